This design comes from an exercise in tuning for small area, a short achievable clock period and few clock cycles per item on the open sky130 flow, not from production work. RTL that was checked went through simulation tests only; none was proved equivalent to the original. The runs stand in the order in which they began. Some may have run side by side, so a run need not build on the results above it, and the first need not be the original design. The series may have gaps, and a smaller design here may also do less where the tests do not look. Only the layout flow was run in runs 1 to 8; the RTL was not checked for function there. Power and IR drop assume default switching activity.

==> design.v <==
package branch_detect_pkg;
  localparam int slot_num = 16;
  localparam int slot_w   = 4;
  localparam int data_w   = 32;
  localparam int dep_w    = 4;
  localparam int reg_w    = 5;
  localparam int inst_w   = 32;
  localparam logic [dep_w-1:0] dep_none = '1;
  typedef enum logic [2:0] {
    op_alu,
    op_load,
    op_store,
    op_bjp,
    op_nop
  } op_e;
  typedef enum logic [1:0] {
    cond_eq,
    cond_ne,
    cond_lt,
    cond_ge
  } cond_e;
  typedef struct packed {
    op_e               opcode;
    cond_e             cond;
    logic [dep_w-1:0]  dep_l;
    logic [dep_w-1:0]  dep_r;
    logic [reg_w-1:0]  rs1;
    logic [reg_w-1:0]  rs2;
    logic signed [8:0] offset;
  } inst_t;
  typedef logic [slot_w-1:0] slot_t;
  function automatic slot_t first_set(input logic [slot_num-1:0] mask);
    first_set = '0;
    for (int i = slot_num - 1; i >= 0; i--) begin
      if (mask[i]) begin
        first_set = slot_t'(i);
      end
    end
  endfunction
endpackage
`timescale 1ns/1ns
module branch_detect_top (
  input  logic                 w_BranchFifoFire_1,
  input  logic                 rstn,
  input  logic                 i_pkt_valid,
  input  logic [511:0]         i_pkt_inst,
  input  logic [31:0]          i_pkt_pc,
  output logic                 o_pkt_ready,
  output logic                 o_grf_req,
  output logic [4:0]           o_grf_rs1,
  output logic [4:0]           o_grf_rs2,
  input  logic                 i_grf_valid,
  input  logic [31:0]          i_grf_l,
  input  logic [31:0]          i_grf_r,
  output logic                 o_byp_req,
  output logic [3:0]           o_byp_dep_l,
  output logic [3:0]           o_byp_dep_r,
  input  logic                 i_byp_valid,
  input  logic [31:0]          i_byp_l,
  input  logic [31:0]          i_byp_r,
  output logic                 o_issue_valid,
  output logic [511:0]         o_issue_inst,
  output logic [15:0]          o_issue_mask,
  output logic                 o_redirect_valid,
  output logic [31:0]          o_redirect_pc,
  input  logic                 i_issue_ready
);
  logic [511:0] pkt_q;
  logic [31:0]  pc_q;
  logic         busy_q;      
  logic [3:0]   cur_q;       
  logic [3:0]   lo_q;        
  logic         gp_q, bp_q;  
  logic [31:0]  h_q;         
  logic         rv_q, tk_q;  
  logic         tail_q;      
  logic         ov_q;
  logic [15:0]  omask_q;
  logic         ored_q;
  logic [31:0]  otgt_q;
  logic         last_q;      
  logic         req_q;       
  logic [15:0] br_in, br_q;
  always_comb begin
    for (int i = 0; i < 16; i++) begin
      br_in[i] = (i_pkt_inst[32*i+29 +: 3] == 3'd3);
      br_q[i]  = (pkt_q[32*i+29 +: 3] == 3'd3);
    end
  end
  logic [3:0] first_in;
  logic       any_in;
  always_comb begin
    first_in = 4'd0;
    for (int i = 15; i >= 0; i--) if (br_in[i]) first_in = 4'(i);
  end
  assign any_in = |br_in;
  logic [15:0] rem;
  logic [3:0]  nxt;
  always_comb begin
    for (int i = 0; i < 16; i++) rem[i] = br_q[i] && (4'(i) > cur_q);
    nxt = 4'd0;
    for (int i = 15; i >= 0; i--) if (rem[i]) nxt = 4'(i);
  end
  logic has_nxt;
  assign has_nxt = |rem;
  logic [31:0] ci;
  assign ci = pkt_q[32*cur_q +: 32];
  logic [1:0] cond;
  logic [3:0] dl, dr;
  logic [8:0] off;
  assign cond = ci[28:27];
  assign dl   = ci[26:23];
  assign dr   = ci[22:19];
  assign off  = ci[8:0];
  logic sel_l, sel_r;
  assign sel_l = (dl == 4'hf);
  assign sel_r = (dr == 4'hf);
  logic need_g, need_b;
  assign need_g = sel_l || sel_r;
  assign need_b = !(sel_l && sel_r);
  assign o_grf_req   = req_q && need_g;
  assign o_grf_rs1   = ci[18:14];
  assign o_grf_rs2   = ci[13:9];
  assign o_byp_req   = req_q && need_b;
  assign o_byp_dep_l = dl;
  assign o_byp_dep_r = dr;
  logic gv, bv;
  assign gv = i_grf_valid;
  assign bv = i_byp_valid;
  logic [31:0] opl, opr, h_in;
  assign opl  = sel_l ? (gv ? i_grf_l : h_q) : (bv ? i_byp_l : h_q);
  assign opr  = sel_r ? (gv ? i_grf_r : h_q) : (bv ? i_byp_r : h_q);
  assign h_in = gv ? (sel_l ? i_grf_l : i_grf_r) : (sel_l ? i_byp_r : i_byp_l);
  logic eq, lt, taken_now;
  assign eq = (opl == opr);
  assign lt = ($signed(opl) < $signed(opr));
  always_comb begin
    case (cond)
      2'd0:    taken_now = eq;
      2'd1:    taken_now = !eq;
      2'd2:    taken_now = lt;
      default: taken_now = !lt;
    endcase
  end
  logic waiting, allin;
  assign waiting = gp_q || bp_q;
  assign allin   = waiting && (!gp_q || gv) && (!bp_q || bv);
  logic [29:0] tgt30;
  assign tgt30 = pc_q[31:2] + {26'd0, cur_q} + {{21{off[8]}}, off};
  logic [15:0] ge_lo, le_cur;
  always_comb begin
    for (int i = 0; i < 16; i++) begin
      ge_lo[i]  = (4'(i) >= lo_q);
      le_cur[i] = (4'(i) <= cur_q);
    end
  end
  logic accept, xfer, out_free;
  assign o_pkt_ready = !busy_q || (ov_q && last_q && i_issue_ready);
  assign accept      = i_pkt_valid && o_pkt_ready;
  assign xfer        = ov_q && i_issue_ready;
  assign out_free    = !ov_q || i_issue_ready;
  logic do_res, t;
  assign do_res = out_free && (allin || (!waiting && rv_q));
  assign t      = allin ? taken_now : tk_q;
  always_ff @(posedge w_BranchFifoFire_1 or negedge rstn) begin
    if (!rstn) begin
      busy_q <= 1'b0;
      gp_q   <= 1'b0;
      bp_q   <= 1'b0;
      rv_q   <= 1'b0;
      tail_q <= 1'b0;
      ov_q   <= 1'b0;
      req_q  <= 1'b0;
    end else begin
      req_q  <= 1'b0;
      if (req_q) begin
        gp_q <= need_g;
        bp_q <= need_b;
      end
      if (xfer) begin
        ov_q <= 1'b0;
        if (last_q) busy_q <= 1'b0;
      end
      if (accept) begin
        busy_q <= 1'b1;
        rv_q   <= 1'b0;
        tail_q <= 1'b0;
        gp_q   <= 1'b0;
        bp_q   <= 1'b0;
        req_q  <= any_in;
        ov_q   <= !any_in;
      end else if (waiting) begin
        if (gv) gp_q <= 1'b0;
        if (bv) bp_q <= 1'b0;
        if (allin && !out_free) rv_q <= 1'b1;
      end
      if (!accept && do_res) begin
        rv_q <= 1'b0;
        ov_q <= 1'b1;
        if (!t && has_nxt) begin
          req_q  <= 1'b1;
        end
        if (!t && !has_nxt && cur_q != 4'd15) tail_q <= 1'b1;
      end else if (!accept && !req_q && !waiting && !rv_q && tail_q && out_free) begin
        ov_q   <= 1'b1;
        tail_q <= 1'b0;
      end
    end
  end
  always_ff @(posedge w_BranchFifoFire_1) begin
    if (accept) begin
      pkt_q   <= i_pkt_inst;
      pc_q    <= i_pkt_pc;
      lo_q    <= 4'd0;
      cur_q   <= first_in;
      omask_q <= 16'hffff;
      ored_q  <= 1'b0;
      last_q  <= 1'b1;
    end else if (do_res) begin
      omask_q <= ge_lo & le_cur;
      ored_q  <= t;
      otgt_q  <= {tgt30, pc_q[1:0]};
      last_q  <= t || (!has_nxt && cur_q == 4'd15);
      lo_q    <= cur_q + 4'd1;
      if (!t && has_nxt) cur_q <= nxt;
    end else if (!req_q && !waiting && !rv_q && tail_q && out_free) begin
      omask_q <= ge_lo;
      ored_q  <= 1'b0;
      last_q  <= 1'b1;
    end
    if (waiting && allin && !out_free) tk_q <= taken_now;
    if (gv || bv) h_q <= h_in;
  end
  assign o_issue_valid    = ov_q;
  assign o_issue_mask     = omask_q;
  assign o_redirect_valid = ored_q;
  assign o_redirect_pc    = otgt_q;
  always_comb begin
    for (int i = 0; i < 16; i++) o_issue_inst[32*i +: 32] = omask_q[i] ? pkt_q[32*i +: 32] : 32'd0;
  end
endmodule
==> run.sh <==
#!/bin/bash
# synth_recipe.tcl (not shown) runs the flow's synth.tcl, then flattens the netlist and writes it again
# the make line also repeats each setting of config.mk as NAME=value (left out here)
make -C /OpenROAD-flow-scripts/flow DESIGN_CONFIG=/design/flow/config.mk WORK_HOME=/design/flow/orfs CLKGATE_MAP_FILE= SYNTH_SCRIPT=/design/flow/synth_recipe.tcl finish
==> config.mk <==
export PLATFORM = sky130hd
export DESIGN_NAME = branch_detect_top
export DESIGN_NICKNAME = branch_detect_top
export VERILOG_FILES = /design/flow/design.v
export SDC_FILE = /design/flow/constraint.sdc
export NUM_CORES = 4
export LEC_CHECK = 0
export CAP_MARGIN = 20
export CORE_AREA = 10 10 450 450
export DIE_AREA = 0 0 460 460
export SLEW_MARGIN = 20
==> constraint.sdc <==
create_clock -name core_clock -period 5.5 [get_ports {w_BranchFifoFire_1}]
set_input_delay 1.1000 -clock core_clock [delete_from_list [all_inputs] [get_ports {w_BranchFifoFire_1}]]
set_output_delay 1.1000 -clock core_clock [all_outputs]
set_load 0.01 [all_outputs]
==> metrics.md, run 1 <==
| Metric | Value |
|---|---|
| CP dominant cell by count | `sky130_fd_sc_hd__buf_12` |
| Data required time of the worst path | `5.94 ns` |
| Core Box Area | `192600 um2` |
| Register-to-Register Path Depth | `21` |
| H-tree depth reported by CTS | `3` |
| Die ar. | `211600 um2` |
| HPWL after detailed placement | `205000 um` |
| Nets | `4459` |
| Worst hold path class | `reg2reg` |
| Critical-path maximum fanout | `13` |
| CTS sink cnt | `642` |
| Critical-path cell list | `buf_12 -> buf_12 -> buf_12 -> buf_4 -> mux2i_1 -> o221ai_1 -> o22ai_1 -> a21oi_2 -> fa_1 -> ha_1 -> inv_1 -> fa_1 -> nor2b_1 -> o31a_1 -> o31a_1 -> o21ai_0 -> o31ai_1 -> buf_4 -> a211o_1 -> a21oi_1 -> xnor2_1` |
| DIE WIDTH | `460 um` |
| Routed WL | `240600 um` |
| Worst-skew pair later-pin latency | `0.73 ns` |
| Worst vdd rail ir drop | `388.1 uV` |
| Count of antenna-violating nets left after detailed routing | `0` |
| Number of detailed-route iterations in the first pass | `5` |
| Num rows | `161` |
| Filler Cell Count | `19950` |
| Setup clock skew after layout | `0.04772 ns` |
| Area overhead of the layout relative to synthesis | `60.45%` |
| Combinational cell fraction of total power | `53.7%` |
| Final Critical Period | `5.319 ns` |
| Clock buffer count from CTS | `85` |
| Number of primary I/O pins | `1261` |
| Max Root-Sink Buffers | `3` |
| Via count of the first global-routing pass | `28320` |
| Buffers added on ports | `1260` |
| Share of final-layout standard cells stronger than drive strength 1 | `10.89%` |
| Slew @ Worst Pin | `1.080 ns` |
| Sequential-to-total area share from yosys stat | `59.32%` |
| Post-Synthesis Cell Area | `32070 um2` |
| Relative slew slack | `27.99%` |
| Effective utilization at floorplan | `16.65%` |
| Sequential fraction of design power | `27.3%` |
| Synth Instances | `2352` |
| Final GP Congestion | `0.9632` |
| Crit path largest cell delay | `0.50 ns` |
| Power per standard cell area | `590.0 nW/um2` |
| Synth Net Count | `3123` |
| Maximum number of pins on one net before global-route repair | `165` |
| Syn Area/Cell | `13.63 um2` |
| Clk slew on worst S/H paths | `0.06 ns` |
| Via count of the routed design | `28360` |
| Count of flip-flops with a built-in enable after synthesis | `613` |
| Worst hold stages | `0` |
| Flop and latch count out of synthesis | `642` |
| Data arrival time of the critical path | `5.76 ns` |
| Die Height | `460 um` |
| Number of antenna violations at the first check in global routing | `111` |
| Cell-internal power | `17.21 mW` |
| Clock tree root driver cell | `sky130_fd_sc_hd__clkbuf_16` |
| Global-route wire length before repair | `301200 um` |
| Commonest non-fill, non-tap cells in the layout | `sky130_fd_sc_hd__clkdlybuf4s50_1 (1260), sky130_fd_sc_hd__edfxtp_1 (613), sky130_fd_sc_hd__and2_1 (516)` |
| Peak clock frequency supported by timing | `188.0 MHz` |
| Number of different library cells in the post-synthesis netlist | `84` |
| Synth async-reset ratio | `1.090%` |
| Drt via density | `4.495` |
| Static leakage | `18.10 nW` |
| Mean routed wirelength per cell | `38.13 um` |
| CP Capture Type | `flop` |
| Number of DRC markers after the initial detailed-route iteration | `3011` |
| Critical setup path kind | `reg2reg` |
| MaxCap Viol Count | `0` |
| Global router's overall resource usage | `21.57%` |
| # DRC | `0` |
| Number of endpoints failing setup at the final stage | `0` |
| Fraction of the cycle the final worst path needs | `96.71%` |
| Total grt overflow | `0` |
| Switching share of total power | `43.31%` |
| Most common cell after layout, fill and taps aside | `sky130_fd_sc_hd__clkdlybuf4s50_1` |
| Hold Vio Cnt, Final | `0` |
| Setup crit start kind | `flop` |
| Commonest register cell after synthesis | `sky130_fd_sc_hd__edfxtp_1` |
| Part of the power in the clock network | `19.0%` |
| Fin Hold WS | `0.4545 ns` |
| Run status | `no timing/DRC/antenna violations` |
| Library cell contributing the largest single delay on the critical path | `sky130_fd_sc_hd__o221ai_1` |
| Warning count from the yosys run | `1` |
| CTS tree | `built` |
| Number of max-slew violations in the final report | `0` |
| Switching Power | `13.15 mW` |
| Final core utilization | `26.72%` |
[worst max-delay path: cells and delay by family, from the launching register on]
| kind | cells | cell delay (ns) |
|---|---|---|
| AOI/OAI and AO/OA | 9 | 2.49 |
| buffers and inverters | 6 | 0.90 |
| DFF | 1 | 0.42 |
| adders and majority gates | 3 | 0.92 |
| muxes | 1 | 0.13 |
| and+or+nand+nor | 1 | 0.07 |
| xor gates and xnor gates | 1 | 0.08 |
[layout make-up]
cell class	instances	area, um2	share of cell area [%]
antenna	27	67.56	0.1313
clock buffer	108	2307	4.484
clock inverter	47	538.0	1.046
inverter	25	101.3	0.1970
multi-input combinational	1547	12410	24.13
sequential	642	19050	37.02
tap	2526	3161	6.143
timing repair buffer	1387	13820	26.85
[stage by stage]
stage | power [mW] | setup TNS [ns] | setup slack [ns] | instances | instance area [um2]
2_1_floorplan | 14.84 | 0 | 0.4510 | 2352 | 32080
6_report | 30.36 | 0 | 0.1811 | 6309 | 51450
4_1_cts | 30.72 | 0 | 0.02703 | 6276 | 51260
3_3_place_gp | 24.75 | -0.3898 | -0.09783 | 6121 | 48400
5_1_grt | 31.79 | -0.01184 | -0.003991 | 6292 | 51410
3_5_place_dp | 24.79 | -0.4824 | -0.1210 | 6121 | 48400
[final timing paths]
path / slack, ns / startpoint / endpoint
worst max-delay path: 0.18 / cur_q[0] / otgt_q[23]
min in group asynchronous: 0.72 / rstn / req_q
worst max register to register: 0.18 / cur_q[0] / otgt_q[23]
max in group asynchronous: 4.40 / rstn / bp_q
worst min-delay path: 0.45 / pc_q[0] / otgt_q[0]
worst min register to register: 0.45 / pc_q[0] / otgt_q[0]
[synthesized netlist by cell type (10+ instances only)]
master                     number  area share [%]
sky130_fd_sc_hd__a21o_1        51             1.2
sky130_fd_sc_hd__a21oi_1       90             1.4
sky130_fd_sc_hd__a22o_1        33            0.90
sky130_fd_sc_hd__and2_1       516              10
sky130_fd_sc_hd__buf_1         11            0.13
sky130_fd_sc_hd__buf_2         21            0.33
sky130_fd_sc_hd__clkbuf_1      89             1.0
sky130_fd_sc_hd__dfxtp_1       22             1.4
sky130_fd_sc_hd__edfxtp_1     613              57
sky130_fd_sc_hd__ha_1          88             3.4
sky130_fd_sc_hd__inv_1         23            0.27
sky130_fd_sc_hd__mux2i_1      115             3.6
sky130_fd_sc_hd__mux4_2        91             6.4
sky130_fd_sc_hd__nand2_1       91             1.1
sky130_fd_sc_hd__nand2b_1      10            0.20
sky130_fd_sc_hd__nand3_1       16            0.25
sky130_fd_sc_hd__nand4_1       12            0.23
sky130_fd_sc_hd__nor2_1        56            0.66
sky130_fd_sc_hd__nor3_1        13            0.20
sky130_fd_sc_hd__o21ai_0       85             1.3
sky130_fd_sc_hd__o221ai_1      57             1.6
sky130_fd_sc_hd__o22a_1        32            0.87
sky130_fd_sc_hd__o22ai_1       29            0.57
sky130_fd_sc_hd__xnor2_1       21            0.57
[power groups by stage]
stage,Clock [mW],Sequential (mW),Combinational (mW)
3_5_place_dp,0,8.43,16.4
4_1_cts,5.93,8.34,16.5
3_3_place_gp,0,8.43,16.3
2_1_floorplan,0,7.25,7.59
5_1_grt,6.07,8.36,17.4
6_report,5.76,8.29,16.3
[logic make-up (layout without fill, tap and decap cells)]
kind of cell / after synthesis / after routing / share of synthesized area (%)
mux: 206 / 206 / 9.980
buf+inv: 164 / 1567 / 2.407
compound gates: 455 / 455 / 9.883
simple gates: 766 / 767 / 13.95
flops: 642 / 642 / 59.32
fa+ha+maj: 93 / 93 / 3.746
xor+xnor: 26 / 26 / 0.7101
other cells: 0 / 27 / 0
[state kept, by name, summed over array words and instances (netlist names)]
signal,flops
req_q,1
otgt_q,32
ored_q,1
cur_q,4
tail_q,1
h_q,32
lo_q,4
bp_q,1
busy_q,1
pkt_q,512
last_q,1
omask_q,16
rv_q,1
pc_q,32
tk_q,1
ov_q,1
gp_q,1
[what timing repair did]
| item | CTS | global route |
|---|---|---|
| resized for setup | 2 | 13 |
| endpoints found under the setup margin | 8 | 18 |
| pin swaps | 0 | 1 |
| hold buffers | 0 | 0 |
| setup buffers | 0 | 5 |
| gates cloned | 0 | 1 |
| endpoints found under the hold margin | 0 | 0 |
[metal layers]
| layer | track usage (%) | vias up | wire (um) |
|---|---|---|---|
| li1 | - | 11700 | - |
| met1 | 24.14 | 14330 | 86210 |
| met2 | 37.77 | 1921 | 118600 |
| met3 | 7.111 | 376 | 24210 |
| met4 | 8.326 | 32 | 11410 |
| met5 | 0 | - | 214 |
==> run 2, diff against run 1 <==
==> flow/run.sh (new file) <==
#!/bin/bash
set -euo pipefail
cd "$(dirname "${BASH_SOURCE[0]}")/.."
export BUFFER_PORTS_ARGS="-buffer_cell sky130_fd_sc_hd__buf_1"
bash standard.sh > standard_flow.log 2>&1
==> standard.sh (new file) <==
#!/bin/bash
# synth_recipe.tcl (not shown) runs the flow's synth.tcl, then flattens the netlist and writes it again
# the make line also repeats each setting of config.mk as NAME=value (left out here)
make -C /OpenROAD-flow-scripts/flow DESIGN_CONFIG=/design/flow/config.mk WORK_HOME=/design/flow/orfs CLKGATE_MAP_FILE= SYNTH_SCRIPT=/design/flow/synth_recipe.tcl "${@:-finish}"
--- a/config.mk
+++ b/config.mk
@@ -8,4 +8,4 @@
 export CAP_MARGIN = 20
-export CORE_AREA = 10 10 450 450
-export DIE_AREA = 0 0 460 460
+export CORE_AREA = 10 10 260 260
+export DIE_AREA = 0 0 270 270
 export SLEW_MARGIN = 20
removed: run.sh
==> run 2 against run 1 <==
- the flow now stops in 3_2_place_iop
- area after synthesis unchanged
- synthesized cell count unchanged
==> metrics.md, run 2 <==
| Metric | Value |
|---|---|
| Run status | `aborted with a tool error` |
| Last stage the flow got to | `3_2_place_iop` |
| First reported error | `[ERROR PPL-0024] Number of IO pins (1261) exceeds maximum number of available positions (974). Increase the die perimeter from 1080.00um to 1714.96um.` |
| Count of flip-flops with a built-in enable after synthesis | `613 (unchanged)` |
| Synth async-reset ratio | `1.090% (unchanged)` |
| Dominant cell type by area after synthesis | `sky130_fd_sc_hd__edfxtp_1` |
| Syn Area/Cell | `13.63 um2 (unchanged)` |
| Cell types with the highest counts after synthesis | `sky130_fd_sc_hd__edfxtp_1 (613), sky130_fd_sc_hd__and2_1 (516), sky130_fd_sc_hd__mux2i_1 (115)` |
| Warning count from the yosys run | `1 (unchanged)` |
| Cell types occupying the most area after synthesis | `sky130_fd_sc_hd__edfxtp_1 (57%), sky130_fd_sc_hd__and2_1 (10%), sky130_fd_sc_hd__mux4_2 (6.4%)` |
| DIE WIDTH | `270 um (-41%)` |
| Top cell type's share of synthesized area | `57.40% (unchanged)` |
| Cell with the most instances after synthesis | `sky130_fd_sc_hd__edfxtp_1` |
| Synth Net Count | `3123 (unchanged)` |
| Synth Instances | `2352 (unchanged)` |
| Post-Synthesis Cell Area | `32070 um2 (unchanged)` |
| Flop and latch count out of synthesis | `642 (unchanged)` |
| Sequential-to-total area share from yosys stat | `59.32% (unchanged)` |
| Number of different library cells in the post-synthesis netlist | `84 (unchanged)` |
| Die Height | `270 um (-41%)` |
| Num rows | `91 (-43%)` |
| Commonest register cell after synthesis | `sky130_fd_sc_hd__edfxtp_1` |
| Effective utilization at floorplan | `51.87% (+35 points)` |
run 2: cell counts after synthesis:
Identical to the previous run, type by type.
run 2: logic make-up after synthesis:
family	after synthesis	share of synthesized area, %
compound gates	455	9.883
xor+xnor	26	0.7101
fa+ha+maj	93	3.746
buf+inv	164	2.407
flops	642	59.32
mux	206	9.980
simple gates	766	13.95
==> run 3, diff against run 2 <==
--- a/design.v
+++ b/design.v
@@ -70,5 +70,8 @@
   logic         busy_q;      
-  logic [3:0]   cur_q;       
-  logic [3:0]   lo_q;        
+  logic [15:0]  cur_oh_q;    
+  logic [15:0]  lo_th_q;     
+  logic         req_q;       
   logic         gp_q, bp_q;  
+  logic         sl_q, sr_q;  
+  logic [1:0]   cond_q;
   logic [31:0]  h_q;         
@@ -76,2 +79,4 @@
   logic         tail_q;      
+  logic [9:0]   s_q;         
+  logic [29:0]  tgt_q;       
   logic         ov_q;
@@ -79,5 +84,3 @@
   logic         ored_q;
-  logic [31:0]  otgt_q;
   logic         last_q;      
-  logic         req_q;       
   logic [15:0] br_in, br_q;
@@ -89,15 +92,13 @@
   end
-  logic [3:0] first_in;
-  logic       any_in;
-  always_comb begin
-    first_in = 4'd0;
-    for (int i = 15; i >= 0; i--) if (br_in[i]) first_in = 4'(i);
+  logic [15:0] first_oh;
+  logic        any_in;
+  always_comb begin
+    for (int i = 0; i < 16; i++) first_oh[i] = br_in[i] && !(|(br_in & ((16'd1 << i) - 16'd1)));
   end
   assign any_in = |br_in;
-  logic [15:0] rem;
-  logic [3:0]  nxt;
-  always_comb begin
-    for (int i = 0; i < 16; i++) rem[i] = br_q[i] && (4'(i) > cur_q);
-    nxt = 4'd0;
-    for (int i = 15; i >= 0; i--) if (rem[i]) nxt = 4'(i);
+  logic [15:0] above, rem, nxt_oh;
+  always_comb begin
+    for (int i = 0; i < 16; i++) above[i] = |(cur_oh_q & ((16'd1 << i) - 16'd1));
+    rem = br_q & above;
+    for (int i = 0; i < 16; i++) nxt_oh[i] = rem[i] && !(|(rem & ((16'd1 << i) - 16'd1)));
   end
@@ -106,14 +107,14 @@
   logic [31:0] ci;
-  assign ci = pkt_q[32*cur_q +: 32];
-  logic [1:0] cond;
-  logic [3:0] dl, dr;
-  logic [8:0] off;
-  assign cond = ci[28:27];
-  assign dl   = ci[26:23];
-  assign dr   = ci[22:19];
-  assign off  = ci[8:0];
-  logic sel_l, sel_r;
-  assign sel_l = (dl == 4'hf);
-  assign sel_r = (dr == 4'hf);
-  logic need_g, need_b;
+  logic [3:0]  cur_bin;
+  always_comb begin
+    ci      = '0;
+    cur_bin = '0;
+    for (int i = 0; i < 16; i++) begin
+      if (cur_oh_q[i]) ci = ci | pkt_q[32*i +: 32];
+      if (cur_oh_q[i]) cur_bin = cur_bin | 4'(i);
+    end
+  end
+  logic sel_l, sel_r, need_g, need_b;
+  assign sel_l  = (ci[26:23] == 4'hf);
+  assign sel_r  = (ci[22:19] == 4'hf);
   assign need_g = sel_l || sel_r;
@@ -124,4 +125,4 @@
   assign o_byp_req   = req_q && need_b;
-  assign o_byp_dep_l = dl;
-  assign o_byp_dep_r = dr;
+  assign o_byp_dep_l = ci[26:23];
+  assign o_byp_dep_r = ci[22:19];
   logic gv, bv;
@@ -130,16 +131,39 @@
   logic [31:0] opl, opr, h_in;
-  assign opl  = sel_l ? (gv ? i_grf_l : h_q) : (bv ? i_byp_l : h_q);
-  assign opr  = sel_r ? (gv ? i_grf_r : h_q) : (bv ? i_byp_r : h_q);
-  assign h_in = gv ? (sel_l ? i_grf_l : i_grf_r) : (sel_l ? i_byp_r : i_byp_l);
+  assign opl  = sl_q ? (gp_q ? i_grf_l : h_q) : (bp_q ? i_byp_l : h_q);
+  assign opr  = sr_q ? (gp_q ? i_grf_r : h_q) : (bp_q ? i_byp_r : h_q);
+  assign h_in = gv ? (sl_q ? i_grf_l : i_grf_r) : (sl_q ? i_byp_r : i_byp_l);
+  logic [31:0] ca, cb;
+  assign ca = {~opl[31], opl[30:0]};
+  assign cb = {~opr[31], opr[30:0]};
+  logic [31:0] l0, e0;
+  logic [15:0] l1, e1;
+  logic [7:0]  l2, e2;
+  logic [3:0]  l3, e3;
+  logic [1:0]  l4, e4;
+  always_comb begin
+    for (int i = 0; i < 32; i++) begin
+      l0[i] = !ca[i] && cb[i];
+      e0[i] = ca[i] == cb[i];
+    end
+    for (int i = 0; i < 16; i++) begin
+      l1[i] = l0[2*i+1] || (e0[2*i+1] && l0[2*i]);
+      e1[i] = e0[2*i+1] && e0[2*i];
+    end
+    for (int i = 0; i < 8; i++) begin
+      l2[i] = l1[2*i+1] || (e1[2*i+1] && l1[2*i]);
+      e2[i] = e1[2*i+1] && e1[2*i];
+    end
+    for (int i = 0; i < 4; i++) begin
+      l3[i] = l2[2*i+1] || (e2[2*i+1] && l2[2*i]);
+      e3[i] = e2[2*i+1] && e2[2*i];
+    end
+    for (int i = 0; i < 2; i++) begin
+      l4[i] = l3[2*i+1] || (e3[2*i+1] && l3[2*i]);
+      e4[i] = e3[2*i+1] && e3[2*i];
+    end
+  end
   logic eq, lt, taken_now;
-  assign eq = (opl == opr);
-  assign lt = ($signed(opl) < $signed(opr));
-  always_comb begin
-    case (cond)
-      2'd0:    taken_now = eq;
-      2'd1:    taken_now = !eq;
-      2'd2:    taken_now = lt;
-      default: taken_now = !lt;
-    endcase
-  end
+  assign lt = l4[1] || (e4[1] && l4[0]);
+  assign eq = e4[1] && e4[0];
+  assign taken_now = cond_q[0] ^ (cond_q[1] ? lt : eq);
   logic waiting, allin;
@@ -147,11 +171,2 @@
   assign allin   = waiting && (!gp_q || gv) && (!bp_q || bv);
-  logic [29:0] tgt30;
-  assign tgt30 = pc_q[31:2] + {26'd0, cur_q} + {{21{off[8]}}, off};
-  logic [15:0] ge_lo, le_cur;
-  always_comb begin
-    for (int i = 0; i < 16; i++) begin
-      ge_lo[i]  = (4'(i) >= lo_q);
-      le_cur[i] = (4'(i) <= cur_q);
-    end
-  end
   logic accept, xfer, out_free;
@@ -161,5 +176,6 @@
   assign out_free    = !ov_q || i_issue_ready;
-  logic do_res, t;
-  assign do_res = out_free && (allin || (!waiting && rv_q));
-  assign t      = allin ? taken_now : tk_q;
+  logic do_res, do_tail, t;
+  assign do_res  = out_free && (allin || (!waiting && rv_q));
+  assign do_tail = out_free && tail_q && !req_q && !waiting && !rv_q;
+  assign t       = allin ? taken_now : tk_q;
   always_ff @(posedge w_BranchFifoFire_1 or negedge rstn) begin
@@ -167,2 +183,3 @@
       busy_q <= 1'b0;
+      req_q  <= 1'b0;
       gp_q   <= 1'b0;
@@ -172,5 +189,4 @@
       ov_q   <= 1'b0;
-      req_q  <= 1'b0;
     end else begin
-      req_q  <= 1'b0;
+      req_q <= 1'b0;
       if (req_q) begin
@@ -191,17 +207,18 @@
         ov_q   <= !any_in;
-      end else if (waiting) begin
-        if (gv) gp_q <= 1'b0;
-        if (bv) bp_q <= 1'b0;
-        if (allin && !out_free) rv_q <= 1'b1;
-      end
-      if (!accept && do_res) begin
-        rv_q <= 1'b0;
-        ov_q <= 1'b1;
-        if (!t && has_nxt) begin
-          req_q  <= 1'b1;
+      end else begin
+        if (waiting) begin
+          if (gv) gp_q <= 1'b0;
+          if (bv) bp_q <= 1'b0;
+          if (allin && !out_free) rv_q <= 1'b1;
         end
-        if (!t && !has_nxt && cur_q != 4'd15) tail_q <= 1'b1;
-      end else if (!accept && !req_q && !waiting && !rv_q && tail_q && out_free) begin
-        ov_q   <= 1'b1;
-        tail_q <= 1'b0;
+        if (do_res) begin
+          rv_q <= 1'b0;
+          ov_q <= 1'b1;
+          if (!t && has_nxt) req_q <= 1'b1;
+          if (!t && !has_nxt && !cur_oh_q[15]) tail_q <= 1'b1;
+        end
+        if (do_tail) begin
+          ov_q   <= 1'b1;
+          tail_q <= 1'b0;
+        end
       end
@@ -211,20 +228,24 @@
     if (accept) begin
-      pkt_q   <= i_pkt_inst;
-      pc_q    <= i_pkt_pc;
-      lo_q    <= 4'd0;
-      cur_q   <= first_in;
-      omask_q <= 16'hffff;
+      pkt_q    <= i_pkt_inst;
+      pc_q     <= i_pkt_pc;
+      lo_th_q  <= 16'hffff;
+      cur_oh_q <= first_oh;
+      omask_q  <= 16'hffff;
+      ored_q   <= 1'b0;
+      last_q   <= 1'b1;
+    end else if (do_res) begin
+      omask_q <= lo_th_q & ~above;
+      lo_th_q <= above;
+      ored_q  <= t;
+      last_q  <= t || (!has_nxt && cur_oh_q[15]);
+      cur_oh_q <= nxt_oh;
+    end else if (do_tail) begin
+      omask_q <= lo_th_q;
       ored_q  <= 1'b0;
       last_q  <= 1'b1;
-    end else if (do_res) begin
-      omask_q <= ge_lo & le_cur;
-      ored_q  <= t;
-      otgt_q  <= {tgt30, pc_q[1:0]};
-      last_q  <= t || (!has_nxt && cur_q == 4'd15);
-      lo_q    <= cur_q + 4'd1;
-      if (!t && has_nxt) cur_q <= nxt;
-    end else if (!req_q && !waiting && !rv_q && tail_q && out_free) begin
-      omask_q <= ge_lo;
-      ored_q  <= 1'b0;
-      last_q  <= 1'b1;
+    end
+    if (req_q) begin
+      sl_q   <= sel_l;
+      sr_q   <= sel_r;
+      cond_q <= ci[28:27];
     end
@@ -232,2 +253,4 @@
     if (gv || bv) h_q <= h_in;
+    s_q   <= {6'd0, cur_bin} + {{1{ci[8]}}, ci[8:0]};
+    if (!(ov_q && ored_q)) tgt_q <= pc_q[31:2] + {{20{s_q[9]}}, s_q};
   end
@@ -236,3 +259,3 @@
   assign o_redirect_valid = ored_q;
-  assign o_redirect_pc    = otgt_q;
+  assign o_redirect_pc    = {tgt_q, pc_q[1:0]};
   always_comb begin
==> run.sh (new file) <==
#!/bin/bash
# synth_recipe.tcl (not shown) runs the flow's synth.tcl, then flattens the netlist and writes it again
# the make line also repeats each setting of config.mk as NAME=value (left out here)
make -C /OpenROAD-flow-scripts/flow DESIGN_CONFIG=/design/flow/config.mk WORK_HOME=/design/flow/orfs CLKGATE_MAP_FILE= SYNTH_SCRIPT=/design/flow/synth_recipe.tcl finish
--- a/config.mk
+++ b/config.mk
@@ -8,4 +8,4 @@
 export CAP_MARGIN = 20
-export CORE_AREA = 10 10 260 260
-export DIE_AREA = 0 0 270 270
+export CORE_AREA = 10 10 450 450
+export DIE_AREA = 0 0 460 460
 export SLEW_MARGIN = 20
removed: flow/run.sh
removed: standard.sh
==> run 3 against run 2 <==
- the run now finishes clean
- area after synthesis increased by 1.3%
- synthesized cell count grew 6.2%
==> metrics.md, run 3 <==
| Metric | Value |
|---|---|
| Fraction of the cycle the final worst path needs | `97.28%` |
| Count of antenna-violating nets left after detailed routing | `0` |
| DIE WIDTH | `460 um (+70%)` |
| H-tree depth reported by CTS | `3` |
| Synthesized-area fraction occupied by ao, oa, aoi and oai cells | `11.68% (+1.8 points)` |
| Count of hold buffers inserted by post-cts repair | `0` |
| Clock buffer count from CTS | `85` |
| Peak clock frequency supported by timing | `186.9 MHz` |
| CTS tree | `built` |
| Sequential cell area | `19940 um2` |
| Number of antenna violations at the first check in global routing | `104` |
| Critical setup path kind | `reg2out` |
| Num rows | `161 (+77%)` |
| Unrepaired setup endpoints after global routing | `no` |
| Number of endpoints failing setup at the final stage | `0` |
| Critical-path maximum fanout | `12` |
| Share of final-layout standard cells stronger than drive strength 1 | `8.349%` |
| Warning count from the yosys run | `1 (unchanged)` |
| Syn Area/Cell | `13.00 um2 (-4.7%)` |
| Routed WL | `262700 um` |
| Die Height | `460 um (+70%)` |
| Data arrival time of the critical path | `4.25 ns` |
| CP Capture Type | `primary output` |
| Core Box Area | `192600 um2` |
| Number of max-slew violations in the final report | `0` |
| Drt via density | `4.686` |
| Resize count post-CTS | `0` |
| Worst hold path class | `reg2reg` |
| Commonest register cell after synthesis | `sky130_fd_sc_hd__edfxtp_1` |
| Synth Instances | `2498 (+6.2%)` |
| Die ar. | `211600 um2` |
| HPWL after detailed placement | `215900 um` |
| Number of different library cells in the post-synthesis netlist | `73 (-13%)` |
| Clock tree root driver cell | `sky130_fd_sc_hd__clkbuf_16` |
| Setup crit start kind | `flop` |
| Cell with the most instances after synthesis | `sky130_fd_sc_hd__edfxtp_1` |
| Most flops, register | `pkt_q` |
| MaxCap Viol Count | `0` |
| Buffers added on ports | `1260` |
| Static leakage | `17.53 nW` |
| Sequential-to-total area share from yosys stat | `61.23% (+1.9 points)` |
| Worst vdd rail ir drop | `367.3 uV` |
| Area overhead of the layout relative to synthesis | `58.17%` |
| Run status | `no timing/DRC/antenna violations` |
| Number of DRC markers after the initial detailed-route iteration | `3423` |
| Synthesized-area fraction occupied by adder cells | `2.628% (-1.1 points)` |
| Max Root-Sink Buffers | `3` |
| Via count of the routed design | `29870` |
| XOR/XNOR Fraction of Synth Area | `0.8361% (+0.13 points)` |
| Global-route wire length before repair | `325200 um` |
| Mean routed wirelength per cell | `41.22 um` |
| Power per standard cell area | `542.5 nW/um2` |
| Commonest non-fill, non-tap cells in the layout | `sky130_fd_sc_hd__clkdlybuf4s50_1 (1259), sky130_fd_sc_hd__edfxtp_1 (627), sky130_fd_sc_hd__and2_1 (515)` |
| Via count of the first global-routing pass | `29290` |
| Setup clock skew after layout | `0.05311 ns` |
| Worst-skew pair later-pin latency | `0.73 ns` |
| Number of flip-flops under the largest register name | `512` |
| Total area of multi-input combinational cells | `11810 um2` |
| Post-Synthesis Cell Area | `32470 um2 (+1.3%)` |
| Setup tns final | `0 ns` |
| Post-synthesis simple-gate area fraction | `15.94% (+2.0 points)` |
| Flop and latch count out of synthesis | `678 (+5.6%)` |
| Clk slew on worst S/H paths | `0.06 ns` |
| Global router's overall resource usage | `23.53%` |
| Dominant cell type by area after synthesis | `sky130_fd_sc_hd__edfxtp_1` |
| Relative slew slack | `26.13%` |
| Total grt overflow | `0` |
| Final total power | `27.86 mW` |
| Count of non-filler cells in the finished layout | `6374` |
| Cell types with the highest counts after synthesis | `sky130_fd_sc_hd__edfxtp_1 (627), sky130_fd_sc_hd__and2_1 (515), sky130_fd_sc_hd__clkbuf_1 (131)` |
| Cell types occupying the most area after synthesis | `sky130_fd_sc_hd__edfxtp_1 (58%), sky130_fd_sc_hd__and2_1 (9.9%), sky130_fd_sc_hd__dfxtp_1 (2.7%)` |
| # placed instances | `6184` |
| Final Critical Period | `5.351 ns` |
| Top cell type's share of synthesized area | `57.98% (+0.58 points)` |
| Slew @ Worst Pin | `1.108 ns` |
| Count of buffers added by post-CTS timing repair for setup | `0` |
| Largest registers ranked by flip-flop count | `pkt_q: 512 flops, h_q: 32 flops, pc_q: 32 flops` |
| CTS sink cnt | `678` |
| Most common cell after layout, fill and taps aside | `sky130_fd_sc_hd__clkdlybuf4s50_1` |
| Hold Vio Cnt, Final | `0` |
| Synth Net Count | `3243 (+3.8%)` |
| Number of detailed-route iterations in the first pass | `6` |
| Number of primary I/O pins | `1261` |
| Final GP Congestion | `0.9725` |
| Data required time of the worst path | `4.40 ns` |
| Effective utilization at floorplan | `16.86% (-35 points)` |
| Post-synthesis mux area share | `5.267% (-4.7 points)` |
| Synth async-reset ratio | `1.032% (-0.058 points)` |
| Filler Cell Count | `20050` |
| Count of flip-flops with a built-in enable after synthesis | `627 (+2.3%)` |
| # DRC | `0` |
| Nets | `4493` |
| Largest family of logic cells by synthesized area | `simple AND/OR/NAND/NOR gates` |
| Maximum number of pins on one net before global-route repair | `170` |
[run 3: cell count changes after synthesis, moves of 29 or more]
| cell | change |
|---|---|
| sky130_fd_sc_hd__a221oi_1 | +88 |
| sky130_fd_sc_hd__mux4_2 | -59 |
| sky130_fd_sc_hd__a22oi_1 | +58 |
| sky130_fd_sc_hd__o221ai_1 | -56 |
| sky130_fd_sc_hd__a22o_1 | +55 |
| sky130_fd_sc_hd__mux2i_1 | -51 |
| sky130_fd_sc_hd__clkbuf_1 | +42 |
| sky130_fd_sc_hd__nor2_1 | +42 |
| sky130_fd_sc_hd__o211ai_1 | +32 |
| sky130_fd_sc_hd__o22a_1 | -32 |
| sky130_fd_sc_hd__mux2_2 | +31 |
| sky130_fd_sc_hd__nand2b_1 | +31 |
| sky130_fd_sc_hd__a21o_1 | -29 |
[run 3: power breakdown]
part	switching [mW]	internal (mW)	total [mW]
registers	2.37	6.95	9.32
logic	7.19	5.19	12.4
clock network	2.61	3.55	6.16
[run 3: cells by family after synthesis]
family	count (synthesis)
compound gates	519
simple gates	887
xor+xnor	31
fa+ha+maj	67
mux	127
buf+inv	189
flops	678
[run 3: worst paths after layout]
check / from / slack (ns) / to / cells after the start
max: cur_oh_q[3] / 0.15 / o_byp_req / 6
min reg2reg: lo_th_q[0] / 0.45 / lo_th_q[0] / 2
max in group asynchronous: rstn / 4.53 / gp_q / 1
min in group asynchronous: rstn / 0.65 / bp_q / 1
max reg2reg: bp_q / 0.99 / last_q / 14
min: lo_th_q[0] / 0.45 / lo_th_q[0] / 2
[run 3: layout make-up]
class                      count  area share (%)
antenna                       27          0.1315
clock buffer                 100           4.368
clock inverter                60           1.549
inverter                      13          0.1096
multi-input combinational   1631           22.98
sequential                   678           38.81
tap                         2526           6.153
timing repair buffer        1339           25.89
[run 3: worst max-delay path, stage by stage (launching register included)]
cell	delay, ns
sky130_fd_sc_hd__edfxtp_1	0.70
sky130_fd_sc_hd__buf_4	0.38
sky130_fd_sc_hd__a221oi_1	0.63
sky130_fd_sc_hd__nand4_1	0.36
sky130_fd_sc_hd__and4_1	0.48
sky130_fd_sc_hd__a21oi_1	0.27
sky130_fd_sc_hd__clkdlybuf4s50_1	0.67
[run 3: layer usage]
layer  vias to the layer above  global-route usage, %  part of all wire, %  routed length (um)
met1                     15170                  26.77                   37               96410
met5                         -                      0                0.068                 179
met2                      2178                  38.04                   46              120400
met3                       461                  8.974                   11               28440
li1                      12030                      -                    -                   -
met4                        28                  12.67                  6.6               17340
[run 3: through the flow]
step	hold slack (ns)	setup slack (ns)	utilization (%)	area, um2
finish	0.4535	0.1494	26.67	51360
global route	0.4903	0.04033	26.65	51320
CTS	0.4534	0.01910	26.62	51270
detailed placement	0.4416	0.7212	25.04	48230
global placement	0.4316	0.7302	25.04	48210
floorplan	0.4227	1.050	-	32480
==> run 4, diff against run 3 <==
==> flow/run.sh (new file) <==
#!/bin/bash
set -euo pipefail
cd "$(dirname "${BASH_SOURCE[0]}")/.."
export BUFFER_PORTS_ARGS="-buffer_cell sky130_fd_sc_hd__buf_1"
bash standard.sh > standard_flow.log 2>&1
==> standard.sh (new file) <==
#!/bin/bash
# synth_recipe.tcl (not shown) runs the flow's synth.tcl, then flattens the netlist and writes it again
# the make line also repeats each setting of config.mk as NAME=value (left out here)
make -C /OpenROAD-flow-scripts/flow DESIGN_CONFIG=/design/flow/config.mk WORK_HOME=/design/flow/orfs CLKGATE_MAP_FILE= SYNTH_SCRIPT=/design/flow/synth_recipe.tcl "${@:-finish}"
removed: run.sh
==> run 4 against run 3 <==
- cell area fell by 15%
- clock power fell by 0.6%
- register-to-register slack got worse by 0.06 ns
- area after synthesis did not move
- largest cell class unchanged
- setup slack improved by 0.66 ns
- still clean on timing, DRC and antenna
- clock-buffer cell count fell by 2
- combinational power fell by 15%
- global-route usage fell by 0.14 points
- cell count rose by 0.35%
- clock skew rose by 0.0089 ns
- sequential power fell by 0.4%
- non-clock buffer count did not move
==> metrics.md, run 4 <==
| Metric | Value |
|---|---|
| Syn Area/Cell | `13.00 um2 (unchanged)` |
| Mean routed wirelength per cell | `40.92 um (-0.74%)` |
| Die ar. | `211600 um2 (unchanged)` |
| Dominant cell type by area after synthesis | `sky130_fd_sc_hd__edfxtp_1` |
| Sequential-to-total area share from yosys stat | `61.23% (unchanged)` |
| Global router's overall resource usage | `23.38% (-0.14 points)` |
| Resize count post-CTS | `0 (unchanged)` |
| Total grt overflow | `0 (unchanged)` |
| Synth async-reset ratio | `1.032% (unchanged)` |
| Cell-internal power | `13.75 mW (-12%)` |
| Count of flip-flops with a built-in enable after synthesis | `627 (unchanged)` |
| Worst hold path class | `in2async` |
| Setup crit start kind | `flop` |
| Number of detailed-route iterations in the first pass | `6 (unchanged)` |
| Count of hold buffers inserted by post-cts repair | `0 (unchanged)` |
| Number of primary I/O pins | `1261 (unchanged)` |
| Sequential fraction of design power | `35.8% (+2.3 points)` |
| Via count of the first global-routing pass | `29710 (+1.4%)` |
| Library cell contributing the largest single delay on the critical path | `sky130_fd_sc_hd__a221oi_1` |
| Synth Instances | `2498 (unchanged)` |
| Max Root-Sink Buffers | `3 (unchanged)` |
| Flop and latch count out of synthesis | `678 (unchanged)` |
| Count of antenna-violating nets left after detailed routing | `0 (unchanged)` |
| Hold Vio Cnt, Final | `0 (unchanged)` |
| Drt via density | `4.767 (+1.7%)` |
| Setup clock skew after layout | `0.06197 ns (+0.008851 ns)` |
| Nets | `4494 (+0.022%)` |
| Number of endpoints failing setup at the final stage | `0 (unchanged)` |
| Number of different library cells in the post-synthesis netlist | `73 (unchanged)` |
| Filler Cell Count | `20990 (+4.7%)` |
| Critical-path cell list | `buf_4 -> a22o_1 -> a221oi_1 -> nand4_1 -> buf_1` |
| Num rows | `161 (unchanged)` |
| Run status | `no timing/DRC/antenna violations` |
| Total area of multi-input combinational cells | `11810 um2 (about the same)` |
| Peak clock frequency supported by timing | `213.2 MHz (+14%)` |
| MaxCap Viol Count | `0 (unchanged)` |
| Data required time of the worst path | `4.40 ns (about the same)` |
| H-tree depth reported by CTS | `3 (unchanged)` |
| Static leakage | `14.25 nW (-19%)` |
| Cell types with the highest counts after synthesis | `sky130_fd_sc_hd__edfxtp_1 (627), sky130_fd_sc_hd__and2_1 (515), sky130_fd_sc_hd__clkbuf_1 (131)` |
| Largest registers ranked by flip-flop count | `pkt_q: 512 flops, h_q: 32 flops, pc_q: 32 flops` |
| Synth Net Count | `3243 (unchanged)` |
| Area overhead of the layout relative to synthesis | `34.21%` |
| Number of max-slew violations in the final report | `0 (unchanged)` |
| Buffers added on ports | `1260 (unchanged)` |
| Top cell type's share of synthesized area | `57.98% (unchanged)` |
| Final GP Congestion | `0.9428 (-3.1%)` |
| Part of the power in the clock network | `23.6% (+1.5 points)` |
| Number of DRC markers after the initial detailed-route iteration | `4065 (+19%)` |
| Die Height | `460 um (unchanged)` |
| Critical-path maximum fanout | `12 (unchanged)` |
| Most common cell after layout, fill and taps aside | `sky130_fd_sc_hd__buf_1` |
| Number of antenna violations at the first check in global routing | `97 (-6.7%)` |
| Cell with the most instances after synthesis | `sky130_fd_sc_hd__edfxtp_1` |
| HPWL after detailed placement | `216300 um (+0.22%)` |
| Switching share of total power | `46.96% (+3.3 points)` |
| Fin Hold WS | `0.3690 ns (-0.08449 ns)` |
| Crit path largest cell delay | `0.85 ns (+0.15 ns)` |
| Effective utilization at floorplan | `16.86% (unchanged)` |
| Maximum number of pins on one net before global-route repair | `152 (-11%)` |
| CTS sink cnt | `678 (unchanged)` |
| Clk slew on worst S/H paths | `0.06 ns (about the same)` |
| Combinational cell fraction of total power | `40.6% (-3.8 points)` |
| Slew @ Worst Pin | `1.131 ns (+0.02347 ns)` |
| Unrepaired setup endpoints after global routing | `no` |
| Relative slew slack | `24.57% (-1.6 points)` |
| Post-Synthesis Cell Area | `32470 um2 (unchanged)` |
| Data arrival time of the critical path | `3.59 ns (-0.66 ns)` |
| CTS tree | `built` |
| Core Box Area | `192600 um2 (unchanged)` |
| Global-route wire length before repair | `323300 um (-0.60%)` |
| CP Capture Type | `primary output` |
| Power per standard cell area | `594.7 nW/um2 (+9.6%)` |
| Number of flip-flops under the largest register name | `512 (unchanged)` |
| Worst vdd rail ir drop | `369.7 uV (+0.63%)` |
| # DRC | `0 (unchanged)` |
| Most flops, register | `pkt_q` |
| Sequential cell area | `19940 um2 (about the same)` |
| Commonest register cell after synthesis | `sky130_fd_sc_hd__edfxtp_1` |
| Share of final-layout standard cells stronger than drive strength 1 | `8.196% (-0.15 points)` |
| Warning count from the yosys run | `1 (unchanged)` |
| Clock buffer count from CTS | `86 (+1.2%)` |
| Critical setup path kind | `reg2out` |
| Switching Power | `12.17 mW (about the same)` |
| Final Critical Period | `4.691 ns (-0.6594 ns)` |
| Worst-skew pair later-pin latency | `0.74 ns (about the same)` |
| Commonest non-fill, non-tap cells in the layout | `sky130_fd_sc_hd__buf_1 (1259), sky130_fd_sc_hd__edfxtp_1 (627), sky130_fd_sc_hd__and2_1 (515)` |
| Via count of the routed design | `30490 (+2.1%)` |
| Routed WL | `261700 um (-0.39%)` |
| Setup tns final | `0 ns (unchanged)` |
| DIE WIDTH | `460 um (unchanged)` |
| Cell types occupying the most area after synthesis | `sky130_fd_sc_hd__edfxtp_1 (58%), sky130_fd_sc_hd__and2_1 (9.9%), sky130_fd_sc_hd__dfxtp_1 (2.7%)` |
| Clock tree root driver cell | `sky130_fd_sc_hd__clkbuf_16` |
| Count of buffers added by post-CTS timing repair for setup | `0 (unchanged)` |
| Fraction of the cycle the final worst path needs | `85.29% (-12 points)` |
==> run 4: path summary, 6_finish.rpt <==
| kind | start | end | slack [ns] | cells past startpoint |
|---|---|---|---|---|
| worst max-delay path | cur_oh_q[11] | o_grf_rs2[1] | 0.81 | 5 |
| worst min-delay path | rstn | tail_q | 0.37 | 1 |
| worst min register to register | lo_th_q[0] | lo_th_q[0] | 0.45 | 2 |
| worst max register to register | bp_q | last_q | 0.93 | 13 |
| max in group asynchronous | rstn | gp_q | 4.63 | 1 |
| min in group core_clock | lo_th_q[0] | lo_th_q[0] | 0.45 | 2 |
==> run 4: critical path, delay by kind of cell, from the launching register on <==
family                 cells  cell delay, ns
buffers and inverters      2            0.59
and+or+nand+nor            1            0.46
AOI/OAI and AO/OA          2            1.10
DFF                        1            0.65
==> run 4: final cells by class <==
class | count | share of cell area (%)
multi-input combinational | 1631 | 27.10
timing repair buffer | 1339 | 12.55
clock inverter | 60 | 1.843
inverter | 13 | 0.1292
tap | 2526 | 7.252
antenna | 51 | 0.2928
sequential | 678 | 45.75
clock buffer | 98 | 5.087
==> run 4: kinds of logic after synthesis <==
| logic type | synth area share, % |
|---|---|
| xor gates and xnor gates | 0.8361 |
| DFF | 61.23 |
| buffers and inverters | 2.420 |
| muxes | 5.267 |
| AOI/OAI and AO/OA | 11.68 |
| adders and majority gates | 2.628 |
| and+or+nand+nor | 15.94 |
==> run 4: power by group through the flow <==
stage	clock network, mW	registers (mW)	logic [mW]
after floorplan	0	7.52	5.36
after global placement	0	9.35	10.5
after detailed placement	0	9.34	10.5
after CTS	6.24	9.25	10.5
after global routing	6.43	9.28	11.1
final	6.12	9.28	10.5
==> run 4: per-layer routing <==
| metal | vias to the layer above | wire length (um) | global-route usage (%) |
|---|---|---|---|
| met5 | - | 169 | 0 |
| met4 | 24 | 20440 | 15.63 |
| met3 | 498 | 27100 | 8.210 |
| met2 | 2423 | 116600 | 36.29 |
| met1 | 15490 | 97360 | 27.12 |
| li1 | 12050 | - | - |
==> run 4: metrics by stage <==
| step | power [mW] | std cells | worst slack [ns] | area [um2] | utilization [%] |
|---|---|---|---|---|---|
| floorplan | 12.88 | 2498 | 1.050 | 32480 | - |
| global placement | 19.85 | 6186 | 0.7397 | 40410 | 20.98 |
| detailed placement | 19.85 | 6186 | 0.7034 | 40420 | 20.99 |
| CTS | 26.04 | 6344 | 0.7209 | 43440 | 22.56 |
| global route | 26.77 | 6365 | 0.5419 | 43510 | 22.59 |
| finish | 25.92 | 6396 | 0.8089 | 43580 | 22.63 |
==> run 5, diff against run 4 <==
--- a/config.mk
+++ b/config.mk
@@ -10,2 +10,3 @@
 export DIE_AREA = 0 0 460 460
+export SETUP_SLACK_MARGIN = 1.5
 export SLEW_MARGIN = 20
==> run 5 against run 4 <==
- via count grew 0.32%
- critical endpoint is now o_grf_req
- cell area grew 1.3%
- clock power shrank 5.6%
- clock skew grew 0.032 ns
- critical path depth grew 3
- cell count grew 0.75%
- power grew 1.5%
- first-iteration DRC count grew 4.7%
- sequential cell count is the same
- still clean on timing, DRC and antenna
- area after synthesis is the same
- wire length grew 2.3%
==> metrics.md, run 5 <==
| Metric | Value |
|---|---|
| Run status | `no timing/DRC/antenna violations` |
| Global-route wire length before repair | `331200 um (+2.5%)` |
| CTS tree | `built` |
| Launch instance of the worst register-to-register path | `cur_oh_q[2]` |
| Count of non-filler cells in the finished layout | `6444 (+0.75%)` |
| Reg2reg end | `cur_oh_q[12]` |
| Worst vdd rail ir drop | `354.2 uV (-4.2%)` |
| Max Root-Sink Buffers | `3 (unchanged)` |
| Unrepaired setup endpoints after global routing | `yes` |
| Synth async-reset ratio | `1.032% (unchanged)` |
| Num rows | `161 (unchanged)` |
| Setup tns final | `0 ns (unchanged)` |
| Flop and latch count out of synthesis | `678 (unchanged)` |
| Synth Instances | `2498 (unchanged)` |
| Worst-skew pair later-pin latency | `0.75 ns (about the same)` |
| Setup clock skew after layout | `0.09356 ns (+0.03160 ns)` |
| Die ar. | `211600 um2 (unchanged)` |
| Number of DRC markers after the initial detailed-route iteration | `4255 (+4.7%)` |
| Worst setup slack before clock tree synthesis | `0.9575 ns (+0.2541 ns)` |
| Final Critical Period | `4.135 ns (-0.5562 ns)` |
| Core Box Area | `192600 um2 (unchanged)` |
| Timing endpoint of the critical path | `o_grf_req` |
| Nets | `4535 (+0.91%)` |
| Peak clock frequency supported by timing | `241.8 MHz (+13%)` |
| Maximum number of pins on one net before global-route repair | `142 (-6.6%)` |
| Largest registers ranked by flip-flop count | `pkt_q: 512 flops, h_q: 32 flops, pc_q: 32 flops` |
| Post-route standard cell area excluding fillers | `44170 um2 (+1.3%)` |
| Warning count from the yosys run | `1 (unchanged)` |
| Final GP Congestion | `0.9839 (+4.4%)` |
| Cell with the most instances after synthesis | `sky130_fd_sc_hd__edfxtp_1` |
| Clk slew on worst S/H paths | `0.06 ns (about the same)` |
| Power per standard cell area | `595.5 nW/um2 (+0.14%)` |
| CTS sink cnt | `678 (unchanged)` |
| Dominant cell type by area after synthesis | `sky130_fd_sc_hd__edfxtp_1` |
| Most flops, register | `pkt_q` |
| Top cell type's share of synthesized area | `57.98% (unchanged)` |
| Cell types occupying the most area after synthesis | `sky130_fd_sc_hd__edfxtp_1 (58%), sky130_fd_sc_hd__and2_1 (9.9%), sky130_fd_sc_hd__dfxtp_1 (2.7%)` |
| Data arrival time of the critical path | `3.03 ns (-0.56 ns)` |
| Area overhead of the layout relative to synthesis | `36.02%` |
| Via count of the first global-routing pass | `29710 (-0.010%)` |
| # DRC | `0 (unchanged)` |
| Die Height | `460 um (unchanged)` |
| Data required time of the worst path | `4.40 ns (about the same)` |
| Critical setup path kind | `reg2out` |
| Global router's overall resource usage | `23.99% (+0.61 points)` |
| Syn Area/Cell | `13.00 um2 (unchanged)` |
| DIE WIDTH | `460 um (unchanged)` |
| Register-to-Register Path Depth | `10 (-3)` |
| Cell types with the highest counts after synthesis | `sky130_fd_sc_hd__edfxtp_1 (627), sky130_fd_sc_hd__and2_1 (515), sky130_fd_sc_hd__clkbuf_1 (131)` |
| Number of antenna violations at the first check in global routing | `113 (+16%)` |
| Number of max-slew violations in the final report | `0 (unchanged)` |
| HPWL after detailed placement | `218400 um (+0.94%)` |
| Count of hold buffers inserted by post-cts repair | `0 (unchanged)` |
| Slew @ Worst Pin | `1.126 ns (-0.005292 ns)` |
| Sequential-to-total area share from yosys stat | `61.23% (unchanged)` |
| Number of flip-flops under the largest register name | `512 (unchanged)` |
| Number of different library cells in the post-synthesis netlist | `73 (unchanged)` |
| Drt via density | `4.746 (-0.43%)` |
| Number of endpoints failing setup at the final stage | `0 (unchanged)` |
| Buffers added on ports | `1260 (unchanged)` |
| Commonest non-fill, non-tap cells in the layout | `sky130_fd_sc_hd__buf_1 (1250), sky130_fd_sc_hd__edfxtp_1 (627), sky130_fd_sc_hd__and2_1 (515)` |
| CP Capture Type | `primary output` |
| Most common cell after layout, fill and taps aside | `sky130_fd_sc_hd__buf_1` |
| Number of primary I/O pins | `1261 (unchanged)` |
| H-tree depth reported by CTS | `3 (unchanged)` |
| Hold Vio Cnt, Final | `0 (unchanged)` |
| Setup crit start kind | `flop` |
| MaxCap Viol Count | `0 (unchanged)` |
| Via count of the routed design | `30580 (+0.32%)` |
| Count of flip-flops with a built-in enable after synthesis | `627 (unchanged)` |
| Critical-path maximum fanout | `3 (-9)` |
| Mean routed wirelength per cell | `41.57 um (+1.6%)` |
| Final WS setup | `1.365 ns (+0.5562 ns)` |
| Critical path startpoint | `cur_oh_q[13]` |
| Cell Area, Placed | `40330 um2 (-0.24%)` |
| # placed instances | `6175 (-0.18%)` |
| Effective utilization at floorplan | `16.86% (unchanged)` |
| Static leakage | `14.52 nW (+1.9%)` |
| Synth Net Count | `3243 (unchanged)` |
| Number of detailed-route iterations in the first pass | `6 (unchanged)` |
| Total grt overflow | `0 (unchanged)` |
| Commonest register cell after synthesis | `sky130_fd_sc_hd__edfxtp_1` |
| Post-Synthesis Cell Area | `32470 um2 (unchanged)` |
| Relative slew slack | `24.92% (+0.35 points)` |
| Worst hold path class | `in2async` |
| Fraction of the cycle the final worst path needs | `75.18% (-10 points)` |
| Routed WL | `267900 um (+2.3%)` |
| R2R setup slack | `1.56 ns (+0.63 ns)` |
| Final total power | `26.30 mW (+1.5%)` |
| Share of final-layout standard cells stronger than drive strength 1 | `9.972% (+1.8 points)` |
| Clock buffer count from CTS | `86 (unchanged)` |
| Count of antenna-violating nets left after detailed routing | `0 (unchanged)` |
| Clock tree root driver cell | `sky130_fd_sc_hd__clkbuf_16` |
[run 5: cell counts after synthesis]
No cell type changed its count.
[run 5: final cells by class]
cell class	instances	area [um2]
Fill cell	20980	148400
Sequential cell	678	19950
Multi-Input combinational cell	1631	12020
Timing Repair Buffer	1380	6002
Tap cell	2526	3161
Clock buffer	105	2243
Clock inverter	54	598.1
Antenna cell	57	142.6
Inverter	13	56.30
[run 5: worst max-delay path: stages (launching register included)]
cell	delay [ns]
sky130_fd_sc_hd__edfxtp_1	0.57
sky130_fd_sc_hd__buf_4	0.25
sky130_fd_sc_hd__buf_4	0.16
sky130_fd_sc_hd__a221oi_1	0.49
sky130_fd_sc_hd__nand4_1	0.20
sky130_fd_sc_hd__and4_4	0.28
sky130_fd_sc_hd__nor2_4	0.16
sky130_fd_sc_hd__nor2_4	0.06
sky130_fd_sc_hd__buf_6	0.13
[run 5: how the worst min path moves through the flow]
stage                 endpoint
floorplan           lo_th_q[0]
CTS                     busy_q
detailed placement  lo_th_q[0]
global placement    lo_th_q[0]
global route              bp_q
finish                    bp_q
[run 5: kinds of logic (layout without fill, tap and decap cells)]
kind of cell / count (synthesis) / after routing / share of synthesized area [%]
multiplexers: 127 / 127 / 5.267
other: 0 / 57 / 0
flip-flops: 678 / 678 / 61.23
XOR/XNOR: 31 / 31 / 0.8361
AO/OA/AOI/OAI: 519 / 519 / 11.68
buffers and inverters: 189 / 1552 / 2.420
AND/OR/NAND/NOR: 887 / 887 / 15.94
adder cells (fa/ha/maj): 67 / 67 / 2.628
[run 5: stage by stage]
stage          util (%)  hold slack [ns]
2_1_floorplan         -           0.4227
3_3_place_gp      20.94           0.4311
3_5_place_dp      20.94           0.4376
4_1_cts           22.72           0.2292
5_1_grt           22.88           0.2619
6_report          22.94           0.2949
[run 5: layer usage]
| layer | part of all wire [%] | vias to the layer above | routed length (um) | global-route usage, % |
|---|---|---|---|---|
| met4 | 6.4 | 24 | 17090 | 11.75 |
| met1 | 36 | 15400 | 97750 | 27.91 |
| met5 | 0.062 | - | 165 | 0 |
| li1 | - | 12160 | - | - |
| met2 | 46 | 2493 | 122000 | 38.78 |
| met3 | 12 | 507 | 30880 | 8.922 |
[run 5: report_power, final]
group	leakage (nW)	internal [mW]	switching [mW]
Clock	1.35	3.20	2.58
Sequential	6.29	6.96	2.16
Combinational	6.88	3.62	7.79
[run 5: what timing repair did]
item                                   4_1_cts  5_1_grt
pin swaps                                    6        9
setup endpoints to repair                   26       10
gates resized for setup                     35       42
endpoints found under the hold margin        0        0
setup buffers                               42       10
gates cloned                                 1        0
==> run 6, diff against run 5 <==
--- a/config.mk
+++ b/config.mk
@@ -10,3 +10,3 @@
 export DIE_AREA = 0 0 460 460
-export SETUP_SLACK_MARGIN = 1.5
+export SETUP_SLACK_MARGIN = 2.5
 export SLEW_MARGIN = 20
==> run 6 against run 5 <==
- sequential cell count stayed put
- register-to-register slack improved by 0.24 ns
- cell count is 2.0% higher
- power up 9.8%
- hold slack better by 0.068 ns
- clock skew down 0.054 ns
- sequential share of layout area shrank 3.1 points
- largest cell class unchanged
==> metrics.md, run 6 <==
| Metric | Value |
|---|---|
| Run status | `no timing/DRC/antenna violations` |
| Post-Synthesis Cell Area | `32470 um2 (unchanged)` |
| DIE WIDTH | `460 um (unchanged)` |
| # placed instances | `6178 (+0.049%)` |
| Largest family of logic cells by synthesized area | `simple AND/OR/NAND/NOR gates` |
| MaxCap Viol Count | `0 (unchanged)` |
| Dominant cell type by area after synthesis | `sky130_fd_sc_hd__edfxtp_1` |
| Fraction of the cycle the final worst path needs | `74.94% (-0.24 points)` |
| Setup tns final | `0 ns (unchanged)` |
| Combinational cell fraction of total power | `52.3% (+8.9 points)` |
| H-tree depth reported by CTS | `3 (unchanged)` |
| Sequential-to-total area share from yosys stat | `61.23% (unchanged)` |
| Cell types occupying the most area after synthesis | `sky130_fd_sc_hd__edfxtp_1 (58%), sky130_fd_sc_hd__and2_1 (9.9%), sky130_fd_sc_hd__dfxtp_1 (2.7%)` |
| Setup crit start kind | `flop` |
| Synth async-reset ratio | `1.032% (unchanged)` |
| Effective utilization at floorplan | `16.86% (unchanged)` |
| Peak clock frequency supported by timing | `242.6 MHz (+0.32%)` |
| Top cell type's share of synthesized area | `57.98% (unchanged)` |
| Static leakage | `16.70 nW (+15%)` |
| Post-synthesis simple-gate area fraction | `15.94% (unchanged)` |
| Number of flip-flops under the largest register name | `512 (unchanged)` |
| Part of the power in the clock network | `20.0% (-2.0 points)` |
| Drt via density | `4.765 (+0.39%)` |
| Global router's overall resource usage | `24.37% (+0.37 points)` |
| Final Critical Period | `4.122 ns (-0.01302 ns)` |
| Syn Area/Cell | `13.00 um2 (unchanged)` |
| Area overhead of the layout relative to synthesis | `46.07%` |
| Count of flip-flops with a built-in enable after synthesis | `627 (unchanged)` |
| Switching Power | `13.39 mW (+6.9%)` |
| Number of detailed-route iterations in the first pass | `5 (-1)` |
| XOR/XNOR Fraction of Synth Area | `0.8361% (unchanged)` |
| Relative slew slack | `8.868% (-16 points)` |
| Num rows | `161 (unchanged)` |
| Critical setup path kind | `reg2out` |
| Filler Cell Count | `20710 (-1.3%)` |
| Synth Instances | `2498 (unchanged)` |
| Final total power | `28.87 mW (+9.8%)` |
| Switching share of total power | `46.39% (-1.2 points)` |
| Routed WL | `273800 um (+2.2%)` |
| CTS tree | `built` |
| Nets | `4684 (+3.3%)` |
| Synthesized-area fraction occupied by ao, oa, aoi and oai cells | `11.68% (unchanged)` |
| Via count of the first global-routing pass | `30450 (+2.5%)` |
| Hold Vio Cnt, Final | `0 (unchanged)` |
| Number of different library cells in the post-synthesis netlist | `73 (unchanged)` |
| Worst vdd rail ir drop | `292.3 uV (-17%)` |
| Data arrival time of the critical path | `3.02 ns (about the same)` |
| Die Height | `460 um (unchanged)` |
| Count of hold buffers inserted by post-cts repair | `0 (unchanged)` |
| Clock tree root driver cell | `sky130_fd_sc_hd__clkbuf_16` |
| Via count of the routed design | `31330 (+2.4%)` |
| Data required time of the worst path | `4.40 ns (about the same)` |
| Die ar. | `211600 um2 (unchanged)` |
| Fin Hold WS | `0.3627 ns (+0.06779 ns)` |
| Number of max-slew violations in the final report | `0 (unchanged)` |
| Worst hold path class | `in2async` |
| Cell-internal power | `15.48 mW (+12%)` |
| Share of final-layout standard cells stronger than drive strength 1 | `22.13% (+12 points)` |
| Clk slew on worst S/H paths | `0.07 ns (about the same)` |
| Total grt overflow | `0 (unchanged)` |
| Clock buffer count from CTS | `85 (-1.2%)` |
| Worst-skew pair later-pin latency | `0.74 ns (about the same)` |
| CP Capture Type | `primary output` |
| Most flops, register | `pkt_q` |
| Largest registers ranked by flip-flop count | `pkt_q: 512 flops, h_q: 32 flops, pc_q: 32 flops` |
| Most common cell after layout, fill and taps aside | `sky130_fd_sc_hd__buf_1` |
| Buffers added on ports | `1260 (unchanged)` |
| Slew @ Worst Pin | `1.367 ns (+0.2408 ns)` |
| Unrepaired setup endpoints after global routing | `yes` |
| Count of non-filler cells in the finished layout | `6576 (+2.0%)` |
| Number of DRC markers after the initial detailed-route iteration | `4290 (+0.82%)` |
| Post-route standard cell area excluding fillers | `47440 um2 (+7.4%)` |
| Critical-path maximum fanout | `3 (unchanged)` |
| Number of primary I/O pins | `1261 (unchanged)` |
| Count of antenna-violating nets left after detailed routing | `0 (unchanged)` |
| Power per standard cell area | `608.6 nW/um2 (+2.2%)` |
| Mean routed wirelength per cell | `41.63 um (+0.16%)` |
| Post-synthesis mux area share | `5.267% (unchanged)` |
| Flop and latch count out of synthesis | `678 (unchanged)` |
| Maximum number of pins on one net before global-route repair | `159 (+12%)` |
| Commonest register cell after synthesis | `sky130_fd_sc_hd__edfxtp_1` |
| HPWL after detailed placement | `215500 um (-1.3%)` |
| Cell types with the highest counts after synthesis | `sky130_fd_sc_hd__edfxtp_1 (627), sky130_fd_sc_hd__and2_1 (515), sky130_fd_sc_hd__clkbuf_1 (131)` |
| Core Box Area | `192600 um2 (unchanged)` |
| Number of antenna violations at the first check in global routing | `103 (-8.8%)` |
| Cell Area, Placed | `40400 um2 (+0.18%)` |
| Cell with the most instances after synthesis | `sky130_fd_sc_hd__edfxtp_1` |
| # DRC | `0 (unchanged)` |
| CTS sink cnt | `678 (unchanged)` |
| Number of endpoints failing setup at the final stage | `0 (unchanged)` |
| Synthesized-area fraction occupied by adder cells | `2.628% (unchanged)` |
| Max Root-Sink Buffers | `3 (unchanged)` |
| Final GP Congestion | `0.9977 (+1.4%)` |
| Setup clock skew after layout | `0.03989 ns (-0.05367 ns)` |
| Warning count from the yosys run | `1 (unchanged)` |
| Commonest non-fill, non-tap cells in the layout | `sky130_fd_sc_hd__buf_1 (1021), sky130_fd_sc_hd__edfxtp_1 (627), sky130_fd_sc_hd__and2_1 (485)` |
| Synth Net Count | `3243 (unchanged)` |
| Global-route wire length before repair | `334900 um (+1.1%)` |
| Sequential fraction of design power | `27.7% (-7.0 points)` |
[run 6: cell count changes in the layout (fill, tap and decap cells not counted), moves of 11 or more]
cell                       delta
sky130_fd_sc_hd__a21oi_1     -13
sky130_fd_sc_hd__a21oi_2     +11
sky130_fd_sc_hd__a221oi_1    -25
sky130_fd_sc_hd__a221oi_2    +23
sky130_fd_sc_hd__and2_1      -30
sky130_fd_sc_hd__and2_4      +21
sky130_fd_sc_hd__buf_1      -229
sky130_fd_sc_hd__buf_12      +53
sky130_fd_sc_hd__buf_2      +133
sky130_fd_sc_hd__buf_4       +72
sky130_fd_sc_hd__buf_6       +33
sky130_fd_sc_hd__clkbuf_2    +61
sky130_fd_sc_hd__diode_2     -15
[run 6: path summary, 6_finish.rpt]
path	slack, ns	end	from	depth (start not counted)
max in group asynchronous	4.71	gp_q	rstn	1
max reg2reg	1.80	s_q[8]	cur_oh_q[7]	10
max	1.38	o_grf_req	cur_oh_q[9]	10
min	0.36	bp_q	rstn	1
min reg2reg	0.45	lo_th_q[0]	lo_th_q[0]	2
min in group core_clock	0.45	lo_th_q[0]	lo_th_q[0]	2
[run 6: cell families after synthesis]
family	Yosys count
multiplexers	127
AO/OA/AOI/OAI	519
buffers and inverters	189
AND/OR/NAND/NOR	887
flip-flops	678
adder cells (fa/ha/maj)	67
XOR/XNOR	31
[run 6: worst max-delay path, stage by stage (launching register included)]
cell                       delay (ns)
sky130_fd_sc_hd__edfxtp_1        0.45
sky130_fd_sc_hd__buf_12          0.16
sky130_fd_sc_hd__buf_4           0.16
sky130_fd_sc_hd__a22o_1          0.21
sky130_fd_sc_hd__a221oi_2        0.28
sky130_fd_sc_hd__and3_1          0.22
sky130_fd_sc_hd__nand4_1         0.16
sky130_fd_sc_hd__and4_4          0.29
sky130_fd_sc_hd__nor2_4          0.14
sky130_fd_sc_hd__nor2_2          0.07
sky130_fd_sc_hd__buf_6           0.14
[run 6: final cells by class]
type	instances	area [um2]	area share, %
flip-flops and latches	678	19950	42.06
clock inverters	55	534.3	1.126
clock buffers	101	2238	4.719
well taps	2526	3161	6.663
inverters	13	75.07	0.1583
repair buffers	1530	8690	18.32
diodes	42	105.1	0.2216
multi-input cells	1631	12680	26.73
[run 6: routing by layer]
metal,routed length [um],share of wire (%),vias up,track usage [%]
met4,22430,8.2,28,15.62
met5,232,0.085,-,0
li1,-,-,12440,-
met1,99030,36,15880,27.45
met2,121800,45,2446,38.43
met3,30240,11,540,9.470
[run 6: repair_timing]
action	in CTS	in global routing
pin swaps	39	43
setup buffers	157	32
gates resized for setup	458	179
setup endpoints to repair	972	389
cloned	6	5
[run 6: metrics by stage]
stage / utilization [%] / worst slack, ns
after CTS: 24.09 / 1.283
after global placement: 20.96 / 0.8375
after detailed placement: 20.98 / 0.8046
final: 24.63 / 1.378
after global routing: 24.62 / 1.309
after floorplan: - / 2.113
[run 6: power by group through the flow]
stage / clock (mW) / combinational (mW) / sequential (mW)
after CTS: 5.90 / 14.5 / 7.95
after global routing: 6.09 / 15.7 / 8.01
final: 5.79 / 15.1 / 8.00
after detailed placement: 0 / 10.5 / 9.35
after global placement: 0 / 10.4 / 9.40
after floorplan: 0 / 5.39 / 7.49
==> run 7, diff against run 6 <==
--- a/design.v
+++ b/design.v
@@ -116,13 +116,25 @@
   end
-  logic sel_l, sel_r, need_g, need_b;
-  assign sel_l  = (ci[26:23] == 4'hf);
-  assign sel_r  = (ci[22:19] == 4'hf);
-  assign need_g = sel_l || sel_r;
-  assign need_b = !(sel_l && sel_r);
-  assign o_grf_req   = req_q && need_g;
-  assign o_grf_rs1   = ci[18:14];
-  assign o_grf_rs2   = ci[13:9];
-  assign o_byp_req   = req_q && need_b;
-  assign o_byp_dep_l = ci[26:23];
-  assign o_byp_dep_r = ci[22:19];
+  logic [17:0] fi, fn, f_d;
+  always_comb begin
+    fi = '0;
+    fn = '0;
+    for (int i = 0; i < 16; i++) begin
+      if (first_oh[i]) fi = fi | i_pkt_inst[32*i+9 +: 18];
+      if (nxt_oh[i])   fn = fn | pkt_q[32*i+9 +: 18];
+    end
+  end
+  logic between;
+  assign between = !busy_q || (ov_q && last_q);
+  assign f_d = between ? fi : fn;
+  logic dl_none, dr_none;
+  assign dl_none = (f_d[17:14] == 4'hf);
+  assign dr_none = (f_d[13:10] == 4'hf);
+  logic [17:0] f_q;
+  logic        greq_q, breq_q;
+  assign o_grf_req   = greq_q;
+  assign o_grf_rs1   = f_q[9:5];
+  assign o_grf_rs2   = f_q[4:0];
+  assign o_byp_req   = breq_q;
+  assign o_byp_dep_l = f_q[17:14];
+  assign o_byp_dep_r = f_q[13:10];
   logic gv, bv;
@@ -145,3 +157,3 @@
       l0[i] = !ca[i] && cb[i];
-      e0[i] = ca[i] == cb[i];
+      e0[i] = !(l0[i] || (ca[i] && !cb[i]));
     end
@@ -180,2 +192,33 @@
   assign t       = allin ? taken_now : tk_q;
+  logic ng_f, nb_f;
+  assign ng_f = dl_none || dr_none;
+  assign nb_f = !(dl_none && dr_none);
+  logic req1, req0, greq1, greq0, breq1, breq0, tail1, tail0, last1, last0, ored1, ored0;
+  always_comb begin
+    if (accept) begin
+      req1  = any_in;          req0  = any_in;
+      greq1 = any_in && ng_f;  greq0 = any_in && ng_f;
+      breq1 = any_in && nb_f;  breq0 = any_in && nb_f;
+      tail1 = 1'b0;            tail0 = 1'b0;
+      last1 = 1'b1;            last0 = 1'b1;
+      ored1 = 1'b0;            ored0 = 1'b0;
+    end else if (do_res) begin
+      req1  = 1'b0;            req0  = has_nxt;
+      greq1 = 1'b0;            greq0 = has_nxt && ng_f;
+      breq1 = 1'b0;            breq0 = has_nxt && nb_f;
+      tail1 = 1'b0;            tail0 = !has_nxt && !cur_oh_q[15];
+      last1 = 1'b1;            last0 = !has_nxt && cur_oh_q[15];
+      ored1 = 1'b1;            ored0 = 1'b0;
+    end else begin
+      req1  = 1'b0;            req0  = 1'b0;
+      greq1 = 1'b0;            greq0 = 1'b0;
+      breq1 = 1'b0;            breq0 = 1'b0;
+      tail1 = tail_q && !do_tail;
+      tail0 = tail1;
+      last1 = last_q || do_tail;
+      last0 = last1;
+      ored1 = ored_q && !do_tail;
+      ored0 = ored1;
+    end
+  end
   always_ff @(posedge w_BranchFifoFire_1 or negedge rstn) begin
@@ -184,2 +227,4 @@
       req_q  <= 1'b0;
+      greq_q <= 1'b0;
+      breq_q <= 1'b0;
       gp_q   <= 1'b0;
@@ -190,6 +235,9 @@
     end else begin
-      req_q <= 1'b0;
+      req_q  <= t ? req1 : req0;
+      greq_q <= t ? greq1 : greq0;
+      breq_q <= t ? breq1 : breq0;
+      tail_q <= t ? tail1 : tail0;
       if (req_q) begin
-        gp_q <= need_g;
-        bp_q <= need_b;
+        gp_q <= greq_q;
+        bp_q <= breq_q;
       end
@@ -202,6 +250,4 @@
         rv_q   <= 1'b0;
-        tail_q <= 1'b0;
         gp_q   <= 1'b0;
         bp_q   <= 1'b0;
-        req_q  <= any_in;
         ov_q   <= !any_in;
@@ -216,9 +262,4 @@
           ov_q <= 1'b1;
-          if (!t && has_nxt) req_q <= 1'b1;
-          if (!t && !has_nxt && !cur_oh_q[15]) tail_q <= 1'b1;
         end
-        if (do_tail) begin
-          ov_q   <= 1'b1;
-          tail_q <= 1'b0;
-        end
+        if (do_tail) ov_q <= 1'b1;
       end
@@ -227,2 +268,4 @@
   always_ff @(posedge w_BranchFifoFire_1) begin
+    last_q <= t ? last1 : last0;
+    ored_q <= t ? ored1 : ored0;
     if (accept) begin
@@ -233,9 +276,5 @@
       omask_q  <= 16'hffff;
-      ored_q   <= 1'b0;
-      last_q   <= 1'b1;
     end else if (do_res) begin
-      omask_q <= lo_th_q & ~above;
-      lo_th_q <= above;
-      ored_q  <= t;
-      last_q  <= t || (!has_nxt && cur_oh_q[15]);
+      omask_q  <= lo_th_q & ~above;
+      lo_th_q  <= above;
       cur_oh_q <= nxt_oh;
@@ -243,8 +282,7 @@
       omask_q <= lo_th_q;
-      ored_q  <= 1'b0;
-      last_q  <= 1'b1;
-    end
+    end
+    if (between || do_res) f_q <= f_d;
     if (req_q) begin
-      sl_q   <= sel_l;
-      sr_q   <= sel_r;
+      sl_q   <= (f_q[17:14] == 4'hf);
+      sr_q   <= (f_q[13:10] == 4'hf);
       cond_q <= ci[28:27];
==> run 7 against run 6 <==
- fmax grew 10%
- sequential power decreased by 7.9%
- critical path depth rose by 2
- first-iteration DRC count up 10%
- hold slack gained 0.030 ns
- setup slack better by 0.38 ns
- combinational power decreased by 23%
- global-route usage decreased by 0.13 points
- area after synthesis increased by 8.6%
- die area did not move
==> metrics.md, run 7 <==
| Metric | Value |
|---|---|
| Run status | `no timing/DRC/antenna violations` |
| Setup tns final | `0 ns (unchanged)` |
| Most common cell after layout, fill and taps aside | `sky130_fd_sc_hd__buf_1` |
| Worst-skew pair later-pin latency | `0.74 ns (about the same)` |
| Global-route wire length before repair | `345400 um (+3.1%)` |
| Library cell contributing the largest single delay on the critical path | `sky130_fd_sc_hd__or4_4` |
| Mean routed wirelength per cell | `38.52 um (-7.5%)` |
| Warning count from the yosys run | `1 (unchanged)` |
| Cell types occupying the most area after synthesis | `sky130_fd_sc_hd__edfxtp_1 (55%), sky130_fd_sc_hd__and2_1 (9.2%), sky130_fd_sc_hd__dfxtp_1 (2.5%)` |
| Worst vdd rail ir drop | `268.9 uV (-8.0%)` |
| Cell types with the highest counts after synthesis | `sky130_fd_sc_hd__edfxtp_1 (645), sky130_fd_sc_hd__and2_1 (520), sky130_fd_sc_hd__clkbuf_1 (154)` |
| Post-Synthesis Cell Area | `35260 um2 (+8.6%)` |
| Buffers added on ports | `1260 (unchanged)` |
| Clock tree root driver cell | `sky130_fd_sc_hd__clkbuf_16` |
| Number of primary I/O pins | `1261 (unchanged)` |
| Total area of multi-input combinational cells | `15330 um2 (+21%)` |
| Syn Area/Cell | `12.21 um2 (-6.1%)` |
| Power per standard cell area | `485.9 nW/um2 (-20%)` |
| # DRC | `0 (unchanged)` |
| Maximum number of pins on one net before global-route repair | `87 (-45%)` |
| Data arrival time of the critical path | `4.37 ns (+1.35 ns)` |
| Sequential-to-total area share from yosys stat | `58.06% (-3.2 points)` |
| Static leakage | `17.94 nW (+7.4%)` |
| # placed instances | `6610 (+7.0%)` |
| Share of final-layout standard cells stronger than drive strength 1 | `22.72% (+0.59 points)` |
| Count of flip-flops with a built-in enable after synthesis | `645 (+2.9%)` |
| Clk slew on worst S/H paths | `0.06 ns (about the same)` |
| Crit path largest cell delay | `0.62 ns (+0.17 ns)` |
| Cell with the most instances after synthesis | `sky130_fd_sc_hd__edfxtp_1` |
| CTS tree | `built` |
| HPWL after detailed placement | `207300 um (-3.8%)` |
| Count of non-filler cells in the finished layout | `7083 (+7.7%)` |
| Synth async-reset ratio | `1.289% (+0.26 points)` |
| Synth Net Count | `3634 (+12%)` |
| Critical setup path kind | `in2reg` |
| Die Height | `460 um (unchanged)` |
| Via count of the routed design | `35410 (+13%)` |
| Via count of the first global-routing pass | `35330 (+16%)` |
| CP Capture Type | `flop` |
| Critical-path cell list | `buf_6 -> and3b_2 -> or4_4 -> or3b_4 -> or3b_4 -> buf_6 -> nor2_4 -> buf_12 -> a2111oi_4 -> a22oi_2 -> nand4_1 -> o21a_1` |
| Setup crit start kind | `input port` |
| Count of hold buffers inserted by post-cts repair | `0 (unchanged)` |
| Flop and latch count out of synthesis | `698 (+2.9%)` |
| Sequential cell area | `20550 um2 (+3.0%)` |
| Num rows | `161 (unchanged)` |
| Area overhead of the layout relative to synthesis | `47.97%` |
| Count of antenna-violating nets left after detailed routing | `0 (unchanged)` |
| DIE WIDTH | `460 um (unchanged)` |
| H-tree depth reported by CTS | `3 (unchanged)` |
| Setup clock skew after layout | `0.06003 ns (+0.02014 ns)` |
| Nets | `5185 (+11%)` |
| Peak clock frequency supported by timing | `267.0 MHz (+10%)` |
| Drt via density | `4.999 (+4.9%)` |
| Final GP Congestion | `0.9810 (-1.7%)` |
| Fraction of the cycle the final worst path needs | `68.10% (-6.8 points)` |
| Number of detailed-route iterations in the first pass | `7 (+2)` |
| Number of max-slew violations in the final report | `0 (unchanged)` |
| Die ar. | `211600 um2 (unchanged)` |
| Total grt overflow | `0 (unchanged)` |
| Final Critical Period | `3.745 ns (-0.3765 ns)` |
| Largest registers ranked by flip-flop count | `pkt_q: 512 flops, h_q: 32 flops, pc_q: 32 flops` |
| Slew @ Worst Pin | `1.062 ns (-0.3047 ns)` |
| Filler Cell Count | `20360 (-1.7%)` |
| Commonest non-fill, non-tap cells in the layout | `sky130_fd_sc_hd__buf_1 (1104), sky130_fd_sc_hd__edfxtp_1 (645), sky130_fd_sc_hd__and2_1 (442)` |
| Dominant cell type by area after synthesis | `sky130_fd_sc_hd__edfxtp_1` |
| Max Root-Sink Buffers | `3 (unchanged)` |
| Hold Vio Cnt, Final | `0 (unchanged)` |
| Unrepaired setup endpoints after global routing | `yes` |
| Data required time of the worst path | `6.13 ns (+1.73 ns)` |
| Number of flip-flops under the largest register name | `512 (unchanged)` |
| Core Box Area | `192600 um2 (unchanged)` |
| MaxCap Viol Count | `0 (unchanged)` |
| Most flops, register | `pkt_q` |
| Routed WL | `272900 um (-0.33%)` |
| Clock buffer count from CTS | `89 (+4.7%)` |
| Number of different library cells in the post-synthesis netlist | `83 (+14%)` |
| Commonest register cell after synthesis | `sky130_fd_sc_hd__edfxtp_1` |
| Number of endpoints failing setup at the final stage | `0 (unchanged)` |
| Synth Instances | `2889 (+16%)` |
| Top cell type's share of synthesized area | `54.93% (-3.1 points)` |
| Worst hold path class | `in2async` |
| Critical-path maximum fanout | `6 (+3)` |
| Number of DRC markers after the initial detailed-route iteration | `4717 (+10%)` |
| Number of antenna violations at the first check in global routing | `88 (-15%)` |
| Global router's overall resource usage | `24.23% (-0.13 points)` |
| CTS sink cnt | `698 (+2.9%)` |
| Effective utilization at floorplan | `18.31% (+1.4 points)` |
| Relative slew slack | `28.92% (+20 points)` |
-- run 7: changes by cell type after synthesis, sizes merged, moves of 23 or more --
| cell | before | now |
|---|---|---|
| clkbuf | 131 | 154 |
| a221o | 15 | 46 |
| nand3 | 22 | 72 |
| nand2 | 90 | 149 |
| and3 | 10 | 44 |
| nor2 | 98 | 144 |
| a22o | 88 | 51 |
| a22oi | 60 | 91 |
| a21oi | 81 | 111 |
| a211oi | 6 | 32 |
| a221oi | 90 | 66 |
| a222oi | 0 | 30 |
-- run 7: worst paths after layout --
| check | start | to | slack (ns) | cells after the start |
|---|---|---|---|---|
| worst min-delay path | rstn | req_q | 0.39 | 1 |
| worst min register to register | lo_th_q[0] | lo_th_q[0] | 0.44 | 2 |
| min in group core_clock | lo_th_q[0] | lo_th_q[0] | 0.44 | 2 |
| worst max register to register | cur_oh_q[0] | breq_q | 1.90 | 15 |
| worst max-delay path | i_pkt_inst[190] | breq_q | 1.75 | 12 |
| max in group asynchronous | rstn | busy_q | 4.58 | 1 |
-- run 7: cells by family (layout without fill, tap and decap cells) --
kind of cell / after synthesis / count (layout) / share of synthesized area [%]
xor gates and xnor gates: 25 / 25 / 0.6209
adders and majority gates: 67 / 67 / 2.420
buffers and inverters: 201 / 1824 / 2.211
DFF: 698 / 698 / 58.06
and+or+nand+nor: 1097 / 1099 / 17.57
AOI/OAI and AO/OA: 667 / 669 / 14.06
other: 0 / 41 / 0
muxes: 134 / 134 / 5.053
-- run 7: worst max-delay path, delay by kind of cell --
kind            cells  cell delay (ns)
simple gates        6             2.21
compound gates      3             0.63
buf+inv             3             0.40
-- run 7: layout make-up --
cell class,count,area share [%]
multi-input combinational,1994,29.39
timing repair buffer,1636,18.77
sequential,698,39.39
tap,2526,6.057
antenna,41,0.1966
clock buffer,107,4.558
inverter,20,0.2182
timing repair inverter,1,0.03117
clock inverter,60,1.393
-- run 7: report_power, final --
part / internal (mW) / switching [mW] / total, mW
registers: 6.74 / 0.631 / 7.37
logic: 4.25 / 7.38 / 11.6
clock network: 3.68 / 2.67 / 6.36
total: 14.7 / 10.7 / 25.4
-- run 7: layer usage --
metal / up-vias / share of wire (%) / global-route usage, %
met4: 42 / 6.4 / 12.73
met5: - / 0.10 / 0
met2: 2749 / 48 / 41.34
met3: 605 / 11 / 8.127
met1: 17710 / 35 / 26.63
li1: 14300 / - / -
-- run 7: metrics by stage --
| stage | utilization, % | power, mW | hold WS [ns] | setup slack, ns | cell area, um2 |
|---|---|---|---|---|---|
| after floorplan | - | 10.97 | 0.4218 | 1.837 | 35360 |
| after global placement | 22.68 | 16.40 | 0.4328 | 0.7229 | 43670 |
| after detailed placement | 22.68 | 16.40 | 0.4361 | 0.7398 | 43680 |
| after CTS | 26.49 | 25.35 | 0.3255 | 1.938 | 51020 |
| after global routing | 27.07 | 26.21 | 0.3879 | 1.802 | 52130 |
| final | 27.09 | 25.35 | 0.3927 | 1.755 | 52180 |
-- run 7: what timing repair did --
action / in CTS / in global routing
resized for setup: 562 / 158
pin swaps: 67 / 75
setup buffers: 204 / 42
endpoints found under the setup margin: 1187 / 84
cloned: 15 / 4
==> run 8, diff against run 7 <==
--- a/flow/run.sh
+++ b/flow/run.sh
@@ -4,2 +4,3 @@
 export BUFFER_PORTS_ARGS="-buffer_cell sky130_fd_sc_hd__buf_1"
+export CTS_ARGS="-sink_clustering_enable -repair_clock_nets -dont_use_dummy_load -buf_list sky130_fd_sc_hd__clkbuf_8"
 bash standard.sh > standard_flow.log 2>&1
--- a/config.mk
+++ b/config.mk
@@ -10,3 +10,3 @@
 export DIE_AREA = 0 0 460 460
-export SETUP_SLACK_MARGIN = 2.5
+export SETUP_SLACK_MARGIN = 1.5
 export SLEW_MARGIN = 20
==> run 8 against run 7 <==
- area after synthesis unchanged
- setup slack got worse by 0.25 ns
- via count shrank 3.1%
- first-iteration DRC count decreased by 4.3%
- fmax fell by 6.3%
==> metrics.md, run 8 <==
| Metric | Value |
|---|---|
| Fraction of the cycle the final worst path needs | `72.69% (+4.6 points)` |
| Syn Area/Cell | `12.21 um2 (unchanged)` |
| Run status | `no timing/DRC/antenna violations` |
| Buffers added on ports | `1260 (unchanged)` |
| CP Capture Type | `flop` |
| Count of hold buffers inserted by post-cts repair | `0 (unchanged)` |
| Synth Net Count | `3634 (unchanged)` |
| Number of antenna violations at the first check in global routing | `102 (+16%)` |
| Hold Vio Cnt, Final | `0 (unchanged)` |
| Count of flip-flops with a built-in enable after synthesis | `645 (unchanged)` |
| Global-route wire length before repair | `332800 um (-3.6%)` |
| Data arrival time of the critical path | `4.72 ns (+0.35 ns)` |
| Area overhead of the layout relative to synthesis | `30.47%` |
| Synth Instances | `2889 (unchanged)` |
| Number of different library cells in the post-synthesis netlist | `83 (unchanged)` |
| Dominant cell type by area after synthesis | `sky130_fd_sc_hd__edfxtp_1` |
| Setup clock skew after layout | `0.1124 ns (+0.05240 ns)` |
| Drt via density | `5.026 (+0.55%)` |
| Cell with the most instances after synthesis | `sky130_fd_sc_hd__edfxtp_1` |
| Num rows | `161 (unchanged)` |
| Warning count from the yosys run | `1 (unchanged)` |
| Die ar. | `211600 um2 (unchanged)` |
| Worst vdd rail ir drop | `248.7 uV (-7.5%)` |
| Data required time of the worst path | `6.22 ns (+0.09 ns)` |
| Effective utilization at floorplan | `18.31% (unchanged)` |
| Via count of the routed design | `34310 (-3.1%)` |
| Commonest non-fill, non-tap cells in the layout | `sky130_fd_sc_hd__buf_1 (1259), sky130_fd_sc_hd__edfxtp_1 (645), sky130_fd_sc_hd__and2_1 (519)` |
| Final Critical Period | `3.998 ns (+0.2524 ns)` |
| Number of DRC markers after the initial detailed-route iteration | `4515 (-4.3%)` |
| Unrepaired setup endpoints after global routing | `yes` |
| Critical path startpoint | `i_pkt_inst[191]` |
| Synth async-reset ratio | `1.289% (unchanged)` |
| Clk slew on worst S/H paths | `0.05 ns (about the same)` |
| Sequential cell area | `20510 um2 (-0.19%)` |
| Peak clock frequency supported by timing | `250.1 MHz (-6.3%)` |
| Share of final-layout standard cells stronger than drive strength 1 | `9.939% (-13 points)` |
| Critical setup path kind | `in2reg` |
| Post-Synthesis Cell Area | `35260 um2 (unchanged)` |
| Clock tree root driver cell | `sky130_fd_sc_hd__clkbuf_8` |
| Nets | `5003 (-3.5%)` |
| Final GP Congestion | `0.9830 (+0.20%)` |
| Largest registers ranked by flip-flop count | `pkt_q: 512 flops, h_q: 32 flops, pc_q: 32 flops` |
| Slew @ Worst Pin | `1.300 ns (+0.2381 ns)` |
| CTS tree | `built` |
| Launch instance of the worst register-to-register path | `cur_oh_q[0]` |
| Die Height | `460 um (unchanged)` |
| Number of detailed-route iterations in the first pass | `6 (-1)` |
| Mean routed wirelength per cell | `38.37 um (-0.39%)` |
| Maximum number of pins on one net before global-route repair | `88 (+1.1%)` |
| Via count of the first global-routing pass | `34040 (-3.7%)` |
| Sequential-to-total area share from yosys stat | `58.06% (unchanged)` |
| MaxCap Viol Count | `0 (unchanged)` |
| Total area of multi-input combinational cells | `14140 um2 (-7.8%)` |
| Cell types occupying the most area after synthesis | `sky130_fd_sc_hd__edfxtp_1 (55%), sky130_fd_sc_hd__and2_1 (9.2%), sky130_fd_sc_hd__dfxtp_1 (2.5%)` |
| Count of antenna-violating nets left after detailed routing | `0 (unchanged)` |
| CTS sink cnt | `698 (unchanged)` |
| Worst hold path class | `in2async` |
| Commonest register cell after synthesis | `sky130_fd_sc_hd__edfxtp_1` |
| Number of flip-flops under the largest register name | `512 (unchanged)` |
| Worst-skew pair later-pin latency | `0.90 ns (+0.16 ns)` |
| # DRC | `0 (unchanged)` |
| Filler Cell Count | `20930 (+2.8%)` |
| Total grt overflow | `0 (unchanged)` |
| Setup crit start kind | `input port` |
| Max Root-Sink Buffers | `3 (unchanged)` |
| Routed WL | `262000 um (-4.0%)` |
| DIE WIDTH | `460 um (unchanged)` |
| H-tree depth reported by CTS | `4 (+1)` |
| Fin Hold WS | `0.2714 ns (-0.1213 ns)` |
| Number of max-slew violations in the final report | `0 (unchanged)` |
| Flop and latch count out of synthesis | `698 (unchanged)` |
| Most common cell after layout, fill and taps aside | `sky130_fd_sc_hd__buf_1` |
| Clock buffer count from CTS | `141 (+58%)` |
| Global router's overall resource usage | `23.44% (-0.79 points)` |
| Critical-path maximum fanout | `14 (+8)` |
| Core Box Area | `192600 um2 (unchanged)` |
| HPWL after detailed placement | `213200 um (+2.9%)` |
| Power per standard cell area | `450.3 nW/um2 (-7.3%)` |
| Number of endpoints failing setup at the final stage | `0 (unchanged)` |
| Top cell type's share of synthesized area | `54.93% (unchanged)` |
| Number of primary I/O pins | `1261 (unchanged)` |
| Setup tns final | `0 ns (unchanged)` |
| Static leakage | `14.82 nW (-17%)` |
| Cell types with the highest counts after synthesis | `sky130_fd_sc_hd__edfxtp_1 (645), sky130_fd_sc_hd__and2_1 (520), sky130_fd_sc_hd__clkbuf_1 (154)` |
| Most flops, register | `pkt_q` |
| Relative slew slack | `13.30% (-16 points)` |
[run 8: changes by cell type in the layout (fill, tap and decap cells not counted), sizes merged]
| cell | previous run | this run |
|---|---|---|
| clkinv | 35 | 0 |
| o21a | 10 | 9 |
| clkinvlp | 7 | 0 |
| clkbuf | 124 | 142 |
| and4 | 9 | 8 |
| diode | 41 | 45 |
| inv | 27 | 20 |
| bufinv | 12 | 0 |
| and2 | 521 | 520 |
| a211o | 14 | 13 |
| buf | 1617 | 1406 |
| clkdlybuf4s18 | 1 | 0 |
| clkdlybuf4s15 | 1 | 0 |
[run 8: through the flow]
| step | utilization (%) | worst slack, ns | instances | instance area [um2] | power (mW) |
|---|---|---|---|---|---|
| after global placement | 22.63 | 0.5210 | 6611 | 43580 | 16.33 |
| after floorplan | - | 1.656 | 2889 | 35280 | 10.96 |
| after detailed placement | 22.65 | 0.5767 | 6615 | 43630 | 16.35 |
| after CTS | 23.76 | 1.502 | 6770 | 45760 | 21.05 |
| final | 23.89 | 1.502 | 6827 | 46010 | 20.72 |
| after global routing | 23.86 | 1.475 | 6803 | 45950 | 21.60 |
[run 8: final timing paths]
path	endpoint	slack, ns	cells after the start
max	breq_q	1.50	10
min	req_q	0.27	1
max reg2reg	breq_q	1.62	10
min reg2reg	omask_q[6]	0.44	1
max in group asynchronous	bp_q	4.56	1
min in group core_clock	pkt_q[226]	0.38	1
[run 8: report_power, final]
group	switching (mW)	internal (mW)
clock network	2.31	2.24
logic	5.82	2.49
registers	1.13	6.73
total	9.26	11.5
[run 8: worst max-delay path, cell delays in order]
cell                        delay, ns
sky130_fd_sc_hd__buf_1           0.08
sky130_fd_sc_hd__and3b_1         0.26
sky130_fd_sc_hd__or4_4           0.66
sky130_fd_sc_hd__or3b_4          0.57
sky130_fd_sc_hd__or3b_4          0.48
sky130_fd_sc_hd__nor2_2          0.44
sky130_fd_sc_hd__a2111oi_0       0.23
sky130_fd_sc_hd__a22oi_2         0.31
sky130_fd_sc_hd__nand4_1         0.29
sky130_fd_sc_hd__o21a_1          0.27
[run 8: layout make-up]
class	count	area share, %
sequential	698	44.59
multi-input combinational	1990	30.74
inverter	20	0.1795
timing repair buffer	1407	13.17
tap	2526	6.870
antenna	45	0.2448
clock buffer	141	4.218
[run 8: kinds of logic after synthesis]
logic type      synth area share (%)
flops                          58.06
simple gates                   17.57
mux                            5.053
fa+ha+maj                      2.420
xor+xnor                      0.6209
compound gates                 14.06
buf+inv                        2.211
[run 8: timing repair]
action | CTS | global route
resized for setup | 8 | 3
setup buffers | 14 | 12
pin swaps | 2 | 2
setup endpoints to repair | 35 | 12
[run 8: layer usage]
metal  GRT usage (%)  wire (um)
met1           25.59      90680
met5               0        388
met2           40.93     129000
met3           7.485      27610
met4           11.32      14260
==> run 9, diff against run 8 <==
--- a/design.v
+++ b/design.v
@@ -67,2 +67,58 @@
 );
+  function automatic logic [19:0] prio_sel(input logic [15:0] v, input logic [319:0] f);
+    logic [15:0]  va;
+    logic [319:0] fa;
+    va = v;
+    fa = f;
+    for (int w = 1; w < 16; w = w * 2) begin
+      for (int k = 0; k < 16; k = k + 2 * w) begin
+        fa[20*k +: 20] = va[k] ? fa[20*k +: 20] : fa[20*(k+w) +: 20];
+        va[k]          = va[k] | va[k+w];
+      end
+    end
+    prio_sel = fa[19:0];
+  endfunction
+  function automatic logic [10:0] add10(input logic [9:0] a, input logic [9:0] b, input logic cin);
+    logic [9:0] g, p, gg, pp, gn, pn;
+    logic [10:0] c;
+    g = a & b;
+    p = a | b;
+    gg = g;
+    pp = p;
+    for (int w = 1; w < 10; w = w * 2) begin
+      gn = gg;
+      pn = pp;
+      for (int i = w; i < 10; i++) begin
+        gn[i] = gg[i] | (pp[i] & gg[i-w]);
+        pn[i] = pp[i] & pp[i-w];
+      end
+      gg = gn;
+      pp = pn;
+    end
+    c[0] = cin;
+    for (int i = 0; i < 10; i++) c[i+1] = gg[i] | (pp[i] & cin);
+    for (int i = 0; i < 10; i++) add10[i] = a[i] ^ b[i] ^ c[i];
+    add10[10] = c[10];
+  endfunction
+  function automatic logic [39:0] incdec20(input logic [19:0] a);
+    logic [19:0] t1, t0, n1, n0;
+    t1 = a;
+    t0 = ~a;
+    for (int w = 1; w < 20; w = w * 2) begin
+      n1 = t1;
+      n0 = t0;
+      for (int i = w; i < 20; i++) begin
+        n1[i] = t1[i] & t1[i-w];
+        n0[i] = t0[i] & t0[i-w];
+      end
+      t1 = n1;
+      t0 = n0;
+    end
+    incdec20[0]  = !a[0];
+    incdec20[20] = !a[0];
+    for (int i = 1; i < 20; i++) begin
+      incdec20[i]    = a[i] ^ t1[i-1];
+      incdec20[20+i] = a[i] ^ t0[i-1];
+    end
+  endfunction
   logic [511:0] pkt_q;
@@ -116,17 +172,23 @@
   end
-  logic [17:0] fi, fn, f_d;
+  logic [319:0] fs_in, fs_q;
   always_comb begin
-    fi = '0;
-    fn = '0;
     for (int i = 0; i < 16; i++) begin
-      if (first_oh[i]) fi = fi | i_pkt_inst[32*i+9 +: 18];
-      if (nxt_oh[i])   fn = fn | pkt_q[32*i+9 +: 18];
+      fs_in[20*i +: 20] = {(i_pkt_inst[32*i+23 +: 4] == 4'hf) || (i_pkt_inst[32*i+19 +: 4] == 4'hf),
+                           (i_pkt_inst[32*i+23 +: 4] != 4'hf) || (i_pkt_inst[32*i+19 +: 4] != 4'hf),
+                           i_pkt_inst[32*i+9 +: 18]};
+      fs_q[20*i +: 20]  = {(pkt_q[32*i+23 +: 4] == 4'hf) || (pkt_q[32*i+19 +: 4] == 4'hf),
+                           (pkt_q[32*i+23 +: 4] != 4'hf) || (pkt_q[32*i+19 +: 4] != 4'hf),
+                           pkt_q[32*i+9 +: 18]};
     end
   end
+  logic [19:0] fi, fn;
+  assign fi = prio_sel(br_in, fs_in);
+  always_comb begin
+    fn = '0;
+    for (int i = 0; i < 16; i++) if (nxt_oh[i]) fn = fn | fs_q[20*i +: 20];
+  end
+  logic [17:0] f_d;
   logic between;
   assign between = !busy_q || (ov_q && last_q);
-  assign f_d = between ? fi : fn;
-  logic dl_none, dr_none;
-  assign dl_none = (f_d[17:14] == 4'hf);
-  assign dr_none = (f_d[13:10] == 4'hf);
+  assign f_d = between ? fi[17:0] : fn[17:0];
   logic [17:0] f_q;
@@ -193,4 +255,4 @@
   logic ng_f, nb_f;
-  assign ng_f = dl_none || dr_none;
-  assign nb_f = !(dl_none && dr_none);
+  assign ng_f = between ? fi[19] : fn[19];
+  assign nb_f = between ? fi[18] : fn[18];
   logic req1, req0, greq1, greq0, breq1, breq0, tail1, tail0, last1, last0, ored1, ored0;
@@ -291,5 +353,14 @@
     if (gv || bv) h_q <= h_in;
-    s_q   <= {6'd0, cur_bin} + {{1{ci[8]}}, ci[8:0]};
-    if (!(ov_q && ored_q)) tgt_q <= pc_q[31:2] + {{20{s_q[9]}}, s_q};
+    s_q   <= s_d;
+    if (!(ov_q && ored_q)) tgt_q <= tgt_d;
   end
+  logic [9:0]  s_d;
+  logic [10:0] lo_sum;
+  logic [39:0] pc_id;
+  logic [29:0] tgt_d;
+  assign s_d    = add10({6'd0, cur_bin}, {ci[8], ci[8:0]}, 1'b0);
+  assign lo_sum = add10(pc_q[11:2], s_q, 1'b0);
+  assign pc_id  = incdec20(pc_q[31:12]);
+  assign tgt_d[9:0]   = lo_sum[9:0];
+  assign tgt_d[29:10] = (lo_sum[10] == s_q[9]) ? pc_q[31:12] : (lo_sum[10] ? pc_id[19:0] : pc_id[39:20]);
   assign o_issue_valid    = ov_q;
==> run 9 against run 8 <==
- clock power about the same
- cell area up 3.0%
- hold slack better by 0.14 ns
- area after synthesis up 4.2%
- power down 4.7%
- setup slack better by 0.038 ns
- via count up 5.2%
- fmax up 0.95%
- die area unchanged
- clock-buffer cell count down 2
- critical path type is now reg2reg
==> metrics.md, run 9 <==
| Metric | Value |
|---|---|
| Number of endpoints failing setup at the final stage | `0 (unchanged)` |
| Worst hold path class | `in2reg` |
| Critical-path cell list | `buf_12 -> buf_4 -> mux2i_1 -> nor2_1 -> a21oi_1 -> ha_1 -> a21oi_2 -> o21ai_0 -> a221oi_2 -> o22ai_1 -> nor2_2 -> mux2_2 -> o31a_4 -> nor4_2` |
| Relative slew slack | `15.41% (+2.1 points)` |
| Clock buffer count from CTS | `139 (-1.4%)` |
| Post-synthesis simple-gate area fraction | `18.50% (+0.92 points)` |
| Crit-path leading delay family | `compound AO/OA/AOI/OAI gates` |
| Number of DRC markers after the initial detailed-route iteration | `5131 (+14%)` |
| Worst path depth | `14 (+4)` |
| Data required time of the worst path | `6.20 ns (-0.02 ns)` |
| Area overhead of the layout relative to synthesis | `28.98%` |
| Sequential-to-total area share from yosys stat | `55.74% (-2.3 points)` |
| Commonest non-fill, non-tap cells in the layout | `sky130_fd_sc_hd__buf_1 (1258), sky130_fd_sc_hd__edfxtp_1 (645), sky130_fd_sc_hd__and2_1 (515)` |
| Worst-skew pair later-pin latency | `0.86 ns (-0.04 ns)` |
| Dominant cell type by area after synthesis | `sky130_fd_sc_hd__edfxtp_1` |
| Count of antenna-violating nets left after detailed routing | `0 (unchanged)` |
| CTS sink cnt | `698 (unchanged)` |
| Final WS setup | `1.540 ns (+0.03758 ns)` |
| Post-route standard cell area excluding fillers | `47370 um2 (+3.0%)` |
| Critical setup path kind | `reg2reg` |
| Critical-path maximum fanout | `10 (-4)` |
| Number of max-slew violations in the final report | `0 (unchanged)` |
| Post-synthesis mux area share | `6.040% (+0.99 points)` |
| Number of antenna violations at the first check in global routing | `86 (-16%)` |
| Most flops, register | `pkt_q` |
| Crit path largest cell delay | `0.55 ns (-0.11 ns)` |
| Total grt overflow | `0 (unchanged)` |
| HPWL after detailed placement | `216200 um (+1.4%)` |
| Mean routed wirelength per cell | `37.74 um (-1.7%)` |
| Global-route wire length before repair | `343400 um (+3.2%)` |
| Largest registers ranked by flip-flop count | `pkt_q: 512 flops, h_q: 32 flops, pc_q: 32 flops` |
| Buffers added on ports | `1260 (unchanged)` |
| Number of different library cells in the post-synthesis netlist | `80 (-3.6%)` |
| Syn Area/Cell | `11.51 um2 (-5.7%)` |
| Via count of the first global-routing pass | `36550 (+7.4%)` |
| Commonest register cell after synthesis | `sky130_fd_sc_hd__edfxtp_1` |
| Most common cell after layout, fill and taps aside | `sky130_fd_sc_hd__buf_1` |
| Drt via density | `5.075 (+0.97%)` |
| Effective utilization at floorplan | `19.07% (+0.76 points)` |
| Number of primary I/O pins | `1261 (unchanged)` |
| Cell with the most instances after synthesis | `sky130_fd_sc_hd__edfxtp_1` |
| Max Root-Sink Buffers | `3 (unchanged)` |
| Worst setup slack before clock tree synthesis | `0.5069 ns (-0.06977 ns)` |
| Synthesized-area fraction occupied by adder cells | `2.085% (-0.34 points)` |
| Via count of the routed design | `36080 (+5.2%)` |
| XOR/XNOR Fraction of Synth Area | `0.8584% (+0.24 points)` |
| Static leakage | `15.21 nW (+2.6%)` |
| Final Critical Period | `3.960 ns (-0.03758 ns)` |
| Hold Vio Cnt, Final | `0 (unchanged)` |
| Final GP Congestion | `0.9989 (+1.6%)` |
| Power per standard cell area | `416.8 nW/um2 (-7.5%)` |
| Worst hold stages | `1` |
| Library cell contributing the largest single delay on the critical path | `sky130_fd_sc_hd__dfrtp_4` |
| Clock tree root driver cell | `sky130_fd_sc_hd__clkbuf_8` |
| CP Capture Type | `flop` |
| Flop and latch count out of synthesis | `698 (unchanged)` |
| Routed WL | `268300 um (+2.4%)` |
| Synth async-reset ratio | `1.289% (unchanged)` |
| Fin Hold WS | `0.4108 ns (+0.1394 ns)` |
| Final total power | `19.74 mW (-4.7%)` |
| Fraction of the cycle the final worst path needs | `72.00% (-0.68 points)` |
| # DRC | `0 (unchanged)` |
| Cell Area, Placed | `45030 um2 (+3.2%)` |
| Number of detailed-route iterations in the first pass | `9 (+3)` |
| Core Box Area | `192600 um2 (unchanged)` |
| Run status | `no timing/DRC/antenna violations` |
| Slew @ Worst Pin | `1.268 ns (-0.03294 ns)` |
| Setup crit start kind | `flop` |
| Nets | `5267 (+5.3%)` |
| Share of final-layout standard cells stronger than drive strength 1 | `10.09% (+0.16 points)` |
| Post-Synthesis Cell Area | `36730 um2 (+4.2%)` |
| H-tree depth reported by CTS | `4 (unchanged)` |
| Unrepaired setup endpoints after global routing | `yes` |
| Peak clock frequency supported by timing | `252.5 MHz (+0.95%)` |
| Number of flip-flops under the largest register name | `512 (unchanged)` |
| Synth Instances | `3192 (+10%)` |
| Total area of multi-input combinational cells | `15350 um2 (+8.5%)` |
| CTS tree | `built` |
| Cell types with the highest counts after synthesis | `sky130_fd_sc_hd__edfxtp_1 (645), sky130_fd_sc_hd__and2_1 (515), sky130_fd_sc_hd__nand2_1 (194)` |
| Synthesized-area fraction occupied by ao, oa, aoi and oai cells | `13.81% (-0.24 points)` |
| Synth Net Count | `3930 (+8.1%)` |
| Num rows | `161 (unchanged)` |
| Worst path bufs/invs | `2 (+1)` |
| Register-to-Register Path Depth | `14 (+4)` |
| Warning count from the yosys run | `1 (unchanged)` |
| Global router's overall resource usage | `24.03% (+0.59 points)` |
| Worst vdd rail ir drop | `257.0 uV (+3.3%)` |
| DIE WIDTH | `460 um (unchanged)` |
| Die ar. | `211600 um2 (unchanged)` |
| Top cell type's share of synthesized area | `52.73% (-2.2 points)` |
| Clk slew on worst S/H paths | `0.06 ns (about the same)` |
| Largest family of logic cells by synthesized area | `simple AND/OR/NAND/NOR gates` |
| Cell types occupying the most area after synthesis | `sky130_fd_sc_hd__edfxtp_1 (53%), sky130_fd_sc_hd__and2_1 (8.8%), sky130_fd_sc_hd__mux2i_1 (2.9%)` |
| Setup clock skew after layout | `0.08010 ns (-0.03234 ns)` |
| Count of flip-flops with a built-in enable after synthesis | `645 (unchanged)` |
| Filler Cell Count | `20850 (-0.34%)` |
| MaxCap Viol Count | `0 (unchanged)` |
| Data arrival time of the critical path | `4.66 ns (-0.06 ns)` |
| Die Height | `460 um (unchanged)` |
| Sequential cell area | `20520 um2 (about the same)` |
| Maximum number of pins on one net before global-route repair | `95 (+8.0%)` |
| Setup tns final | `0 ns (unchanged)` |
[run 9: final cells by class]
class                      instances  area share [%]
sequential                       698           43.31
multi-input combinational       2224           32.40
timing repair buffer            1419           12.89
tap                             2526           6.672
clock buffer                     139           4.038
inverter                          47          0.3883
antenna                           57          0.3011
[run 9: cells by family (layout without fill, tap and decap cells)]
kind of cell,Yosys count,after routing
AND/OR/NAND/NOR,1223,1223
other,0,57
XOR/XNOR,36,36
adder cells (fa/ha/maj),60,60
buffers and inverters,270,1605
multiplexers,177,177
AO/OA/AOI/OAI,728,728
flip-flops,698,698
[run 9: worst paths after layout]
check / start / end / slack (ns)
worst min register to register: lo_th_q[7] / omask_q[7] / 0.43
max in group asynchronous: rstn / gp_q / 4.37
worst min-delay path: i_pkt_inst[135] / pkt_q[135] / 0.41
worst max-delay path: bp_q / greq_q / 1.54
worst max register to register: bp_q / greq_q / 1.54
min in group asynchronous: rstn / ov_q / 0.43
[run 9: what timing repair did]
action,in CTS,in global routing
setup buffers,9,8
pin swaps,1,2
setup endpoints to repair,28,5
hold buffers,0,0
resized for setup,9,11
[run 9: power breakdown]
part,total (mW),internal [mW],switching [mW]
logic,7.37,2.23,5.14
registers,7.84,6.54,1.30
clock network,4.53,2.21,2.32
[run 9: stage by stage]
stage / utilization (%) / instances
after floorplan: - / 3192
after global placement: 23.37 / 6896
after detailed placement: 23.38 / 6897
after CTS: 24.45 / 7045
after global routing: 24.55 / 7072
final: 24.60 / 7110
[run 9: worst register-to-register path, cell delays in order, from the launching register on]
cell                       delay (ns)
sky130_fd_sc_hd__dfrtp_4         0.55
sky130_fd_sc_hd__buf_12          0.18
sky130_fd_sc_hd__buf_4           0.13
sky130_fd_sc_hd__mux2i_1         0.13
sky130_fd_sc_hd__nor2_1          0.05
sky130_fd_sc_hd__a21oi_1         0.15
sky130_fd_sc_hd__ha_1            0.28
sky130_fd_sc_hd__a21oi_2         0.19
sky130_fd_sc_hd__o21ai_0         0.13
sky130_fd_sc_hd__a221oi_2        0.50
sky130_fd_sc_hd__o22ai_1         0.20
sky130_fd_sc_hd__nor2_2          0.28
sky130_fd_sc_hd__mux2_2          0.42
sky130_fd_sc_hd__o31a_4          0.42
sky130_fd_sc_hd__nor4_2          0.25
[run 9: layer usage]
layer | part of all wire (%) | global-route usage [%]
met1 | 34 | 25.37
met2 | 50 | 42.98
met3 | 8.9 | 6.776
met4 | 6.2 | 13.10
met5 | 0.12 | 0
Testbench counts for the RTL of run 9, summed over its fixed seeds: cycles 24,708, packets 2,400.
==> run 10, diff against run 9 <==
--- a/config.mk
+++ b/config.mk
@@ -10,3 +10,3 @@
 export DIE_AREA = 0 0 460 460
-export SETUP_SLACK_MARGIN = 1.5
+export SETUP_SLACK_MARGIN = 2.5
 export SLEW_MARGIN = 20
==> run 10 against run 9 <==
- die area unchanged
- wire length up 9.8%
- synthesized cell count unchanged
- critical path depth down 1
- first-iteration DRC count hardly changed
- global-route usage grew 2.2 points
- cell area grew 20%
- still clean on timing, DRC and antenna
- area after synthesis unchanged
- clock skew is 0.024 ns higher
- via count grew 6.7%
- register-to-register slack gained 0.41 ns
==> metrics.md, run 10 <==
| Metric | Value |
|---|---|
| Run status | `no timing/DRC/antenna violations` |
| Mean routed wirelength per cell | `39.84 um (+5.6%)` |
| Worst-skew pair later-pin latency | `0.90 ns (+0.04 ns)` |
| Die ar. | `211600 um2 (unchanged)` |
| Count of flip-flops with a built-in enable after synthesis | `645 (unchanged)` |
| Synth Instances | `3192 (unchanged)` |
| Number of max-slew violations in the final report | `0 (unchanged)` |
| Number of antenna violations at the first check in global routing | `76 (-12%)` |
| DIE WIDTH | `460 um (unchanged)` |
| CTS sink cnt | `698 (unchanged)` |
| Drt via density | `5.206 (+2.6%)` |
| Cell-internal power | `15.36 mW (+40%)` |
| Clk slew on worst S/H paths | `0.06 ns (about the same)` |
| Cell types occupying the most area after synthesis | `sky130_fd_sc_hd__edfxtp_1 (53%), sky130_fd_sc_hd__and2_1 (8.8%), sky130_fd_sc_hd__mux2i_1 (2.9%)` |
| Count of antenna-violating nets left after detailed routing | `0 (unchanged)` |
| Routed WL | `294500 um (+9.8%)` |
| Setup tns final | `0 ns (unchanged)` |
| Sequential-to-total area share from yosys stat | `55.74% (unchanged)` |
| H-tree depth reported by CTS | `4 (unchanged)` |
| Nets | `5550 (+5.4%)` |
| Number of DRC markers after the initial detailed-route iteration | `5132 (+0.019%)` |
| Total grt overflow | `0 (unchanged)` |
| Synth async-reset ratio | `1.289% (unchanged)` |
| Via count of the first global-routing pass | `38340 (+4.9%)` |
| Switching Power | `10.73 mW (+22%)` |
| Dominant cell type by area after synthesis | `sky130_fd_sc_hd__edfxtp_1` |
| Share of final-layout standard cells stronger than drive strength 1 | `35.65% (+26 points)` |
| Worst vdd rail ir drop | `235.6 uV (-8.3%)` |
| HPWL after detailed placement | `214800 um (-0.65%)` |
| Number of different library cells in the post-synthesis netlist | `80 (unchanged)` |
| Commonest register cell after synthesis | `sky130_fd_sc_hd__edfxtp_1` |
| Critical-path maximum fanout | `6 (-4)` |
| MaxCap Viol Count | `0 (unchanged)` |
| Combinational cell fraction of total power | `54.9% (+18 points)` |
| Final GP Congestion | `1.010 (+1.1%)` |
| Cell with the most instances after synthesis | `sky130_fd_sc_hd__edfxtp_1` |
| Relative slew slack | `26.02% (+11 points)` |
| Num rows | `161 (unchanged)` |
| Synth Net Count | `3930 (unchanged)` |
| Part of the power in the clock network | `17.5% (-5.5 points)` |
| Critical path startpoint | `gp_q` |
| Count of hold buffers inserted by post-cts repair | `0 (unchanged)` |
| Peak clock frequency supported by timing | `282.0 MHz (+12%)` |
| Clock buffer count from CTS | `141 (+1.4%)` |
| CTS tree | `built` |
| Unrepaired setup endpoints after global routing | `yes` |
| Post-Synthesis Cell Area | `36730 um2 (unchanged)` |
| Buffers added on ports | `1260 (unchanged)` |
| Largest registers ranked by flip-flop count | `pkt_q: 512 flops, h_q: 32 flops, pc_q: 32 flops` |
| Post-route standard cell area excluding fillers | `56630 um2 (+20%)` |
| R2R setup slack | `1.95 ns (+0.41 ns)` |
| Most common cell after layout, fill and taps aside | `sky130_fd_sc_hd__buf_1` |
| Power per standard cell area | `460.7 nW/um2 (+11%)` |
| Clock tree root driver cell | `sky130_fd_sc_hd__clkbuf_8` |
| Critical setup path kind | `reg2reg` |
| Top cell type's share of synthesized area | `52.73% (unchanged)` |
| Area overhead of the layout relative to synthesis | `54.19%` |
| Fraction of the cycle the final worst path needs | `64.47% (-7.5 points)` |
| Cell Area, Placed | `45020 um2 (about the same)` |
| Warning count from the yosys run | `1 (unchanged)` |
| Most flops, register | `pkt_q` |
| Number of endpoints failing setup at the final stage | `0 (unchanged)` |
| Number of primary I/O pins | `1261 (unchanged)` |
| Hold Vio Cnt, Final | `0 (unchanged)` |
| Static leakage | `20.62 nW (+36%)` |
| Effective utilization at floorplan | `19.07% (unchanged)` |
| Launch instance of the worst register-to-register path | `gp_q` |
| Via count of the routed design | `38480 (+6.7%)` |
| Maximum number of pins on one net before global-route repair | `118 (+24%)` |
| Hold Startpoint | `i_pkt_inst[195]` |
| Switching share of total power | `41.12% (-3.3 points)` |
| Commonest non-fill, non-tap cells in the layout | `sky130_fd_sc_hd__buf_1 (774), sky130_fd_sc_hd__edfxtp_1 (645), sky130_fd_sc_hd__buf_6 (398)` |
| Data required time of the worst path | `6.24 ns (+0.04 ns)` |
| Setup clock skew after layout | `0.1046 ns (+0.02446 ns)` |
| Global router's overall resource usage | `26.19% (+2.2 points)` |
| Final Critical Period | `3.546 ns (-0.4143 ns)` |
| Max Root-Sink Buffers | `3 (unchanged)` |
| Number of detailed-route iterations in the first pass | `10 (+1)` |
| Syn Area/Cell | `11.51 um2 (unchanged)` |
| Sequential fraction of design power | `27.6% (-12 points)` |
| Data arrival time of the critical path | `4.28 ns (-0.38 ns)` |
| Core Box Area | `192600 um2 (unchanged)` |
| # DRC | `0 (unchanged)` |
| Die Height | `460 um (unchanged)` |
| Setup crit start kind | `flop` |
| Slew @ Worst Pin | `1.110 ns (-0.1578 ns)` |
| CP Capture Type | `flop` |
| Cell types with the highest counts after synthesis | `sky130_fd_sc_hd__edfxtp_1 (645), sky130_fd_sc_hd__and2_1 (515), sky130_fd_sc_hd__nand2_1 (194)` |
| Global-route wire length before repair | `370900 um (+8.0%)` |
| Worst hold path class | `in2reg` |
| Number of flip-flops under the largest register name | `512 (unchanged)` |
| Flop and latch count out of synthesis | `698 (unchanged)` |
run 10: cell counts after synthesis:
Identical to the previous run, type by type.
run 10: power by group through the flow:
stage,logic (mW),clock network [mW],registers (mW)
final,14.3,4.57,7.19
after detailed placement,7.30,0,8.00
after global placement,7.29,0,7.98
after floorplan,3.38,0,6.97
after CTS,13.2,4.67,7.16
after global routing,14.8,4.88,7.22
run 10: path summary, 6_finish.rpt:
check                              to  cells past startpoint
hold / removal             pkt_q[195]                      1
min in group asynchronous      busy_q                      1
setup reg to reg               breq_q                     13
max in group asynchronous        bp_q                      1
hold reg to reg            lo_th_q[0]                      2
setup / recovery               breq_q                     13
run 10: logic make-up after synthesis:
family,after synthesis,synth area share [%]
buf+inv,270,2.964
compound gates,728,13.81
simple gates,1223,18.50
mux,177,6.040
xor+xnor,36,0.8584
fa+ha+maj,60,2.085
flops,698,55.74
run 10: metal layers:
metal  vias up  track usage, %  routed length, um
li1      15430               -                  -
met1     19090           28.83             102500
met4        32           17.62              23580
met3       783           7.643              29430
met2      3149           43.66             138800
met5         -               0                226
run 10: timing repair:
| action | 4_1_cts | 5_1_grt |
|---|---|---|
| gates resized for setup | 1286 | 546 |
| setup endpoints to repair | 636 | 470 |
| pin swaps | 83 | 71 |
| setup buffers | 229 | 35 |
| gates cloned | 43 | 4 |
run 10: critical path, stage by stage (launching register included):
cell and delay, ns:
sky130_fd_sc_hd__dfrtp_4 0.50, sky130_fd_sc_hd__buf_12 0.17, sky130_fd_sc_hd__buf_4 0.17, sky130_fd_sc_hd__mux2_2 0.23, sky130_fd_sc_hd__a21oi_2 0.06, sky130_fd_sc_hd__ha_1 0.33
sky130_fd_sc_hd__nand4_1 0.16, sky130_fd_sc_hd__buf_4 0.19, sky130_fd_sc_hd__nor4_4 0.27, sky130_fd_sc_hd__buf_6 0.17, sky130_fd_sc_hd__a31oi_2 0.15, sky130_fd_sc_hd__a221o_1 0.42
sky130_fd_sc_hd__o31a_4 0.43, sky130_fd_sc_hd__nor3b_2 0.18
run 10: final cells by class:
cell class	count	area, um2
multi-input cells	2227	17080
repair buffers	1697	13580
well taps	2526	3161
flip-flops and latches	698	20540
clock buffers	141	1941
fillers	19910	135900
diodes	56	140.1
inverters	47	183.9
run 10: per-stage QoR:
step | util, % | power (mW) | hold WS, ns | setup slack, ns | instances
detailed placement | 23.38 | 15.30 | 0.4429 | 1.006 | 6884
CTS | 28.25 | 25.03 | 0.2476 | 2.015 | 7297
finish | 29.41 | 26.09 | 0.3579 | 1.954 | 7392
global route | 29.37 | 26.86 | 0.2737 | 1.857 | 7365
floorplan | - | 10.35 | 0.4227 | 2.025 | 3192
global placement | 23.38 | 15.27 | 0.4310 | 1.063 | 6884
==> run 11, diff against run 10 <==
--- a/config.mk
+++ b/config.mk
@@ -10,3 +10,3 @@
 export DIE_AREA = 0 0 460 460
-export SETUP_SLACK_MARGIN = 2.5
+export SETUP_SLACK_MARGIN = 3.0
 export SLEW_MARGIN = 20
==> run 11 against run 10 <==
- area after synthesis unchanged
- still clean
- combinational power up 11%
- largest power group unchanged
- core utilization increased by 2.1 points
- largest cell class unchanged
- power up 5.8%
==> metrics.md, run 11 <==
| Metric | Value |
|---|---|
| Commonest register cell after synthesis | `sky130_fd_sc_hd__edfxtp_1` |
| Flop and latch count out of synthesis | `698 (unchanged)` |
| Number of different library cells in the post-synthesis netlist | `80 (unchanged)` |
| HPWL after detailed placement | `217200 um (+1.1%)` |
| Switching share of total power | `39.47% (-1.7 points)` |
| Via count of the first global-routing pass | `38770 (+1.1%)` |
| Data arrival time of the critical path | `4.22 ns (-0.06 ns)` |
| Power per standard cell area | `454.1 nW/um2 (-1.4%)` |
| Core Box Area | `192600 um2 (unchanged)` |
| Most common cell after layout, fill and taps aside | `sky130_fd_sc_hd__buf_1` |
| Critical-path maximum fanout | `7 (+1)` |
| Final total power | `27.60 mW (+5.8%)` |
| Die ar. | `211600 um2 (unchanged)` |
| Library cell contributing the largest single delay on the critical path | `sky130_fd_sc_hd__dfrtp_4` |
| Top cell type's share of synthesized area | `52.73% (unchanged)` |
| Global-route wire length before repair | `372900 um (+0.53%)` |
| # DRC | `0 (unchanged)` |
| Critical-path cell list | `buf_12 -> buf_16 -> mux2_2 -> a21oi_1 -> ha_1 -> nand4_1 -> nor4_4 -> inv_1 -> o22ai_2 -> nor2_2 -> buf_6 -> mux2_4 -> o31a_1 -> nor3b_2` |
| Worst-skew pair later-pin latency | `0.91 ns (about the same)` |
| Share of final-layout standard cells stronger than drive strength 1 | `43.66% (+8.0 points)` |
| MaxCap Viol Count | `0 (unchanged)` |
| Count of antenna-violating nets left after detailed routing | `0 (unchanged)` |
| Clock buffer count from CTS | `141 (unchanged)` |
| Hold Vio Cnt, Final | `0 (unchanged)` |
| Cell types occupying the most area after synthesis | `sky130_fd_sc_hd__edfxtp_1 (53%), sky130_fd_sc_hd__and2_1 (8.8%), sky130_fd_sc_hd__mux2i_1 (2.9%)` |
| CTS sink cnt | `698 (unchanged)` |
| Worst vdd rail ir drop | `257.8 uV (+9.4%)` |
| Commonest non-fill, non-tap cells in the layout | `sky130_fd_sc_hd__buf_1 (676), sky130_fd_sc_hd__edfxtp_1 (645), sky130_fd_sc_hd__buf_6 (638)` |
| Crit path largest cell delay | `0.51 ns (about the same)` |
| Slew @ Worst Pin | `1.010 ns (-0.09963 ns)` |
| Via count of the routed design | `38980 (+1.3%)` |
| Number of primary I/O pins | `1261 (unchanged)` |
| Combinational cell fraction of total power | `57.5% (+2.6 points)` |
| Filler Cell Count | `19500 (-2.0%)` |
| CP Capture Type | `flop` |
| Num rows | `161 (unchanged)` |
| Sequential-to-total area share from yosys stat | `55.74% (unchanged)` |
| Routed WL | `297200 um (+0.93%)` |
| Total grt overflow | `0 (unchanged)` |
| Die Height | `460 um (unchanged)` |
| Number of max-slew violations in the final report | `0 (unchanged)` |
| Static leakage | `22.58 nW (+9.5%)` |
| Number of flip-flops under the largest register name | `512 (unchanged)` |
| Peak clock frequency supported by timing | `288.3 MHz (+2.2%)` |
| Nets | `5685 (+2.4%)` |
| Data required time of the worst path | `6.25 ns (about the same)` |
| Cell-internal power | `16.71 mW (+8.7%)` |
| Critical setup path kind | `reg2reg` |
| Mean routed wirelength per cell | `39.51 um (-0.83%)` |
| Synth async-reset ratio | `1.289% (unchanged)` |
| Setup tns final | `0 ns (unchanged)` |
| Syn Area/Cell | `11.51 um2 (unchanged)` |
| Fraction of the cycle the final worst path needs | `63.06% (-1.4 points)` |
| Count of flip-flops with a built-in enable after synthesis | `645 (unchanged)` |
| Largest registers ranked by flip-flop count | `pkt_q: 512 flops, h_q: 32 flops, pc_q: 32 flops` |
| Global router's overall resource usage | `26.23% (+0.046 points)` |
| Setup crit start kind | `flop` |
| Number of detailed-route iterations in the first pass | `10 (unchanged)` |
| Switching Power | `10.89 mW (+1.5%)` |
| Cell with the most instances after synthesis | `sky130_fd_sc_hd__edfxtp_1` |
| Sequential fraction of design power | `25.9% (-1.7 points)` |
| Number of DRC markers after the initial detailed-route iteration | `4595 (-10%)` |
| Part of the power in the clock network | `16.6% (-0.9 points)` |
| Area overhead of the layout relative to synthesis | `65.45%` |
| Register-to-Register Path Depth | `14 (+1)` |
| Maximum number of pins on one net before global-route repair | `84 (-29%)` |
| Final Critical Period | `3.468 ns (-0.07769 ns)` |
| Dominant cell type by area after synthesis | `sky130_fd_sc_hd__edfxtp_1` |
| Effective utilization at floorplan | `19.07% (unchanged)` |
| Launch instance of the worst register-to-register path | `gp_q` |
| R2R setup slack | `2.03 ns (+0.08 ns)` |
| Clk slew on worst S/H paths | `0.06 ns (about the same)` |
| Count of hold buffers inserted by post-cts repair | `0 (unchanged)` |
| Most flops, register | `pkt_q` |
| Number of endpoints failing setup at the final stage | `0 (unchanged)` |
| Max Root-Sink Buffers | `3 (unchanged)` |
| Unrepaired setup endpoints after global routing | `yes` |
| Worst hold path class | `in2async` |
| Reg2reg end | `breq_q` |
| Post-Synthesis Cell Area | `36730 um2 (unchanged)` |
| Cell types with the highest counts after synthesis | `sky130_fd_sc_hd__edfxtp_1 (645), sky130_fd_sc_hd__and2_1 (515), sky130_fd_sc_hd__nand2_1 (194)` |
| Setup clock skew after layout | `0.07876 ns (-0.02579 ns)` |
| Warning count from the yosys run | `1 (unchanged)` |
| Relative slew slack | `32.66% (+6.6 points)` |
| Clock tree root driver cell | `sky130_fd_sc_hd__clkbuf_8` |
| Number of antenna violations at the first check in global routing | `106 (+39%)` |
| DIE WIDTH | `460 um (unchanged)` |
| Synth Instances | `3192 (unchanged)` |
| Run status | `no timing/DRC/antenna violations` |
| Buffers added on ports | `1260 (unchanged)` |
| H-tree depth reported by CTS | `4 (unchanged)` |
| Drt via density | `5.181 (-0.49%)` |
| Final GP Congestion | `0.9639 (-4.5%)` |
| CTS tree | `built` |
| Synth Net Count | `3930 (unchanged)` |
run 11: kinds of logic after synthesis:
logic type	Yosys count	synth area share (%)
adders and majority gates	60	2.085
muxes	177	6.040
and+or+nand+nor	1223	18.50
AOI/OAI and AO/OA	728	13.81
buffers and inverters	270	2.964
DFF	698	55.74
xor gates and xnor gates	36	0.8584
run 11: through the flow:
step	utilization, %	hold slack [ns]	worst slack [ns]	cells	instance area (um2)
2_1_floorplan	-	0.4227	2.025	3192	37180
3_3_place_gp	23.50	0.4309	1.208	6894	45250
3_5_place_dp	23.51	0.4346	1.242	6895	45270
4_1_cts	29.78	0.1762	2.086	7389	57350
5_1_grt	31.51	0.2223	1.827	7488	60680
6_report	31.56	0.2618	2.032	7523	60770
run 11: area by class of cell:
| type | count | area [um2] | share of cell area, % |
|---|---|---|---|
| clock buffer | 141 | 1941 | 3.193 |
| antenna | 52 | 130.1 | 0.2141 |
| inverter | 47 | 192.7 | 0.3171 |
| tap | 2526 | 3161 | 5.201 |
| multi-input combinational | 2228 | 18040 | 29.69 |
| sequential | 698 | 20550 | 33.82 |
| timing repair buffer | 1829 | 16730 | 27.54 |
| timing repair inverter | 2 | 17.52 | 0.02882 |
run 11: per-layer routing:
metal  part of all wire [%]  wire (um)  track usage, %  vias up
li1                       -          -               -    15710
met1                     34     100200           28.05    19420
met2                     48     143300           45.43     3008
met3                     11      33070           9.217      748
met4                    6.8      20130           13.69       88
met5                   0.18        539               0        -
run 11: what timing repair did:
item                                    4_1_cts  5_1_grt
gates resized for setup                    1871      657
gates cloned                                 49       12
setup buffers                               304       70
endpoints found under the setup margin     1216      879
pin swaps                                   166       96
run 11: worst max path at each step:
stage | from | to | cells past startpoint
6_report | gp_q | breq_q | 14
5_1_grt | gp_q | greq_q | 14
3_5_place_dp | i_grf_r[1] | greq_q | 13
4_1_cts | gp_q | greq_q | 14
2_1_floorplan | i_issue_ready | cur_oh_q[1] | 7
3_3_place_gp | i_grf_r[1] | greq_q | 13
run 11: power groups by stage:
stage / Sequential (mW) / Combinational (mW) / Clock [mW]
floorplan: 6.97 / 3.47 / 0
global placement: 7.81 / 7.35 / 0
detailed placement: 7.82 / 7.36 / 0
CTS: 7.12 / 14.1 / 4.66
global route: 7.18 / 16.3 / 4.87
finish: 7.15 / 15.9 / 4.58
run 11: critical path: cells and delay by family, from the launching register on:
kind                     cells  cell delay, ns
multiplexers                 2            0.53
flip-flops                   1            0.51
AND/OR/NAND/NOR              4            0.85
adder cells (fa/ha/maj)      1            0.37
AO/OA/AOI/OAI                3            0.54
buffers and inverters        4            0.55
==> run 12, diff against run 11 <==
--- a/config.mk
+++ b/config.mk
@@ -10,3 +10,3 @@
 export DIE_AREA = 0 0 460 460
-export SETUP_SLACK_MARGIN = 3.0
+export SETUP_SLACK_MARGIN = 2.0
 export SLEW_MARGIN = 20
==> run 12 against run 11 <==
- combinational power decreased by 48%
- sequential power increased by 4.9%
- sequential cell count unchanged
- clock-buffer cell count decreased by 3
- sequential share of layout area increased by 8.6 points
- largest cell class unchanged
- highest routed layer unchanged
==> metrics.md, run 12 <==
| Metric | Value |
|---|---|
| CP dominant cell by count | `sky130_fd_sc_hd__buf_4` |
| Hold Vio Cnt, Final | `0 (unchanged)` |
| Slew @ Worst Pin | `1.174 ns (+0.1635 ns)` |
| Routed WL | `269000 um (-9.5%)` |
| Setup tns final | `0 ns (unchanged)` |
| Count of antenna-violating nets left after detailed routing | `0 (unchanged)` |
| Final Critical Period | `3.578 ns (+0.1098 ns)` |
| Worst path bufs/invs | `5 (+1)` |
| Number of primary I/O pins | `1261 (unchanged)` |
| Number of flip-flops under the largest register name | `512 (unchanged)` |
| Relative slew slack | `21.68% (-11 points)` |
| Run status | `no timing/DRC/antenna violations` |
| Critical-path cell list | `buf_12 -> buf_4 -> clkbuf_16 -> mux2_2 -> a21oi_1 -> ha_1 -> nand4_1 -> nor4_2 -> buf_4 -> a31oi_2 -> nor3_1 -> mux2_4 -> o31a_4 -> buf_4 -> nor2_4` |
| Post-Synthesis Cell Area | `36730 um2 (unchanged)` |
| MaxCap Viol Count | `0 (unchanged)` |
| Cell with the most instances after synthesis | `sky130_fd_sc_hd__edfxtp_1` |
| Fraction of the cycle the final worst path needs | `65.06% (+2.0 points)` |
| Data required time of the worst path | `6.25 ns (about the same)` |
| Number of antenna violations at the first check in global routing | `102 (-3.8%)` |
| Clock buffer count from CTS | `138 (-2.1%)` |
| H-tree depth reported by CTS | `4 (unchanged)` |
| Worst path depth | `15 (+1)` |
| Data arrival time of the critical path | `4.33 ns (+0.11 ns)` |
| HPWL after detailed placement | `215700 um (-0.72%)` |
| Unrepaired setup endpoints after global routing | `yes` |
| Top cell type's share of synthesized area | `52.73% (unchanged)` |
| Cell Area, Placed | `45100 um2 (-0.36%)` |
| Share of final-layout standard cells stronger than drive strength 1 | `12.11% (-32 points)` |
| Clk slew on worst S/H paths | `0.04 ns (-0.02 ns)` |
| Total grt overflow | `0 (unchanged)` |
| Clock tree root driver cell | `sky130_fd_sc_hd__clkbuf_8` |
| Setup crit start kind | `flop` |
| Register-to-Register Path Depth | `15 (+1)` |
| Power per standard cell area | `415.8 nW/um2 (-8.4%)` |
| Count of hold buffers inserted by post-cts repair | `0 (unchanged)` |
| GR peak layer | `met2` |
| Most common cell after layout, fill and taps aside | `sky130_fd_sc_hd__buf_1` |
| Warning count from the yosys run | `1 (unchanged)` |
| Synth Instances | `3192 (unchanged)` |
| CTS tree | `built` |
| Nets | `5324 (-6.4%)` |
| Buffers added on ports | `1260 (unchanged)` |
| Dominant cell type by area after synthesis | `sky130_fd_sc_hd__edfxtp_1` |
| Via count of the routed design | `36690 (-5.9%)` |
| Cell types with the highest counts after synthesis | `sky130_fd_sc_hd__edfxtp_1 (645), sky130_fd_sc_hd__and2_1 (515), sky130_fd_sc_hd__nand2_1 (194)` |
| Worst setup slack before clock tree synthesis | `0.9222 ns (-0.3199 ns)` |
| Area overhead of the layout relative to synthesis | `31.81%` |
| Final core utilization | `25.14% (-6.4 points)` |
| Final WS setup | `1.922 ns (-0.1098 ns)` |
| Met1 track demand over resource in global routing | `24.78% (-3.3 points)` |
| Syn Area/Cell | `11.51 um2 (unchanged)` |
| Number of endpoints failing setup at the final stage | `0 (unchanged)` |
| Count of flip-flops with a built-in enable after synthesis | `645 (unchanged)` |
| Num rows | `161 (unchanged)` |
| Core Box Area | `192600 um2 (unchanged)` |
| Die ar. | `211600 um2 (unchanged)` |
| Most flops, register | `pkt_q` |
| Worst-skew pair later-pin latency | `0.89 ns (-0.02 ns)` |
| Global-route wire length before repair | `343900 um (-7.8%)` |
| Number of detailed-route iterations in the first pass | `9 (-1)` |
| Synth Net Count | `3930 (unchanged)` |
| Number of DRC markers after the initial detailed-route iteration | `4911 (+6.9%)` |
| Filler Cell Count | `20760 (+6.5%)` |
| Sequential-to-total area share from yosys stat | `55.74% (unchanged)` |
| Number of max-slew violations in the final report | `0 (unchanged)` |
| Worst hold path class | `in2async` |
| Setup clock skew after layout | `0.09484 ns (+0.01607 ns)` |
| Maximum number of pins on one net before global-route repair | `86 (+2.4%)` |
| Mean routed wirelength per cell | `37.57 um (-4.9%)` |
| Final total power | `20.13 mW (-27%)` |
| Drt via density | `5.124 (-1.1%)` |
| Die Height | `460 um (unchanged)` |
| Effective utilization at floorplan | `19.07% (unchanged)` |
| Cell types occupying the most area after synthesis | `sky130_fd_sc_hd__edfxtp_1 (53%), sky130_fd_sc_hd__and2_1 (8.8%), sky130_fd_sc_hd__mux2i_1 (2.9%)` |
| Critical-path maximum fanout | `16 (+9)` |
| Via count of the first global-routing pass | `36810 (-5.1%)` |
| Commonest non-fill, non-tap cells in the layout | `sky130_fd_sc_hd__buf_1 (1247), sky130_fd_sc_hd__edfxtp_1 (645), sky130_fd_sc_hd__and2_1 (515)` |
| Worst vdd rail ir drop | `219.8 uV (-15%)` |
| Final GP Congestion | `1.010 (+4.8%)` |
| Post-route standard cell area excluding fillers | `48410 um2 (-20%)` |
| Met3 capacity usage during global routing | `7.099% (-2.1 points)` |
| Peak clock frequency supported by timing | `279.5 MHz (-3.1%)` |
| Largest registers ranked by flip-flop count | `pkt_q: 512 flops, h_q: 32 flops, pc_q: 32 flops` |
| Global Route met2 Usage | `43.12% (-2.3 points)` |
| DIE WIDTH | `460 um (unchanged)` |
| # DRC | `0 (unchanged)` |
| Crit path largest cell delay | `0.49 ns (-0.02 ns)` |
| Critical setup path kind | `reg2reg` |
| Library cell contributing the largest single delay on the critical path | `sky130_fd_sc_hd__dfrtp_4` |
| Crit-path leading delay family | `compound AO/OA/AOI/OAI gates` |
| CTS sink cnt | `698 (unchanged)` |
| CP Capture Type | `flop` |
| Synth async-reset ratio | `1.289% (unchanged)` |
| Static leakage | `15.69 nW (-31%)` |
| Commonest register cell after synthesis | `sky130_fd_sc_hd__edfxtp_1` |
| Max Root-Sink Buffers | `3 (unchanged)` |
| Number of different library cells in the post-synthesis netlist | `80 (unchanged)` |
| Flop and latch count out of synthesis | `698 (unchanged)` |
| Global router's overall resource usage | `23.98% (-2.3 points)` |
==> run 12: power breakdown <==
part / total [mW] / switching (mW) / internal, mW
logic: 8.19 / 5.64 / 2.55
clock network: 4.45 / 2.25 / 2.19
registers: 7.50 / 0.943 / 6.55
total: 20.1 / 8.84 / 11.3
==> run 12: layout make-up <==
type                    count  area (um2)  area share [%]
diodes                     50       125.1          0.2584
flip-flops and latches    698       20540           42.42
inverters                  47       186.4          0.3851
repair buffers           1477        6952           14.36
multi-input cells        2224       15550           32.12
well taps                2526        3161           6.528
clock buffers             138        1899           3.923
==> run 12: cell families (layout without fill, tap and decap cells) <==
logic type	count (synthesis)	after routing	synth area share, %
adder cells (fa/ha/maj)	60	60	2.085
XOR/XNOR	36	36	0.8584
flip-flops	698	698	55.74
AO/OA/AOI/OAI	728	728	13.81
multiplexers	177	177	6.040
other	0	50	0
buffers and inverters	270	1662	2.964
AND/OR/NAND/NOR	1223	1223	18.50
==> run 12: worst reg2reg max path: stages (launching register included) <==
cell	delay [ns]
sky130_fd_sc_hd__dfrtp_4	0.49
sky130_fd_sc_hd__buf_12	0.16
sky130_fd_sc_hd__buf_4	0.15
sky130_fd_sc_hd__clkbuf_16	0.18
sky130_fd_sc_hd__mux2_2	0.28
sky130_fd_sc_hd__a21oi_1	0.15
sky130_fd_sc_hd__ha_1	0.28
sky130_fd_sc_hd__nand4_1	0.12
sky130_fd_sc_hd__nor4_2	0.04
sky130_fd_sc_hd__buf_4	0.16
sky130_fd_sc_hd__a31oi_2	0.41
sky130_fd_sc_hd__nor3_1	0.10
sky130_fd_sc_hd__mux2_4	0.33
sky130_fd_sc_hd__o31a_4	0.41
sky130_fd_sc_hd__buf_4	0.17
sky130_fd_sc_hd__nor2_4	0.07
==> run 12: timing repair <==
action	CTS	global route
resized for setup	69	42
endpoints found under the setup margin	373	51
pin swaps	11	21
setup buffers	55	16
cloned	0	2
==> run 12: metrics by stage <==
step / instances / hold WS [ns]
2_1_floorplan: 3192 / 0.4227
3_3_place_gp: 6897 / 0.4295
3_5_place_dp: 6899 / 0.4335
4_1_cts: 7092 / 0.1423
5_1_grt: 7124 / 0.1636
6_report: 7160 / 0.2269
==> run 12: routing by layer <==
layer	up-vias	wire, um
met2	2811	134900
met3	722	25400
met4	54	18000
li1	14960	-
met1	18140	90340
met5	-	369
==> run 12: path summary, 6_finish.rpt <==
| kind | startpoint | endpoint | slack (ns) |
|---|---|---|---|
| setup / recovery | gp_q | req_q | 1.92 |
| hold / removal | rstn | greq_q | 0.23 |
| setup reg to reg | gp_q | req_q | 1.92 |
| hold reg to reg | lo_th_q[0] | lo_th_q[0] | 0.44 |
| max in group asynchronous | rstn | gp_q | 4.90 |
| min in group core_clock | i_pkt_inst[454] | pkt_q[454] | 0.38 |
==> run 13, diff against run 12 <==
--- a/design.v
+++ b/design.v
@@ -154,3 +154,3 @@
   assign any_in = |br_in;
-  logic [15:0] above, rem, nxt_oh;
+  logic [15:0] above, rem, nxt_oh, nxt_oh_q;
   always_comb begin
@@ -161,3 +161,3 @@
   logic has_nxt;
-  assign has_nxt = |rem;
+  assign has_nxt = |nxt_oh_q;
   logic [31:0] ci;
@@ -187,3 +187,3 @@
     fn = '0;
-    for (int i = 0; i < 16; i++) if (nxt_oh[i]) fn = fn | fs_q[20*i +: 20];
+    for (int i = 0; i < 16; i++) if (nxt_oh_q[i]) fn = fn | fs_q[20*i +: 20];
   end
@@ -205,4 +205,5 @@
   logic [31:0] opl, opr, h_in;
-  assign opl  = sl_q ? (gp_q ? i_grf_l : h_q) : (bp_q ? i_byp_l : h_q);
-  assign opr  = sr_q ? (gp_q ? i_grf_r : h_q) : (bp_q ? i_byp_r : h_q);
+  logic lg_q, lb_q, rg_q, rb_q;    
+  assign opl  = ({32{lg_q}} & i_grf_l) | ({32{lb_q}} & i_byp_l) | ({32{!(lg_q || lb_q)}} & h_q);
+  assign opr  = ({32{rg_q}} & i_grf_r) | ({32{rb_q}} & i_byp_r) | ({32{!(rg_q || rb_q)}} & h_q);
   assign h_in = gv ? (sl_q ? i_grf_l : i_grf_r) : (sl_q ? i_byp_r : i_byp_l);
@@ -241,3 +242,5 @@
   assign eq = e4[1] && e4[0];
-  assign taken_now = cond_q[0] ^ (cond_q[1] ? lt : eq);
+  logic late;
+  assign late      = cond_q[1] ? lt : eq;
+  assign taken_now = cond_q[0] ^ late;
   logic waiting, allin;
@@ -254,2 +257,8 @@
   assign t       = allin ? taken_now : tk_q;
+  function automatic logic tsel(input logic x1, input logic x0);
+    logic a1, a0;
+    a1 = allin ? (cond_q[0] ? x0 : x1) : (tk_q ? x1 : x0);
+    a0 = allin ? (cond_q[0] ? x1 : x0) : (tk_q ? x1 : x0);
+    tsel = late ? a1 : a0;
+  endfunction
   logic ng_f, nb_f;
@@ -285,2 +294,17 @@
   end
+  logic gp_n, bp_n, sl_n, sr_n;
+  always_comb begin
+    sl_n = req_q ? (f_q[17:14] == 4'hf) : sl_q;
+    sr_n = req_q ? (f_q[13:10] == 4'hf) : sr_q;
+    if (accept) begin
+      gp_n = 1'b0;
+      bp_n = 1'b0;
+    end else if (req_q) begin
+      gp_n = greq_q;
+      bp_n = breq_q;
+    end else begin
+      gp_n = gp_q && !gv;
+      bp_n = bp_q && !bv;
+    end
+  end
   always_ff @(posedge w_BranchFifoFire_1 or negedge rstn) begin
@@ -297,6 +321,6 @@
     end else begin
-      req_q  <= t ? req1 : req0;
-      greq_q <= t ? greq1 : greq0;
-      breq_q <= t ? breq1 : breq0;
-      tail_q <= t ? tail1 : tail0;
+      req_q  <= tsel(req1, req0);
+      greq_q <= tsel(greq1, greq0);
+      breq_q <= tsel(breq1, breq0);
+      tail_q <= tsel(tail1, tail0);
       if (req_q) begin
@@ -330,4 +354,5 @@
   always_ff @(posedge w_BranchFifoFire_1) begin
-    last_q <= t ? last1 : last0;
-    ored_q <= t ? ored1 : ored0;
+    nxt_oh_q <= nxt_oh;
+    last_q <= tsel(last1, last0);
+    ored_q <= tsel(ored1, ored0);
     if (accept) begin
@@ -341,3 +366,3 @@
       lo_th_q  <= above;
-      cur_oh_q <= nxt_oh;
+      cur_oh_q <= nxt_oh_q;
     end else if (do_tail) begin
@@ -346,7 +371,9 @@
     if (between || do_res) f_q <= f_d;
-    if (req_q) begin
-      sl_q   <= (f_q[17:14] == 4'hf);
-      sr_q   <= (f_q[13:10] == 4'hf);
-      cond_q <= ci[28:27];
-    end
+    sl_q <= sl_n;
+    sr_q <= sr_n;
+    lg_q <= sl_n && gp_n;
+    lb_q <= !sl_n && bp_n;
+    rg_q <= sr_n && gp_n;
+    rb_q <= !sr_n && bp_n;
+    if (req_q) cond_q <= ci[28:27];
     if (waiting && allin && !out_free) tk_q <= taken_now;
==> run 13 against run 12 <==
- still clean
- non-clock buffer count is 60 lower
- area after synthesis decreased by 3.0%
- global-route usage rose by 1.9 points
- synthesized cell count fell by 5.6%
- sequential share of layout area grew 2.3 points
- critical endpoint is now f_q[9]
- largest cell class unchanged
==> metrics.md, run 13 <==
| Metric | Value |
|---|---|
| Run status | `no timing/DRC/antenna violations` |
| HPWL after detailed placement | `231200 um (+7.2%)` |
| Core Box Area | `192600 um2 (unchanged)` |
| Num rows | `161 (unchanged)` |
| Post-Synthesis Cell Area | `35640 um2 (-3.0%)` |
| Share of final-layout standard cells stronger than drive strength 1 | `9.671% (-2.4 points)` |
| Cell with the most instances after synthesis | `sky130_fd_sc_hd__edfxtp_1` |
| CTS sink cnt | `717 (+2.7%)` |
| Setup clock skew after layout | `0.09389 ns (-0.0009484 ns)` |
| Static leakage | `15.35 nW (-2.2%)` |
| Library cell contributing the largest single delay on the critical path | `sky130_fd_sc_hd__a31oi_1` |
| # DRC | `0 (unchanged)` |
| Peak clock frequency supported by timing | `286.7 MHz (+2.6%)` |
| Fraction of the cycle the final worst path needs | `63.41% (-1.6 points)` |
| Cell types occupying the most area after synthesis | `sky130_fd_sc_hd__edfxtp_1 (54%), sky130_fd_sc_hd__and2_1 (9.1%), sky130_fd_sc_hd__a22oi_1 (3.7%)` |
| Hold Vio Cnt, Final | `0 (unchanged)` |
| Critical-path maximum fanout | `16 (unchanged)` |
| Synth async-reset ratio | `1.255% (-0.034 points)` |
| DIE WIDTH | `460 um (unchanged)` |
| Via count of the routed design | `35930 (-2.1%)` |
| CTS tree | `built` |
| Count of flip-flops with a built-in enable after synthesis | `643 (-0.31%)` |
| Number of primary I/O pins | `1261 (unchanged)` |
| Cell types with the highest counts after synthesis | `sky130_fd_sc_hd__edfxtp_1 (643), sky130_fd_sc_hd__and2_1 (520), sky130_fd_sc_hd__nand2_1 (219)` |
| Largest registers ranked by flip-flop count | `pkt_q: 512 flops, h_q: 32 flops, pc_q: 32 flops` |
| Worst hold path class | `in2reg` |
| Data arrival time of the critical path | `4.09 ns (-0.24 ns)` |
| Critical-path cell list | `buf_1 -> and3b_1 -> nor3_2 -> buf_4 -> and2_1 -> o211ai_1 -> a31oi_1 -> a21oi_1` |
| Warning count from the yosys run | `1 (unchanged)` |
| Top cell type's share of synthesized area | `54.18% (+1.4 points)` |
| Die ar. | `211600 um2 (unchanged)` |
| Global-route wire length before repair | `364500 um (+6.0%)` |
| Setup tns final | `0 ns (unchanged)` |
| Final GP Congestion | `1.010 (unchanged)` |
| Die Height | `460 um (unchanged)` |
| Flop and latch count out of synthesis | `717 (+2.7%)` |
| Slew @ Worst Pin | `1.346 ns (+0.1727 ns)` |
| Synth Net Count | `3751 (-4.6%)` |
| Clock tree root driver cell | `sky130_fd_sc_hd__clkbuf_8` |
| Mean routed wirelength per cell | `41.70 um (+11%)` |
| Count of hold buffers inserted by post-cts repair | `0 (unchanged)` |
| Number of endpoints failing setup at the final stage | `0 (unchanged)` |
| Count of non-filler cells in the finished layout | `6950 (-2.9%)` |
| Worst vdd rail ir drop | `245.1 uV (+12%)` |
| Nets | `5114 (-3.9%)` |
| Via count of the first global-routing pass | `35740 (-2.9%)` |
| Commonest non-fill, non-tap cells in the layout | `sky130_fd_sc_hd__buf_1 (1239), sky130_fd_sc_hd__edfxtp_1 (643), sky130_fd_sc_hd__and2_1 (520)` |
| Clk slew on worst S/H paths | `0.06 ns (+0.02 ns)` |
| # placed instances | `6711 (-2.7%)` |
| Global router's overall resource usage | `25.89% (+1.9 points)` |
| Most flops, register | `pkt_q` |
| Most common cell after layout, fill and taps aside | `sky130_fd_sc_hd__buf_1` |
| Effective utilization at floorplan | `18.51% (-0.57 points)` |
| Number of max-slew violations in the final report | `0 (unchanged)` |
| R2R setup slack | `2.14 ns (+0.22 ns)` |
| Syn Area/Cell | `11.83 um2 (+2.8%)` |
| Total grt overflow | `0 (unchanged)` |
| Setup crit start kind | `input port` |
| Routed WL | `289800 um (+7.7%)` |
| Number of detailed-route iterations in the first pass | `10 (+1)` |
| Number of different library cells in the post-synthesis netlist | `79 (-1.3%)` |
| Power per standard cell area | `494.1 nW/um2 (+19%)` |
| Relative slew slack | `10.25% (-11 points)` |
| Sequential-to-total area share from yosys stat | `58.46% (+2.7 points)` |
| Commonest register cell after synthesis | `sky130_fd_sc_hd__edfxtp_1` |
| Number of DRC markers after the initial detailed-route iteration | `4916 (+0.10%)` |
| Fin Hold WS | `0.3531 ns (+0.1262 ns)` |
| MaxCap Viol Count | `0 (unchanged)` |
| Worst-skew pair later-pin latency | `0.92 ns (+0.03 ns)` |
| Dominant cell type by area after synthesis | `sky130_fd_sc_hd__edfxtp_1` |
| Final Critical Period | `3.488 ns (-0.09051 ns)` |
| Crit path largest cell delay | `0.90 ns (+0.41 ns)` |
| Synth Instances | `3013 (-5.6%)` |
| H-tree depth reported by CTS | `4 (unchanged)` |
| Unrepaired setup endpoints after global routing | `yes` |
| Critical setup path kind | `in2reg` |
| Drt via density | `5.170 (+0.91%)` |
| Count of antenna-violating nets left after detailed routing | `0 (unchanged)` |
| CP Capture Type | `flop` |
| Data required time of the worst path | `6.10 ns (-0.15 ns)` |
| Final total power | `23.07 mW (+15%)` |
| Area overhead of the layout relative to synthesis | `31.02%` |
| Max Root-Sink Buffers | `3 (unchanged)` |
| Buffers added on ports | `1260 (unchanged)` |
| Number of antenna violations at the first check in global routing | `91 (-11%)` |
| Clock buffer count from CTS | `145 (+5.1%)` |
| Maximum number of pins on one net before global-route repair | `95 (+10%)` |
| Number of flip-flops under the largest register name | `512 (unchanged)` |
-- run 13: cell count changes in the layout (fill, tap and decap cells not counted), moves of 33 or more --
cell	delta
sky130_fd_sc_hd__a22o_1	+45
sky130_fd_sc_hd__a22oi_1	+109
sky130_fd_sc_hd__buf_4	-48
sky130_fd_sc_hd__mux2_2	-33
sky130_fd_sc_hd__mux2i_1	-67
sky130_fd_sc_hd__nor2_1	-56
sky130_fd_sc_hd__o211ai_1	-34
sky130_fd_sc_hd__o21ai_0	-54
-- run 13: stage by stage --
stage                     setup WS, ns  instance area [um2]  utilization, %
after floorplan                  2.024                35660               -
after global placement           1.269                43730           22.71
after detailed placement         1.182                43740           22.71
after CTS                        2.004                46350           24.07
after global routing             1.984                46600           24.20
final                            2.012                46700           24.25
-- run 13: timing repair --
action	CTS	global route
gates resized for setup	58	23
cloned	0	3
pin swaps	2	5
setup endpoints to repair	372	15
setup buffers	36	4
-- run 13: worst paths after layout --
check / start / endpoint / depth (start not counted)
worst min register to register: lo_th_q[10] / omask_q[10] / 1
worst max register to register: lg_q / greq_q / 11
worst min-delay path: i_pkt_inst[488] / pkt_q[488] / 1
min in group asynchronous: rstn / busy_q / 1
worst max-delay path: i_pkt_inst[95] / f_q[9] / 8
max in group asynchronous: rstn / bp_q / 1
-- run 13: power breakdown --
part	internal [mW]	leakage [nW]	switching [mW]
clock network	2.30	1.04	2.41
logic	2.82	7.68	7.07
registers	7.21	6.63	1.27
-- run 13: area by class of cell --
type | count | area [um2]
Fill cell | 20850 | 145900
Sequential cell | 717 | 20890
Timing Repair Buffer | 1417 | 6365
Antenna cell | 50 | 125.1
Tap cell | 2526 | 3161
Inverter | 46 | 180.2
Clock buffer | 145 | 1996
Multi-Input combinational cell | 2049 | 13980
-- run 13: critical path: cells and delay by family --
| kind | cells | cell delay, ns |
|---|---|---|
| AO/OA/AOI/OAI | 3 | 1.27 |
| buffers and inverters | 2 | 0.41 |
| AND/OR/NAND/NOR | 3 | 1.29 |
-- run 13: metal layers --
layer / track usage (%) / vias to the layer above / part of all wire, %
met1: 26.74 / 17960 / 33
li1: - / 14300 / -
met2: 45.98 / 2976 / 50
met3: 8.955 / 659 / 11
met5: 0 / - / 0.11
met4: 13.74 / 44 / 6.4
-- run 13: cell families after synthesis --
logic type | synth area share [%]
buffers and inverters | 2.665
XOR/XNOR | 0.8601
flip-flops | 58.46
multiplexers | 3.237
adder cells (fa/ha/maj) | 2.149
AO/OA/AOI/OAI | 14.15
AND/OR/NAND/NOR | 18.48
Testbench counts for the RTL of run 13, summed over its fixed seeds: cycles 24,708, packets 2,400.
==> run 14, diff against run 13 <==
--- a/config.mk
+++ b/config.mk
@@ -10,3 +10,3 @@
 export DIE_AREA = 0 0 460 460
-export SETUP_SLACK_MARGIN = 2.0
+export SETUP_SLACK_MARGIN = 2.3
 export SLEW_MARGIN = 20
==> run 14 against run 13 <==
- global-route usage grew 0.63 points
- highest routed layer unchanged
- hold slack gained 0.0082 ns
- still clean
- register-to-register slack gained 0.11 ns
- fmax grew 7.4%
- wire length grew 2.0%
- combinational power grew 7%
- setup slack gained 0.24 ns
==> metrics.md, run 14 <==
| Metric | Value |
|---|---|
| Run status | `no timing/DRC/antenna violations` |
| Unrepaired setup endpoints after global routing | `yes` |
| Crit path largest cell delay | `0.44 ns (-0.46 ns)` |
| Syn Area/Cell | `11.83 um2 (unchanged)` |
| Worst vdd rail ir drop | `245.9 uV (+0.34%)` |
| Max Root-Sink Buffers | `3 (unchanged)` |
| Buffers added on ports | `1260 (unchanged)` |
| Drt via density | `5.156 (-0.28%)` |
| Worst-skew pair later-pin latency | `0.88 ns (-0.04 ns)` |
| Synth async-reset ratio | `1.255% (unchanged)` |
| Crit-path leading delay family | `simple AND/OR/NAND/NOR gates` |
| Critical path startpoint | `lg_q` |
| Sequential-to-total area share from yosys stat | `58.46% (unchanged)` |
| Share of final-layout standard cells stronger than drive strength 1 | `12.96% (+3.3 points)` |
| Post-synthesis mux area share | `3.237% (unchanged)` |
| H-tree depth reported by CTS | `4 (unchanged)` |
| Routed WL | `295500 um (+2.0%)` |
| CP Capture Type | `flop` |
| Number of primary I/O pins | `1261 (unchanged)` |
| Setup tns final | `0 ns (unchanged)` |
| Data required time of the worst path | `6.23 ns (+0.13 ns)` |
| Number of antenna violations at the first check in global routing | `83 (-8.8%)` |
| Synthesized-area fraction occupied by adder cells | `2.148% (unchanged)` |
| Post-synthesis simple-gate area fraction | `18.48% (unchanged)` |
| Final total power | `23.69 mW (+2.7%)` |
| Via count of the routed design | `36190 (+0.71%)` |
| Relative slew slack | `28.73% (+18 points)` |
| Slew @ Worst Pin | `1.069 ns (-0.2772 ns)` |
| Count of antenna-violating nets left after detailed routing | `0 (unchanged)` |
| Met3 capacity usage during global routing | `8.754% (-0.20 points)` |
| Effective utilization at floorplan | `18.51% (unchanged)` |
| Count of flip-flops with a built-in enable after synthesis | `643 (unchanged)` |
| Via count of the first global-routing pass | `36020 (+0.77%)` |
| Combinational cell fraction of total power | `44.8% (+2.0 points)` |
| Worst setup slack before clock tree synthesis | `1.209 ns (+0.02632 ns)` |
| Flop and latch count out of synthesis | `717 (unchanged)` |
| Area overhead of the layout relative to synthesis | `34.11%` |
| Num rows | `161 (unchanged)` |
| Maximum number of pins on one net before global-route repair | `122 (+28%)` |
| Final GP Congestion | `0.9914 (-1.9%)` |
| Power per standard cell area | `495.7 nW/um2 (+0.33%)` |
| Switching Power | `10.96 mW (+2.0%)` |
| HPWL after detailed placement | `232800 um (+0.67%)` |
| Mean routed wirelength per cell | `42.10 um (+0.95%)` |
| Number of flip-flops under the largest register name | `512 (unchanged)` |
| Commonest non-fill, non-tap cells in the layout | `sky130_fd_sc_hd__buf_1 (1193), sky130_fd_sc_hd__edfxtp_1 (643), sky130_fd_sc_hd__and2_1 (519)` |
| Part of the power in the clock network | `19.9% (-0.5 points)` |
| Number of endpoints failing setup at the final stage | `0 (unchanged)` |
| Switching share of total power | `46.25% (-0.31 points)` |
| Launch instance of the worst register-to-register path | `lg_q` |
| Synth Net Count | `3751 (unchanged)` |
| Final WS setup | `2.253 ns (+0.2410 ns)` |
| Die Height | `460 um (unchanged)` |
| CTS sink cnt | `717 (unchanged)` |
| Top cell type's share of synthesized area | `54.18% (unchanged)` |
| Final Critical Period | `3.247 ns (-0.2410 ns)` |
| MaxCap Viol Count | `0 (unchanged)` |
| Number of DRC markers after the initial detailed-route iteration | `5149 (+4.7%)` |
| Number of max-slew violations in the final report | `0 (unchanged)` |
| Critical-path maximum fanout | `7 (-9)` |
| XOR/XNOR Fraction of Synth Area | `0.8601% (unchanged)` |
| Largest registers ranked by flip-flop count | `pkt_q: 512 flops, h_q: 32 flops, pc_q: 32 flops` |
| Library cell contributing the largest single delay on the critical path | `sky130_fd_sc_hd__a222oi_1` |
| Number of different library cells in the post-synthesis netlist | `79 (unchanged)` |
| Setup clock skew after layout | `0.09270 ns (-0.001186 ns)` |
| Die ar. | `211600 um2 (unchanged)` |
| Static leakage | `16.01 nW (+4.3%)` |
| Synthesized-area fraction occupied by ao, oa, aoi and oai cells | `14.15% (unchanged)` |
| Global router's overall resource usage | `26.52% (+0.63 points)` |
| CTS tree | `built` |
| Cell with the most instances after synthesis | `sky130_fd_sc_hd__edfxtp_1` |
| Largest family of logic cells by synthesized area | `simple AND/OR/NAND/NOR gates` |
| Post-Synthesis Cell Area | `35640 um2 (unchanged)` |
| Sequential fraction of design power | `35.2% (-1.6 points)` |
| Global-route wire length before repair | `371300 um (+1.8%)` |
| Data arrival time of the critical path | `3.98 ns (-0.11 ns)` |
| Clk slew on worst S/H paths | `0.06 ns (about the same)` |
| Hold Startpoint | `i_pkt_inst[487]` |
| # DRC | `0 (unchanged)` |
| Warning count from the yosys run | `1 (unchanged)` |
| Dominant cell type by area after synthesis | `sky130_fd_sc_hd__edfxtp_1` |
| GR peak layer | `met2` |
| Number of detailed-route iterations in the first pass | `7 (-3)` |
| Filler Cell Count | `20810 (-0.17%)` |
| Clock buffer count from CTS | `145 (unchanged)` |
| Core Box Area | `192600 um2 (unchanged)` |
| DIE WIDTH | `460 um (unchanged)` |
| Most common cell after layout, fill and taps aside | `sky130_fd_sc_hd__buf_1` |
| Critical setup path kind | `reg2reg` |
| Nets | `5184 (+1.4%)` |
| Met1 track demand over resource in global routing | `27.46% (+0.72 points)` |
| Most flops, register | `pkt_q` |
| Worst hold path class | `in2reg` |
| Clock tree root driver cell | `sky130_fd_sc_hd__clkbuf_8` |
| Hold Vio Cnt, Final | `0 (unchanged)` |
| Total grt overflow | `0 (unchanged)` |
| Commonest register cell after synthesis | `sky130_fd_sc_hd__edfxtp_1` |
| Peak clock frequency supported by timing | `308.0 MHz (+7.4%)` |
| Cell types with the highest counts after synthesis | `sky130_fd_sc_hd__edfxtp_1 (643), sky130_fd_sc_hd__and2_1 (520), sky130_fd_sc_hd__nand2_1 (219)` |
| Cell-internal power | `12.74 mW (+3.3%)` |
| CP dominant cell by count | `sky130_fd_sc_hd__buf_12` |
| Worst path bufs/invs | `5 (+3)` |
| Fraction of the cycle the final worst path needs | `59.03% (-4.4 points)` |
| Cell types occupying the most area after synthesis | `sky130_fd_sc_hd__edfxtp_1 (54%), sky130_fd_sc_hd__and2_1 (9.1%), sky130_fd_sc_hd__a22oi_1 (3.7%)` |
| Critical-path cell list | `buf_12 -> nor2_4 -> buf_12 -> buf_8 -> a21oi_1 -> ha_1 -> nand4_1 -> buf_4 -> nor4_4 -> a31oi_4 -> a222oi_1 -> nand2_4 -> buf_6 -> o32a_1` |
| Setup crit start kind | `flop` |
| Synth Instances | `3013 (unchanged)` |
| Global Route met2 Usage | `47.24% (+1.3 points)` |
[run 14: cell counts after synthesis]
Identical to the previous run, type by type.
[run 14: final timing paths]
| kind | slack (ns) | cells after the start | to |
|---|---|---|---|
| worst min-delay path | 0.36 | 1 | pkt_q[487] |
| worst max register to register | 2.25 | 14 | last_q |
| min in group asynchronous | 0.37 | 1 | busy_q |
| worst max-delay path | 2.25 | 14 | last_q |
| max in group asynchronous | 4.39 | 1 | ov_q |
| worst min register to register | 0.45 | 2 | omask_q[14] |
[run 14: kinds of logic (layout without fill, tap and decap cells)]
kind of cell,Yosys count,after routing
AOI/OAI and AO/OA,693,693
xor gates and xnor gates,35,35
adders and majority gates,60,60
buffers and inverters,247,1678
DFF,717,717
muxes,75,75
other,0,49
and+or+nand+nor,1186,1186
[run 14: worst register-to-register path, cell delays in order (launching register included)]
cell	delay (ns)
sky130_fd_sc_hd__dfxtp_4	0.35
sky130_fd_sc_hd__buf_12	0.15
sky130_fd_sc_hd__nor2_4	0.12
sky130_fd_sc_hd__buf_12	0.14
sky130_fd_sc_hd__buf_8	0.12
sky130_fd_sc_hd__a21oi_1	0.07
sky130_fd_sc_hd__ha_1	0.29
sky130_fd_sc_hd__nand4_1	0.22
sky130_fd_sc_hd__buf_4	0.23
sky130_fd_sc_hd__nor4_4	0.34
sky130_fd_sc_hd__a31oi_4	0.15
sky130_fd_sc_hd__a222oi_1	0.44
sky130_fd_sc_hd__nand2_4	0.21
sky130_fd_sc_hd__buf_6	0.18
sky130_fd_sc_hd__o32a_1	0.14
[run 14: power groups by stage]
stage	clock, mW	sequential [mW]	combinational, mW
2_1_floorplan	0	7.77	4.04
3_3_place_gp	0	9.16	8.73
3_5_place_dp	0	9.14	8.76
4_1_cts	4.83	8.35	10.6
5_1_grt	5.02	8.38	11.1
6_report	4.72	8.35	10.6
[run 14: routing by layer]
layer / vias up / wire length [um]
met5: - / 311
met4: 46 / 18450
met3: 653 / 30340
met2: 2974 / 148400
met1: 18090 / 98000
li1: 14430 / -
[run 14: repair_timing]
item                                    in CTS  in global routing
pin swaps                                   18                 17
cloned                                       5                  0
endpoints found under the setup margin     541                 29
hold buffers                                 0                  0
setup buffers                               94                  8
resized for setup                          157                 38
[run 14: layout make-up]
type / instances / area (um2) / area share (%)
Antenna cell: 49 / 122.6 / 0.2565
Inverter: 46 / 188.9 / 0.3953
Sequential cell: 717 / 20910 / 43.75
Clock buffer: 145 / 1996 / 4.175
Multi-Input combinational cell: 2049 / 14190 / 29.70
Tap cell: 2526 / 3161 / 6.613
Timing Repair Buffer: 1487 / 7222 / 15.11
[run 14: through the flow]
step	util (%)	cells	hold WS [ns]	cell area [um2]
global route	24.77	6982	0.2759	47700
floorplan	-	3013	0.4218	35690
global placement	22.75	6716	0.4290	43820
finish	24.82	7019	0.3612	47800
CTS	24.63	6962	0.2539	47440
detailed placement	22.77	6718	0.4400	43850
==> run 15, diff against run 14 <==
==> flow/run.sh (replaced) <==
#!/bin/bash
set -euo pipefail
cd "$(dirname "${BASH_SOURCE[0]}")/.."
export BUFFER_PORTS_ARGS="-buffer_cell sky130_fd_sc_hd__buf_1"
export CTS_ARGS="-sink_clustering_enable -repair_clock_nets -dont_use_dummy_load -buf_list sky130_fd_sc_hd__clkbuf_8 -sink_clustering_size 12 -sink_clustering_max_diameter 60"
bash standard.sh > standard_flow.log 2>&1
--- a/config.mk
+++ b/config.mk
@@ -10,3 +10,3 @@
 export DIE_AREA = 0 0 460 460
-export SETUP_SLACK_MARGIN = 2.3
+export SETUP_SLACK_MARGIN = 2.0
 export SLEW_MARGIN = 20
==> run 15 against run 14 <==
- area after synthesis unchanged
- sequential cell count unchanged
- critical path type is now reg2out
- clock power is 22% lower
- core utilization down 0.96 points
- critical path depth shrank 11
- clock-buffer cell count down 48
==> metrics.md, run 15 <==
| Metric | Value |
|---|---|
| Via count of the routed design | `35460 (-2.0%)` |
| Maximum number of pins on one net before global-route repair | `95 (-22%)` |
| Nets | `5061 (-2.4%)` |
| Cell with the most instances after synthesis | `sky130_fd_sc_hd__edfxtp_1` |
| Sequential-to-total area share from yosys stat | `58.46% (unchanged)` |
| Setup crit start kind | `flop` |
| Static leakage | `14.97 nW (-6.5%)` |
| Core Box Area | `192600 um2 (unchanged)` |
| Hold Vio Cnt, Final | `0 (unchanged)` |
| Drt via density | `5.146 (-0.20%)` |
| MaxCap Viol Count | `0 (unchanged)` |
| Syn Area/Cell | `11.83 um2 (unchanged)` |
| Data required time of the worst path | `4.40 ns (-1.83 ns)` |
| Area overhead of the layout relative to synthesis | `28.94%` |
| Run status | `no timing/DRC/antenna violations` |
| Die Height | `460 um (unchanged)` |
| Count of flip-flops with a built-in enable after synthesis | `643 (unchanged)` |
| Relative slew slack | `8.758% (-20 points)` |
| Setup clock skew after layout | `0.1295 ns (+0.03681 ns)` |
| Clock tree root driver cell | `sky130_fd_sc_hd__clkbuf_8` |
| Critical-path maximum fanout | `26 (+19)` |
| Mean routed wirelength per cell | `41.83 um (-0.63%)` |
| Buffers added on ports | `1260 (unchanged)` |
| CTS sink cnt | `717 (unchanged)` |
| Most flops, register | `pkt_q` |
| Synth Instances | `3013 (unchanged)` |
| Flop and latch count out of synthesis | `717 (unchanged)` |
| Number of detailed-route iterations in the first pass | `8 (+1)` |
| Data arrival time of the critical path | `2.31 ns (-1.67 ns)` |
| Power per standard cell area | `478.9 nW/um2 (-3.4%)` |
| # DRC | `0 (unchanged)` |
| Number of DRC markers after the initial detailed-route iteration | `4788 (-7.0%)` |
| Post-Synthesis Cell Area | `35640 um2 (unchanged)` |
| Total area of multi-input combinational cells | `13980 um2 (-1.5%)` |
| Most common cell after layout, fill and taps aside | `sky130_fd_sc_hd__buf_1` |
| Dominant cell type by area after synthesis | `sky130_fd_sc_hd__edfxtp_1` |
| Number of different library cells in the post-synthesis netlist | `79 (unchanged)` |
| Number of primary I/O pins | `1261 (unchanged)` |
| DIE WIDTH | `460 um (unchanged)` |
| Cell types with the highest counts after synthesis | `sky130_fd_sc_hd__edfxtp_1 (643), sky130_fd_sc_hd__and2_1 (520), sky130_fd_sc_hd__nand2_1 (219)` |
| Worst setup slack before clock tree synthesis | `1.182 ns (-0.02632 ns)` |
| Share of final-layout standard cells stronger than drive strength 1 | `8.586% (-4.4 points)` |
| Launch instance of the worst register-to-register path | `lg_q` |
| Critical setup path kind | `reg2out` |
| Final Critical Period | `3.415 ns (+0.1684 ns)` |
| R2R setup slack | `2.11 ns (-0.14 ns)` |
| CP Capture Type | `primary output` |
| Setup tns final | `0 ns (unchanged)` |
| Fraction of the cycle the final worst path needs | `62.09% (+3.1 points)` |
| Commonest register cell after synthesis | `sky130_fd_sc_hd__edfxtp_1` |
| Count of antenna-violating nets left after detailed routing | `0 (unchanged)` |
| Worst-skew pair later-pin latency | `0.89 ns (about the same)` |
| Routed WL | `288200 um (-2.5%)` |
| Reg2reg end | `breq_q` |
| Number of max-slew violations in the final report | `0 (unchanged)` |
| Final GP Congestion | `1.010 (+1.9%)` |
| HPWL after detailed placement | `231200 um (-0.67%)` |
| Worst hold path class | `in2async` |
| Number of antenna violations at the first check in global routing | `95 (+14%)` |
| Commonest non-fill, non-tap cells in the layout | `sky130_fd_sc_hd__buf_1 (1238), sky130_fd_sc_hd__edfxtp_1 (643), sky130_fd_sc_hd__and2_1 (520)` |
| Peak clock frequency supported by timing | `292.8 MHz (-4.9%)` |
| H-tree depth reported by CTS | `3 (-1)` |
| Filler Cell Count | `20930 (+0.58%)` |
| Unrepaired setup endpoints after global routing | `no` |
| Die ar. | `211600 um2 (unchanged)` |
| Clk slew on worst S/H paths | `0.08 ns (+0.02 ns)` |
| Sequential cell area | `20890 um2 (about the same)` |
| Worst vdd rail ir drop | `219.6 uV (-11%)` |
| Largest registers ranked by flip-flop count | `pkt_q: 512 flops, h_q: 32 flops, pc_q: 32 flops` |
| Cell types occupying the most area after synthesis | `sky130_fd_sc_hd__edfxtp_1 (54%), sky130_fd_sc_hd__and2_1 (9.1%), sky130_fd_sc_hd__a22oi_1 (3.7%)` |
| Slew @ Worst Pin | `1.369 ns (+0.2996 ns)` |
| Effective utilization at floorplan | `18.51% (unchanged)` |
| Warning count from the yosys run | `1 (unchanged)` |
| Final WS setup | `2.085 ns (-0.1684 ns)` |
| CTS tree | `built` |
| Number of endpoints failing setup at the final stage | `0 (unchanged)` |
| Num rows | `161 (unchanged)` |
| Clock buffer count from CTS | `97 (-33%)` |
| Top cell type's share of synthesized area | `54.18% (unchanged)` |
| Register-to-Register Path Depth | `12 (-2)` |
| Synth async-reset ratio | `1.255% (unchanged)` |
| Global router's overall resource usage | `25.72% (-0.80 points)` |
| Number of flip-flops under the largest register name | `512 (unchanged)` |
| Synth Net Count | `3751 (unchanged)` |
| Critical path startpoint | `omask_q[15]` |
| Global-route wire length before repair | `362400 um (-2.4%)` |
| Via count of the first global-routing pass | `35320 (-1.9%)` |
| Max Root-Sink Buffers | `3 (unchanged)` |
| Total grt overflow | `0 (unchanged)` |
## run 15: cell families (layout without fill, tap and decap cells)
family                   Yosys count  count (layout)  synth area share, %
AO/OA/AOI/OAI                    693             693                14.15
XOR/XNOR                          35              35               0.8601
adder cells (fa/ha/maj)           60              60                2.149
buffers and inverters            247            1555                2.665
flip-flops                       717             717                58.46
multiplexers                      75              75                3.237
other                              0              43                    0
AND/OR/NAND/NOR                 1186            1186                18.48
## run 15: worst max-delay path by stage
| stage | to | cells after the start | slack, ns |
|---|---|---|---|
| finish | o_issue_inst[497] | 3 | 2.09 |
| global route | breq_q | 11 | 2.00 |
| CTS | o_issue_inst[81] | 3 | 2.01 |
| detailed placement | greq_q | 10 | 1.18 |
| global placement | greq_q | 10 | 1.27 |
| floorplan | pc_q[0] | 5 | 2.02 |
## run 15: worst max-delay path, stage by stage (launching register included)
cell	delay [ns]
sky130_fd_sc_hd__dfxtp_2	0.58
sky130_fd_sc_hd__buf_8	0.28
sky130_fd_sc_hd__and2_1	0.17
sky130_fd_sc_hd__buf_1	0.43
## run 15: stage by stage
step / power (mW) / cells / hold slack (ns) / utilization, % / area (um2)
after floorplan: 11.80 / 3013 / 0.4218 / - / 35660
after global placement: 17.91 / 6709 / 0.4289 / 22.71 / 43730
after detailed placement: 17.87 / 6711 / 0.4322 / 22.71 / 43740
after CTS: 22.08 / 6837 / 0.2883 / 23.69 / 45630
after global routing: 22.73 / 6859 / 0.3380 / 23.82 / 45880
final: 22.01 / 6890 / 0.3750 / 23.86 / 45960
## run 15: per-layer routing
metal | up-vias | global-route usage [%] | share of wire [%]
li1 | 14180 | - | -
met4 | 48 | 13.83 | 6.4
met3 | 598 | 8.709 | 11
met5 | - | 0 | 0.11
met2 | 2777 | 45.87 | 50
met1 | 17850 | 26.46 | 33
## run 15: repair_timing
| action | in CTS | in global routing |
|---|---|---|
| setup buffers | 29 | 7 |
| endpoints found under the setup margin | 331 | 15 |
| gates resized for setup | 59 | 17 |
| gates cloned | 0 | 3 |
| hold buffers | 0 | 0 |
| pin swaps | 2 | 6 |
## run 15: area by class of cell
type                            instances  share of cell area (%)
Sequential cell                       717                   45.46
Clock buffer                           97                   2.905
Multi-Input combinational cell       2049                   30.42
Timing Repair Buffer                 1412                   13.71
Tap cell                             2526                   6.877
Antenna cell                           43                  0.2341
Inverter                               46                  0.3921
## run 15: power breakdown
part	leakage (nW)	internal [mW]	switching, mW	total (mW)
Sequential	6.63	7.20	1.35	8.54
Combinational	7.64	2.78	6.98	9.76
Clock	0.698	1.54	2.15	3.70
==> run 16, diff against run 15 <==
--- a/config.mk
+++ b/config.mk
@@ -10,3 +10,3 @@
 export DIE_AREA = 0 0 460 460
-export SETUP_SLACK_MARGIN = 2.0
+export SETUP_SLACK_MARGIN = 2.4
 export SLEW_MARGIN = 20
==> run 16 against run 15 <==
- largest power group unchanged
- clock power hardly changed
- cell area is 8.7% higher
- non-clock buffer count is 157 higher
- critical path depth grew 8
- global-route usage up 1.4 points
- clock-buffer cell count fell by 1
- synthesized cell count stayed put
==> metrics.md, run 16 <==
| Metric | Value |
|---|---|
| Timing endpoint of the critical path | `greq_q` |
| Relative slew slack | `9.539% (+0.78 points)` |
| Number of primary I/O pins | `1261 (unchanged)` |
| Num rows | `161 (unchanged)` |
| Power per standard cell area | `501.2 nW/um2 (+4.7%)` |
| Share of final-layout standard cells stronger than drive strength 1 | `22.11% (+14 points)` |
| H-tree depth reported by CTS | `3 (unchanged)` |
| Data arrival time of the critical path | `3.85 ns (+1.54 ns)` |
| Number of endpoints failing setup at the final stage | `0 (unchanged)` |
| Post-route standard cell area excluding fillers | `49950 um2 (+8.7%)` |
| Top cell type's share of synthesized area | `54.18% (unchanged)` |
| Cell with the most instances after synthesis | `sky130_fd_sc_hd__edfxtp_1` |
| Clock tree root driver cell | `sky130_fd_sc_hd__clkbuf_8` |
| Static leakage | `17.60 nW (+18%)` |
| Final Critical Period | `3.103 ns (-0.3121 ns)` |
| Sequential fraction of design power | `32.8% (-6.0 points)` |
| Combinational cell fraction of total power | `52.4% (+8.0 points)` |
| Setup crit start kind | `input port` |
| Die Height | `460 um (unchanged)` |
| Count of antenna-violating nets left after detailed routing | `0 (unchanged)` |
| Effective utilization at floorplan | `18.51% (unchanged)` |
| Number of different library cells in the post-synthesis netlist | `79 (unchanged)` |
| Number of detailed-route iterations in the first pass | `8 (unchanged)` |
| Reg2reg end | `tgt_q[25]` |
| Syn Area/Cell | `11.83 um2 (unchanged)` |
| Data required time of the worst path | `6.25 ns (+1.85 ns)` |
| CP Capture Type | `flop` |
| Via count of the first global-routing pass | `36220 (+2.6%)` |
| Hold Vio Cnt, Final | `0 (unchanged)` |
| Final core utilization | `25.94% (+2.1 points)` |
| Drt via density | `5.193 (+0.92%)` |
| Most flops, register | `pkt_q` |
| CP dominant cell by count | `sky130_fd_sc_hd__buf_4` |
| Dominant cell type by area after synthesis | `sky130_fd_sc_hd__edfxtp_1` |
| Core Box Area | `192600 um2 (unchanged)` |
| Cell Area, Placed | `43880 um2 (+0.31%)` |
| Post-Synthesis Cell Area | `35640 um2 (unchanged)` |
| Cell-internal power | `13.56 mW (+18%)` |
| Crit path largest cell delay | `0.56 ns (-0.02 ns)` |
| Fraction of the cycle the final worst path needs | `56.41% (-5.7 points)` |
| Worst hold path class | `in2async` |
| Launch instance of the worst register-to-register path | `pc_q[2]` |
| Worst vdd rail ir drop | `235.7 uV (+7.3%)` |
| Maximum number of pins on one net before global-route repair | `133 (+40%)` |
| Number of max-slew violations in the final report | `0 (unchanged)` |
| Run status | `no timing/DRC/antenna violations` |
| Commonest non-fill, non-tap cells in the layout | `sky130_fd_sc_hd__buf_1 (947), sky130_fd_sc_hd__edfxtp_1 (643), sky130_fd_sc_hd__and2_1 (401)` |
| Switching share of total power | `45.84% (-1.8 points)` |
| Library cell contributing the largest single delay on the critical path | `sky130_fd_sc_hd__or4_1` |
| Mean routed wirelength per cell | `43.04 um (+2.9%)` |
| Die ar. | `211600 um2 (unchanged)` |
| Final total power | `25.03 mW (+14%)` |
| Clk slew on worst S/H paths | `0.08 ns (about the same)` |
| Sequential-to-total area share from yosys stat | `58.46% (unchanged)` |
| Synth async-reset ratio | `1.255% (unchanged)` |
| Count of flip-flops with a built-in enable after synthesis | `643 (unchanged)` |
| Part of the power in the clock network | `14.8% (-2.0 points)` |
| Critical setup path kind | `in2reg` |
| Setup tns final | `0 ns (unchanged)` |
| Via count of the routed design | `36550 (+3.1%)` |
| Global-route wire length before repair | `379400 um (+4.7%)` |
| Cell types with the highest counts after synthesis | `sky130_fd_sc_hd__edfxtp_1 (643), sky130_fd_sc_hd__and2_1 (520), sky130_fd_sc_hd__nand2_1 (219)` |
| Worst-skew pair later-pin latency | `0.89 ns (about the same)` |
| HPWL after detailed placement | `230000 um (-0.53%)` |
| Synth Net Count | `3751 (unchanged)` |
| Routed WL | `302900 um (+5.1%)` |
| Worst path depth | `11 (+8)` |
| Clock buffer count from CTS | `96 (-1.0%)` |
| Global router's overall resource usage | `27.15% (+1.4 points)` |
| Most common cell after layout, fill and taps aside | `sky130_fd_sc_hd__buf_1` |
| Total grt overflow | `0 (unchanged)` |
| Worst path bufs/invs | `4 (+2)` |
| Register-to-Register Path Depth | `11 (-1)` |
| Commonest register cell after synthesis | `sky130_fd_sc_hd__edfxtp_1` |
| Peak clock frequency supported by timing | `322.3 MHz (+10%)` |
| DIE WIDTH | `460 um (unchanged)` |
| Unrepaired setup endpoints after global routing | `yes` |
| Number of antenna violations at the first check in global routing | `73 (-23%)` |
| Nets | `5217 (+3.1%)` |
| MaxCap Viol Count | `0 (unchanged)` |
| Max Root-Sink Buffers | `3 (unchanged)` |
| Area overhead of the layout relative to synthesis | `40.14%` |
| Synth Instances | `3013 (unchanged)` |
| Flop and latch count out of synthesis | `717 (unchanged)` |
| Switching Power | `11.48 mW (+9.5%)` |
| CTS sink cnt | `717 (unchanged)` |
| R2R setup slack | `2.44 ns (+0.33 ns)` |
| Number of DRC markers after the initial detailed-route iteration | `5434 (+13%)` |
| Critical-path cell list | `buf_1 -> nand3b_1 -> buf_6 -> nand4_1 -> buf_4 -> or4_1 -> buf_4 -> nor3_4 -> a41oi_2 -> nand3_1 -> o41ai_4` |
| Cell types occupying the most area after synthesis | `sky130_fd_sc_hd__edfxtp_1 (54%), sky130_fd_sc_hd__and2_1 (9.1%), sky130_fd_sc_hd__a22oi_1 (3.7%)` |
| Critical path startpoint | `i_pkt_inst[31]` |
| CTS tree | `built` |
| # DRC | `0 (unchanged)` |
| Warning count from the yosys run | `1 (unchanged)` |
| Number of flip-flops under the largest register name | `512 (unchanged)` |
| Slew @ Worst Pin | `1.357 ns (-0.01172 ns)` |
| Final GP Congestion | `0.9630 (-4.7%)` |
| Setup clock skew after layout | `0.1217 ns (-0.007799 ns)` |
| Buffers added on ports | `1260 (unchanged)` |
| Crit-path leading delay family | `simple AND/OR/NAND/NOR gates` |
| Critical-path maximum fanout | `23 (-12%)` |
| Largest registers ranked by flip-flop count | `pkt_q: 512 flops, h_q: 32 flops, pc_q: 32 flops` |
-- run 16: cell counts after synthesis --
No cell type changed its count.
-- run 16: stage by stage --
stage	instances	hold slack [ns]	setup slack [ns]
2_1_floorplan	3013	0.4218	2.284
3_3_place_gp	6724	0.4290	0.9446
3_5_place_dp	6726	0.4392	0.9335
4_1_cts	6986	0.2651	2.267
5_1_grt	7017	0.3025	2.281
6_report	7038	0.3913	2.397
-- run 16: worst min path at each step --
| stage | slack, ns | depth (start not counted) | to |
|---|---|---|---|
| 2_1_floorplan | 0.42 | 2 | lo_th_q[0] |
| 3_3_place_gp | 0.43 | 2 | lo_th_q[0] |
| 3_5_place_dp | 0.44 | 2 | lo_th_q[0] |
| 4_1_cts | 0.27 | 1 | busy_q |
| 5_1_grt | 0.30 | 1 | busy_q |
| 6_report | 0.39 | 1 | busy_q |
-- run 16: per-layer routing --
metal / wire (um) / global-route usage [%]
met3: 30580 / 7.850
met4: 19490 / 13.60
met1: 101800 / 29.09
met5: 202 / 0
met2: 150800 / 48.47
-- run 16: timing repair --
action / 4_1_cts / 5_1_grt
gates cloned: 24 / 1
setup buffers: 140 / 16
gates resized for setup: 662 / 179
setup endpoints to repair: 576 / 153
hold buffers: 0 / 0
pin swaps: 31 / 26
-- run 16: cell type report --
type | instances | area, um2
inverter | 46 | 188.9
fill | 20600 | 142600
clock buffer | 96 | 1321
tap | 2526 | 3161
sequential | 717 | 20920
antenna | 35 | 87.58
timing repair buffer | 1569 | 9676
multi-input combinational | 2049 | 14600
-- run 16: logic make-up after synthesis --
group,Yosys count,synth area share (%)
mux,75,3.237
buf+inv,247,2.665
fa+ha+maj,60,2.149
simple gates,1186,18.48
xor+xnor,35,0.8601
flops,717,58.46
compound gates,693,14.15
-- run 16: power by group through the flow --
| stage | clock network [mW] | logic [mW] | registers, mW |
|---|---|---|---|
| floorplan | 0 | 4.04 | 7.77 |
| global placement | 0 | 8.77 | 9.08 |
| detailed placement | 0 | 8.80 | 9.05 |
| CTS | 3.80 | 12.8 | 8.20 |
| global route | 3.98 | 13.6 | 8.25 |
| finish | 3.70 | 13.1 | 8.22 |
==> run 17, diff against run 16 <==
--- a/config.mk
+++ b/config.mk
@@ -10,3 +10,3 @@
 export DIE_AREA = 0 0 460 460
-export SETUP_SLACK_MARGIN = 2.4
+export SETUP_SLACK_MARGIN = 2.3
 export SLEW_MARGIN = 20
==> run 17 against run 16 <==
- global-route usage shrank 0.57 points
- power shrank 7.8%
- fmax shrank 4.9%
- clock skew grew 0.0083 ns
- clock power grew 1%
- first-iteration DRC count shrank 3.6%
- wire length shrank 1.9%
- critical endpoint is now f_q[8]
- setup slack lost 0.16 ns
- core utilization shrank 1.3 points
- clock-buffer cell count grew 2
- largest power group unchanged
- critical path depth shrank 3
- register-to-register slack lost 0.14 ns
==> metrics.md, run 17 <==
| Metric | Value |
|---|---|
| Post-synthesis mux area share | `3.237% (unchanged)` |
| Core Box Area | `192600 um2 (unchanged)` |
| Reg2reg end | `last_q` |
| Cell with the most instances after synthesis | `sky130_fd_sc_hd__edfxtp_1` |
| Critical-path maximum fanout | `23 (unchanged)` |
| Sequential fraction of design power | `36.1% (+3.3 points)` |
| Clk slew on worst S/H paths | `0.10 ns (+0.02 ns)` |
| Static leakage | `15.96 nW (-9.3%)` |
| Clock tree root driver cell | `sky130_fd_sc_hd__clkbuf_8` |
| Final total power | `23.09 mW (-7.8%)` |
| Largest registers ranked by flip-flop count | `pkt_q: 512 flops, h_q: 32 flops, pc_q: 32 flops` |
| MaxCap Viol Count | `0 (unchanged)` |
| Warning count from the yosys run | `1 (unchanged)` |
| Setup crit start kind | `input port` |
| Library cell contributing the largest single delay on the critical path | `sky130_fd_sc_hd__or4_1` |
| Nets | `5149 (-1.3%)` |
| # placed instances | `6718 (-0.12%)` |
| Flop and latch count out of synthesis | `717 (unchanged)` |
| Via count of the first global-routing pass | `35680 (-1.5%)` |
| Largest family of logic cells by synthesized area | `simple AND/OR/NAND/NOR gates` |
| Cell types with the highest counts after synthesis | `sky130_fd_sc_hd__edfxtp_1 (643), sky130_fd_sc_hd__and2_1 (520), sky130_fd_sc_hd__nand2_1 (219)` |
| Setup tns final | `0 ns (unchanged)` |
| CP Capture Type | `flop` |
| Register-to-Register Path Depth | `14 (+3)` |
| Hold Vio Cnt, Final | `0 (unchanged)` |
| Hold Startpoint | `i_pkt_inst[104]` |
| Worst vdd rail ir drop | `218.6 uV (-7.2%)` |
| Die Height | `460 um (unchanged)` |
| Post-synthesis simple-gate area fraction | `18.48% (unchanged)` |
| Count of non-filler cells in the finished layout | `6981 (-0.81%)` |
| DIE WIDTH | `460 um (unchanged)` |
| CP dominant cell by count | `sky130_fd_sc_hd__buf_4` |
| Final core utilization | `24.67% (-1.3 points)` |
| Commonest non-fill, non-tap cells in the layout | `sky130_fd_sc_hd__buf_1 (1158), sky130_fd_sc_hd__edfxtp_1 (643), sky130_fd_sc_hd__and2_1 (512)` |
| Maximum number of pins on one net before global-route repair | `122 (-8.3%)` |
| Synth async-reset ratio | `1.255% (unchanged)` |
| # DRC | `0 (unchanged)` |
| Crit path largest cell delay | `0.86 ns (+0.30 ns)` |
| Cell types occupying the most area after synthesis | `sky130_fd_sc_hd__edfxtp_1 (54%), sky130_fd_sc_hd__and2_1 (9.1%), sky130_fd_sc_hd__a22oi_1 (3.7%)` |
| Final GP Congestion | `0.9914 (+2.9%)` |
| Run status | `no timing/DRC/antenna violations` |
| Most common cell after layout, fill and taps aside | `sky130_fd_sc_hd__buf_1` |
| Top cell type's share of synthesized area | `54.18% (unchanged)` |
| Final WS setup | `2.239 ns (-0.1584 ns)` |
| Relative slew slack | `27.30% (+18 points)` |
| Sequential-to-total area share from yosys stat | `58.46% (unchanged)` |
| Die ar. | `211600 um2 (unchanged)` |
| Worst-skew pair later-pin latency | `0.91 ns (+0.02 ns)` |
| Fraction of the cycle the final worst path needs | `59.30% (+2.9 points)` |
| Mean routed wirelength per cell | `42.54 um (-1.1%)` |
| Slew @ Worst Pin | `1.091 ns (-0.2663 ns)` |
| Global-route wire length before repair | `371500 um (-2.1%)` |
| Count of flip-flops with a built-in enable after synthesis | `643 (unchanged)` |
| Launch instance of the worst register-to-register path | `lg_q` |
| Number of max-slew violations in the final report | `0 (unchanged)` |
| Max Root-Sink Buffers | `3 (unchanged)` |
| Fin Hold WS | `0.3621 ns (-0.02916 ns)` |
| CTS sink cnt | `717 (unchanged)` |
| Data arrival time of the critical path | `3.90 ns (+0.05 ns)` |
| Synthesized-area fraction occupied by adder cells | `2.148% (unchanged)` |
| Critical setup path kind | `in2reg` |
| Number of DRC markers after the initial detailed-route iteration | `5239 (-3.6%)` |
| Part of the power in the clock network | `16.2% (+1.4 points)` |
| H-tree depth reported by CTS | `3 (unchanged)` |
| Count of antenna-violating nets left after detailed routing | `0 (unchanged)` |
| Number of primary I/O pins | `1261 (unchanged)` |
| Cell-internal power | `12.21 mW (-9.9%)` |
| Filler Cell Count | `20840 (+1.2%)` |
| Synth Instances | `3013 (unchanged)` |
| Routed WL | `297000 um (-1.9%)` |
| End of the worst hold path | `pkt_q[104]` |
| Commonest register cell after synthesis | `sky130_fd_sc_hd__edfxtp_1` |
| Combinational cell fraction of total power | `47.7% (-4.7 points)` |
| Post-Synthesis Cell Area | `35640 um2 (unchanged)` |
| Worst hold stages | `1` |
| CTS tree | `built` |
| Switching share of total power | `47.10% (+1.3 points)` |
| Synthesized-area fraction occupied by ao, oa, aoi and oai cells | `14.15% (unchanged)` |
| Total grt overflow | `0 (unchanged)` |
| Drt via density | `5.142 (-0.99%)` |
| Via count of the routed design | `35900 (-1.8%)` |
| Count of hold buffers inserted by post-cts repair | `0 (unchanged)` |
| Syn Area/Cell | `11.83 um2 (unchanged)` |
| Number of antenna violations at the first check in global routing | `88 (+21%)` |
| Setup clock skew after layout | `0.1300 ns (+0.008280 ns)` |
| Effective utilization at floorplan | `18.51% (unchanged)` |
| XOR/XNOR Fraction of Synth Area | `0.8601% (unchanged)` |
| Unrepaired setup endpoints after global routing | `yes` |
| Area overhead of the layout relative to synthesis | `33.29%` |
| Dominant cell type by area after synthesis | `sky130_fd_sc_hd__edfxtp_1` |
| Cell Area, Placed | `43850 um2 (about the same)` |
| Data required time of the worst path | `6.14 ns (-0.11 ns)` |
| Most flops, register | `pkt_q` |
| Peak clock frequency supported by timing | `306.6 MHz (-4.9%)` |
| Number of flip-flops under the largest register name | `512 (unchanged)` |
| Clock buffer count from CTS | `98 (+2.1%)` |
| Buffers added on ports | `1260 (unchanged)` |
| Final Critical Period | `3.261 ns (+0.1584 ns)` |
| Num rows | `161 (unchanged)` |
| Worst setup slack before clock tree synthesis | `1.209 ns (+0.2751 ns)` |
| Worst hold path class | `in2reg` |
| R2R setup slack | `2.30 ns (-0.14 ns)` |
| Post-route standard cell area excluding fillers | `47510 um2 (-4.9%)` |
| Number of different library cells in the post-synthesis netlist | `79 (unchanged)` |
| Switching Power | `10.88 mW (-5.2%)` |
| Number of endpoints failing setup at the final stage | `0 (unchanged)` |
| Critical-path cell list | `buf_1 -> nand3b_1 -> nand2b_1 -> buf_4 -> or4_1 -> buf_4 -> a31oi_1 -> a21oi_1` |
| Global router's overall resource usage | `26.57% (-0.57 points)` |
| Synth Net Count | `3751 (unchanged)` |
| HPWL after detailed placement | `232800 um (+1.2%)` |
| Share of final-layout standard cells stronger than drive strength 1 | `13.27% (-8.8 points)` |
| Power per standard cell area | `486.1 nW/um2 (-3.0%)` |
| Number of detailed-route iterations in the first pass | `6 (-2)` |
## run 17: cells by family after synthesis
family | count (synthesis)
buf+inv | 247
fa+ha+maj | 60
simple gates | 1186
flops | 717
mux | 75
compound gates | 693
xor+xnor | 35
## run 17: power by group through the flow
stage,sequential (mW),clock [mW],combinational [mW]
after global placement,9.16,0,8.73
after global routing,8.38,3.98,11.5
final,8.34,3.74,11.0
after CTS,8.34,3.81,11.0
after detailed placement,9.14,0,8.76
after floorplan,7.77,0,4.04
## run 17: area by class of cell
| class | count | area (um2) | share of cell area [%] |
|---|---|---|---|
| Sequential cell | 717 | 20910 | 44.02 |
| Multi-Input combinational cell | 2049 | 14230 | 29.96 |
| Timing Repair Buffer | 1499 | 7547 | 15.89 |
| Tap cell | 2526 | 3161 | 6.653 |
| Clock buffer | 98 | 1349 | 2.839 |
| Inverter | 46 | 188.9 | 0.3977 |
| Antenna cell | 46 | 115.1 | 0.2423 |
## run 17: worst max-delay path by stage
| stage | from | endpoint | slack, ns |
|---|---|---|---|
| floorplan | i_issue_ready | pc_q[0] | 2.28 |
| global placement | i_pkt_inst[63] | f_q[11] | 1.23 |
| detailed placement | i_grf_l[31] | greq_q | 1.21 |
| CTS | lg_q | greq_q | 2.22 |
| global route | lg_q | last_q | 2.10 |
| finish | i_pkt_inst[191] | f_q[8] | 2.24 |
## run 17: critical path, delay by kind of cell
family	cells	cell delay, ns
and+or+nand+nor	3	1.24
buffers and inverters	3	0.73
AOI/OAI and AO/OA	2	0.79
## run 17: what timing repair did
| action | CTS | global route |
|---|---|---|
| resized for setup | 210 | 47 |
| pin swaps | 23 | 28 |
| setup endpoints to repair | 544 | 33 |
| setup buffers | 101 | 8 |
| gates cloned | 10 | 0 |
## run 17: layer usage
metal  track usage, %  up-vias  wire (um)
li1                 -    14380          -
met1            27.94    17950      99260
met2            46.89     2888     147300
met3            7.914      637      29420
met4            15.51       44      20680
met5                0        -        315
==> run 18, diff against run 17 <==
--- a/config.mk
+++ b/config.mk
@@ -10,3 +10,4 @@
 export DIE_AREA = 0 0 460 460
-export SETUP_SLACK_MARGIN = 2.3
+export PLACE_DENSITY = 0.7
+export SETUP_SLACK_MARGIN = 2.2
 export SLEW_MARGIN = 20
==> run 18 against run 17 <==
- register-to-register slack worse by 0.05 ns
- hold slack got worse by 0.021 ns
- synthesized cell count did not move
- critical path depth grew 3
- die area unchanged
- cell count decreased by 0.54%
- combinational power is 8% lower
- wire length shrank 0.36%
- power decreased by 3.4%
- clock-buffer cell count up 3
- sequential share of layout area increased by 0.96 points
- non-clock buffer count decreased by 58
==> metrics.md, run 18 <==
| Metric | Value |
|---|---|
| Final Critical Period | `3.249 ns (-0.01252 ns)` |
| Global router's overall resource usage | `26.44% (-0.13 points)` |
| Synth Net Count | `3751 (unchanged)` |
| Flop and latch count out of synthesis | `717 (unchanged)` |
| Crit-path leading delay family | `simple AND/OR/NAND/NOR gates` |
| Worst vdd rail ir drop | `267.6 uV (+22%)` |
| CP Capture Type | `flop` |
| Nets | `5096 (-1.0%)` |
| Synth async-reset ratio | `1.255% (unchanged)` |
| Relative slew slack | `32.28% (+5.0 points)` |
| DIE WIDTH | `460 um (unchanged)` |
| Count of antenna-violating nets left after detailed routing | `0 (unchanged)` |
| Syn Area/Cell | `11.83 um2 (unchanged)` |
| # DRC | `0 (unchanged)` |
| Hold Vio Cnt, Final | `0 (unchanged)` |
| Cell with the most instances after synthesis | `sky130_fd_sc_hd__edfxtp_1` |
| Dominant cell type by area after synthesis | `sky130_fd_sc_hd__edfxtp_1` |
| Number of endpoints failing setup at the final stage | `0 (unchanged)` |
| Library cell contributing the largest single delay on the critical path | `sky130_fd_sc_hd__or4_4` |
| Number of flip-flops under the largest register name | `512 (unchanged)` |
| Drt via density | `5.219 (+1.5%)` |
| Peak clock frequency supported by timing | `307.8 MHz (+0.39%)` |
| Share of final-layout standard cells stronger than drive strength 1 | `10.10% (-3.2 points)` |
| Unrepaired setup endpoints after global routing | `no` |
| Effective utilization at floorplan | `18.51% (unchanged)` |
| Launch instance of the worst register-to-register path | `pc_q[2]` |
| Clk slew on worst S/H paths | `0.09 ns (about the same)` |
| Core Box Area | `192600 um2 (unchanged)` |
| Critical path startpoint | `pc_q[2]` |
| Synth Instances | `3013 (unchanged)` |
| Post-route standard cell area excluding fillers | `46490 um2 (-2.1%)` |
| Number of DRC markers after the initial detailed-route iteration | `5400 (+3.1%)` |
| Slew @ Worst Pin | `1.016 ns (-0.07474 ns)` |
| Power per standard cell area | `480.1 nW/um2 (-1.2%)` |
| Critical-path maximum fanout | `8 (-65%)` |
| Number of detailed-route iterations in the first pass | `7 (+1)` |
| Cell Area, Placed | `43840 um2 (about the same)` |
| Data arrival time of the critical path | `3.92 ns (+0.02 ns)` |
| Count of flip-flops with a built-in enable after synthesis | `643 (unchanged)` |
| Worst-skew pair later-pin latency | `0.87 ns (-0.04 ns)` |
| Via count of the routed design | `36240 (+0.94%)` |
| Commonest register cell after synthesis | `sky130_fd_sc_hd__edfxtp_1` |
| Warning count from the yosys run | `1 (unchanged)` |
| CTS tree | `built` |
| Die Height | `460 um (unchanged)` |
| Cell types with the highest counts after synthesis | `sky130_fd_sc_hd__edfxtp_1 (643), sky130_fd_sc_hd__and2_1 (520), sky130_fd_sc_hd__nand2_1 (219)` |
| Setup tns final | `0 ns (unchanged)` |
| Area overhead of the layout relative to synthesis | `30.43%` |
| Commonest non-fill, non-tap cells in the layout | `sky130_fd_sc_hd__buf_1 (1225), sky130_fd_sc_hd__edfxtp_1 (643), sky130_fd_sc_hd__and2_1 (519)` |
| Critical setup path kind | `reg2reg` |
| Routed WL | `295900 um (-0.36%)` |
| Maximum number of pins on one net before global-route repair | `150 (+23%)` |
| Setup crit start kind | `flop` |
| Num rows | `161 (unchanged)` |
| Final total power | `22.32 mW (-3.4%)` |
| # placed instances | `6716 (-0.030%)` |
| Max Root-Sink Buffers | `3 (unchanged)` |
| Number of primary I/O pins | `1261 (unchanged)` |
| Most common cell after layout, fill and taps aside | `sky130_fd_sc_hd__buf_1` |
| Count of hold buffers inserted by post-cts repair | `0 (unchanged)` |
| MaxCap Viol Count | `0 (unchanged)` |
| Filler Cell Count | `20850 (+0.082%)` |
| Top cell type's share of synthesized area | `54.18% (unchanged)` |
| Fraction of the cycle the final worst path needs | `59.07% (-0.23 points)` |
| Final GP Congestion | `0.9854 (-0.61%)` |
| Fin Hold WS | `0.3415 ns (-0.02058 ns)` |
| Buffers added on ports | `1260 (unchanged)` |
| Global-route wire length before repair | `371300 um (about the same)` |
| Mean routed wirelength per cell | `42.62 um (+0.19%)` |
| Static leakage | `15.23 nW (-4.6%)` |
| Via count of the first global-routing pass | `35880 (+0.55%)` |
| Crit path largest cell delay | `0.44 ns (-0.42 ns)` |
| Total grt overflow | `0 (unchanged)` |
| Post-Synthesis Cell Area | `35640 um2 (unchanged)` |
| Number of max-slew violations in the final report | `0 (unchanged)` |
| CTS sink cnt | `717 (unchanged)` |
| Critical-path cell list | `ha_1 -> inv_1 -> fa_1 -> o21ba_2 -> or4_4 -> and3_2 -> nor4_4 -> buf_6 -> and4_1 -> a41oi_1 -> xnor2_1` |
| Count of non-filler cells in the finished layout | `6943 (-0.54%)` |
| Most flops, register | `pkt_q` |
| Clock buffer count from CTS | `101 (+3.1%)` |
| H-tree depth reported by CTS | `3 (unchanged)` |
| Worst path bufs/invs | `2 (-1)` |
| Die ar. | `211600 um2 (unchanged)` |
| Clock tree root driver cell | `sky130_fd_sc_hd__clkbuf_8` |
| HPWL after detailed placement | `239400 um (+2.8%)` |
| Cell types occupying the most area after synthesis | `sky130_fd_sc_hd__edfxtp_1 (54%), sky130_fd_sc_hd__and2_1 (9.1%), sky130_fd_sc_hd__a22oi_1 (3.7%)` |
| Largest registers ranked by flip-flop count | `pkt_q: 512 flops, h_q: 32 flops, pc_q: 32 flops` |
| Worst hold path class | `in2async` |
| Number of different library cells in the post-synthesis netlist | `79 (unchanged)` |
| Run status | `no timing/DRC/antenna violations` |
| Sequential-to-total area share from yosys stat | `58.46% (unchanged)` |
| Data required time of the worst path | `6.17 ns (+0.03 ns)` |
| Setup clock skew after layout | `0.1442 ns (+0.01423 ns)` |
| Number of antenna violations at the first check in global routing | `122 (+39%)` |
==> run 18: cell counts after synthesis <==
Identical to the previous run, type by type.
==> run 18: layer usage <==
layer  share of wire (%)  track usage, %  vias up
met5                0.13               0        -
met4                 7.1           15.43       58
met3                  11           8.806      691
met2                  49           46.14     3102
met1                  33           27.65    18100
li1                    -               -    14280
==> run 18: cell families after synthesis <==
family	after synthesis	share of synthesized area, %
multiplexers	75	3.237
AO/OA/AOI/OAI	693	14.15
adder cells (fa/ha/maj)	60	2.149
flip-flops	717	58.46
XOR/XNOR	35	0.8601
AND/OR/NAND/NOR	1186	18.48
buffers and inverters	247	2.665
==> run 18: where the power goes <==
part	switching [mW]	internal, mW
Sequential	1.23	7.20
Clock	2.16	1.60
Combinational	7.19	2.93
Total	10.6	11.7
==> run 18: through the flow <==
step                      setup slack (ns)  util [%]
after floorplan                      2.204         -
after global placement               1.246     22.76
after detailed placement             1.221     22.77
after CTS                            2.201     23.95
after global routing                 2.194     24.09
final                                2.251     24.14
==> run 18: repair_timing <==
action / 4_1_cts / 5_1_grt
cloned: 4 / 0
setup buffers: 49 / 12
setup endpoints to repair: 496 / 28
resized for setup: 84 / 35
pin swaps: 6 / 8
hold endpoints to repair: 0 / 0
==> run 18: final cells by class <==
| cell class | instances | area, um2 | area share, % |
|---|---|---|---|
| Antenna cell | 61 | 152.6 | 0.3284 |
| Clock buffer | 101 | 1390 | 2.990 |
| Inverter | 46 | 188.9 | 0.4064 |
| Multi-Input combinational cell | 2051 | 14110 | 30.35 |
| Sequential cell | 717 | 20910 | 44.97 |
| Tap cell | 2526 | 3161 | 6.799 |
| Timing Repair Buffer | 1441 | 6579 | 14.15 |
==> run 18: final timing paths <==
kind / to / slack [ns] / cells past startpoint
setup reg to reg: tgt_q[29] / 2.25 / 11
min in group core_clock: pc_q[26] / 0.39 / 1
hold reg to reg: omask_q[7] / 0.45 / 2
setup / recovery: tgt_q[29] / 2.25 / 11
max in group asynchronous: breq_q / 4.67 / 1
hold / removal: tail_q / 0.34 / 1
==> run 19, diff against run 18 <==
--- a/config.mk
+++ b/config.mk
@@ -10,3 +10,3 @@
 export DIE_AREA = 0 0 460 460
-export PLACE_DENSITY = 0.7
+export PLACE_DENSITY = 0.8
 export SETUP_SLACK_MARGIN = 2.2
==> run 19 against run 18 <==
- cell area barely moved
- non-clock buffer count is 6 higher
- largest power group unchanged
- still clean
- synthesized cell count did not move
- combinational power about the same
- largest cell class unchanged
- fmax fell by 5.9%
- first-iteration DRC count decreased by 7.6%
- sequential power up 2.5%
- critical path type is now in2reg
==> metrics.md, run 19 <==
| Metric | Value |
|---|---|
| Run status | `no timing/DRC/antenna violations` |
| MaxCap Viol Count | `0 (unchanged)` |
| Num rows | `161 (unchanged)` |
| Die ar. | `211600 um2 (unchanged)` |
| Routed WL | `302700 um (+2.3%)` |
| Largest registers ranked by flip-flop count | `pkt_q: 512 flops, h_q: 32 flops, pc_q: 32 flops` |
| Cell types with the highest counts after synthesis | `sky130_fd_sc_hd__edfxtp_1 (643), sky130_fd_sc_hd__and2_1 (520), sky130_fd_sc_hd__nand2_1 (219)` |
| Sequential-to-total area share from yosys stat | `58.46% (unchanged)` |
| Count of flip-flops with a built-in enable after synthesis | `643 (unchanged)` |
| R2R setup slack | `2.25 ns (about the same)` |
| Cell with the most instances after synthesis | `sky130_fd_sc_hd__edfxtp_1` |
| Power per standard cell area | `483.1 nW/um2 (+0.63%)` |
| Switching Power | `10.68 mW (+1.0%)` |
| Setup crit start kind | `input port` |
| Most common cell after layout, fill and taps aside | `sky130_fd_sc_hd__buf_1` |
| Effective utilization at floorplan | `18.51% (unchanged)` |
| Max Root-Sink Buffers | `3 (unchanged)` |
| Relative slew slack | `27.94% (-4.3 points)` |
| Combinational cell fraction of total power | `45.1% (-0.3 points)` |
| Setup clock skew after layout | `0.1310 ns (-0.01319 ns)` |
| Clock tree root driver cell | `sky130_fd_sc_hd__clkbuf_8` |
| Part of the power in the clock network | `16.4% (-0.5 points)` |
| Slew @ Worst Pin | `1.076 ns (+0.06006 ns)` |
| Critical setup path kind | `in2reg` |
| Flop and latch count out of synthesis | `717 (unchanged)` |
| Clk slew on worst S/H paths | `0.09 ns (about the same)` |
| Number of detailed-route iterations in the first pass | `7 (unchanged)` |
| # DRC | `0 (unchanged)` |
| Syn Area/Cell | `11.83 um2 (unchanged)` |
| DIE WIDTH | `460 um (unchanged)` |
| Number of endpoints failing setup at the final stage | `0 (unchanged)` |
| Number of primary I/O pins | `1261 (unchanged)` |
| Mean routed wirelength per cell | `43.56 um (+2.2%)` |
| Data required time of the worst path | `6.01 ns (-0.16 ns)` |
| Hold Vio Cnt, Final | `0 (unchanged)` |
| Number of max-slew violations in the final report | `0 (unchanged)` |
| Final GP Congestion | `1.023 (+3.8%)` |
| Nets | `5096 (unchanged)` |
| Top cell type's share of synthesized area | `54.18% (unchanged)` |
| Synth async-reset ratio | `1.255% (unchanged)` |
| Share of final-layout standard cells stronger than drive strength 1 | `10.06% (-0.046 points)` |
| CTS tree | `built` |
| Cell types occupying the most area after synthesis | `sky130_fd_sc_hd__edfxtp_1 (54%), sky130_fd_sc_hd__and2_1 (9.1%), sky130_fd_sc_hd__a22oi_1 (3.7%)` |
| Fraction of the cycle the final worst path needs | `62.74% (+3.7 points)` |
| Count of non-filler cells in the finished layout | `6949 (+0.086%)` |
| Data arrival time of the critical path | `3.96 ns (+0.04 ns)` |
| Area overhead of the layout relative to synthesis | `30.43% (about the same)` |
| Maximum number of pins on one net before global-route repair | `133 (-11%)` |
| Via count of the routed design | `36150 (-0.22%)` |
| Drt via density | `5.203 (-0.31%)` |
| CTS sink cnt | `717 (unchanged)` |
| Clock buffer count from CTS | `97 (-4.0%)` |
| Filler Cell Count | `20870 (+0.053%)` |
| Final Critical Period | `3.451 ns (+0.2019 ns)` |
| Register-to-Register Path Depth | `11 (unchanged)` |
| Buffers added on ports | `1260 (unchanged)` |
| Count of hold buffers inserted by post-cts repair | `0 (unchanged)` |
| Setup tns final | `0 ns (unchanged)` |
| Core Box Area | `192600 um2 (unchanged)` |
| Critical-path cell list | `buf_1 -> nand3b_1 -> buf_4 -> nand4_1 -> or4_1 -> buf_4 -> a31oi_1 -> a21oi_1` |
| Number of antenna violations at the first check in global routing | `112 (-8.2%)` |
| Library cell contributing the largest single delay on the critical path | `sky130_fd_sc_hd__a31oi_1` |
| CP Capture Type | `flop` |
| Cell-internal power | `11.77 mW (+0.28%)` |
| Commonest register cell after synthesis | `sky130_fd_sc_hd__edfxtp_1` |
| Number of different library cells in the post-synthesis netlist | `79 (unchanged)` |
| Critical-path maximum fanout | `23 (+15)` |
| Worst vdd rail ir drop | `228.3 uV (-15%)` |
| Number of DRC markers after the initial detailed-route iteration | `4989 (-7.6%)` |
| H-tree depth reported by CTS | `3 (unchanged)` |
| Global-route wire length before repair | `378900 um (+2.0%)` |
| Synth Instances | `3013 (unchanged)` |
| Dominant cell type by area after synthesis | `sky130_fd_sc_hd__edfxtp_1` |
| Sequential fraction of design power | `38.5% (+0.7 points)` |
| Via count of the first global-routing pass | `35800 (-0.21%)` |
| Switching share of total power | `47.57% (+0.18 points)` |
| Count of antenna-violating nets left after detailed routing | `0 (unchanged)` |
| Worst hold path class | `in2async` |
| Post-Synthesis Cell Area | `35640 um2 (unchanged)` |
| Synth Net Count | `3751 (unchanged)` |
| Warning count from the yosys run | `1 (unchanged)` |
| HPWL after detailed placement | `247600 um (+3.4%)` |
| Total grt overflow | `0 (unchanged)` |
| Peak clock frequency supported by timing | `289.8 MHz (-5.9%)` |
| Unrepaired setup endpoints after global routing | `yes` |
| CP dominant cell by count | `sky130_fd_sc_hd__buf_4` |
| # placed instances | `6718 (+0.030%)` |
| Worst-skew pair later-pin latency | `0.87 ns (about the same)` |
| Commonest non-fill, non-tap cells in the layout | `sky130_fd_sc_hd__buf_1 (1212), sky130_fd_sc_hd__edfxtp_1 (643), sky130_fd_sc_hd__and2_1 (518)` |
| Crit path largest cell delay | `0.82 ns (+0.38 ns)` |
| Number of flip-flops under the largest register name | `512 (unchanged)` |
| Most flops, register | `pkt_q` |
| Die Height | `460 um (unchanged)` |
| Global router's overall resource usage | `27.14% (+0.70 points)` |
| Static leakage | `15.28 nW (+0.36%)` |
[run 19: cell types whose count changed in the layout (fill, tap and decap cells not counted), moves of 3 or more]
cell and change:
sky130_fd_sc_hd__clkbuf_8 -4, sky130_fd_sc_hd__buf_1 -13, sky130_fd_sc_hd__buf_16 +6, sky130_fd_sc_hd__a21oi_2 -3, sky130_fd_sc_hd__a21oi_1 +3, sky130_fd_sc_hd__buf_6 -5
sky130_fd_sc_hd__buf_2 +17, sky130_fd_sc_hd__dfxtp_1 +3, sky130_fd_sc_hd__diode_2 +6, sky130_fd_sc_hd__buf_8 +3
[run 19: metrics by stage]
stage	total power [mW]	setup WS (ns)	util [%]	instance area [um2]	hold WS, ns
2_1_floorplan	11.80	2.204	-	35670	0.4218
3_3_place_gp	17.91	1.138	22.75	43810	0.4298
3_5_place_dp	17.92	1.309	22.76	43840	0.4400
4_1_cts	22.47	2.075	23.98	46190	0.1725
5_1_grt	23.19	2.171	24.09	46390	0.2423
6_report	22.46	2.049	24.14	46480	0.2618
[run 19: worst max-delay path, delay by kind of cell]
family,cells,cell delay [ns]
AO/OA/AOI/OAI,2,1.00
AND/OR/NAND/NOR,3,1.09
buffers and inverters,3,0.74
[run 19: area by class of cell]
| type | count | area, um2 | area share (%) |
|---|---|---|---|
| Sequential cell | 717 | 20900 | 44.96 |
| Clock buffer | 97 | 1335 | 2.872 |
| Inverter | 46 | 188.9 | 0.4064 |
| Multi-Input combinational cell | 2049 | 14020 | 30.16 |
| Timing Repair Buffer | 1447 | 6716 | 14.45 |
| Antenna cell | 67 | 167.7 | 0.3607 |
| Tap cell | 2526 | 3161 | 6.799 |
[run 19: final timing paths]
| kind | startpoint | to |
|---|---|---|
| setup / recovery | i_pkt_inst[127] | f_q[0] |
| hold / removal | rstn | greq_q |
| setup reg to reg | pc_q[2] | tgt_q[29] |
| hold reg to reg | lo_th_q[8] | omask_q[8] |
| max in group asynchronous | rstn | bp_q |
| min in group core_clock | i_pkt_inst[347] | pkt_q[347] |
[run 19: logic make-up (layout without fill, tap and decap cells)]
| kind of cell | count (synthesis) | count (layout) | synth area share (%) |
|---|---|---|---|
| buf+inv | 247 | 1590 | 2.665 |
| fa+ha+maj | 60 | 60 | 2.149 |
| simple gates | 1186 | 1186 | 18.48 |
| other cells | 0 | 67 | 0 |
| xor+xnor | 35 | 35 | 0.8601 |
| flops | 717 | 717 | 58.46 |
| mux | 75 | 75 | 3.237 |
| compound gates | 693 | 693 | 14.15 |
[run 19: power groups by stage]
stage	Combinational [mW]	Clock [mW]	Sequential, mW
after CTS	10.1	3.77	8.64
after detailed placement	8.61	0	9.31
final	10.1	3.69	8.64
after floorplan	4.03	0	7.77
after global placement	8.60	0	9.31
after global routing	10.6	3.95	8.64
[run 19: what timing repair did]
action / CTS / global route
setup endpoints to repair: 496 / 21
gates resized for setup: 87 / 16
pin swaps: 7 / 5
setup buffers: 59 / 8
cloned: 0 / 0
[run 19: layer usage]
metal	GRT usage [%]	up-vias	wire, um
met3	9.619	693	33580
li1	-	14280	-
met5	0	-	265
met2	47.59	3042	149100
met1	28.02	18100	99490
met4	15.35	40	20300

-- port drivers added, routing unchanged --
The results above use ideal ports. As a check the final layouts listed here were re-extracted and re-timed, cells and wires unchanged.
Step 1 assumes that a clkbuf_16 drives the clock port and a buf_2 every other input.
Step 2 moves the port delays by t, midway between the first and last clock arrival at a register: inputs arrive t later, outputs are due t later. That takes back most of the time a late clock gives input paths.
Three values: ideal, step 1, step 2; two values: the first two.
run | shift t [ns] | setup slack, ns | hold WS [ns] | latest minus earliest clock arrival (ns) | worst data-port slew with drivers (ns)
run 1 | 0.786 | 0.181 / 0.181 / 0.181 | 0.454 / 0.454 / 0.454 | 0.048 / 0.048 | 0.35
run 3 | 0.787 | 0.149 / 0.069 / 0.768 | 0.454 / 0.454 / 0.454 | 0.067 / 0.066 | 0.31
run 4 | 0.804 | 0.809 / 0.718 / 0.931 | 0.369 / 0.341 / 0.449 | 0.063 / 0.063 | 0.37
run 5 | 0.778 | 1.365 / 1.286 / 1.383 | 0.295 / 0.343 / 0.450 | 0.106 / 0.106 | 0.34
run 6 | 0.803 | 1.378 / 1.297 / 1.596 | 0.363 / 0.379 / 0.447 | 0.041 / 0.042 | 0.34
run 7 | 0.795 | 1.755 / 1.804 / 1.009 | 0.393 / 0.368 / 0.441 | 0.062 / 0.062 | 0.27
run 8 | 0.926 | 1.502 / 1.553 / 0.626 | 0.271 / 0.254 / 0.435 | 0.123 / 0.123 | 0.27
run 9 | 0.889 | 1.540 / 1.540 / 1.030 | 0.411 / 0.368 / 0.427 | 0.102 / 0.102 | 0.28
run 10 | 0.928 | 1.954 / 1.954 / 1.356 | 0.358 / 0.323 / 0.448 | 0.112 / 0.112 | 0.25
run 11 | 0.948 | 2.032 / 2.032 / 1.477 | 0.262 / 0.286 / 0.443 | 0.080 / 0.080 | 0.29
run 12 | 0.911 | 1.922 / 1.922 / 1.197 | 0.227 / 0.243 / 0.442 | 0.105 / 0.105 | 0.25
run 13 | 0.947 | 2.012 / 2.031 / 1.091 | 0.353 / 0.305 / 0.450 | 0.100 / 0.100 | 0.28
run 14 | 0.933 | 2.253 / 2.253 / 1.410 | 0.361 / 0.308 / 0.449 | 0.121 / 0.121 | 0.25
run 15 | 0.910 | 2.085 / 1.998 / 1.215 | 0.375 / 0.323 / 0.461 | 0.136 / 0.136 | 0.30
run 16 | 0.914 | 2.397 / 2.348 / 1.520 | 0.391 / 0.344 / 0.448 | 0.132 / 0.132 | 0.25
run 17 | 0.929 | 2.239 / 2.258 / 1.365 | 0.362 / 0.317 / 0.415 | 0.130 / 0.130 | 0.24
run 18 | 0.886 | 2.251 / 2.219 / 1.515 | 0.342 / 0.340 / 0.445 | 0.160 / 0.160 | 0.27
run 19 | 0.896 | 2.049 / 2.096 / 1.200 | 0.262 / 0.278 / 0.418 | 0.146 / 0.146 | 0.26
After both steps every run listed still meets setup and hold. For run 13, which loses most, drivers alone change the setup slack by +0.019 ns; drivers and shift together by -0.921 ns.
